Background: an optimization exercise with open tools, aiming at small area and few clock cycles. Do not read the settings as production practice.
RTL that was checked went through simulation tests only; none was proved equivalent to the original.
The runs stand in the order in which they began. Some may have run side by side, so a run need not build on the results above it, and the first need not be the original design.
Some runs may be left out. An edit can pass the tests and still lose a function that they never use.
The RTL of runs 10 to 12 was laid out without a check of its function.
Power figures rest on the tool's default switching activity, not on a simulated workload.

`flow/config.mk`:
```
export PLATFORM = sky130hd
export DESIGN_NAME = task_injector
export DESIGN_NICKNAME = task_injector
export VERILOG_FILES = /design/flow/design.v
export SDC_FILE = /design/flow/constraint.sdc
export NUM_CORES = 4
export LEC_CHECK = 0
export CAP_MARGIN = 20
export CORE_MARGIN = 2
export CORE_UTILIZATION = 40
export SLEW_MARGIN = 20
```
`flow/design.v`:
```
package ti_pkg;
    localparam int FLIT_W = 32;
    typedef logic [FLIT_W-1:0] flit_t;       
    localparam int HEADER_SIZE = 13;
    typedef logic [3:0] hdr_idx_t;           
    typedef logic [7:0] task_idx_t;
    typedef logic [7:0] app_id_t;
    localparam flit_t MESSAGE_DELIVERY = 32'h0000_0001;
    localparam flit_t TASK_ALLOCATION  = 32'h0000_0040;
    localparam flit_t APP_ALLOCATION_REQUEST = 32'h0000_0240;
    localparam flit_t APP_MAPPING_COMPLETE   = 32'h0000_0241;
    localparam int SIZE_WORDS = 4;
endpackage
module noc_receiver (
    input  logic            clk_i,
    input  logic            rst_ni,
    input  logic            noc_rx_i,
    input  ti_pkg::flit_t   noc_data_i,
    input  logic            tgt_take_i,    
    input  logic            tgt_last_i,    
    output logic            noc_credit_o,
    output logic            tgt_valid_o,   
    output ti_pkg::app_id_t app_id_o
);
    logic [3:0]      hc_q;       
    ti_pkg::flit_t   rem_q;      
    logic            svc_q;      
    logic            alc_q;      
    ti_pkg::app_id_t app_q;
    logic xfer, at_tgt, pkt_end;
    assign at_tgt       = alc_q && hc_q == 4'd15;
    assign noc_credit_o = at_tgt ? tgt_take_i : 1'b1;
    assign tgt_valid_o  = at_tgt && noc_rx_i;
    assign xfer         = noc_rx_i && noc_credit_o;
    assign pkt_end      = hc_q >= 4'd2 && rem_q == 32'd1;
    always_ff @(posedge clk_i or negedge rst_ni) begin
        if (!rst_ni) begin
            hc_q  <= '0;
            alc_q <= 1'b0;
        end else if (xfer) begin
            if (pkt_end)
                hc_q <= '0;
            else if (hc_q != 4'd15)
                hc_q <= hc_q + 4'd1;
            if (pkt_end || (at_tgt && tgt_last_i))
                alc_q <= 1'b0;
            else if (hc_q == 4'd13 && svc_q && noc_data_i == ti_pkg::APP_ALLOCATION_REQUEST)
                alc_q <= 1'b1;
        end
    end
    always_ff @(posedge clk_i) begin
        if (xfer) begin
            rem_q <= (hc_q == 4'd1) ? noc_data_i : rem_q - 32'd1;
            if (hc_q == 4'd2)
                svc_q <= noc_data_i == ti_pkg::MESSAGE_DELIVERY;
            if (hc_q == 4'd14 && alc_q)
                app_q <= noc_data_i[7:0];
        end
    end
    assign app_id_o = app_q;
endmodule
module task_injector #(
    parameter ti_pkg::flit_t MAPPER_ADDRESS = 32'h0000_0000,
    parameter int            MAX_PAYLOAD    = 32
) (
    input  logic          clk_i,
    input  logic          rst_ni,
    input  logic          src_rx_i,
    input  ti_pkg::flit_t src_data_i,
    output logic          src_credit_o,
    output logic          noc_tx_o,
    output ti_pkg::flit_t noc_data_o,
    input  logic          noc_credit_i,
    input  logic          noc_rx_i,
    input  ti_pkg::flit_t noc_data_i,
    output logic          noc_credit_o
);
    localparam logic [3:0] CODE = 4'd13;
    localparam logic [3:0] IDLE = 4'd15;
    logic [3:0]      st_q;
    logic            txt_q;      
    ti_pkg::flit_t   acc_q;      
    logic [4:0]      task_q, ntask_q;
    ti_pkg::app_id_t app_id;
    logic            tgt_valid, tgt_take, last_task, src_xfer, tx_xfer, code_end;
    ti_pkg::flit_t   sum, code_len;
    assign sum       = acc_q + src_data_i;
    assign code_len  = {2'b00, sum[31:2]};
    assign last_task = task_q + 5'd1 == ntask_q;
    assign tgt_take  = st_q == 4'd0 && noc_credit_i;
    assign src_xfer  = src_rx_i && src_credit_o;
    assign tx_xfer   = noc_tx_o && noc_credit_i;
    assign code_end  = (st_q == 4'd12 && acc_q == '0) || (st_q == CODE && acc_q == 32'd1);
    noc_receiver u_receiver (
        .clk_i, .rst_ni, .noc_rx_i, .noc_data_i,
        .tgt_take_i  (tgt_take),
        .tgt_last_i  (last_task),
        .noc_credit_o,
        .tgt_valid_o (tgt_valid),
        .app_id_o    (app_id)
    );
    always_comb begin
        noc_tx_o     = 1'b0;
        noc_data_o   = src_data_i;
        src_credit_o = 1'b0;
        case (st_q)
            4'd0: begin
                noc_tx_o     = tgt_valid;
                noc_data_o   = noc_data_i;
                src_credit_o = !txt_q;
            end
            4'd1: begin
                noc_tx_o     = txt_q && src_rx_i;
                noc_data_o   = code_len + ti_pkg::flit_t'(ti_pkg::HEADER_SIZE - 2);
                src_credit_o = !txt_q;
            end
            4'd2: begin
                noc_tx_o   = 1'b1;
                noc_data_o = ti_pkg::TASK_ALLOCATION;
            end
            4'd3: begin
                noc_tx_o   = 1'b1;
                noc_data_o = {16'h0000, app_id, 3'b000, task_q};
            end
            4'd4, 4'd5, 4'd6, 4'd7, 4'd8: begin
                noc_tx_o   = 1'b1;
                noc_data_o = (st_q == 4'd4) ? MAPPER_ADDRESS : '0;
            end
            4'd9: noc_tx_o = src_rx_i;
            4'd10: begin
                noc_tx_o     = src_rx_i;
                noc_data_o   = acc_q;
                src_credit_o = noc_credit_i;
            end
            4'd11, 4'd12, CODE: begin
                noc_tx_o     = src_rx_i;
                src_credit_o = noc_credit_i;
            end
            default: src_credit_o = 1'b1;     
        endcase
    end
    always_ff @(posedge clk_i or negedge rst_ni) begin
        if (!rst_ni) begin
            st_q <= IDLE;
        end else if (st_q == IDLE) begin
            if (src_rx_i)
                st_q <= 4'd0;
        end else if (tx_xfer) begin
            if (code_end)
                st_q <= last_task ? IDLE : 4'd0;
            else if (st_q != CODE)
                st_q <= st_q + 4'd1;
        end
    end
    always_ff @(posedge clk_i) begin
        if (st_q == IDLE) begin
            ntask_q <= src_data_i[4:0];
            task_q  <= '0;
            txt_q   <= 1'b0;
        end else if (tx_xfer && code_end) begin
            task_q  <= task_q + 5'd1;
            txt_q   <= 1'b0;
        end else if (src_xfer && (st_q == 4'd0 || st_q == 4'd1)) begin
            txt_q   <= 1'b1;
        end
        if (src_xfer && (st_q == 4'd0 || st_q == 4'd1))
            acc_q <= src_data_i;
        else if (tx_xfer && st_q == 4'd10)
            acc_q <= code_len;
        else if (tx_xfer && st_q == CODE)
            acc_q <= acc_q - 32'd1;
    end
endmodule
```
`flow/constraint.sdc`:
```
create_clock -name core_clock -period 6.5 [get_ports {clk_i}]
set_input_delay 1.3000 -clock core_clock [delete_from_list [all_inputs] [get_ports {clk_i}]]
set_output_delay 1.3000 -clock core_clock [all_outputs]
set_load 0.01 [all_outputs]
```
`flow/run.sh`:
```
#!/bin/bash
# synth_recipe.tcl (not shown) runs the flow's synth.tcl, then flattens the netlist and writes it again
# the make line also repeats each setting of config.mk as NAME=value (left out here)
make -C /OpenROAD-flow-scripts/flow DESIGN_CONFIG=/design/flow/config.mk WORK_HOME=/design/flow/orfs CLKGATE_MAP_FILE= SYNTH_SCRIPT=/design/flow/synth_recipe.tcl finish
```
==> summary.md, run 1 <==
| Metric | Value |
|---|---|
| Result of the run | `timing/DRC/antenna clean` |
| Core box area | `0.0218 sq mm` |
| Avg Inst Size Synth | `8.36 sq um` |
| Util after Layout | `0.521` |
| Per-cell routed wire length | `approximately 21 microns` |
| Internal power contribution | `approximately 2.7 mW` |
| Pre-antenna DRT Iters | `9` |
| Number of register bits inferred by synthesis | `93` |
| Area fraction of the dominant cell type after synthesis | `0.265` |
| Count of nets after finishing | `1340` |
| Area delta synth->final | `28.1%` |
| Post-synthesis instance area | `0.00884 sq mm` |
| Yosys warns | `2` |
| Critical Path, Cell by Cell | `clkdlybuf4s50_1 -> ha_4 -> nand4_2 -> a21o_1 -> buf_4 -> a211o_1 -> a211oi_2 -> nand3b_1 -> nor4_4 -> nand3_2 -> buf_4 -> nor3_2 -> xnor2_1 -> o21ai_1 -> clkdlybuf4s50_1` |
| Area after DPL | `0.0108 sq mm` |
| Primary flip-flop cell chosen by synthesis mapping | `sky130_fd_sc_hd__edfxtp_1` |
| Worst reg2reg startpoint | `st_q[0]` |
| Ant. Diodes | `0` |
| HP Start | `txt_q` |
| Worst hold path cell count | `2` |
| Die Outline Area | `0.0233 sq mm` |
| Via count | `between 9000 and 10000` |
| Quantity of I/O buffers inserted on ports | `103` |
| ANT nets after route | `0` |
| Library cell occupying the most area in the post-synthesis netlist | `sky130_fd_sc_hd__edfxtp_1` |
| Max Clk Rate | `156 MHz` |
| Number of cells traversed by the worst register-to-register path | `11` |
| Combinational group share of total power | `0.670` |
| Worst-case register-to-register setup slack | `2340 ps` |
| Largest fanout of any net on the critical path | `7` |
| Pins over their slew limit | `0` |
| Required time of the critical path | `about 5200 ps` |
| GRT Util Overall | `0.259` |
| Number of synthesized flops with an enable pin | `78` |
| Category of cells accounting for the largest share of critical-path delay | `buffers and inverters` |
| Top-count cell post-synth | `sky130_fd_sc_hd__nand2_1` |
| Final hold violations | `0` |
| Proportion of synthesized chip area in sequential cells | `0.305` |
| Synth unique cells | `89` |
| Iteration-0 DRC Markers | `970` |
| Clock insertion delay at the later pin of the skew report | `around 360 ps` |
| Seq pwr share | `0.222` |
| Final period utilization | `0.984` |
| Buffer levels on the longest clock path | `2` |
| Number of buffers added by the clock tree synthesis step | `9` |
| Period minus WS final | `6400 ps` |
| Clock tree root driver cell | `sky130_fd_sc_hd__clkbuf_16` |
| Synthesized instance count | `1057` |
| DRC viols | `0` |
| Leakage power summed over all cells | `approximately 4.2 nW` |
| Cell row count | `54` |
| Vias in the first global route | `8421` |
| Clock network power share | `0.108` |
| Critical path's slowest cell | `sky130_fd_sc_hd__clkdlybuf4s50_1` |
| Starting density of the core | `0.406` |
| Chip Width | `153 microns` |
| H-tree depth | `3` |
| Global placement routability congestion | `0.914` |
| Skew final | `about 10 ps` |
| Post-detailed-routing wire length | `approximately 31000 microns` |
| Type of the worst setup path | `input pin to output port` |
| Num Clock Sinks | `93` |
| Height of the chip | `~150 microns` |
| Hold crit path type | `flop to flop` |
| Post-Synthesis Net Count | `between 1000 and 1500` |
| Via/cell ratio | `5.99` |
| Clock tree from TritonCTS | `built` |
| Max-slew headroom at the worst pin | `0.310` |
| Worst-case hold path end point | `txt_q` |
| Power Density | `roughly 450 mW/mm^2` |
| Post-DP HPWL | `23800 microns` |
| Critical path buffer and inverter count | `4` |
| Proportion of total power due to net switching | `0.463` |
| Share of post-route cells with drive strength above 1 | `0.148` |
| Synth area leaders | `sky130_fd_sc_hd__edfxtp_1 26%, sky130_fd_sc_hd__xnor2_1 7.2%, sky130_fd_sc_hd__ha_1 6.1%` |
| Hold_buf cts | `0` |
| IR Drop Worst-Case VDD | `255 uV` |
| Setup-failing EPs final | `0` |
| Switching power | `2.36 mW` |
| Worst-margin pin slew | `1030 ps` |
| Max-cap viol count | `0` |
| Pin count of the biggest net entering global routing | `65` |
| Type of destination of the critical path | `output port` |
| Capture point of the worst reg-to-reg path | `acc_q[6]` |
| Number of top-level pins | `104` |
| Antenna violations before repair | `0` |
| Kind of start point of the critical path | `input pin` |
| Fraction of synthesis flops using an asynchronous set or reset pin | `0.0968` |
| Total congestion overflow | `0` |
| Synth cell count leaders | `131 x sky130_fd_sc_hd__nand2_1, 111 x sky130_fd_sc_hd__nor2_1, 78 x sky130_fd_sc_hd__edfxtp_1, 74 x sky130_fd_sc_hd__o21ai_0, 73 x sky130_fd_sc_hd__xnor2_1` |
| Delay of the slowest cell on the worst path | `570 ps` |
| Global-route wire length before repair | `47900 microns` |
| Register clock-pin slew on the reported worst setup and hold paths | `70 ps` |
| Area of all placed cells without fillers | `between 0.01 and 0.015 sq mm` |
| Data arrival, critical path | `5100 ps` |
## metal layers
layer  share of wire  up-vias  GRT usage  wire, microns
met5               0        -          0              0
met1            0.44     4267      0.372          13800
met4           0.029        0     0.0825            908
met2            0.44      425      0.400          13800
met3           0.085       57     0.0401           2640
li1                -     4318          -              -
## what timing repair did
item,CTS,global route
setup endpoints to repair,6,17
gates resized for setup,3,49
hold endpoints to repair,0,0
setup buffers,0,7
pin swaps,0,10
## sequential cells by signal, indices dropped and copies added, names as in the netlist, 4 cells and up
name / count
acc_q: 32
u_receiver.rem_q: 32
u_receiver.app_q: 8
ntask_q: 5
task_q: 5
st_q: 4
u_receiver.hc_q: 4
## worst max-delay path by stage
stage	start	end	depth (start not counted)
floorplan	src_data_i[4]	noc_data_o[30]	12
detailed placement	src_data_i[7]	noc_data_o[30]	14
CTS	src_data_i[2]	noc_data_o[30]	13
global placement	src_data_i[7]	noc_data_o[30]	14
finish	src_data_i[2]	noc_data_o[26]	15
global route	src_data_i[2]	noc_data_o[26]	15
## tightest hold or removal path: stages (launching register included)
cell	delay (ps)
sky130_fd_sc_hd__dfxtp_1	330
sky130_fd_sc_hd__nor2_1	110
sky130_fd_sc_hd__a211oi_1	50
## cells in the final DEF, fill, tap and decap left out, types with 5 or more instances in the layout
cell	n
sky130_fd_sc_hd__nand2_1	131
sky130_fd_sc_hd__nor2_1	110
sky130_fd_sc_hd__buf_4	108
sky130_fd_sc_hd__clkdlybuf4s50_1	90
sky130_fd_sc_hd__edfxtp_1	78
sky130_fd_sc_hd__xnor2_1	73
sky130_fd_sc_hd__o21ai_0	68
sky130_fd_sc_hd__a21oi_1	53
sky130_fd_sc_hd__xor2_1	49
sky130_fd_sc_hd__ha_1	36
sky130_fd_sc_hd__nor3_1	34
sky130_fd_sc_hd__a222oi_1	25
sky130_fd_sc_hd__nand4_1	22
sky130_fd_sc_hd__inv_1	21
sky130_fd_sc_hd__nand3_1	20
sky130_fd_sc_hd__nor4_1	19
sky130_fd_sc_hd__o22ai_1	18
sky130_fd_sc_hd__o21ai_1	17
sky130_fd_sc_hd__a31oi_1	14
sky130_fd_sc_hd__and3_1	12
sky130_fd_sc_hd__dlymetal6s2s_1	11
sky130_fd_sc_hd__or3_1	10
sky130_fd_sc_hd__and2_1	10
sky130_fd_sc_hd__a21o_1	9
sky130_fd_sc_hd__clkbuf_16	9
sky130_fd_sc_hd__or4_1	8
sky130_fd_sc_hd__o21a_1	7
sky130_fd_sc_hd__a22oi_1	6
sky130_fd_sc_hd__nand2b_1	6
sky130_fd_sc_hd__nor2b_1	6
sky130_fd_sc_hd__a221o_1	6
sky130_fd_sc_hd__dfxtp_1	6
sky130_fd_sc_hd__and4_1	5
sky130_fd_sc_hd__dfrtp_1	5
## through the flow
stage	std cells	total power [mW]	setup slack [ps]	TNS, ps	hold slack, ps
detailed placement	1490	4.46	-97.5	-291	511
global route	1513	5.43	-75.2	-215	553
CTS	1506	5.02	13.7	0	526
finish	1513	5.10	101	0	527
floorplan	1057	3.00	1130	0	479
global placement	1490	4.45	-112	-231	508
## final cells by class
class / count / area [sq um]
Fill cell: 2089 / 10400
Multi-Input combinational cell: 893 / 6050
Sequential cell: 93 / 2690
Timing Repair Buffer: 210 / 1850
Tap cell: 280 / 350
Clock buffer: 9 / 225
Inverter: 21 / 78.8
Clock inverter: 7 / 72.6
## kinds of logic after synthesis
kind of cell             count (synthesis)  synth area share
adder cells (fa/ha/maj)                 43            0.0609
multiplexers                             3           0.00340
flip-flops                              93             0.305
XOR/XNOR                               127             0.131
AND/OR/NAND/NOR                        433             0.245
buffers and inverters                   71            0.0345
AO/OA/AOI/OAI                          287             0.221
## power by group through the flow
| stage | logic, mW | clock network, mW | registers (mW) |
|---|---|---|---|
| floorplan | 1.95 | 0 | 1.05 |
| global placement | 3.32 | 0 | 1.13 |
| detailed placement | 3.33 | 0 | 1.13 |
| CTS | 3.35 | 0.555 | 1.12 |
| global route | 3.70 | 0.582 | 1.15 |
| finish | 3.42 | 0.553 | 1.13 |
Testbench counts, summed over its fixed seeds: cycles 38,988.
==> run 2, diff against run 1 <==
--- a/flow/design.v
+++ b/flow/design.v
@@ -29,4 +29,13 @@
     ti_pkg::app_id_t app_q;
     logic xfer, at_tgt, pkt_end;
+    ti_pkg::flit_t rem_dec;
+    always_comb begin
+        logic nz;
+        nz = 1'b0;
+        for (int i = 0; i < ti_pkg::FLIT_W; i++) begin
+            rem_dec[i] = rem_q[i] ^ !nz;
+            nz         = nz | rem_q[i];
+        end
+    end
     assign at_tgt       = alc_q && hc_q == 4'd15;
     assign noc_credit_o = at_tgt ? tgt_take_i : 1'b1;
@@ -51,5 +60,5 @@
     always_ff @(posedge clk_i) begin
         if (xfer) begin
-            rem_q <= (hc_q == 4'd1) ? noc_data_i : rem_q - 32'd1;
+            rem_q <= (hc_q == 4'd1) ? noc_data_i : rem_dec;
             if (hc_q == 4'd2)
                 svc_q <= noc_data_i == ti_pkg::MESSAGE_DELIVERY;
@@ -76,4 +85,6 @@
     output logic          noc_credit_o
 );
+    localparam int          W     = ti_pkg::FLIT_W;
+    localparam ti_pkg::flit_t K44 = ti_pkg::flit_t'(4 * (ti_pkg::HEADER_SIZE - 2));
     localparam logic [3:0] CODE = 4'd13;
     localparam logic [3:0] IDLE = 4'd15;
@@ -84,7 +95,7 @@
     ti_pkg::app_id_t app_id;
     logic            tgt_valid, tgt_take, last_task, src_xfer, tx_xfer, code_end;
-    ti_pkg::flit_t   sum, code_len;
-    assign sum       = acc_q + src_data_i;
-    assign code_len  = {2'b00, sum[31:2]};
+    logic            ld_text, wrap;
+    ti_pkg::flit_t   aop, dop, sum, len11;
+    assign ld_text   = (st_q == 4'd0 || st_q == 4'd1) && !txt_q;
     assign last_task = task_q + 5'd1 == ntask_q;
     assign tgt_take  = st_q == 4'd0 && noc_credit_i;
@@ -92,4 +103,24 @@
     assign tx_xfer   = noc_tx_o && noc_credit_i;
     assign code_end  = (st_q == 4'd12 && acc_q == '0) || (st_q == CODE && acc_q == 32'd1);
+    assign aop = ld_text ? K44 : acc_q;
+    assign dop = (st_q == CODE) ? '1 : (st_q == 4'd9) ? -K44 : src_data_i;
+    always_comb begin
+        ti_pkg::flit_t g, p;
+        g = aop & dop;
+        p = aop ^ dop;
+        for (int l = 1; l < W; l = 2 * l)
+            for (int i = 2 * l - 1; i < W; i += 2 * l) begin
+                g[i] = g[i] | (p[i] & g[i-l]);
+                p[i] = p[i] & p[i-l];
+            end
+        for (int l = W / 4; l >= 1; l = l / 2)
+            for (int i = 3 * l - 1; i < W; i += 2 * l) begin
+                g[i] = g[i] | (p[i] & g[i-l]);
+                p[i] = p[i] & p[i-l];
+            end
+        sum = (aop ^ dop) ^ {g[W-2:0], 1'b0};
+    end
+    assign wrap  = !(|sum[W-1:6]) && (!sum[5] || (!sum[4] && !(sum[3] && sum[2])));
+    assign len11 = {1'b0, wrap, sum[W-1:2]};
     noc_receiver u_receiver (
         .clk_i, .rst_ni, .noc_rx_i, .noc_data_i,
@@ -112,5 +143,5 @@
             4'd1: begin
                 noc_tx_o     = txt_q && src_rx_i;
-                noc_data_o   = code_len + ti_pkg::flit_t'(ti_pkg::HEADER_SIZE - 2);
+                noc_data_o   = len11;
                 src_credit_o = !txt_q;
             end
@@ -161,13 +192,11 @@
             task_q  <= task_q + 5'd1;
             txt_q   <= 1'b0;
-        end else if (src_xfer && (st_q == 4'd0 || st_q == 4'd1)) begin
+        end else if (src_xfer && ld_text) begin
             txt_q   <= 1'b1;
         end
-        if (src_xfer && (st_q == 4'd0 || st_q == 4'd1))
-            acc_q <= src_data_i;
+        if ((src_xfer && ld_text) || (tx_xfer && (st_q == 4'd9 || st_q == CODE)))
+            acc_q <= sum;
         else if (tx_xfer && st_q == 4'd10)
-            acc_q <= code_len;
-        else if (tx_xfer && st_q == CODE)
-            acc_q <= acc_q - 32'd1;
+            acc_q <= {2'b00, sum[W-1:2]};
     end
 endmodule
==> run 2 against run 1 <==
  * Global-route usage shrank 1.7 points
  * Critical path depth rose by 1
  * Highest routed layer unchanged
  * Fmax is essentially flat
  * Power rose by 24%
  * Via count shrank 23%
  * First-iteration DRC count shrank 39%
  * Clock power barely moved
  * Synthesized area fell by 14%
  * Critical path type unchanged
  * Non-clock buffer count rose by 1
  * Die area is 14% lower
  * Wire length down 23%
  * Combinational power increased by 35%
==> summary.md, run 2 <==
| Metric | Value |
|---|---|
| Result of the run | `timing/DRC/antenna clean` |
| Non-filler instance count after layout | `1280 (-15%)` |
| Cell row count | `50 (-7.4%)` |
| Number of placed instances with taps included | `1254 (-16%)` |
| Fraction of synthesis flops using an asynchronous set or reset pin | `0.0968 (unchanged)` |
| Max-slew headroom at the worst pin | `0.438 (+0.128)` |
| IR Drop Worst-Case VDD | `289 uV (+13%)` |
| Proportion of synthesized chip area in sequential cells | `0.354 (+0.0493)` |
| Critical path's slowest cell | `sky130_fd_sc_hd__fa_1` |
| Yosys warns | `2 (unchanged)` |
| GRT Util Overall | `0.242 (-0.0174)` |
| Starting density of the core | `0.407 (+0.000451)` |
| Top-count cell post-synth | `sky130_fd_sc_hd__nor2_1` |
| Share of post-route cells with drive strength above 1 | `0.180 (+0.0313)` |
| Required time of the critical path | `5200 ps (about the same)` |
| Max-cap viol count | `0 (unchanged)` |
| Pin count of the biggest net entering global routing | `65 (unchanged)` |
| Synthesized instance count | `858 (-19%)` |
| Area delta synth->final | `33.8%` |
| Largest fanout of any net on the critical path | `3 (-4)` |
| H-tree depth | `3 (unchanged)` |
| Final hold violations | `0 (unchanged)` |
| Commonest non-fill, non-tap cell in the layout | `sky130_fd_sc_hd__nor2_1` |
| Clock tree root driver cell | `sky130_fd_sc_hd__clkbuf_16` |
| Count of nets after finishing | `1194 (-11%)` |
| Final period utilization | `0.984 (about the same)` |
| Post-Synthesis Net Count | `1011 (-14%)` |
| Ant. Diodes | `0 (unchanged)` |
| Critical path buffer and inverter count | `2 (-2)` |
| Number of top-level pins | `104 (unchanged)` |
| Register clock-pin slew on the reported worst setup and hold paths | `70 ps (about the same)` |
| DRC viols | `0 (unchanged)` |
| Per-cell routed wire length | `18.7 microns (-9.0%)` |
| Util after Layout | `0.544 (+0.0236)` |
| Via/cell ratio | `5.44 (-9.2%)` |
| Type of destination of the critical path | `output port` |
| Global-route wire length before repair | `37500 microns (-22%)` |
| Synth cell count leaders | `110 x sky130_fd_sc_hd__nor2_1, 89 x sky130_fd_sc_hd__a21oi_1, 78 x sky130_fd_sc_hd__edfxtp_1, 68 x sky130_fd_sc_hd__ha_1` |
| Number of register bits inferred by synthesis | `93 (unchanged)` |
| Number of buffers added by the clock tree synthesis step | `9 (unchanged)` |
| Iteration-0 DRC Markers | `589 (-39%)` |
| Post-synthesis instance area | `0.00761 sq mm (-14%)` |
| Area fraction of the dominant cell type after synthesis | `0.308 (+0.0429)` |
| Height of the chip | `142 microns (-7.0%)` |
| ANT nets after route | `0 (unchanged)` |
| Worst-margin pin slew | `843 ps (-192 ps)` |
| Synth area leaders | `sky130_fd_sc_hd__edfxtp_1 31%, sky130_fd_sc_hd__ha_1 11%, sky130_fd_sc_hd__a21oi_1 5.9%` |
| Largest registers | `acc_q x32, u_receiver.rem_q x32, u_receiver.app_q x8` |
| Worst hold slack | `561 ps (+34.9 ps)` |
| Die Outline Area | `0.0201 sq mm (-14%)` |
| Max Clk Rate | `156 MHz (about the same)` |
| Leading cell types in the layout, fill and taps excluded | `109 x sky130_fd_sc_hd__nor2_1, 104 x sky130_fd_sc_hd__buf_4, 95 x sky130_fd_sc_hd__clkdlybuf4s50_1, 86 x sky130_fd_sc_hd__a21oi_1, 78 x sky130_fd_sc_hd__edfxtp_1` |
| Data arrival, critical path | `5100 ps (about the same)` |
| Vias in the first global route | `6856 (-19%)` |
| Number of synthesized flops with an enable pin | `78 (unchanged)` |
| Antenna violations before repair | `0 (unchanged)` |
| Critical Path, Cell by Cell | `clkdlybuf4s50_1 -> nand2b_1 -> ha_1 -> nand2_1 -> nor2_1 -> nand3_2 -> o21ai_2 -> a21oi_2 -> or2_4 -> fa_1 -> nand3_1 -> or4_1 -> nor4_1 -> nand4b_1 -> a31oi_2 -> buf_2` |
| Num Clock Sinks | `93 (unchanged)` |
| Clock tree from TritonCTS | `built` |
| Delay of the slowest cell on the worst path | `520 ps (-50 ps)` |
| Hold_buf cts | `0 (unchanged)` |
| Skew final | `11.9 ps (+1.48 ps)` |
| Kind of start point of the critical path | `input pin` |
| Post-DP HPWL | `18100 microns (-24%)` |
| Power consumption | `6.34 mW (+24%)` |
| Core box area | `0.0187 sq mm (-14%)` |
| Power Density | `622 mW/mm^2 (+38%)` |
| Library cell occupying the most area in the post-synthesis netlist | `sky130_fd_sc_hd__edfxtp_1` |
| Period minus WS final | `6400 ps (-3.85 ps)` |
| Leakage power summed over all cells | `4.29 nW (+2.5%)` |
| Total congestion overflow | `0 (unchanged)` |
| Via count | `6963 (-23%)` |
| Setup repair after global routing missed its margin | `true` |
| Buffer levels on the longest clock path | `2 (unchanged)` |
| Clock insertion delay at the later pin of the skew report | `360 ps (about the same)` |
| Count of filler cells inserted in the layout | `1726 (-17%)` |
| Synth unique cells | `64 (-28%)` |
| Pins over their slew limit | `0 (unchanged)` |
| Pre-antenna DRT Iters | `5 (-4)` |
| Primary flip-flop cell chosen by synthesis mapping | `sky130_fd_sc_hd__edfxtp_1` |
| Chip Width | `142 microns (-7.0%)` |
| Quantity of I/O buffers inserted on ports | `103 (unchanged)` |
| Post-detailed-routing wire length | `24000 microns (-23%)` |
| Avg Inst Size Synth | `8.87 sq um (+6.0%)` |
| Hold crit path type | `flop to flop` |
| Type of the worst setup path | `input pin to output port` |
| Area after DPL | `0.00957 sq mm (-11%)` |
| Global placement routability congestion | `0.881 (-3.6%)` |
| Setup-failing EPs final | `0 (unchanged)` |
| Area of all placed cells without fillers | `0.0102 sq mm (-10%)` |
| Category of cells accounting for the largest share of critical-path delay | `simple AND/OR/NAND/NOR gates` |
-- run 2: cell count changes after synthesis, sizes merged, moves of 17 or more --
cell    before  now
inv         21   68
o22ai       18    1
ha          43   68
o21ai       85   36
nand2b       6   30
and2        10   29
nand2      131   67
a21oi       60   90
xor2        51   16
a222oi      25    3
nor3        37   11
xnor2       76   17
-- run 2: final cells by class --
cell class                      count  area, sq um  share of cell area
Sequential cell                    93         2690               0.264
Clock inverter                      7         77.6             0.00762
Clock buffer                        9          225              0.0221
Timing Repair Buffer              211         1890               0.186
Inverter                           68          255              0.0251
Multi-Input combinational cell    658         4750               0.466
Tap cell                          234          293              0.0288
-- run 2: worst paths after layout --
kind	start	endpoint	slack, ps	cells after the start
setup reg to reg	u_receiver.rem_q[0]	u_receiver.rem_q[31]	280	33
min in group asynchronous	rst_ni	u_receiver.hc_q[2]	1250	1
hold / removal	txt_q	txt_q	560	2
max in group asynchronous	rst_ni	st_q[2]	4930	1
hold reg to reg	txt_q	txt_q	560	2
setup / recovery	src_data_i[15]	noc_data_o[30]	100	16
-- run 2: routing by layer --
metal	global-route usage	vias up	part of all wire
met1	0.345	3295	0.48
met3	0.0343	33	0.056
met5	0	-	0
met2	0.379	200	0.45
li1	-	3435	-
met4	0.0774	0	0.021
-- run 2: report_power, final --
group          internal (mW)  switching (mW)
clock                  0.275           0.277
sequential              1.02           0.155
combinational           2.24            2.37
total                   3.54            2.80
-- run 2: through the flow --
| stage | setup TNS (ps) | worst slack, ps |
|---|---|---|
| 4_1_cts | 0 | 6.52 |
| 2_1_floorplan | 0 | 11.4 |
| 3_5_place_dp | -4660 | -983 |
| 6_report | 0 | 105 |
| 5_1_grt | -386 | -122 |
| 3_3_place_gp | -4080 | -929 |
-- run 2: kinds of logic after synthesis --
family	after synthesis	synth area share
AO/OA/AOI/OAI	210	0.178
XOR/XNOR	33	0.0380
adder cells (fa/ha/maj)	84	0.154
buffers and inverters	107	0.0554
flip-flops	93	0.354
multiplexers	15	0.0202
AND/OR/NAND/NOR	316	0.201
-- run 2: tightest hold or removal path: stages, from the launching register on --
cell,delay (ps)
sky130_fd_sc_hd__dfxtp_1,340
sky130_fd_sc_hd__a21oi_1,120
sky130_fd_sc_hd__nor3_1,50
-- run 2: timing repair --
action	4_1_cts	5_1_grt
pin swaps	22	6
setup endpoints to repair	18	15
gates cloned	1	0
gates resized for setup	36	22
setup buffers	8	1
Testbench counts for the RTL of run 2, summed over its fixed seeds: cycles 38,988.
==> run 3, diff against run 2 <==
--- a/flow/config.mk
+++ b/flow/config.mk
@@ -9,3 +9,4 @@
 export CORE_MARGIN = 2
 export CORE_UTILIZATION = 40
+export GPL_TIMING_DRIVEN = 0
 export SLEW_MARGIN = 20
==> run 3 against run 2 <==
  * The layout now fails its checks (setup timing)
  * Sequential cell count unchanged
  * Sequential power about the same
  * Cell area decreased by 2.8%
  * Register-to-register slack about the same
  * Largest cell class unchanged
  * Die area unchanged
  * Critical path type is now flop to output port
  * Global-route usage increased by 2.0 points
  * Worst hold slack got worse by 11 ps
  * Non-clock buffer count decreased by 40
  * First-iteration DRC count increased by 28%
  * Synthesized cell count unchanged
  * Worst setup slack got worse by 280 ps
  * Power decreased by 3.4%
==> summary.md, run 3 <==
| Metric | Value |
|---|---|
| Result of the run | `complete, but fails checks` |
| SO Viols | `setup timing` |
| Num Clock Sinks | `93 (unchanged)` |
| Share of post-route cells with drive strength above 1 | `0.144 (-0.0356)` |
| Global-route wire length before repair | `40000 microns (+6.6%)` |
| HP Start | `txt_q` |
| Via/cell ratio | `5.87 (+7.8%)` |
| Period minus WS final | `6680 ps (+283 ps)` |
| Area fraction of the dominant cell type after synthesis | `0.308 (unchanged)` |
| Ant. Diodes | `0 (unchanged)` |
| Clock tree root driver cell | `sky130_fd_sc_hd__clkbuf_16` |
| Skew final | `6.97 ps (-4.91 ps)` |
| Synthesized instance count | `858 (unchanged)` |
| Post-detailed-routing wire length | `26400 microns (+10%)` |
| Setup Total Neg Slack | `-208 ps (-208 ps)` |
| Post-DP HPWL | `19600 microns (+8.4%)` |
| Largest fanout of any net on the critical path | `5 (+2)` |
| Worst-case hold path end point | `txt_q` |
| Post-synthesis instance area | `0.00761 sq mm (unchanged)` |
| Fraction of synthesis flops using an asynchronous set or reset pin | `0.0968 (unchanged)` |
| Vias in the first global route | `6930 (+1.1%)` |
| Library cell occupying the most area in the post-synthesis netlist | `sky130_fd_sc_hd__edfxtp_1` |
| Worst-case register-to-register setup slack | `280 ps (about the same)` |
| Core box area | `0.0187 sq mm (unchanged)` |
| Util after Layout | `0.529 (-0.0155)` |
| Final hold violations | `0 (unchanged)` |
| Worst hold slack | `550 ps (-11.0 ps)` |
| Clock tree from TritonCTS | `built` |
| Type of destination of the critical path | `output port` |
| Global placement routability congestion | `0.907 (+2.9%)` |
| Number of cells traversed by the worst register-to-register path | `33 (unchanged)` |
| Max Clk Rate | `150 MHz (-4.2%)` |
| Clock insertion delay at the later pin of the skew report | `350 ps (about the same)` |
| Kind of start point of the critical path | `flop` |
| Commonest non-fill, non-tap cell in the layout | `sky130_fd_sc_hd__nor2_1` |
| Pins over their slew limit | `0 (unchanged)` |
| Number of register bits inferred by synthesis | `93 (unchanged)` |
| Count of nets after finishing | `1154 (-3.4%)` |
| Leakage power summed over all cells | `3.99 nW (-6.9%)` |
| GRT Util Overall | `0.261 (+0.0197)` |
| Die Outline Area | `0.0201 sq mm (unchanged)` |
| Pin count of the biggest net entering global routing | `33 (-49%)` |
| Type of the worst setup path | `flop to output port` |
| H-tree depth | `3 (unchanged)` |
| Data arrival, critical path | `5380 ps (+280 ps)` |
| Worst hold path cell count | `2 (unchanged)` |
| Leading cell types in the layout, fill and taps excluded | `108 x sky130_fd_sc_hd__nor2_1, 96 x sky130_fd_sc_hd__clkdlybuf4s50_1, 84 x sky130_fd_sc_hd__a21oi_1, 78 x sky130_fd_sc_hd__edfxtp_1` |
| Final worst setup slack | `-178 ps (-283 ps)` |
| Quantity of I/O buffers inserted on ports | `103 (unchanged)` |
| Required time of the critical path | `5200 ps (about the same)` |
| Per-cell routed wire length | `21.3 microns (+14%)` |
| Max-slew headroom at the worst pin | `0.412 (-0.0264)` |
| Cell row count | `50 (unchanged)` |
| DRC viols | `0 (unchanged)` |
| Starting density of the core | `0.407 (unchanged)` |
| Hold crit path type | `flop to flop` |
| Area delta synth->final | `30.0%` |
| ANT nets after route | `0 (unchanged)` |
| Worst setup slack after placement | `-1930 ps (-947 ps)` |
| Primary flip-flop cell chosen by synthesis mapping | `sky130_fd_sc_hd__edfxtp_1` |
| Post-Synthesis Net Count | `1011 (unchanged)` |
| Setup repair after global routing missed its margin | `true` |
| Register clock-pin slew on the reported worst setup and hold paths | `70 ps (about the same)` |
| Chip Width | `142 microns (unchanged)` |
| Power Density | `619 mW/mm^2 (-0.56%)` |
| Number of synthesized flops with an enable pin | `78 (unchanged)` |
| Number of buffers added by the clock tree synthesis step | `9 (unchanged)` |
| Number of top-level pins | `104 (unchanged)` |
| Synth area leaders | `sky130_fd_sc_hd__edfxtp_1 31%, sky130_fd_sc_hd__ha_1 11%, sky130_fd_sc_hd__a21oi_1 5.9%` |
| Power consumption | `6.12 mW (-3.4%)` |
| Proportion of synthesized chip area in sequential cells | `0.354 (unchanged)` |
| Setup-failing EPs final | `2 (+2)` |
| Final period utilization | `1.03 (+0.0435)` |
| Yosys warns | `2 (unchanged)` |
| Max-cap viol count | `0 (unchanged)` |
| Top-count cell post-synth | `sky130_fd_sc_hd__nor2_1` |
| Iteration-0 DRC Markers | `753 (+28%)` |
| Total congestion overflow | `0 (unchanged)` |
| Pre-antenna DRT Iters | `5 (unchanged)` |
| Synth cell count leaders | `110 x sky130_fd_sc_hd__nor2_1, 89 x sky130_fd_sc_hd__a21oi_1, 78 x sky130_fd_sc_hd__edfxtp_1, 68 x sky130_fd_sc_hd__ha_1` |
| Worst reg2reg startpoint | `u_receiver.rem_q[0]` |
| Antenna violations before repair | `0 (unchanged)` |
| Synth unique cells | `64 (unchanged)` |
| Capture point of the worst reg-to-reg path | `u_receiver.rem_q[31]` |
| Height of the chip | `142 microns (unchanged)` |
| Buffer levels on the longest clock path | `2 (unchanged)` |
| Largest registers | `acc_q x32, u_receiver.rem_q x32, u_receiver.app_q x8` |
| Via count | `7273 (+4.5%)` |
| IR Drop Worst-Case VDD | `353 uV (+22%)` |
| Avg Inst Size Synth | `8.87 sq um (unchanged)` |
| Worst-margin pin slew | `882 ps (+39.6 ps)` |
-- run 3: cell counts after synthesis --
No cell type changed its count.
-- run 3: layout make-up --
class                           instances  area (sq um)
Inverter                               68           258
Buffer                                 39           218
Sequential cell                        93          2690
Fill cell                            1772          8810
Clock inverter                          7          50.0
Timing Repair Buffer                  132          1270
Tap cell                              234           293
Multi-Input combinational cell        658          4890
Clock buffer                            9           225
-- run 3: power by group --
part | internal, mW | total [mW] | leakage [nW] | switching, mW
sequential | 1.03 | 1.19 | 0.883 | 0.163
combinational | 1.89 | 4.43 | 2.98 | 2.54
clock | 0.261 | 0.506 | 0.130 | 0.245
total | 3.18 | 6.12 | 3.99 | 2.94
-- run 3: what timing repair did --
action,in CTS,in global routing
setup buffers,22,6
setup endpoints to repair,30,19
pin swaps,25,17
gates resized for setup,64,43
hold buffers,0,0
-- run 3: worst max-delay path by stage --
stage                     endpoint  cells after the start  startpoint  slack [ps]
floorplan           noc_data_o[30]                     21     st_q[0]          10
finish              noc_data_o[30]                     23     st_q[1]        -180
global placement    noc_data_o[30]                     22     st_q[0]       -1900
CTS                 noc_data_o[30]                     20     st_q[0]        -130
detailed placement  noc_data_o[30]                     22     st_q[0]       -1930
global route        noc_data_o[30]                     23     st_q[0]        -340
-- run 3: routing by layer --
metal | vias up | track usage | wire length, microns
li1 | 3353 | - | -
met1 | 3542 | 0.361 | 11400
met2 | 337 | 0.412 | 12000
met3 | 41 | 0.0569 | 2270
met4 | 0 | 0.0832 | 693
met5 | - | 0 | 0
-- run 3: critical path, stage by stage, from the launching register on --
cell and delay (ps):
sky130_fd_sc_hd__dfstp_2 570, sky130_fd_sc_hd__inv_4 60, sky130_fd_sc_hd__ha_4 150, sky130_fd_sc_hd__buf_6 120
sky130_fd_sc_hd__nor3b_4 160, sky130_fd_sc_hd__o21bai_4 270, sky130_fd_sc_hd__clkbuf_16 200, sky130_fd_sc_hd__and2_4 140
sky130_fd_sc_hd__ha_4 120, sky130_fd_sc_hd__fa_2 190, sky130_fd_sc_hd__a21o_1 130, sky130_fd_sc_hd__and4_4 250
sky130_fd_sc_hd__o31ai_4 60, sky130_fd_sc_hd__buf_6 140, sky130_fd_sc_hd__o21ai_4 200, sky130_fd_sc_hd__a21oi_4 100
sky130_fd_sc_hd__or2_4 240, sky130_fd_sc_hd__fa_2 580, sky130_fd_sc_hd__nand3_2 80, sky130_fd_sc_hd__or4_4 530
sky130_fd_sc_hd__nor4_4 160, sky130_fd_sc_hd__nand4b_1 140, sky130_fd_sc_hd__a31oi_2 260, sky130_fd_sc_hd__buf_2 170
-- run 3: logic make-up after synthesis --
kind of cell	share of synthesized area
and+or+nand+nor	0.201
AOI/OAI and AO/OA	0.178
buffers and inverters	0.0554
DFF	0.354
adders and majority gates	0.154
xor gates and xnor gates	0.0380
muxes	0.0202
-- run 3: per-stage QoR --
step                      instance area (sq um)  instances
final                                      9890       1240
after detailed placement                   8980       1196
after global placement                     8960       1195
after CTS                                  9640       1234
after global routing                       9890       1240
after floorplan                            7640        858
==> run 4, diff against run 3 <==
--- a/flow/design.v
+++ b/flow/design.v
@@ -89,13 +89,18 @@
     localparam logic [3:0] CODE = 4'd13;
     localparam logic [3:0] IDLE = 4'd15;
+    localparam logic [1:0] PH_NONE = 2'd0;    
+    localparam logic [1:0] PH_TEXT = 2'd1;    
+    localparam logic [1:0] PH_SUM  = 2'd2;    
     logic [3:0]      st_q;
-    logic            txt_q;      
-    ti_pkg::flit_t   acc_q;      
+    logic [1:0]      ph_q;
+    ti_pkg::flit_t   acc_q;
     logic [4:0]      task_q, ntask_q;
     ti_pkg::app_id_t app_id;
     logic            tgt_valid, tgt_take, last_task, src_xfer, tx_xfer, code_end;
-    logic            ld_text, wrap;
-    ti_pkg::flit_t   aop, dop, sum, len11;
-    assign ld_text   = (st_q == 4'd0 || st_q == 4'd1) && !txt_q;
+    logic            in_h01, ld_text, add_data, wrap;
+    ti_pkg::flit_t   aop, dop, sum;
+    assign in_h01    = st_q == 4'd0 || st_q == 4'd1;
+    assign ld_text   = in_h01 && ph_q == PH_NONE;
+    assign add_data  = in_h01 && ph_q == PH_TEXT && src_rx_i;
     assign last_task = task_q + 5'd1 == ntask_q;
     assign tgt_take  = st_q == 4'd0 && noc_credit_i;
@@ -104,5 +109,7 @@
     assign code_end  = (st_q == 4'd12 && acc_q == '0) || (st_q == CODE && acc_q == 32'd1);
     assign aop = ld_text ? K44 : acc_q;
-    assign dop = (st_q == CODE) ? '1 : (st_q == 4'd9) ? -K44 : src_data_i;
+    assign dop = (st_q == CODE)  ? '1 :
+                 (st_q == 4'd3)  ? -(K44 - 32'd1) :
+                 (st_q == 4'd2)  ? ~src_data_i : src_data_i;
     always_comb begin
         ti_pkg::flit_t g, p;
@@ -121,6 +128,5 @@
         sum = (aop ^ dop) ^ {g[W-2:0], 1'b0};
     end
-    assign wrap  = !(|sum[W-1:6]) && (!sum[5] || (!sum[4] && !(sum[3] && sum[2])));
-    assign len11 = {1'b0, wrap, sum[W-1:2]};
+    assign wrap = !(|acc_q[W-1:6]) && (!acc_q[5] || (!acc_q[4] && !(acc_q[3] && acc_q[2])));
     noc_receiver u_receiver (
         .clk_i, .rst_ni, .noc_rx_i, .noc_data_i,
@@ -131,38 +137,31 @@
         .app_id_o    (app_id)
     );
+    logic s_noc, s_len, s_acc, s_src;
+    assign s_noc = st_q == 4'd0;
+    assign s_len = st_q == 4'd1;
+    assign s_acc = st_q == 4'd10;
+    assign s_src = st_q == 4'd9 || st_q >= 4'd11;
+    assign noc_data_o = ({W{s_noc}} & noc_data_i)
+                      | ({W{s_len}} & {1'b0, wrap, acc_q[W-1:2]})
+                      | ({W{s_acc}} & acc_q)
+                      | ({W{s_src}} & src_data_i)
+                      | ((st_q == 4'd2) ? ti_pkg::TASK_ALLOCATION : '0)
+                      | ((st_q == 4'd3) ? {16'h0000, app_id, 3'b000, task_q} : '0)
+                      | ((st_q == 4'd4) ? MAPPER_ADDRESS : '0);
     always_comb begin
         noc_tx_o     = 1'b0;
-        noc_data_o   = src_data_i;
         src_credit_o = 1'b0;
         case (st_q)
             4'd0: begin
                 noc_tx_o     = tgt_valid;
-                noc_data_o   = noc_data_i;
-                src_credit_o = !txt_q;
+                src_credit_o = ph_q == PH_NONE;
             end
             4'd1: begin
-                noc_tx_o     = txt_q && src_rx_i;
-                noc_data_o   = len11;
-                src_credit_o = !txt_q;
-            end
-            4'd2: begin
-                noc_tx_o   = 1'b1;
-                noc_data_o = ti_pkg::TASK_ALLOCATION;
-            end
-            4'd3: begin
-                noc_tx_o   = 1'b1;
-                noc_data_o = {16'h0000, app_id, 3'b000, task_q};
-            end
-            4'd4, 4'd5, 4'd6, 4'd7, 4'd8: begin
-                noc_tx_o   = 1'b1;
-                noc_data_o = (st_q == 4'd4) ? MAPPER_ADDRESS : '0;
-            end
+                noc_tx_o     = ph_q == PH_SUM;
+                src_credit_o = ph_q == PH_NONE;
+            end
+            4'd2, 4'd3, 4'd4, 4'd5, 4'd6, 4'd7, 4'd8: noc_tx_o = 1'b1;
             4'd9: noc_tx_o = src_rx_i;
-            4'd10: begin
-                noc_tx_o     = src_rx_i;
-                noc_data_o   = acc_q;
-                src_credit_o = noc_credit_i;
-            end
-            4'd11, 4'd12, CODE: begin
+            4'd10, 4'd11, 4'd12, CODE: begin
                 noc_tx_o     = src_rx_i;
                 src_credit_o = noc_credit_i;
@@ -188,12 +187,15 @@
             ntask_q <= src_data_i[4:0];
             task_q  <= '0;
-            txt_q   <= 1'b0;
+            ph_q    <= PH_NONE;
         end else if (tx_xfer && code_end) begin
             task_q  <= task_q + 5'd1;
-            txt_q   <= 1'b0;
+            ph_q    <= PH_NONE;
         end else if (src_xfer && ld_text) begin
-            txt_q   <= 1'b1;
-        end
-        if ((src_xfer && ld_text) || (tx_xfer && (st_q == 4'd9 || st_q == CODE)))
+            ph_q    <= PH_TEXT;
+        end else if (add_data) begin
+            ph_q    <= PH_SUM;
+        end
+        if ((src_xfer && ld_text) || add_data
+            || (tx_xfer && (st_q == 4'd2 || st_q == 4'd3 || st_q == CODE)))
             acc_q <= sum;
         else if (tx_xfer && st_q == 4'd10)
--- a/flow/config.mk
+++ b/flow/config.mk
@@ -9,4 +9,3 @@
 export CORE_MARGIN = 2
 export CORE_UTILIZATION = 40
-export GPL_TIMING_DRIVEN = 0
 export SLEW_MARGIN = 20
==> run 4 against run 3 <==
  * The run now finishes clean
  * Synthesized cell count is 2.7% lower
  * Cell area is 6.4% lower
  * Synthesized area is 1.1% higher
==> summary.md, run 4 <==
| Metric | Value |
|---|---|
| Seq pwr share | `0.251 (+0.057)` |
| Commonest non-fill, non-tap cell in the layout | `sky130_fd_sc_hd__nand2_1` |
| Synth unique cells | `62 (-3.1%)` |
| Post-synthesis instance area | `0.00769 sq mm (+1.1%)` |
| Vias in the first global route | `6378 (-8.0%)` |
| Cell repeated most along the worst path | `sky130_fd_sc_hd__ha_1` |
| Post-Synthesis Net Count | `988 (-2.3%)` |
| IR Drop Worst-Case VDD | `298 uV (-16%)` |
| Iteration-0 DRC Markers | `543 (-28%)` |
| Number of register bits inferred by synthesis | `94 (+1.1%)` |
| Pre-antenna DRT Iters | `6 (+1)` |
| Result of the run | `timing/DRC/antenna clean` |
| Yosys warns | `2 (unchanged)` |
| Hold crit path type | `flop to flop` |
| Non-filler instance count after layout | `1160 (-6.5%)` |
| Power consumption | `5.45 mW (-11%)` |
| Share of post-route cells with drive strength above 1 | `0.0659 (-0.0783)` |
| Count of nets after finishing | `1074 (-6.9%)` |
| Synth cell count leaders | `118 x sky130_fd_sc_hd__nand2_1, 78 x sky130_fd_sc_hd__edfxtp_1, 70 x sky130_fd_sc_hd__inv_1, 68 x sky130_fd_sc_hd__ha_1, 64 x sky130_fd_sc_hd__nor2_1` |
| Primary flip-flop cell chosen by synthesis mapping | `sky130_fd_sc_hd__edfxtp_1` |
| Starting density of the core | `0.410 (+0.00318)` |
| Largest fanout of any net on the critical path | `2 (-3)` |
| Clock insertion delay at the later pin of the skew report | `350 ps (about the same)` |
| Count of filler cells inserted in the layout | `1810 (+2.1%)` |
| Via/cell ratio | `5.63 (-4.0%)` |
| Max-slew headroom at the worst pin | `0.400 (-0.0120)` |
| Delay of the slowest cell on the worst path | `350 ps (-230 ps)` |
| ANT nets after route | `0 (unchanged)` |
| Per-cell routed wire length | `18.8 microns (-12%)` |
| Number of buffers added by the clock tree synthesis step | `9 (unchanged)` |
| Required time of the critical path | `6600 ps (+1400 ps)` |
| Period minus WS final | `6180 ps (-502 ps)` |
| Final period utilization | `0.950 (-0.0772)` |
| Power Density | `589 mW/mm^2 (-4.9%)` |
| Area fraction of the dominant cell type after synthesis | `0.304 (-0.00340)` |
| Setup crit end | `u_receiver.rem_q[31]` |
| Leading cell types in the layout, fill and taps excluded | `117 x sky130_fd_sc_hd__nand2_1, 103 x sky130_fd_sc_hd__clkdlybuf4s50_1, 78 x sky130_fd_sc_hd__edfxtp_1, 70 x sky130_fd_sc_hd__inv_1, 64 x sky130_fd_sc_hd__nor2_1` |
| Total stage count of the critical path | `33 (+43%)` |
| Chip Width | `143 microns (+0.54%)` |
| DRC viols | `0 (unchanged)` |
| Height of the chip | `143 microns (+0.54%)` |
| Number of synthesized flops with an enable pin | `78 (unchanged)` |
| Skew final | `12.0 ps (+5.04 ps)` |
| Synth area leaders | `sky130_fd_sc_hd__edfxtp_1 30%, sky130_fd_sc_hd__ha_1 11%, sky130_fd_sc_hd__nand2_1 5.8%` |
| Combinational group share of total power | `0.656 (-0.067)` |
| Post-detailed-routing wire length | `21800 microns (-17%)` |
| Post-DP HPWL | `16700 microns (-15%)` |
| Synthesized instance count | `835 (-2.7%)` |
| Switching power | `2.46 mW (-16%)` |
| Final hold violations | `0 (unchanged)` |
| Num Clock Sinks | `94 (+1.1%)` |
| Clock tree from TritonCTS | `built` |
| Data arrival, critical path | `6280 ps (+900 ps)` |
| Proportion of synthesized chip area in sequential cells | `0.353 (-0.00131)` |
| Worst setup slack after placement | `159 ps (+2090 ps)` |
| Type of the worst setup path | `flop to flop` |
| GRT Util Overall | `0.219 (-0.0422)` |
| Fraction of synthesis flops using an asynchronous set or reset pin | `0.0957 (-0.00103)` |
| Setup Total Neg Slack | `0 ps (+208 ps)` |
| Worst reg2reg startpoint | `u_receiver.rem_q[0]` |
| Buffer levels on the longest clock path | `2 (unchanged)` |
| Critical path's slowest cell | `sky130_fd_sc_hd__edfxtp_1` |
| Area of all placed cells without fillers | `0.00926 sq mm (-6.4%)` |
| Core box area | `0.0188 sq mm (+0.33%)` |
| Util after Layout | `0.493 (-0.0354)` |
| Number of placed instances with taps included | `1142 (-4.5%)` |
| Max-cap viol count | `0 (unchanged)` |
| Setup-failing EPs final | `0 (-2)` |
| Leakage power summed over all cells | `3.79 nW (-5.1%)` |
| Area delta synth->final | `20.3%` |
| Largest registers | `acc_q x32, u_receiver.rem_q x32, u_receiver.app_q x8` |
| Clock tree root driver cell | `sky130_fd_sc_hd__clkbuf_16` |
| Pins over their slew limit | `0 (unchanged)` |
| Worst-margin pin slew | `877 ps (-4.63 ps)` |
| Number of top-level pins | `104 (unchanged)` |
| Die Outline Area | `0.0204 sq mm (+1.1%)` |
| Category of cells accounting for the largest share of critical-path delay | `adder cells` |
| Total congestion overflow | `0 (unchanged)` |
| Via count | `6529 (-10%)` |
| Max Clk Rate | `162 MHz (+8.1%)` |
| Register clock-pin slew on the reported worst setup and hold paths | `70 ps (about the same)` |
| H-tree depth | `3 (unchanged)` |
| Proportion of total power due to net switching | `0.452 (-0.0292)` |
| Worst hold slack | `540 ps (-10.3 ps)` |
| Quantity of I/O buffers inserted on ports | `103 (unchanged)` |
| Clock network power share | `0.093 (+0.010)` |
| Type of destination of the critical path | `flop` |
| Library cell occupying the most area in the post-synthesis netlist | `sky130_fd_sc_hd__edfxtp_1` |
| Final worst setup slack | `324 ps (+502 ps)` |
| Timing startpoint of the critical path | `u_receiver.rem_q[0]` |
| Area after DPL | `0.00894 sq mm (-0.45%)` |
| Internal power contribution | `2.99 mW (-6.0%)` |
| Avg Inst Size Synth | `9.22 sq um (+3.9%)` |
| Cell row count | `50 (unchanged)` |
| Top-count cell post-synth | `sky130_fd_sc_hd__nand2_1` |
| Pin count of the biggest net entering global routing | `63 (+91%)` |
| Critical path buffer and inverter count | `1 (-4)` |
| Kind of start point of the critical path | `flop` |
| Capture point of the worst reg-to-reg path | `u_receiver.rem_q[31]` |
| Number of cells traversed by the worst register-to-register path | `33 (unchanged)` |
| Global placement routability congestion | `0.906 (about the same)` |
| Global-route wire length before repair | `34600 microns (-13%)` |
| Antenna violations before repair | `0 (unchanged)` |
| Worst-case register-to-register setup slack | `320 ps (+40 ps)` |
| Ant. Diodes | `0 (unchanged)` |
## run 4: changes by cell type in the layout (fill, tap and decap cells not counted), moves of 13 or more
| cell | previous run | this run |
|---|---|---|
| sky130_fd_sc_hd__clkbuf_1 | 23 | 0 |
| sky130_fd_sc_hd__nor2_1 | 108 | 64 |
| sky130_fd_sc_hd__buf_4 | 29 | 12 |
| sky130_fd_sc_hd__xnor2_1 | 13 | 40 |
| sky130_fd_sc_hd__nand2_1 | 65 | 117 |
| sky130_fd_sc_hd__a222oi_1 | 3 | 19 |
| sky130_fd_sc_hd__nand2b_1 | 30 | 8 |
| sky130_fd_sc_hd__nand3_1 | 12 | 25 |
| sky130_fd_sc_hd__o21ai_0 | 31 | 14 |
| sky130_fd_sc_hd__a21oi_1 | 84 | 49 |
| sky130_fd_sc_hd__mux2i_1 | 12 | 31 |
## run 4: cells by family (layout without fill, tap and decap cells)
| kind of cell | count (synthesis) | count (layout) | share of synthesized area |
|---|---|---|---|
| simple gates | 298 | 298 | 0.183 |
| fa+ha+maj | 84 | 84 | 0.152 |
| compound gates | 151 | 151 | 0.140 |
| mux | 35 | 35 | 0.0462 |
| flops | 94 | 94 | 0.353 |
| buf+inv | 113 | 204 | 0.0579 |
| xor+xnor | 60 | 60 | 0.0683 |
## run 4: worst min path at each step
stage | start | end | slack [ps] | cells past startpoint
3_5_place_dp | ph_q[1] | ph_q[1] | 530 | 2
4_1_cts | ph_q[1] | ph_q[1] | 550 | 2
5_1_grt | st_q[1] | st_q[1] | 590 | 2
6_report | ph_q[1] | ph_q[1] | 540 | 2
3_3_place_gp | ph_q[1] | ph_q[1] | 510 | 2
2_1_floorplan | ph_q[1] | ph_q[1] | 480 | 2
## run 4: timing repair
item	4_1_cts	5_1_grt
setup buffers	0	1
gates resized for setup	0	6
setup endpoints to repair	0	2
hold buffers	0	0
## run 4: final cells by class
class | count | area, sq um | share of cell area
timing repair buffer | 116 | 1140 | 0.123
sequential | 94 | 2710 | 0.293
inverter | 72 | 270 | 0.0292
tap | 234 | 293 | 0.0316
clock buffer | 9 | 225 | 0.0243
multi-input combinational | 628 | 4570 | 0.493
clock inverter | 7 | 48.8 | 0.00527
## run 4: per-layer routing
layer	vias to the layer above	wire length (microns)	GRT usage
li1	3153	-	-
met1	3155	10300	0.321
met2	203	9980	0.343
met3	18	1230	0.0288
met4	0	327	0.0547
met5	-	0	0
## run 4: worst reg2reg max path, delay by kind of cell (launching register included)
kind            cells  cell delay [ps]
buf+inv             1               50
compound gates      1               80
xor+xnor            1              130
fa+ha+maj          30             5340
flops               1              350
## run 4: power groups by stage
stage | logic [mW] | clock network (mW) | registers [mW]
6_report | 3.58 | 0.505 | 1.37
5_1_grt | 4.05 | 0.534 | 1.40
4_1_cts | 3.59 | 0.510 | 1.37
3_5_place_dp | 3.57 | 0 | 1.38
3_3_place_gp | 3.53 | 0 | 1.38
2_1_floorplan | 2.59 | 0 | 1.25
Testbench counts for the RTL of run 4, summed over its fixed seeds: cycles 39,247.
==> run 5, diff against run 4 <==
--- a/flow/design.v
+++ b/flow/design.v
@@ -34,5 +34,5 @@
         nz = 1'b0;
         for (int i = 0; i < ti_pkg::FLIT_W; i++) begin
-            rem_dec[i] = rem_q[i] ^ !nz;
+            rem_dec[i] = rem_q[i] ^ (xfer && !nz);
             nz         = nz | rem_q[i];
         end
@@ -59,6 +59,6 @@
     end
     always_ff @(posedge clk_i) begin
+        rem_q <= (xfer && hc_q == 4'd1) ? noc_data_i : rem_dec;
         if (xfer) begin
-            rem_q <= (hc_q == 4'd1) ? noc_data_i : rem_dec;
             if (hc_q == 4'd2)
                 svc_q <= noc_data_i == ti_pkg::MESSAGE_DELIVERY;
@@ -107,9 +107,14 @@
     assign src_xfer  = src_rx_i && src_credit_o;
     assign tx_xfer   = noc_tx_o && noc_credit_i;
-    assign code_end  = (st_q == 4'd12 && acc_q == '0) || (st_q == CODE && acc_q == 32'd1);
-    assign aop = ld_text ? K44 : acc_q;
-    assign dop = (st_q == CODE)  ? '1 :
-                 (st_q == 4'd3)  ? -(K44 - 32'd1) :
-                 (st_q == 4'd2)  ? ~src_data_i : src_data_i;
+    assign code_end  = (st_q == 4'd12 && acc_q[W-1:2] == '0)
+                       || (st_q == CODE && acc_q[W-1:2] == 30'd1);
+    logic add_src, sub_src, sub_43, sub_4;
+    assign add_src = (ld_text && src_rx_i) || add_data || (st_q == 4'd10 && tx_xfer);
+    assign sub_src = st_q == 4'd2 && tx_xfer;
+    assign sub_43  = st_q == 4'd3 && tx_xfer;
+    assign sub_4   = st_q == CODE && tx_xfer;
+    assign aop = (ld_text && src_rx_i) ? K44 : acc_q;
+    assign dop = ({W{add_src}} & src_data_i) | ({W{sub_src}} & ~src_data_i)
+               | (sub_43 ? -(K44 - 32'd1) : '0) | (sub_4 ? -32'd4 : '0);
     always_comb begin
         ti_pkg::flit_t g, p;
@@ -196,9 +201,5 @@
             ph_q    <= PH_SUM;
         end
-        if ((src_xfer && ld_text) || add_data
-            || (tx_xfer && (st_q == 4'd2 || st_q == 4'd3 || st_q == CODE)))
-            acc_q <= sum;
-        else if (tx_xfer && st_q == 4'd10)
-            acc_q <= {2'b00, sum[W-1:2]};
+        acc_q <= sum;
     end
 endmodule
==> run 5 against run 4 <==
  * Clock skew is 3.9 ps lower
  * Fmax is 7.5% higher
  * Cell count shrank 4.8%
  * Worst setup slack better by 430 ps
  * Largest cell class unchanged
  * Critical path depth is 15 lower
  * Sequential share of layout area is 4.0 points lower
  * Highest routed layer unchanged
  * Synthesized area is 14% lower
==> summary.md, run 5 <==
| Metric | Value |
|---|---|
| Result of the run | `timing/DRC/antenna clean` |
| Total congestion overflow | `0 (unchanged)` |
| Power Density | `473 mW/mm^2 (-20%)` |
| Top-count cell post-synth | `sky130_fd_sc_hd__nand2_1` |
| Number of placed instances with taps included | `1088 (-4.7%)` |
| Pre-antenna DRT Iters | `10 (+4)` |
| Post-detailed-routing wire length | `20700 microns (-5.2%)` |
| Met2 global-route usage | `0.367 (+0.0239)` |
| Required time of the critical path | `6790 ps (+190 ps)` |
| Quantity of I/O buffers inserted on ports | `103 (unchanged)` |
| Library cell occupying the most area in the post-synthesis netlist | `sky130_fd_sc_hd__dfxtp_1` |
| Count of filler cells inserted in the layout | `1608 (-11%)` |
| Yosys warns | `2 (unchanged)` |
| Largest fanout of any net on the critical path | `12 (+10)` |
| Ant. Diodes | `0 (unchanged)` |
| Resize count post-CTS | `0 (unchanged)` |
| Clock tree from TritonCTS | `built` |
| Number of synthesized flops with an enable pin | `14 (-82%)` |
| Worst hold path cell count | `2 (unchanged)` |
| Commonest non-fill, non-tap cell in the layout | `sky130_fd_sc_hd__nand2_1` |
| HP Start | `ph_q[0]` |
| Register clock-pin slew on the reported worst setup and hold paths | `70 ps (about the same)` |
| Category of cells accounting for the largest share of critical-path delay | `compound AO/OA/AOI/OAI gates` |
| Synthesized instance count | `794 (-4.9%)` |
| Vias in the first global route | `6123 (-4.0%)` |
| Buffer levels on the longest clock path | `2 (unchanged)` |
| Core box area | `0.0164 sq mm (-13%)` |
| Count of nets after finishing | `1002 (-6.7%)` |
| Type of destination of the critical path | `flop` |
| Power consumption | `3.88 mW (-29%)` |
| Synth area leaders | `sky130_fd_sc_hd__dfxtp_1 21%, sky130_fd_sc_hd__nand2_1 7.3%, sky130_fd_sc_hd__ha_1 7.2%` |
| Final period utilization | `0.884 (-0.0660)` |
| Kind of start point of the critical path | `input pin` |
| Post-synthesis instance area | `0.00665 sq mm (-14%)` |
| Worst-case hold path end point | `ph_q[0]` |
| Skew final | `8.09 ps (-3.92 ps)` |
| Grt met1 use | `0.336 (+0.0150)` |
| Synth unique cells | `67 (+8.1%)` |
| Period minus WS final | `5750 ps (-429 ps)` |
| Delay of the slowest cell on the worst path | `550 ps (+200 ps)` |
| Fraction of synthesis flops using an asynchronous set or reset pin | `0.0957 (unchanged)` |
| Chip Width | `133 microns (-6.9%)` |
| GRT Util Overall | `0.237 (+0.0173)` |
| Leading cell types in the layout, fill and taps excluded | `130 x sky130_fd_sc_hd__nand2_1, 103 x sky130_fd_sc_hd__clkdlybuf4s50_1, 71 x sky130_fd_sc_hd__dfxtp_1, 38 x sky130_fd_sc_hd__o21ai_0, 38 x sky130_fd_sc_hd__ha_1` |
| Antenna violations before repair | `0 (unchanged)` |
| Max-slew headroom at the worst pin | `0.291 (-0.109)` |
| DRC viols | `0 (unchanged)` |
| Synth cell count leaders | `130 x sky130_fd_sc_hd__nand2_1, 71 x sky130_fd_sc_hd__dfxtp_1, 38 x sky130_fd_sc_hd__ha_1, 38 x sky130_fd_sc_hd__nor2_1, 38 x sky130_fd_sc_hd__o21ai_0` |
| Critical path's slowest cell | `sky130_fd_sc_hd__clkdlybuf4s50_1` |
| Clock insertion delay at the later pin of the skew report | `360 ps (about the same)` |
| Number of buffers added by the clock tree synthesis step | `9 (unchanged)` |
| Number of top-level pins | `104 (unchanged)` |
| Height of the chip | `133 microns (-6.9%)` |
| Cell row count | `47 (-6.0%)` |
| Num Clock Sinks | `94 (unchanged)` |
| Number of register bits inferred by synthesis | `94 (unchanged)` |
| Worst reg2reg startpoint | `st_q[0]` |
| Worst setup slack after placement | `377 ps (+218 ps)` |
| Hold crit path type | `flop to flop` |
| Pins over their slew limit | `0 (unchanged)` |
| Met3 Resource Use GR | `0.0429 (+0.0141)` |
| Setup Total Neg Slack | `0 ps (unchanged)` |
| Post-Synthesis Net Count | `917 (-7.2%)` |
| Type of the worst setup path | `input pin to flop` |
| Global-route wire length before repair | `32900 microns (-5.0%)` |
| Final worst setup slack | `752 ps (+429 ps)` |
| Grt peak-use layer | `met2` |
| Pin count of the biggest net entering global routing | `65 (+3.2%)` |
| H-tree depth | `3 (unchanged)` |
| Avg Inst Size Synth | `8.37 sq um (-9.2%)` |
| Non-filler instance count after layout | `1104 (-4.8%)` |
| Cell repeated most along the worst path | `sky130_fd_sc_hd__xnor2_1` |
| Multi-input logic area | `0.00431 sq mm (-5.7%)` |
| Starting density of the core | `0.405 (-0.00491)` |
| Via count | `6362 (-2.6%)` |
| Hold_buf cts | `0 (unchanged)` |
| Area delta synth->final | `23.4%` |
| IR Drop Worst-Case VDD | `239 uV (-20%)` |
| Global placement routability congestion | `0.890 (-1.8%)` |
| Util after Layout | `0.500 (+0.00656)` |
| Capture point of the worst reg-to-reg path | `acc_q[31]` |
| Area fraction of the dominant cell type after synthesis | `0.214 (-0.0905)` |
| Via/cell ratio | `5.76 (+2.4%)` |
| ANT nets after route | `0 (unchanged)` |
| Primary flip-flop cell chosen by synthesis mapping | `sky130_fd_sc_hd__dfxtp_1` |
| Critical path buffer and inverter count | `1 (unchanged)` |
| Area taken by flip-flops and latches | `0.00207 sq mm (-24%)` |
| Critical Path, Cell by Cell | `clkdlybuf4s50_1 -> nand3_1 -> and3_1 -> a21o_1 -> o31ai_4 -> nand2_1 -> o211ai_1 -> ha_1 -> a211oi_1 -> o21ai_0 -> a311o_1 -> nand4_1 -> a31oi_1 -> a211o_1 -> a31o_2 -> fa_1 -> xnor2_1 -> xnor2_1` |
| Largest registers | `acc_q x32, u_receiver.rem_q x32, u_receiver.app_q x8` |
| Worst-case register-to-register setup slack | `1020 ps (+700 ps)` |
| Leakage power summed over all cells | `3.21 nW (-15%)` |
| Per-cell routed wire length | `18.8 microns (-0.36%)` |
| Share of post-route cells with drive strength above 1 | `0.0577 (-0.00818)` |
| Setup-failing EPs final | `0 (unchanged)` |
| Setup repair after global routing missed its margin | `false` |
| Max-cap viol count | `0 (unchanged)` |
| Postcts setup bufs | `0 (unchanged)` |
| Post-DP HPWL | `15900 microns (-5.1%)` |
| Clock tree root driver cell | `sky130_fd_sc_hd__clkbuf_16` |
| Final hold violations | `0 (unchanged)` |
| Proportion of synthesized chip area in sequential cells | `0.312 (-0.0408)` |
| Die Outline Area | `0.0177 sq mm (-13%)` |
| Number of cells traversed by the worst register-to-register path | `21 (-36%)` |
| Max Clk Rate | `174 MHz (+7.5%)` |
| Data arrival, critical path | `6040 ps (-240 ps)` |
| Iteration-0 DRC Markers | `668 (+23%)` |
| Worst-margin pin slew | `1060 ps (+180 ps)` |
==> run 5: cell count changes after synthesis, sizes merged, moves of 23 or more <==
cell / previous run / this run
edfxtp: 78 / 14
nor2: 64 / 39
ha: 68 / 38
o211ai: 5 / 28
a21oi: 51 / 18
mux2i: 31 / 1
o21ai: 20 / 48
dfxtp: 7 / 71
inv: 71 / 33
==> run 5: report_power, final <==
group          total [mW]  internal (mW)  switching (mW)
logic                2.16           1.04            1.12
clock network       0.530          0.269           0.261
registers            1.19          0.868           0.321
total                3.88           2.18            1.70
==> run 5: cells by family after synthesis <==
logic type,count (synthesis),synth area share
xor gates and xnor gates,54,0.0712
adders and majority gates,54,0.120
buffers and inverters,76,0.0448
and+or+nand+nor,318,0.238
muxes,1,0.00151
DFF,94,0.312
AOI/OAI and AO/OA,197,0.213
==> run 5: worst max-delay path by stage <==
stage          slack (ps)        end  startpoint  cells after the start
2_1_floorplan        1130  acc_q[31]    noc_rx_i                     19
3_3_place_gp          420  acc_q[31]    noc_rx_i                     19
3_5_place_dp          380  acc_q[31]    noc_rx_i                     18
4_1_cts               720  acc_q[31]    noc_rx_i                     18
5_1_grt               440  acc_q[31]    noc_rx_i                     18
6_report              750  acc_q[31]    noc_rx_i                     18
==> run 5: metrics by stage <==
step	cell area [sq um]	hold slack (ps)
3_5_place_dp	7910	484
4_1_cts	8200	494
3_3_place_gp	7910	482
6_report	8200	492
5_1_grt	8200	532
2_1_floorplan	6650	460
==> run 5: metal layers <==
metal	vias to the layer above	part of all wire	wire [microns]
met5	-	0	0
met4	0	0.020	410
li1	3068	-	-
met3	32	0.067	1380
met2	223	0.45	9380
met1	3039	0.46	9540
==> run 5: worst min-delay path, stage by stage, from the launching register on <==
cell and delay [ps]:
sky130_fd_sc_hd__dfxtp_1 340, sky130_fd_sc_hd__nand2_1 60, sky130_fd_sc_hd__a21oi_1 50
==> run 5: area by class of cell <==
type | instances | share of cell area
clock buffer | 9 | 0.0275
clock inverter | 7 | 0.00747
inverter | 33 | 0.0151
multi-input combinational | 624 | 0.525
sequential | 94 | 0.253
tap | 220 | 0.0336
timing repair buffer | 117 | 0.138
Testbench counts for the RTL of run 5, summed over its fixed seeds: cycles 39,247.
==> run 6, diff against run 5 <==
==> flow/flow/run.sh (new file) <==
#!/bin/bash
# The standard layout (standard.sh), except that the port buffers that global
# placement inserts on every input and output are buf_1 cells.
set -euo pipefail
echo "export BUFFER_PORTS_ARGS = -buffer_cell sky130_fd_sc_hd__buf_1" >> config.mk
bash standard.sh > standard.log 2>&1
==> flow/standard.sh (new file) <==
#!/bin/bash
# synth_recipe.tcl (not shown) runs the flow's synth.tcl, then flattens the netlist and writes it again
# the make line also repeats each setting of config.mk as NAME=value (left out here)
make -C /OpenROAD-flow-scripts/flow DESIGN_CONFIG=/design/flow/config.mk WORK_HOME=/design/flow/orfs CLKGATE_MAP_FILE= SYNTH_SCRIPT=/design/flow/synth_recipe.tcl "${@:-finish}"
--- a/flow/config.mk
+++ b/flow/config.mk
@@ -9,3 +9,5 @@
 export CORE_MARGIN = 2
 export CORE_UTILIZATION = 40
+export CTS_BUF_LIST = sky130_fd_sc_hd__clkbuf_8
 export SLEW_MARGIN = 20
+export BUFFER_PORTS_ARGS = -buffer_cell sky130_fd_sc_hd__buf_1
removed: flow/run.sh
==> run 6 against run 5 <==
  * Critical path depth grew 3
  * Die area is the same
  * Worst hold slack gained 47 ps
  * Highest routed layer unchanged
==> summary.md, run 6 <==
| Metric | Value |
|---|---|
| Leakage power summed over all cells | `2.87 nW (-10%)` |
| Final worst setup slack | `779 ps (+26.5 ps)` |
| Share of post-route cells with drive strength above 1 | `0.0523 (-0.00542)` |
| Type of the worst setup path | `flop to flop` |
| Chip Width | `133 microns (unchanged)` |
| Quantity of I/O buffers inserted on ports | `103 (unchanged)` |
| Via count | `6192 (-2.7%)` |
| Max-slew headroom at the worst pin | `0.305 (+0.0135)` |
| Core box area | `0.0164 sq mm (unchanged)` |
| Hold_buf cts | `0 (unchanged)` |
| Post-detailed-routing wire length | `19500 microns (-5.6%)` |
| Via/cell ratio | `5.62 (-2.4%)` |
| Final hold violations | `0 (unchanged)` |
| Worst hold path cell count | `2 (unchanged)` |
| Largest registers | `acc_q x32, u_receiver.rem_q x32, u_receiver.app_q x8` |
| Post-synthesis instance area | `0.00665 sq mm (unchanged)` |
| GRT Util Overall | `0.220 (-0.0167)` |
| Leading cell types in the layout, fill and taps excluded | `130 x sky130_fd_sc_hd__nand2_1, 103 x sky130_fd_sc_hd__buf_1, 71 x sky130_fd_sc_hd__dfxtp_1, 38 x sky130_fd_sc_hd__o21ai_0, 38 x sky130_fd_sc_hd__ha_1` |
| Per-cell routed wire length | `17.7 microns (-5.3%)` |
| Antenna violations before repair | `1 (+1)` |
| Library cell occupying the most area in the post-synthesis netlist | `sky130_fd_sc_hd__dfxtp_1` |
| Multi-input logic area | `0.00431 sq mm (about the same)` |
| Setup Total Neg Slack | `0 ps (unchanged)` |
| Synthesized instance count | `794 (unchanged)` |
| Primary flip-flop cell chosen by synthesis mapping | `sky130_fd_sc_hd__dfxtp_1` |
| Post-Synthesis Net Count | `917 (unchanged)` |
| Required time of the critical path | `6830 ps (+40 ps)` |
| Clock tree root driver cell | `sky130_fd_sc_hd__clkbuf_8` |
| Max Clk Rate | `175 MHz (+0.46%)` |
| DRC viols | `0 (unchanged)` |
| Number of register bits inferred by synthesis | `94 (unchanged)` |
| Cell row count | `47 (unchanged)` |
| Clock tree from TritonCTS | `built` |
| Clock insertion delay at the later pin of the skew report | `400 ps (+40 ps)` |
| Total congestion overflow | `0 (unchanged)` |
| Area delta synth->final | `11.8%` |
| Synth cell count leaders | `130 x sky130_fd_sc_hd__nand2_1, 71 x sky130_fd_sc_hd__dfxtp_1, 38 x sky130_fd_sc_hd__ha_1, 38 x sky130_fd_sc_hd__nor2_1, 38 x sky130_fd_sc_hd__o21ai_0` |
| H-tree depth | `3 (unchanged)` |
| Yosys warns | `2 (unchanged)` |
| Die Outline Area | `0.0177 sq mm (unchanged)` |
| Number of top-level pins | `104 (unchanged)` |
| Synth area leaders | `sky130_fd_sc_hd__dfxtp_1 21%, sky130_fd_sc_hd__nand2_1 7.3%, sky130_fd_sc_hd__ha_1 7.2%` |
| Skew final | `17.7 ps (+9.63 ps)` |
| Count of filler cells inserted in the layout | `1687 (+4.9%)` |
| Max-cap viol count | `0 (unchanged)` |
| Type of destination of the critical path | `flop` |
| Setup-failing EPs final | `0 (unchanged)` |
| Resize count post-CTS | `0 (unchanged)` |
| Pins over their slew limit | `0 (unchanged)` |
| Final period utilization | `0.880 (-0.00408)` |
| Setup repair after global routing missed its margin | `false` |
| IR Drop Worst-Case VDD | `171 uV (-29%)` |
| Post-DP HPWL | `14800 microns (-7.2%)` |
| Result of the run | `timing/DRC/antenna clean` |
| Synth unique cells | `67 (unchanged)` |
| Worst-margin pin slew | `1040 ps (-17.7 ps)` |
| Top-count cell post-synth | `sky130_fd_sc_hd__nand2_1` |
| Data arrival, critical path | `6050 ps (about the same)` |
| Avg Inst Size Synth | `8.37 sq um (unchanged)` |
| Starting density of the core | `0.405 (unchanged)` |
| Pre-antenna DRT Iters | `7 (-3)` |
| Count of nets after finishing | `998 (-0.40%)` |
| Buffer levels on the longest clock path | `2 (unchanged)` |
| Vias in the first global route | `5655 (-7.6%)` |
| Area fraction of the dominant cell type after synthesis | `0.214 (unchanged)` |
| Postcts setup bufs | `0 (unchanged)` |
| Power Density | `468 mW/mm^2 (-0.96%)` |
| Fraction of synthesis flops using an asynchronous set or reset pin | `0.0957 (unchanged)` |
| Height of the chip | `133 microns (unchanged)` |
| Global placement routability congestion | `0.873 (-2.0%)` |
| Number of buffers added by the clock tree synthesis step | `9 (unchanged)` |
| Number of cells traversed by the worst register-to-register path | `21 (unchanged)` |
| Register clock-pin slew on the reported worst setup and hold paths | `110 ps (+40 ps)` |
| Number of synthesized flops with an enable pin | `14 (unchanged)` |
| Num Clock Sinks | `94 (unchanged)` |
| Period minus WS final | `5720 ps (-26.5 ps)` |
| Pin count of the biggest net entering global routing | `65 (unchanged)` |
| ANT nets after route | `0 (unchanged)` |
| Largest fanout of any net on the critical path | `17 (+5)` |
| Critical path's slowest cell | `sky130_fd_sc_hd__dfstp_2` |
| Critical Path, Cell by Cell | `inv_1 -> ha_1 -> nor3b_2 -> nand3_1 -> and3_1 -> a21o_1 -> o31ai_4 -> nand2_1 -> o221ai_1 -> ha_1 -> fa_1 -> a211oi_1 -> o21ai_0 -> a311o_1 -> nand4_1 -> a31oi_1 -> a211o_1 -> a31o_2 -> fa_1 -> xnor2_1 -> xnor2_1` |
| Delay of the slowest cell on the worst path | `580 ps (+30 ps)` |
| Proportion of synthesized chip area in sequential cells | `0.312 (unchanged)` |
| Kind of start point of the critical path | `flop` |
| Area taken by flip-flops and latches | `0.00207 sq mm (unchanged)` |
| Commonest non-fill, non-tap cell in the layout | `sky130_fd_sc_hd__nand2_1` |
| Hold crit path type | `flop to flop` |
| Iteration-0 DRC Markers | `676 (+1.2%)` |
| Global-route wire length before repair | `30500 microns (-7.5%)` |
| Worst setup slack after placement | `439 ps (+61.7 ps)` |
==> run 6: stage by stage <==
stage,instance area (sq um),std cells,utilization,hold slack (ps),power (mW)
final,7430,1101,0.453,540,3.48
after global routing,7430,1101,0.453,581,3.77
after CTS,7430,1100,0.453,545,3.48
after detailed placement,7240,1084,0.441,520,3.07
after global placement,7240,1084,0.441,515,3.07
after floorplan,6650,794,-,460,2.51
==> run 6: worst paths after layout <==
kind | endpoint | start | slack [ps]
max | acc_q[31] | st_q[0] | 780
min | u_receiver.rem_q[30] | u_receiver.rem_q[30] | 540
max reg2reg | acc_q[31] | st_q[0] | 780
min reg2reg | u_receiver.rem_q[30] | u_receiver.rem_q[30] | 540
max in group asynchronous | st_q[3] | rst_ni | 5300
min in group asynchronous | u_receiver.alc_q | rst_ni | 840
==> run 6: critical path, delay by kind of cell (launching register included) <==
kind,cells,cell delay [ps]
compound gates,9,2350
fa+ha+maj,4,1460
simple gates,5,830
flops,1,580
xor+xnor,2,320
buf+inv,1,100
==> run 6: logic make-up (layout without fill, tap and decap cells) <==
group | after synthesis | after routing | share of synthesized area
DFF | 94 | 94 | 0.312
xor gates and xnor gates | 54 | 54 | 0.0712
AOI/OAI and AO/OA | 197 | 197 | 0.213
muxes | 1 | 1 | 0.00151
adders and majority gates | 54 | 54 | 0.120
and+or+nand+nor | 318 | 318 | 0.238
other | 0 | 1 | 0
buffers and inverters | 76 | 162 | 0.0448
==> run 6: power by group <==
part	internal [mW]	leakage [nW]	switching (mW)
combinational	0.807	1.95	1.09
clock	0.149	0.0986	0.252
sequential	0.867	0.827	0.310
==> run 6: routing by layer <==
layer,routed length [microns],global-route usage
met1,9350,0.325
met5,0,0
met4,538,0.0944
met2,8470,0.320
met3,1190,0.0280
==> run 6: cell type report <==
type                    instances  area share
well taps                     220      0.0370
flip-flops and latches         94       0.279
clock buffers                   9      0.0167
clock inverters                 7     0.00859
diodes                          1    0.000337
multi-input cells             624       0.580
inverters                      33      0.0167
repair buffers                113      0.0621
==> run 7, diff against run 6 <==
--- a/flow/config.mk
+++ b/flow/config.mk
@@ -9,5 +9,4 @@
 export CORE_MARGIN = 2
 export CORE_UTILIZATION = 40
-export CTS_BUF_LIST = sky130_fd_sc_hd__clkbuf_8
 export SLEW_MARGIN = 20
 export BUFFER_PORTS_ARGS = -buffer_cell sky130_fd_sc_hd__buf_1
==> run 7 against run 6 <==
  * Synthesized cell count unchanged
  * Power up 4.1%
  * Critical endpoint unchanged
  * Clock power up 34%
==> summary.md, run 7 <==
| Metric | Value |
|---|---|
| Result of the run | `timing/DRC/antenna clean` |
| Type of destination of the critical path | `flop` |
| Top-count cell post-synth | `sky130_fd_sc_hd__nand2_1` |
| Clock insertion delay at the later pin of the skew report | `360 ps (-40 ps)` |
| Antenna violations before repair | `1 (unchanged)` |
| Core box area | `0.0164 sq mm (unchanged)` |
| Commonest non-fill, non-tap cell in the layout | `sky130_fd_sc_hd__nand2_1` |
| Vias in the first global route | `5676 (+0.37%)` |
| Worst reg2reg startpoint | `st_q[0]` |
| Leading cell types in the layout, fill and taps excluded | `130 x sky130_fd_sc_hd__nand2_1, 103 x sky130_fd_sc_hd__buf_1, 71 x sky130_fd_sc_hd__dfxtp_1, 38 x sky130_fd_sc_hd__o21ai_0, 38 x sky130_fd_sc_hd__ha_1` |
| Largest fanout of any net on the critical path | `17 (unchanged)` |
| Height of the chip | `133 microns (unchanged)` |
| Required time of the critical path | `6790 ps (-40 ps)` |
| Chip Width | `133 microns (unchanged)` |
| Max-slew headroom at the worst pin | `0.299 (-0.00585)` |
| Worst hold slack | `535 ps (-4.75 ps)` |
| Synth cell count leaders | `130 x sky130_fd_sc_hd__nand2_1, 71 x sky130_fd_sc_hd__dfxtp_1, 38 x sky130_fd_sc_hd__ha_1, 38 x sky130_fd_sc_hd__nor2_1, 38 x sky130_fd_sc_hd__o21ai_0` |
| Synth unique cells | `67 (unchanged)` |
| Global-route wire length before repair | `30500 microns (+0.11%)` |
| Primary flip-flop cell chosen by synthesis mapping | `sky130_fd_sc_hd__dfxtp_1` |
| Total congestion overflow | `0 (unchanged)` |
| Number of cells traversed by the worst register-to-register path | `21 (unchanged)` |
| Number of top-level pins | `104 (unchanged)` |
| Setup-failing EPs final | `0 (unchanged)` |
| Via/cell ratio | `5.63 (about the same)` |
| Area of all placed cells without fillers | `0.00753 sq mm (+1.4%)` |
| Period minus WS final | `5730 ps (+11.4 ps)` |
| HP Start | `u_receiver.rem_q[30]` |
| Proportion of synthesized chip area in sequential cells | `0.312 (unchanged)` |
| Seq pwr share | `0.325 (-0.013)` |
| Met2 global-route usage | `0.323 (+0.00230)` |
| IR Drop Worst-Case VDD | `179 uV (+5.1%)` |
| Pin count of the biggest net entering global routing | `65 (unchanged)` |
| Share of post-route cells with drive strength above 1 | `0.0523 (unchanged)` |
| Final period utilization | `0.882 (+0.00176)` |
| Clock network power share | `0.149 (+0.034)` |
| Worst hold path cell count | `2 (unchanged)` |
| Switching power | `1.68 mW (+1.2%)` |
| Number of placed instances with taps included | `1084 (unchanged)` |
| Yosys warns | `2 (unchanged)` |
| Hold_buf cts | `0 (unchanged)` |
| Met3 Resource Use GR | `0.0287 (+0.000766)` |
| Post-detailed-routing wire length | `19600 microns (+0.11%)` |
| Per-cell routed wire length | `17.8 microns (+0.11%)` |
| Number of synthesized flops with an enable pin | `14 (unchanged)` |
| Buffer levels on the longest clock path | `2 (unchanged)` |
| Max-cap viol count | `0 (unchanged)` |
| Internal power contribution | `1.95 mW (+6.7%)` |
| Library cell occupying the most area in the post-synthesis netlist | `sky130_fd_sc_hd__dfxtp_1` |
| Largest registers | `acc_q x32, u_receiver.rem_q x32, u_receiver.app_q x8` |
| Avg Inst Size Synth | `8.37 sq um (unchanged)` |
| Register clock-pin slew on the reported worst setup and hold paths | `80 ps (-30 ps)` |
| Type of the worst setup path | `flop to flop` |
| Count of nets after finishing | `998 (unchanged)` |
| Setup Total Neg Slack | `0 ps (unchanged)` |
| Non-filler instance count after layout | `1101 (unchanged)` |
| Count of filler cells inserted in the layout | `1671 (-0.95%)` |
| Kind of start point of the critical path | `flop` |
| Max Clk Rate | `174 MHz (-0.20%)` |
| Die Outline Area | `0.0177 sq mm (unchanged)` |
| Post-Synthesis Net Count | `917 (unchanged)` |
| Combinational group share of total power | `0.526 (-0.020)` |
| Data arrival, critical path | `6030 ps (-20 ps)` |
| Iteration-0 DRC Markers | `657 (-2.8%)` |
| Pre-antenna DRT Iters | `7 (unchanged)` |
| Grt peak-use layer | `met1` |
| Worst-case hold path end point | `u_receiver.rem_q[30]` |
| Synthesized instance count | `794 (unchanged)` |
| ANT nets after route | `0 (unchanged)` |
| Via count | `6198 (+0.097%)` |
| Post-DP HPWL | `14800 microns (unchanged)` |
| GRT Util Overall | `0.220 (+0.000244)` |
| Hold crit path type | `flop to flop` |
| Quantity of I/O buffers inserted on ports | `103 (unchanged)` |
| Proportion of total power due to net switching | `0.463 (-0.0132)` |
| Postcts setup bufs | `0 (unchanged)` |
| Number of buffers added by the clock tree synthesis step | `9 (unchanged)` |
| H-tree depth | `3 (unchanged)` |
| Skew final | `11.0 ps (-6.69 ps)` |
| Leakage power summed over all cells | `2.92 nW (+1.6%)` |
| Synth area leaders | `sky130_fd_sc_hd__dfxtp_1 21%, sky130_fd_sc_hd__nand2_1 7.3%, sky130_fd_sc_hd__ha_1 7.2%` |
| Clock tree from TritonCTS | `built` |
| Grt met1 use | `0.324 (-0.00167)` |
| Fraction of synthesis flops using an asynchronous set or reset pin | `0.0957 (unchanged)` |
| Global placement routability congestion | `0.873 (unchanged)` |
| DRC viols | `0 (unchanged)` |
| Cell row count | `47 (unchanged)` |
| Resize count post-CTS | `0 (unchanged)` |
| Pins over their slew limit | `0 (unchanged)` |
| Starting density of the core | `0.405 (unchanged)` |
| Area after DPL | `0.00724 sq mm (unchanged)` |
| Worst-margin pin slew | `1050 ps (+8.75 ps)` |
| Power consumption | `3.62 mW (+4.1%)` |
| Num Clock Sinks | `94 (unchanged)` |
| Power Density | `481 mW/mm^2 (+2.7%)` |
| Final hold violations | `0 (unchanged)` |
| Clock tree root driver cell | `sky130_fd_sc_hd__clkbuf_16` |
| Worst-case register-to-register setup slack | `770 ps (about the same)` |
| Area fraction of the dominant cell type after synthesis | `0.214 (unchanged)` |
| Area delta synth->final | `13.3%` |
| Post-synthesis instance area | `0.00665 sq mm (unchanged)` |
| Capture point of the worst reg-to-reg path | `acc_q[31]` |
| Setup repair after global routing missed its margin | `false` |
| Number of register bits inferred by synthesis | `94 (unchanged)` |
run 7: cell count changes in the layout (fill, tap and decap cells not counted):
cell	before	now
sky130_fd_sc_hd__clkbuf_16	0	9
sky130_fd_sc_hd__clkbuf_8	9	0
run 7: cell families (layout without fill, tap and decap cells):
kind of cell	after synthesis	count (layout)	synth area share
AOI/OAI and AO/OA	197	197	0.213
xor gates and xnor gates	54	54	0.0712
adders and majority gates	54	54	0.120
buffers and inverters	76	162	0.0448
DFF	94	94	0.312
muxes	1	1	0.00151
other	0	1	0
and+or+nand+nor	318	318	0.238
run 7: metrics by stage:
stage / setup WS [ps] / utilization
after global routing: 370 / 0.459
after floorplan: 1130 / -
after CTS: 779 / 0.459
after global placement: 518 / 0.441
final: 767 / 0.459
after detailed placement: 439 / 0.441
run 7: power by group through the flow:
stage	logic, mW	registers (mW)	clock network [mW]
after floorplan	1.46	1.05	0
after CTS	1.90	1.17	0.549
after detailed placement	1.89	1.18	0
final	1.90	1.18	0.539
after global routing	2.14	1.21	0.566
after global placement	1.88	1.18	0
run 7: worst max path at each step:
stage | startpoint | endpoint | slack, ps | depth (start not counted)
finish | st_q[0] | acc_q[31] | 770 | 21
global route | st_q[0] | acc_q[31] | 370 | 21
CTS | st_q[0] | acc_q[31] | 780 | 21
detailed placement | noc_rx_i | acc_q[31] | 440 | 18
global placement | noc_rx_i | acc_q[31] | 520 | 18
floorplan | noc_rx_i | acc_q[31] | 1130 | 19
run 7: layout make-up:
cell class / count / area, sq um / area share
inverter: 33 / 124 / 0.0164
multi-input combinational: 624 / 4310 / 0.572
clock inverter: 7 / 63.8 / 0.00847
timing repair buffer: 113 / 462 / 0.0613
clock buffer: 9 / 225 / 0.0299
antenna: 1 / 2.50 / 0.000332
tap: 220 / 275 / 0.0366
sequential: 94 / 2070 / 0.275
run 7: metal layers:
metal,wire length (microns),part of all wire,up-vias
li1,-,-,3051
met1,9360,0.48,2880
met2,8450,0.43,229
met3,1180,0.060,38
met4,573,0.029,0
met5,0,0,-
run 7: worst max-delay path, stage by stage, from the launching register on:
cell	delay, ps
sky130_fd_sc_hd__dfstp_2	570
sky130_fd_sc_hd__inv_1	100
sky130_fd_sc_hd__ha_1	290
sky130_fd_sc_hd__nor3_1	190
sky130_fd_sc_hd__a21oi_1	60
sky130_fd_sc_hd__o211ai_1	320
sky130_fd_sc_hd__a21o_1	390
sky130_fd_sc_hd__o31ai_4	230
sky130_fd_sc_hd__nand2_1	120
sky130_fd_sc_hd__o221ai_1	110
sky130_fd_sc_hd__ha_1	260
sky130_fd_sc_hd__fa_1	460
sky130_fd_sc_hd__a211oi_1	260
sky130_fd_sc_hd__o21ai_0	170
sky130_fd_sc_hd__a311o_1	420
sky130_fd_sc_hd__nand4_1	140
sky130_fd_sc_hd__a31oi_1	190
sky130_fd_sc_hd__a211o_1	350
sky130_fd_sc_hd__a31o_2	270
sky130_fd_sc_hd__fa_1	430
sky130_fd_sc_hd__xnor2_1	190
sky130_fd_sc_hd__xnor2_1	130
==> run 8, diff against run 7 <==
--- a/flow/config.mk
+++ b/flow/config.mk
@@ -8,5 +8,7 @@
 export CAP_MARGIN = 20
 export CORE_MARGIN = 2
-export CORE_UTILIZATION = 40
+export CORE_UTILIZATION = 55
+export CTS_BUF_LIST = sky130_fd_sc_hd__clkbuf_8
+export GPL_TIMING_DRIVEN = 0
 export SLEW_MARGIN = 20
 export BUFFER_PORTS_ARGS = -buffer_cell sky130_fd_sc_hd__buf_1
==> run 8 against run 7 <==
  * Largest power group unchanged
  * Sequential cell count unchanged
  * Non-clock buffer count up 33
  * Worst setup slack worse by 350 ps
  * Register-to-register slack worse by 350 ps
  * Die area down 27%
==> summary.md, run 8 <==
| Metric | Value |
|---|---|
| Synth unique cells | `67 (unchanged)` |
| H-tree depth | `3 (unchanged)` |
| Area delta synth->final | `11.9%` |
| Period minus WS final | `6090 ps (+354 ps)` |
| Leakage power summed over all cells | `2.90 nW (-0.68%)` |
| Starting density of the core | `0.558 (+0.153)` |
| Combinational group share of total power | `0.566 (+0.040)` |
| Proportion of total power due to net switching | `0.473 (+0.00988)` |
| Ant. Diodes | `0 (-1)` |
| Global placement routability congestion | `0.948 (+8.6%)` |
| DRC viols | `0 (unchanged)` |
| Number of placed instances with taps included | `1044 (-3.7%)` |
| Largest registers | `acc_q x32, u_receiver.rem_q x32, u_receiver.app_q x8` |
| Via/cell ratio | `6.23 (+11%)` |
| Final period utilization | `0.936 (+0.0545)` |
| Setup repair after global routing missed its margin | `false` |
| Type of destination of the critical path | `flop` |
| ANT nets after route | `0 (unchanged)` |
| Cell row count | `40 (-15%)` |
| Worst-margin pin slew | `951 ps (-96.8 ps)` |
| Count of filler cells inserted in the layout | `1099 (-34%)` |
| Core box area | `0.0119 sq mm (-27%)` |
| Fraction of synthesis flops using an asynchronous set or reset pin | `0.0957 (unchanged)` |
| Number of synthesized flops with an enable pin | `14 (unchanged)` |
| Post-DP HPWL | `16000 microns (+8.5%)` |
| Share of post-route cells with drive strength above 1 | `0.0427 (-0.00956)` |
| Buffer levels on the longest clock path | `2 (unchanged)` |
| Pins over their slew limit | `0 (unchanged)` |
| Synth cell count leaders | `130 x sky130_fd_sc_hd__nand2_1, 71 x sky130_fd_sc_hd__dfxtp_1, 38 x sky130_fd_sc_hd__ha_1, 38 x sky130_fd_sc_hd__nor2_1, 38 x sky130_fd_sc_hd__o21ai_0` |
| Post-detailed-routing wire length | `20700 microns (+5.8%)` |
| Area taken by flip-flops and latches | `0.00207 sq mm (unchanged)` |
| Post-Synthesis Net Count | `917 (unchanged)` |
| Primary flip-flop cell chosen by synthesis mapping | `sky130_fd_sc_hd__dfxtp_1` |
| Data arrival, critical path | `6420 ps (+390 ps)` |
| Number of top-level pins | `104 (unchanged)` |
| Setup Total Neg Slack | `0 ps (unchanged)` |
| Kind of start point of the critical path | `flop` |
| Die Outline Area | `0.0130 sq mm (-27%)` |
| Max-slew headroom at the worst pin | `0.362 (+0.0633)` |
| Type of the worst setup path | `flop to flop` |
| IR Drop Worst-Case VDD | `302 uV (+69%)` |
| Timing startpoint of the critical path | `st_q[0]` |
| Clock tree from TritonCTS | `built` |
| Final hold violations | `0 (unchanged)` |
| Worst-case register-to-register setup slack | `410 ps (-350 ps)` |
| Power Density | `478 mW/mm^2 (-0.67%)` |
| Num Clock Sinks | `94 (unchanged)` |
| Clock network power share | `0.114 (-0.035)` |
| Area fraction of the dominant cell type after synthesis | `0.214 (unchanged)` |
| Proportion of synthesized chip area in sequential cells | `0.312 (unchanged)` |
| Multi-input logic area | `0.00430 sq mm (-0.26%)` |
| Capture point of the worst reg-to-reg path | `acc_q[31]` |
| Clock insertion delay at the later pin of the skew report | `390 ps (+30 ps)` |
| Count of nets after finishing | `1031 (+3.3%)` |
| Number of cells traversed by the worst register-to-register path | `21 (unchanged)` |
| Library cell occupying the most area in the post-synthesis netlist | `sky130_fd_sc_hd__dfxtp_1` |
| GRT Util Overall | `0.322 (+0.102)` |
| Quantity of I/O buffers inserted on ports | `103 (unchanged)` |
| Clock tree root driver cell | `sky130_fd_sc_hd__clkbuf_8` |
| Pre-antenna DRT Iters | `7 (unchanged)` |
| Internal power contribution | `1.87 mW (-3.7%)` |
| Height of the chip | `114 microns (-14%)` |
| Yosys warns | `2 (unchanged)` |
| Setup-failing EPs final | `0 (unchanged)` |
| Worst reg2reg startpoint | `st_q[0]` |
| Max-cap viol count | `0 (unchanged)` |
| Non-filler instance count after layout | `1060 (-3.7%)` |
| Required time of the critical path | `6830 ps (+40 ps)` |
| Commonest non-fill, non-tap cell in the layout | `sky130_fd_sc_hd__nand2_1` |
| Leading cell types in the layout, fill and taps excluded | `130 x sky130_fd_sc_hd__nand2_1, 103 x sky130_fd_sc_hd__buf_1, 71 x sky130_fd_sc_hd__dfxtp_1` |
| Total congestion overflow | `0 (unchanged)` |
| Antenna violations before repair | `0 (-1)` |
| Number of buffers added by the clock tree synthesis step | `9 (unchanged)` |
| Switching power | `1.68 mW (+0.21%)` |
| Postcts setup bufs | `0 (unchanged)` |
| Skew final | `16.1 ps (+5.11 ps)` |
| Setup crit end | `acc_q[31]` |
| Hold crit path type | `flop to flop` |
| Result of the run | `timing/DRC/antenna clean` |
| Vias in the first global route | `6285 (+11%)` |
| Seq pwr share | `0.320 (-0.005)` |
| Max Clk Rate | `164 MHz (-5.8%)` |
| Number of register bits inferred by synthesis | `94 (unchanged)` |
| Synthesized instance count | `794 (unchanged)` |
| Post-synthesis instance area | `0.00665 sq mm (unchanged)` |
| Per-cell routed wire length | `19.5 microns (+9.9%)` |
| Synth area leaders | `sky130_fd_sc_hd__dfxtp_1 21%, sky130_fd_sc_hd__nand2_1 7.3%, sky130_fd_sc_hd__ha_1 7.2%` |
| Global-route wire length before repair | `32400 microns (+6.3%)` |
| Pin count of the biggest net entering global routing | `16 (-75%)` |
| Largest fanout of any net on the critical path | `10 (-7)` |
| Iteration-0 DRC Markers | `844 (+28%)` |
| Via count | `6603 (+6.5%)` |
| Register clock-pin slew on the reported worst setup and hold paths | `100 ps (+20 ps)` |
| Avg Inst Size Synth | `8.37 sq um (unchanged)` |
| Chip Width | `114 microns (-14%)` |
| Top-count cell post-synth | `sky130_fd_sc_hd__nand2_1` |
==> run 8: cell counts after synthesis <==
No cell type changed its count.
==> run 8: worst max-delay path, stage by stage, from the launching register on <==
cell                       delay [ps]
sky130_fd_sc_hd__dfstp_2          570
sky130_fd_sc_hd__inv_1            100
sky130_fd_sc_hd__ha_1             300
sky130_fd_sc_hd__nor3b_2          240
sky130_fd_sc_hd__nand3_1          130
sky130_fd_sc_hd__and3_1           250
sky130_fd_sc_hd__a21o_1           390
sky130_fd_sc_hd__a21o_1           120
sky130_fd_sc_hd__clkbuf_1         330
sky130_fd_sc_hd__clkbuf_1         480
sky130_fd_sc_hd__o211ai_1         180
sky130_fd_sc_hd__ha_1             360
sky130_fd_sc_hd__and4_1           230
sky130_fd_sc_hd__a21o_1           170
sky130_fd_sc_hd__a311o_1          400
sky130_fd_sc_hd__nand4_1          160
sky130_fd_sc_hd__a31oi_1          190
sky130_fd_sc_hd__a211o_1          360
sky130_fd_sc_hd__a31o_2           270
sky130_fd_sc_hd__fa_1             430
sky130_fd_sc_hd__xnor2_1          220
sky130_fd_sc_hd__xnor2_1          140
==> run 8: power by group through the flow <==
stage	sequential [mW]	combinational, mW	clock, mW
6_report	1.14	2.01	0.407
3_5_place_dp	1.13	1.97	0
3_3_place_gp	1.13	1.90	0
2_1_floorplan	1.05	1.46	0
5_1_grt	1.16	2.25	0.434
4_1_cts	1.12	1.98	0.411
==> run 8: layer usage <==
metal,track usage,up-vias,wire length (microns)
li1,-,3125,-
met1,0.435,3095,8710
met2,0.511,322,9580
met3,0.0563,61,1690
met4,0.135,0,722
met5,0,-,0
==> run 8: layout make-up <==
cell class | count | area share
multi-input combinational | 624 | 0.577
clock buffer | 10 | 0.0185
inverter | 33 | 0.0167
tap | 147 | 0.0247
timing repair buffer | 103 | 0.0520
sequential | 94 | 0.279
clock inverter | 6 | 0.00841
buffer | 43 | 0.0237
==> run 8: logic make-up after synthesis <==
family	synth area share
buffers and inverters	0.0448
adders and majority gates	0.120
xor gates and xnor gates	0.0712
and+or+nand+nor	0.238
AOI/OAI and AO/OA	0.213
muxes	0.00151
DFF	0.312
==> run 8: worst min path at each step <==
| stage | from | end | slack [ps] | cells past startpoint |
|---|---|---|---|---|
| after global placement | ph_q[0] | ph_q[0] | 480 | 2 |
| after detailed placement | ph_q[0] | ph_q[0] | 490 | 2 |
| after CTS | ph_q[0] | ph_q[0] | 510 | 2 |
| after global routing | ph_q[1] | ph_q[1] | 550 | 2 |
| final | ph_q[1] | ph_q[1] | 510 | 2 |
| after floorplan | ph_q[1] | ph_q[1] | 460 | 2 |
==> run 8: metrics by stage <==
| stage | setup slack (ps) | cell area [sq um] | util | hold slack (ps) | total power [mW] |
|---|---|---|---|---|---|
| detailed placement | 53.8 | 7220 | 0.606 | 491 | 3.10 |
| floorplan | 1130 | 6650 | - | 460 | 2.51 |
| global route | 23.9 | 7440 | 0.624 | 553 | 3.84 |
| global placement | 69.9 | 7220 | 0.606 | 483 | 3.03 |
| finish | 414 | 7440 | 0.624 | 513 | 3.55 |
| CTS | 88.4 | 7420 | 0.623 | 509 | 3.51 |
==> run 8: repair_timing <==
item | CTS | global route
hold buffers | 0 | 0
endpoints found under the setup margin | 0 | 3
hold endpoints to repair | 0 | 0
gates resized for setup | 0 | 7
==> run 9, diff against run 8 <==
==> flow/flow/run.sh (replaced) <==
#!/bin/bash
# The standard layout (standard.sh) with two changes:
#  - synthesis maps the logic with the area-oriented ABC script in flow/abc_map.script
#    (the flip-flops are mapped before ABC runs, as in the standard synthesis);
#  - the port buffers that global placement puts on every input and output are buf_1.
set -euo pipefail
work=$PWD
mkdir -p scripts
for f in "$FLOW_HOME"/scripts/*; do
    ln -s "$f" scripts/
done
rm scripts/abc_speed.script
cp flow/abc_map.script scripts/abc_speed.script
echo "export BUFFER_PORTS_ARGS = -buffer_cell sky130_fd_sc_hd__buf_1" >> config.mk
bash standard.sh SCRIPTS_DIR="$work/scripts" synth > synth.log 2>&1
bash standard.sh > standard.log 2>&1
==> flow/flow/abc_map.script (new file) <==
strash
dc2
&get -n
&dch -f
&nf -R 1000
&put
--- a/flow/config.mk
+++ b/flow/config.mk
@@ -8,7 +8,6 @@
 export CAP_MARGIN = 20
 export CORE_MARGIN = 2
-export CORE_UTILIZATION = 55
+export CORE_UTILIZATION = 40
 export CTS_BUF_LIST = sky130_fd_sc_hd__clkbuf_8
-export GPL_TIMING_DRIVEN = 0
 export SLEW_MARGIN = 20
 export BUFFER_PORTS_ARGS = -buffer_cell sky130_fd_sc_hd__buf_1
==> run 9 against run 8 <==
  * Fmax fell by 2.7%
  * Sequential cell count did not move
  * Highest routed layer unchanged
  * Power rose by 1.3%
  * Synthesized area fell by 9.9%
  * Clock-buffer cell count fell by 1
  * Synthesized cell count fell by 11%
  * Critical path depth rose by 20
  * Still clean on timing, DRC and antenna
==> summary.md, run 9 <==
| Metric | Value |
|---|---|
| Critical path's slowest cell | `sky130_fd_sc_hd__dfstp_2` |
| Synth area leaders | `sky130_fd_sc_hd__dfxtp_1 24%, sky130_fd_sc_hd__ha_1 7.9%, sky130_fd_sc_hd__edfxtp_1 7.0%` |
| Post-synthesis instance area | `0.00599 sq mm (-9.9%)` |
| Starting density of the core | `0.410 (-0.148)` |
| Count of nets after finishing | `993 (-3.7%)` |
| Yosys warns | `2 (unchanged)` |
| ANT nets after route | `0 (unchanged)` |
| Number of buffers added by the clock tree synthesis step | `9 (unchanged)` |
| Synth cell count leaders | `87 x sky130_fd_sc_hd__nand2_1, 71 x sky130_fd_sc_hd__dfxtp_1, 65 x sky130_fd_sc_hd__nor2_1, 64 x sky130_fd_sc_hd__a21oi_1, 54 x sky130_fd_sc_hd__o21ai_0` |
| Area taken by flip-flops and latches | `0.00207 sq mm (unchanged)` |
| Pre-antenna DRT Iters | `9 (+2)` |
| Global-route wire length before repair | `30500 microns (-6.0%)` |
| Worst hold slack | `473 ps (-39.4 ps)` |
| Area delta synth->final | `23.5%` |
| Share of post-route cells with drive strength above 1 | `0.123 (+0.0807)` |
| Area fraction of the dominant cell type after synthesis | `0.237 (+0.0236)` |
| Power Density | `487 mW/mm^2 (+1.9%)` |
| Total congestion overflow | `0 (unchanged)` |
| Clock tree root driver cell | `sky130_fd_sc_hd__clkbuf_8` |
| Proportion of total power due to net switching | `0.451 (-0.0215)` |
| Number of synthesized flops with an enable pin | `14 (unchanged)` |
| Type of the worst setup path | `flop to flop` |
| Area after DPL | `0.00681 sq mm (-5.6%)` |
| Final hold violations | `0 (unchanged)` |
| Met2 wire len | `8970 microns (-6.4%)` |
| Util after Layout | `0.507 (-0.118)` |
| Synthesized instance count | `705 (-11%)` |
| Switching power | `1.62 mW (-3.3%)` |
| Non-filler instance count after layout | `1059 (-0.094%)` |
| Height of the chip | `126 microns (+11%)` |
| Count of filler cells inserted in the layout | `1402 (+28%)` |
| Leading cell types in the layout, fill and taps excluded | `103 x sky130_fd_sc_hd__buf_1, 81 x sky130_fd_sc_hd__nand2_1, 71 x sky130_fd_sc_hd__dfxtp_1, 64 x sky130_fd_sc_hd__nor2_1, 61 x sky130_fd_sc_hd__a21oi_1` |
| Iteration-0 DRC Markers | `600 (-29%)` |
| Quantity of I/O buffers inserted on ports | `103 (unchanged)` |
| Post-detailed-routing wire length | `19200 microns (-7.3%)` |
| Result of the run | `timing/DRC/antenna clean` |
| Area of all placed cells without fillers | `0.00739 sq mm (-0.64%)` |
| Worst setup slack after placement | `-105 ps (-159 ps)` |
| Delay of the slowest cell on the worst path | `570 ps (about the same)` |
| Library cell occupying the most area in the post-synthesis netlist | `sky130_fd_sc_hd__dfxtp_1` |
| Max-cap viol count | `0 (unchanged)` |
| Internal power contribution | `1.97 mW (+5.4%)` |
| Vias in the first global route | `5852 (-6.9%)` |
| Final worst setup slack | `245 ps (-168 ps)` |
| Data arrival, critical path | `6530 ps (+110 ps)` |
| Number of placed instances with taps included | `1008 (-3.4%)` |
| Final period utilization | `0.962 (+0.0259)` |
| Multi-input logic area | `0.00396 sq mm (-7.8%)` |
| Proportion of synthesized chip area in sequential cells | `0.346 (+0.0344)` |
| Chip Width | `126 microns (+11%)` |
| IR Drop Worst-Case VDD | `205 uV (-32%)` |
| Setup-failing EPs final | `0 (unchanged)` |
| Leakage power summed over all cells | `2.85 nW (-1.5%)` |
| Worst-case hold path end point | `u_receiver.rem_q[30]` |
| Via/cell ratio | `5.84 (-6.2%)` |
| Worst-margin pin slew | `894 ps (-57.2 ps)` |
| Avg Inst Size Synth | `8.49 sq um (+1.4%)` |
| Hold crit path type | `flop to flop` |
| Skew final | `14.6 ps (-1.50 ps)` |
| Per-cell routed wire length | `18.1 microns (-7.2%)` |
| Capture point of the worst reg-to-reg path | `acc_q[31]` |
| Met3 routed wirelength | `1350 microns (-20%)` |
| Number of register bits inferred by synthesis | `94 (unchanged)` |
| Die Outline Area | `0.0160 sq mm (+23%)` |
| DRC viols | `0 (unchanged)` |
| Top-count cell post-synth | `sky130_fd_sc_hd__nand2_1` |
| Setup repair after global routing missed its margin | `true` |
| GRT Util Overall | `0.239 (-0.0836)` |
| Max Clk Rate | `160 MHz (-2.7%)` |
| HP Start | `u_receiver.rem_q[30]` |
| Power consumption | `3.60 mW (+1.3%)` |
| Seq pwr share | `0.316 (-0.004)` |
| Number of top-level pins | `104 (unchanged)` |
| Synth unique cells | `40 (-40%)` |
| Worst reg2reg startpoint | `st_q[1]` |
| Hold_buf cts | `0 (unchanged)` |
| Fraction of synthesis flops using an asynchronous set or reset pin | `0.0957 (unchanged)` |
| Largest fanout of any net on the critical path | `4 (-6)` |
| Post-Route M1 WL | `8390 microns (-3.7%)` |
| Post-DP HPWL | `13900 microns (-13%)` |
| Post-Synthesis Net Count | `828 (-9.7%)` |
| Type of destination of the critical path | `flop` |
| Max-slew headroom at the worst pin | `0.398 (+0.0365)` |
| Largest registers | `acc_q x32, u_receiver.rem_q x32, u_receiver.app_q x8` |
| Buffer levels on the longest clock path | `2 (unchanged)` |
| Clock network power share | `0.112 (-0.002)` |
| Pin count of the biggest net entering global routing | `41 (+25)` |
| Number of cells traversed by the worst register-to-register path | `41 (+95%)` |
| Clock tree from TritonCTS | `built` |
| Setup Total Neg Slack | `0 ps (unchanged)` |
| Num Clock Sinks | `94 (unchanged)` |
| Worst-case register-to-register setup slack | `250 ps (-170 ps)` |
| Combinational group share of total power | `0.572 (+0.006)` |
| Commonest non-fill, non-tap cell in the layout | `sky130_fd_sc_hd__buf_1` |
| Global placement routability congestion | `0.871 (-8.1%)` |
| Pins over their slew limit | `0 (unchanged)` |
| Top routing layer used | `met4` |
| Primary flip-flop cell chosen by synthesis mapping | `sky130_fd_sc_hd__dfxtp_1` |
| Core box area | `0.0146 sq mm (+22%)` |
| Clock insertion delay at the later pin of the skew report | `380 ps (about the same)` |
| Required time of the critical path | `6770 ps (-60 ps)` |
| Worst hold path cell count | `2 (unchanged)` |
| Cell repeated most along the worst path | `sky130_fd_sc_hd__nand2_2` |
| Ant. Diodes | `0 (unchanged)` |
| Kind of start point of the critical path | `flop` |
| Period minus WS final | `6250 ps (+168 ps)` |
| Via count | `6187 (-6.3%)` |
| H-tree depth | `3 (unchanged)` |
| Antenna violations before repair | `0 (unchanged)` |
| Register clock-pin slew on the reported worst setup and hold paths | `100 ps (about the same)` |
| Cell row count | `44 (+10%)` |
[run 9: repair_timing]
action	CTS	global route
setup endpoints to repair	1	9
pin swaps	11	26
gates resized for setup	17	12
setup buffers	23	12
[run 9: worst max path at each step]
stage / start / slack, ps / depth (start not counted) / to
after floorplan: src_rx_i / 40 / 36 / acc_q[31]
after global placement: src_rx_i / 70 / 37 / acc_q[31]
after detailed placement: src_rx_i / -100 / 37 / acc_q[31]
after CTS: st_q[0] / 3 / 41 / acc_q[31]
after global routing: st_q[1] / -140 / 41 / acc_q[31]
final: st_q[1] / 250 / 41 / acc_q[31]
[run 9: per-layer routing]
layer,global-route usage,vias to the layer above
met3,0.0358,38
met2,0.384,256
met5,0,-
li1,-,2949
met4,0.0834,0
met1,0.329,2944
[run 9: power groups by stage]
stage	clock (mW)	sequential, mW	combinational (mW)
final	0.404	1.14	2.06
after global placement	0	1.14	1.74
after CTS	0.415	1.13	1.94
after detailed placement	0	1.14	1.80
after global routing	0.438	1.18	2.28
after floorplan	0	1.06	1.31
[run 9: cell type report]
cell class / instances / area share
multi-input cells: 572 / 0.536
flip-flops and latches: 94 / 0.280
inverters: 39 / 0.0205
well taps: 184 / 0.0311
clock inverters: 7 / 0.00965
clock buffers: 9 / 0.0168
repair buffers: 154 / 0.106
[run 9: kinds of logic (layout without fill, tap and decap cells)]
logic type | count (synthesis) | count (layout) | share of synthesized area
xor gates and xnor gates | 41 | 41 | 0.0600
and+or+nand+nor | 264 | 264 | 0.208
buffers and inverters | 39 | 209 | 0.0245
adders and majority gates | 54 | 54 | 0.133
AOI/OAI and AO/OA | 213 | 213 | 0.229
DFF | 94 | 94 | 0.346
[run 9: worst max-delay path: cells and delay by family (launching register included)]
kind / cells / cell delay (ps)
compound gates: 17 / 2440
xor+xnor: 2 / 270
fa+ha+maj: 4 / 1130
buf+inv: 1 / 50
flops: 1 / 570
simple gates: 17 / 1700
==> run 10, diff against run 9 <==
--- a/flow/design.v
+++ b/flow/design.v
@@ -109,10 +109,12 @@
     assign code_end  = (st_q == 4'd12 && acc_q[W-1:2] == '0)
                        || (st_q == CODE && acc_q[W-1:2] == 30'd1);
-    logic add_src, sub_src, sub_43, sub_4;
-    assign add_src = (ld_text && src_rx_i) || add_data || (st_q == 4'd10 && tx_xfer);
-    assign sub_src = st_q == 4'd2 && tx_xfer;
-    assign sub_43  = st_q == 4'd3 && tx_xfer;
-    assign sub_4   = st_q == CODE && tx_xfer;
-    assign aop = (ld_text && src_rx_i) ? K44 : acc_q;
+    logic add_src, sub_src, sub_43, sub_4, set_44;
+    assign set_44  = in_h01 && ph_q == PH_NONE && src_rx_i;
+    assign add_src = (in_h01 && ph_q != PH_SUM && src_rx_i)
+                     || (st_q == 4'd10 && src_rx_i && noc_credit_i);
+    assign sub_src = st_q == 4'd2 && noc_credit_i;
+    assign sub_43  = st_q == 4'd3 && noc_credit_i;
+    assign sub_4   = st_q == CODE && src_rx_i && noc_credit_i;
+    assign aop = set_44 ? K44 : acc_q;
     assign dop = ({W{add_src}} & src_data_i) | ({W{sub_src}} & ~src_data_i)
                | (sub_43 ? -(K44 - 32'd1) : '0) | (sub_4 ? -32'd4 : '0);
==> run 10 against run 9 <==
  * Die area up 1.4%
  * Cell count rose by 2.5%
  * Wire length shrank 2.7%
  * Sequential cell count is the same
  * Power down 28%
  * Clock-buffer cell count unchanged
  * Global-route usage is 0.66 points lower
  * Clock power decreased by 2%
  * Worst setup slack worse by 73 ps
  * Core utilization decreased by 1.2 points
  * Worst hold slack gained 13 ps
==> summary.md, run 10 <==
| Metric | Value |
|---|---|
| Result of the run | `timing/DRC/antenna clean` |
| Max Clk Rate | `158 MHz (-1.2%)` |
| Global placement routability congestion | `0.868 (-0.29%)` |
| Largest registers | `acc_q x32, u_receiver.rem_q x32, u_receiver.app_q x8` |
| Ant. Diodes | `0 (unchanged)` |
| Vias in the first global route | `5650 (-3.5%)` |
| Hold_buf cts | `0 (unchanged)` |
| Clock insertion delay at the later pin of the skew report | `380 ps (about the same)` |
| Critical path buffer and inverter count | `4 (+3)` |
| Number of buffers added by the clock tree synthesis step | `9 (unchanged)` |
| Top-count cell post-synth | `sky130_fd_sc_hd__nand2_1` |
| H-tree depth | `3 (unchanged)` |
| IR Drop Worst-Case VDD | `163 uV (-20%)` |
| Setup repair after global routing missed its margin | `true` |
| Synthesized instance count | `726 (+3.0%)` |
| Synth unique cells | `41 (+2.5%)` |
| Yosys warns | `2 (unchanged)` |
| Share of post-route cells with drive strength above 1 | `0.117 (-0.00637)` |
| Clock tree from TritonCTS | `built` |
| Clock tree root driver cell | `sky130_fd_sc_hd__clkbuf_8` |
| Number of placed instances with taps included | `1057 (+4.9%)` |
| Number of top-level pins | `104 (unchanged)` |
| Critical path's slowest cell | `sky130_fd_sc_hd__dfstp_2` |
| Power Density | `348 mW/mm^2 (-29%)` |
| Type of the worst setup path | `flop to flop` |
| Library cell occupying the most area in the post-synthesis netlist | `sky130_fd_sc_hd__dfxtp_1` |
| Power consumption | `2.59 mW (-28%)` |
| Total congestion overflow | `0 (unchanged)` |
| DRC viols | `0 (unchanged)` |
| ANT nets after route | `0 (unchanged)` |
| Area fraction of the dominant cell type after synthesis | `0.234 (-0.00328)` |
| Count of filler cells inserted in the layout | `1516 (+8.1%)` |
| Register clock-pin slew on the reported worst setup and hold paths | `90 ps (about the same)` |
| Setup Total Neg Slack | `0 ps (unchanged)` |
| Util after Layout | `0.494 (-0.0123)` |
| Required time of the critical path | `6830 ps (+60 ps)` |
| Data arrival, critical path | `6660 ps (+130 ps)` |
| Worst-margin pin slew | `905 ps (+11.2 ps)` |
| Max-cap viol count | `0 (unchanged)` |
| Via count | `6128 (-0.95%)` |
| Post-detailed-routing wire length | `18700 microns (-2.7%)` |
| Core box area | `0.0150 sq mm (+3.0%)` |
| Leakage power summed over all cells | `2.79 nW (-2.2%)` |
| Chip Width | `127 microns (+0.67%)` |
| Height of the chip | `127 microns (+0.67%)` |
| Category of cells accounting for the largest share of critical-path delay | `compound AO/OA/AOI/OAI gates` |
| Die Outline Area | `0.0162 sq mm (+1.4%)` |
| Num Clock Sinks | `94 (unchanged)` |
| Largest fanout of any net on the critical path | `4 (unchanged)` |
| Final hold violations | `0 (unchanged)` |
| Synth area leaders | `sky130_fd_sc_hd__dfxtp_1 23%, sky130_fd_sc_hd__ha_1 7.8%, sky130_fd_sc_hd__edfxtp_1 6.9%` |
| Fraction of synthesis flops using an asynchronous set or reset pin | `0.0957 (unchanged)` |
| Type of destination of the critical path | `flop` |
| Count of nets after finishing | `1015 (+2.2%)` |
| Quantity of I/O buffers inserted on ports | `103 (unchanged)` |
| Avg Inst Size Synth | `8.36 sq um (-1.5%)` |
| Number of register bits inferred by synthesis | `94 (unchanged)` |
| Synth cell count leaders | `96 x sky130_fd_sc_hd__nand2_1, 79 x sky130_fd_sc_hd__nor2_1, 71 x sky130_fd_sc_hd__dfxtp_1, 60 x sky130_fd_sc_hd__a21oi_1, 55 x sky130_fd_sc_hd__clkinv_1` |
| Cell row count | `45 (+2.3%)` |
| Max-slew headroom at the worst pin | `0.394 (-0.00419)` |
| Global-route wire length before repair | `29300 microns (-3.7%)` |
| Delay of the slowest cell on the worst path | `580 ps (about the same)` |
| Per-cell routed wire length | `17.2 microns (-5.0%)` |
| Via/cell ratio | `5.65 (-3.3%)` |
| Antenna violations before repair | `0 (unchanged)` |
| Buffer levels on the longest clock path | `2 (unchanged)` |
| Commonest non-fill, non-tap cell in the layout | `sky130_fd_sc_hd__buf_1` |
| Post-Synthesis Net Count | `849 (+2.5%)` |
| Iteration-0 DRC Markers | `618 (+3.0%)` |
| GRT Util Overall | `0.232 (-0.00663)` |
| Leading cell types in the layout, fill and taps excluded | `102 x sky130_fd_sc_hd__buf_1, 94 x sky130_fd_sc_hd__nand2_1, 77 x sky130_fd_sc_hd__nor2_1, 71 x sky130_fd_sc_hd__dfxtp_1, 57 x sky130_fd_sc_hd__a21oi_1` |
| Post-synthesis instance area | `0.00607 sq mm (+1.4%)` |
| Setup-failing EPs final | `0 (unchanged)` |
| Proportion of synthesized chip area in sequential cells | `0.341 (-0.00478)` |
| Period minus WS final | `6330 ps (+73.1 ps)` |
| Starting density of the core | `0.404 (-0.00655)` |
| Kind of start point of the critical path | `flop` |
| Hold crit path type | `flop to flop` |
| Area delta synth->final | `22.4%` |
| Non-filler instance count after layout | `1085 (+2.5%)` |
| Post-DP HPWL | `13900 microns (+0.11%)` |
| Pins over their slew limit | `0 (unchanged)` |
| Number of synthesized flops with an enable pin | `14 (unchanged)` |
| Final period utilization | `0.974 (+0.0113)` |
| Pin count of the biggest net entering global routing | `65 (+59%)` |
| Skew final | `10.7 ps (-3.94 ps)` |
| Primary flip-flop cell chosen by synthesis mapping | `sky130_fd_sc_hd__dfxtp_1` |
| Pre-antenna DRT Iters | `7 (-2)` |
[run 10: area by class of cell]
type                            count  area, sq um  area share
Clock buffer                        9          124      0.0167
Sequential cell                    94         2070       0.279
Inverter                           55          213      0.0286
Clock inverter                      7         67.6     0.00909
Multi-Input combinational cell    577         3940       0.530
Tap cell                          188          235      0.0317
Timing Repair Buffer              155          778       0.105
[run 10: tightest hold or removal path, delay by kind of cell, from the launching register on]
| family | cells | cell delay (ps) |
|---|---|---|
| AND/OR/NAND/NOR | 1 | 50 |
| flip-flops | 1 | 320 |
| AO/OA/AOI/OAI | 1 | 70 |
[run 10: power by group]
| group | internal (mW) | leakage, nW | switching (mW) |
|---|---|---|---|
| registers | 0.838 | 0.822 | 0.259 |
| clock network | 0.176 | 0.102 | 0.218 |
| logic | 0.530 | 1.87 | 0.565 |
[run 10: cell families after synthesis]
logic type | share of synthesized area
multiplexers | 0.00165
flip-flops | 0.341
adder cells (fa/ha/maj) | 0.131
XOR/XNOR | 0.0635
AND/OR/NAND/NOR | 0.204
buffers and inverters | 0.0340
AO/OA/AOI/OAI | 0.224
[run 10: path summary, 6_finish.rpt]
kind | start | to | slack, ps | depth (start not counted)
max in group asynchronous | rst_ni | u_receiver.hc_q[1] | 5220 | 1
setup / recovery | st_q[0] | acc_q[30] | 170 | 41
hold reg to reg | u_receiver.rem_q[15] | u_receiver.rem_q[15] | 490 | 2
hold / removal | u_receiver.rem_q[15] | u_receiver.rem_q[15] | 490 | 2
setup reg to reg | st_q[0] | acc_q[30] | 170 | 41
min in group asynchronous | rst_ni | u_receiver.alc_q | 890 | 1
[run 10: timing repair]
item,CTS,global route
setup endpoints to repair,3,6
cloned,0,0
resized for setup,1,8
pin swaps,3,2
setup buffers,2,10
[run 10: stage by stage]
| step | area (sq um) | setup WS [ps] | hold WS, ps |
|---|---|---|---|
| 3_3_place_gp | 7110 | -121 | 463 |
| 2_1_floorplan | 6190 | -301 | 448 |
| 4_1_cts | 7320 | 39.6 | 483 |
| 3_5_place_dp | 7110 | -298 | 471 |
| 6_report | 7430 | 172 | 486 |
| 5_1_grt | 7430 | -319 | 512 |
[run 10: per-layer routing]
metal  global-route usage  routed length (microns)  share of wire  up-vias
met3               0.0356                     1150          0.061       33
met1                0.312                     8280           0.44     2906
met5                    0                        0              0        -
met4               0.0989                      483          0.026        0
met2                0.373                     8780           0.47      176
li1                     -                        -              -     3013
==> run 11, diff against run 10 <==
--- a/flow/design.v
+++ b/flow/design.v
@@ -123,14 +123,10 @@
         g = aop & dop;
         p = aop ^ dop;
-        for (int l = 1; l < W; l = 2 * l)
-            for (int i = 2 * l - 1; i < W; i += 2 * l) begin
-                g[i] = g[i] | (p[i] & g[i-l]);
-                p[i] = p[i] & p[i-l];
-            end
-        for (int l = W / 4; l >= 1; l = l / 2)
-            for (int i = 3 * l - 1; i < W; i += 2 * l) begin
-                g[i] = g[i] | (p[i] & g[i-l]);
-                p[i] = p[i] & p[i-l];
-            end
+        for (int l = 0; l < 5; l++)
+            for (int i = 0; i < W; i++)
+                if ((i >> l) & 1) begin
+                    g[i] = g[i] | (p[i] & g[((i >> l) << l) - 1]);
+                    p[i] = p[i] & p[((i >> l) << l) - 1];
+                end
         sum = (aop ^ dop) ^ {g[W-2:0], 1'b0};
     end
==> run 11 against run 10 <==
  * Worst hold slack got worse by 3.1 ps
  * Synthesized cell count fell by 2.1%
  * Via count up 8.4%
  * First-iteration DRC count is 4.0% higher
==> summary.md, run 11 <==
| Metric | Value |
|---|---|
| Result of the run | `timing/DRC/antenna clean` |
| Register clock-pin slew on the reported worst setup and hold paths | `100 ps (about the same)` |
| Core box area | `0.0144 sq mm (-4.1%)` |
| Via count | `6645 (+8.4%)` |
| H-tree depth | `3 (unchanged)` |
| Critical path buffer and inverter count | `30 (+26)` |
| Via/cell ratio | `5.79 (+2.5%)` |
| GRT Util Overall | `0.264 (+0.0320)` |
| Period minus WS final | `6390 ps (+62.5 ps)` |
| Delay of the slowest cell on the worst path | `210 ps (-370 ps)` |
| Area after DPL | `0.00699 sq mm (-1.8%)` |
| Number of register bits inferred by synthesis | `94 (unchanged)` |
| Largest fanout of any net on the critical path | `4 (unchanged)` |
| Post-Synthesis Net Count | `824 (-2.9%)` |
| Height of the chip | `125 microns (-1.5%)` |
| Vias in the first global route | `6507 (+15%)` |
| Met2 wire len | `9670 microns (+10%)` |
| Type of destination of the critical path | `flop` |
| Clock tree from TritonCTS | `built` |
| Pre-antenna DRT Iters | `7 (unchanged)` |
| Proportion of synthesized chip area in sequential cells | `0.352 (+0.0109)` |
| Final hold violations | `0 (unchanged)` |
| Data arrival, critical path | `6680 ps (+20 ps)` |
| Ant. Diodes | `0 (unchanged)` |
| Share of post-route cells with drive strength above 1 | `0.201 (+0.0842)` |
| Pins over their slew limit | `0 (unchanged)` |
| IR Drop Worst-Case VDD | `257 uV (+57%)` |
| ANT nets after route | `0 (unchanged)` |
| Number of top-level pins | `104 (unchanged)` |
| Clock insertion delay at the later pin of the skew report | `390 ps (about the same)` |
| Buffer levels on the longest clock path | `2 (unchanged)` |
| Setup repair after global routing missed its margin | `true` |
| Quantity of I/O buffers inserted on ports | `103 (unchanged)` |
| Post-detailed-routing wire length | `20700 microns (+11%)` |
| Post-Route M1 WL | `8760 microns (+5.7%)` |
| Global placement routability congestion | `0.898 (+3.4%)` |
| Skew final | `12.8 ps (+2.10 ps)` |
| Hold_buf cts | `0 (unchanged)` |
| Hold crit path type | `flop to flop` |
| Commonest non-fill, non-tap cell in the layout | `sky130_fd_sc_hd__buf_4` |
| Number of synthesized flops with an enable pin | `14 (unchanged)` |
| Count of filler cells inserted in the layout | `1388 (-8.4%)` |
| Cell repeated most along the worst path | `sky130_fd_sc_hd__buf_4` |
| Synthesized instance count | `711 (-2.1%)` |
| Max Clk Rate | `156 MHz (-0.98%)` |
| Num Clock Sinks | `94 (unchanged)` |
| Global-route wire length before repair | `33400 microns (+14%)` |
| Synth cell count leaders | `87 x sky130_fd_sc_hd__nor2_1, 78 x sky130_fd_sc_hd__nand2_1, 71 x sky130_fd_sc_hd__dfxtp_1, 64 x sky130_fd_sc_hd__a21oi_1, 55 x sky130_fd_sc_hd__o21ai_0` |
| Cell row count | `44 (-2.2%)` |
| Power Density | `539 mW/mm^2 (+55%)` |
| Top routing layer used | `met4` |
| Kind of start point of the critical path | `input pin` |
| Met3 routed wirelength | `1560 microns (+36%)` |
| Type of the worst setup path | `input pin to flop` |
| DRC viols | `0 (unchanged)` |
| Fraction of synthesis flops using an asynchronous set or reset pin | `0.0957 (unchanged)` |
| Per-cell routed wire length | `18.0 microns (+4.6%)` |
| Count of nets after finishing | `1072 (+5.6%)` |
| Die Outline Area | `0.0157 sq mm (-3.0%)` |
| Synth area leaders | `sky130_fd_sc_hd__dfxtp_1 24%, sky130_fd_sc_hd__ha_1 8.3%, sky130_fd_sc_hd__edfxtp_1 7.1%` |
| Library cell occupying the most area in the post-synthesis netlist | `sky130_fd_sc_hd__dfxtp_1` |
| Required time of the critical path | `6790 ps (-40 ps)` |
| Area of all placed cells without fillers | `0.00792 sq mm (+6.6%)` |
| Area fraction of the dominant cell type after synthesis | `0.242 (+0.00747)` |
| Max-cap viol count | `0 (unchanged)` |
| Primary flip-flop cell chosen by synthesis mapping | `sky130_fd_sc_hd__dfxtp_1` |
| Clock tree root driver cell | `sky130_fd_sc_hd__clkbuf_8` |
| Pin count of the biggest net entering global routing | `65 (unchanged)` |
| Area delta synth->final | `34.6%` |
| Post-DP HPWL | `14400 microns (+3.4%)` |
| Max-slew headroom at the worst pin | `0.384 (-0.0107)` |
| Avg Inst Size Synth | `8.27 sq um (-1.0%)` |
| Iteration-0 DRC Markers | `643 (+4.0%)` |
| Starting density of the core | `0.408 (+0.00404)` |
| Util after Layout | `0.549 (+0.0547)` |
| Final period utilization | `0.983 (+0.00962)` |
| Leading cell types in the layout, fill and taps excluded | `126 x sky130_fd_sc_hd__buf_4, 101 x sky130_fd_sc_hd__buf_1, 85 x sky130_fd_sc_hd__nor2_1, 72 x sky130_fd_sc_hd__nand2_1, 71 x sky130_fd_sc_hd__dfxtp_1` |
| Top-count cell post-synth | `sky130_fd_sc_hd__nor2_1` |
| Category of cells accounting for the largest share of critical-path delay | `buffers and inverters` |
| Number of buffers added by the clock tree synthesis step | `9 (unchanged)` |
| Worst-margin pin slew | `916 ps (+10.9 ps)` |
| Total congestion overflow | `0 (unchanged)` |
| Chip Width | `125 microns (-1.5%)` |
| Leakage power summed over all cells | `3.26 nW (+17%)` |
| Antenna violations before repair | `0 (unchanged)` |
| Yosys warns | `2 (unchanged)` |
| Post-synthesis instance area | `0.00588 sq mm (-3.1%)` |
| Synth unique cells | `41 (unchanged)` |
| Critical path's slowest cell | `sky130_fd_sc_hd__fa_2` |
| Largest registers | `acc_q x32, u_receiver.rem_q x32, u_receiver.app_q x8` |
| Setup-failing EPs final | `0 (unchanged)` |
run 11: changes by cell type after synthesis, moves of 11 or more:
cell / change
sky130_fd_sc_hd__fa_1: -11
sky130_fd_sc_hd__and2_0: +13
sky130_fd_sc_hd__nand2_1: -18
sky130_fd_sc_hd__clkinv_1: -34
run 11: area by class of cell:
type	count	area (sq um)	share of cell area
multi-input combinational	596	3910	0.494
tap	184	230	0.0291
clock inverter	7	65.1	0.00822
inverter	21	85.1	0.0107
timing repair buffer	237	1430	0.181
sequential	94	2070	0.262
clock buffer	9	124	0.0156
run 11: worst paths after layout:
| check | from | endpoint | slack, ps | cells past startpoint |
|---|---|---|---|---|
| setup / recovery | noc_credit_i | acc_q[10] | 110 | 45 |
| max in group asynchronous | rst_ni | st_q[0] | 5290 | 1 |
| hold reg to reg | u_receiver.rem_q[30] | u_receiver.rem_q[30] | 480 | 2 |
| hold / removal | u_receiver.rem_q[30] | u_receiver.rem_q[30] | 480 | 2 |
| min in group asynchronous | rst_ni | u_receiver.alc_q | 840 | 1 |
| setup reg to reg | st_q[0] | acc_q[10] | 130 | 48 |
run 11: metal layers:
metal | vias to the layer above | global-route usage
li1 | 3174 | -
met1 | 3129 | 0.340
met2 | 288 | 0.430
met3 | 54 | 0.0561
met4 | 0 | 0.113
met5 | - | 0
run 11: per-stage QoR:
step                setup TNS [ps]  setup WS [ps]  power (mW)  cells  hold WS [ps]
detailed placement           -1180           -477        3.33   1054           470
finish                           0            110        4.26   1148           483
global route                  -516           -213        4.62   1148           512
global placement              -661           -317        3.26   1054           464
CTS                              0           5.71        4.12   1150           484
floorplan                     -187           -184        2.56    711           444
run 11: power by group:
| part | internal, mW | switching (mW) |
|---|---|---|
| registers | 0.880 | 0.276 |
| logic | 1.33 | 1.37 |
| clock network | 0.177 | 0.230 |
| total | 2.38 | 1.88 |
run 11: cells by family after synthesis:
| family | Yosys count | share of synthesized area |
|---|---|---|
| adders and majority gates | 44 | 0.100 |
| DFF | 94 | 0.352 |
| xor gates and xnor gates | 40 | 0.0596 |
| AOI/OAI and AO/OA | 220 | 0.242 |
| and+or+nand+nor | 292 | 0.233 |
| buffers and inverters | 21 | 0.0134 |
run 11: repair_timing:
action	4_1_cts	5_1_grt
setup buffers	80	5
endpoints found under the hold margin	0	0
endpoints found under the setup margin	2	9
gates resized for setup	15	31
pin swaps	28	36
run 11: tightest hold or removal path: cells and delay by family (launching register included):
kind	cells	cell delay, ps
AOI/OAI and AO/OA	1	70
and+or+nand+nor	1	50
DFF	1	320
==> run 12, diff against run 11 <==
==> flow/flow/abc_map.script (replaced) <==
strash
dc2
&get -n
&dch -f
&nf
&put
==> run 12 against run 11 <==
  * Still clean on timing, DRC and antenna
  * Clock skew down 6.3 ps
  * Clock power up 4%
  * Cell count down 8.5%
  * Sequential power about the same
  * Register-to-register slack better by 280 ps
  * Cell area down 11%
  * Core utilization down 6.1 points
  * Die area up 0.66%
  * Clock-buffer cell count unchanged
  * Global-route usage down 1.8 points
  * Wire length down 6.2%
  * Synthesized cell count up 1.1%
==> summary.md, run 12 <==
| Metric | Value |
|---|---|
| Worst hold path cell count | `2 (unchanged)` |
| Synthesized instance count | `719 (+1.1%)` |
| Die Outline Area | `0.0158 sq mm (+0.66%)` |
| GRT Util Overall | `0.246 (-0.0178)` |
| Worst-margin pin slew | `893 ps (-23.5 ps)` |
| Capture point of the worst reg-to-reg path | `acc_q[31]` |
| Met2 global-route usage | `0.402 (-0.0287)` |
| Post-Synthesis Net Count | `832 (+0.97%)` |
| Skew final | `6.55 ps (-6.26 ps)` |
| Number of cells traversed by the worst register-to-register path | `28 (-42%)` |
| Non-filler instance count after layout | `1050 (-8.5%)` |
| Post-DP HPWL | `14700 microns (+2.5%)` |
| Total congestion overflow | `0 (unchanged)` |
| Synth cell count leaders | `84 x sky130_fd_sc_hd__nand2_1, 83 x sky130_fd_sc_hd__nor2_1, 71 x sky130_fd_sc_hd__dfxtp_1, 64 x sky130_fd_sc_hd__a21oi_1, 55 x sky130_fd_sc_hd__o21ai_0` |
| Met3 Resource Use GR | `0.0463 (-0.00975)` |
| IR Drop Worst-Case VDD | `261 uV (+1.7%)` |
| Core box area | `0.0145 sq mm (+0.38%)` |
| Worst hold slack | `482 ps (-1.59 ps)` |
| Worst reg2reg startpoint | `st_q[0]` |
| Global placement routability congestion | `0.982 (+9.5%)` |
| Result of the run | `timing/DRC/antenna clean` |
| Per-cell routed wire length | `18.5 microns (+2.6%)` |
| Global-route wire length before repair | `31000 microns (-7.1%)` |
| Antenna violations before repair | `0 (unchanged)` |
| Area after DPL | `0.00675 sq mm (-3.4%)` |
| Cell repeated most along the worst path | `sky130_fd_sc_hd__o21a_1` |
| Setup-failing EPs final | `0 (unchanged)` |
| Delay of the slowest cell on the worst path | `310 ps (+100 ps)` |
| Power consumption | `3.72 mW (-13%)` |
| Number of placed instances with taps included | `1028 (-2.5%)` |
| Max Clk Rate | `162 MHz (+3.4%)` |
| Yosys warns | `2 (unchanged)` |
| DRC viols | `0 (unchanged)` |
| Height of the chip | `126 microns (+0.33%)` |
| Clock tree from TritonCTS | `built` |
| Chip Width | `126 microns (+0.33%)` |
| ANT nets after route | `0 (unchanged)` |
| Type of the worst setup path | `input pin to flop` |
| Max-slew headroom at the worst pin | `0.399 (+0.0158)` |
| Area fraction of the dominant cell type after synthesis | `0.240 (-0.00163)` |
| Multi-input logic area | `0.00383 sq mm (-2.0%)` |
| Cell row count | `44 (unchanged)` |
| Count of filler cells inserted in the layout | `1433 (+3.2%)` |
| Critical path's slowest cell | `sky130_fd_sc_hd__buf_4` |
| Pins over their slew limit | `0 (unchanged)` |
| Util after Layout | `0.488 (-0.0608)` |
| Area delta synth->final | `19.4%` |
| Area taken by flip-flops and latches | `0.00207 sq mm (unchanged)` |
| Library cell occupying the most area in the post-synthesis netlist | `sky130_fd_sc_hd__dfxtp_1` |
| Type of destination of the critical path | `flop` |
| Hold crit path type | `flop to flop` |
| Quantity of I/O buffers inserted on ports | `103 (unchanged)` |
| Via count | `6264 (-5.7%)` |
| Vias in the first global route | `6050 (-7.0%)` |
| Starting density of the core | `0.409 (+0.00121)` |
| Via/cell ratio | `5.97 (+3.1%)` |
| Avg Inst Size Synth | `8.24 sq um (-0.44%)` |
| Post-synthesis instance area | `0.00592 sq mm (+0.68%)` |
| Kind of start point of the critical path | `input pin` |
| Grt met1 use | `0.318 (-0.0212)` |
| Final worst setup slack | `320 ps (+211 ps)` |
| Worst-case hold path end point | `u_receiver.rem_q[30]` |
| Ant. Diodes | `0 (unchanged)` |
| Leading cell types in the layout, fill and taps excluded | `103 x sky130_fd_sc_hd__buf_1, 83 x sky130_fd_sc_hd__nand2_1, 81 x sky130_fd_sc_hd__nor2_1, 71 x sky130_fd_sc_hd__dfxtp_1, 64 x sky130_fd_sc_hd__a21oi_1` |
| H-tree depth | `3 (unchanged)` |
| HP Start | `u_receiver.rem_q[30]` |
| Pre-antenna DRT Iters | `9 (+2)` |
| Iteration-0 DRC Markers | `566 (-12%)` |
| Leakage power summed over all cells | `2.72 nW (-17%)` |
| Required time of the critical path | `6820 ps (+30 ps)` |
| Synth area leaders | `sky130_fd_sc_hd__dfxtp_1 24%, sky130_fd_sc_hd__ha_1 8.2%, sky130_fd_sc_hd__edfxtp_1 7.1%` |
| Area of all placed cells without fillers | `0.00707 sq mm (-11%)` |
| Largest fanout of any net on the critical path | `27 (+23)` |
| Pin count of the biggest net entering global routing | `35 (-46%)` |
| Fraction of synthesis flops using an asynchronous set or reset pin | `0.0957 (unchanged)` |
| Final period utilization | `0.951 (-0.0324)` |
| Grt peak-use layer | `met2` |
| Final hold violations | `0 (unchanged)` |
| Commonest non-fill, non-tap cell in the layout | `sky130_fd_sc_hd__buf_1` |
| Count of nets after finishing | `974 (-9.1%)` |
| Worst-case register-to-register setup slack | `410 ps (+280 ps)` |
| Number of buffers added by the clock tree synthesis step | `9 (unchanged)` |
| Hold_buf cts | `0 (unchanged)` |
| Largest registers | `acc_q x32, u_receiver.rem_q x32, u_receiver.app_q x8` |
| Buffer levels on the longest clock path | `2 (unchanged)` |
| Max-cap viol count | `0 (unchanged)` |
| Worst setup slack after placement | `-64.2 ps (+413 ps)` |
| Period minus WS final | `6180 ps (-211 ps)` |
| Number of register bits inferred by synthesis | `94 (unchanged)` |
| Synth unique cells | `43 (+4.9%)` |
| Data arrival, critical path | `6500 ps (-180 ps)` |
| Power Density | `526 mW/mm^2 (-2.3%)` |
| Top-count cell post-synth | `sky130_fd_sc_hd__nand2_1` |
| Number of top-level pins | `104 (unchanged)` |
| Proportion of synthesized chip area in sequential cells | `0.350 (-0.00238)` |
| Setup Total Neg Slack | `0 ps (unchanged)` |
| Register clock-pin slew on the reported worst setup and hold paths | `100 ps (about the same)` |
| Number of synthesized flops with an enable pin | `14 (unchanged)` |
| Clock tree root driver cell | `sky130_fd_sc_hd__clkbuf_8` |
| Share of post-route cells with drive strength above 1 | `0.0739 (-0.127)` |
| Post-detailed-routing wire length | `19400 microns (-6.2%)` |
| Num Clock Sinks | `94 (unchanged)` |
| Clock insertion delay at the later pin of the skew report | `390 ps (about the same)` |
| Primary flip-flop cell chosen by synthesis mapping | `sky130_fd_sc_hd__dfxtp_1` |
-- run 12: critical path, delay by kind of cell --
kind / cells / cell delay (ps)
AOI/OAI and AO/OA: 22 / 3740
adders and majority gates: 1 / 290
xor gates and xnor gates: 1 / 130
buffers and inverters: 3 / 640
and+or+nand+nor: 3 / 370
-- run 12: logic make-up after synthesis --
family / after synthesis / share of synthesized area
fa+ha+maj: 44 / 0.0993
simple gates: 289 / 0.227
compound gates: 226 / 0.248
buf+inv: 26 / 0.0165
xor+xnor: 40 / 0.0592
flops: 94 / 0.350
-- run 12: worst max path at each step --
stage                  from   endpoint  slack (ps)
6_report           src_rx_i  acc_q[31]         320
5_1_grt             st_q[0]  acc_q[31]         -40
4_1_cts             st_q[0]  acc_q[31]          20
3_5_place_dp   noc_credit_i  acc_q[31]         -60
3_3_place_gp       src_rx_i  acc_q[31]          40
2_1_floorplan      src_rx_i  acc_q[31]          60
-- run 12: where the power goes --
part,internal (mW),total (mW),switching [mW],leakage [nW]
clock,0.184,0.424,0.240,0.106
combinational,0.903,2.12,1.22,1.79
sequential,0.881,1.17,0.291,0.825
total,1.97,3.72,1.75,2.72
-- run 12: final cells by class --
type	instances	share of cell area
Clock buffer	9	0.0175
Clock inverter	7	0.0112
Tap cell	184	0.0326
Timing Repair Buffer	131	0.0896
Inverter	26	0.0138
Multi-Input combinational cell	599	0.542
Sequential cell	94	0.293
-- run 12: routing by layer --
| metal | vias to the layer above | wire, microns |
|---|---|---|
| met4 | 0 | 691 |
| met5 | - | 0 |
| met2 | 288 | 8800 |
| li1 | 2989 | - |
| met1 | 2940 | 8190 |
| met3 | 47 | 1720 |
-- run 12: repair_timing --
item                                    CTS  global route
setup buffers                             0             6
resized for setup                         0            25
endpoints found under the setup margin    0             9
hold endpoints to repair                  0             0
==> run 13, diff against run 12 <==
--- a/flow/design.v
+++ b/flow/design.v
@@ -92,4 +92,5 @@
     localparam logic [1:0] PH_TEXT = 2'd1;    
     localparam logic [1:0] PH_SUM  = 2'd2;    
+    localparam logic [1:0] PH_REST = 2'd3;    
     logic [3:0]      st_q;
     logic [1:0]      ph_q;
@@ -109,18 +110,19 @@
     assign code_end  = (st_q == 4'd12 && acc_q[W-1:2] == '0)
                        || (st_q == CODE && acc_q[W-1:2] == 30'd1);
-    logic add_src, sub_src, sub_43, sub_4, set_44;
-    assign set_44  = in_h01 && ph_q == PH_NONE && src_rx_i;
-    assign add_src = (in_h01 && ph_q != PH_SUM && src_rx_i)
-                     || (st_q == 4'd10 && src_rx_i && noc_credit_i);
-    assign sub_src = st_q == 4'd2 && noc_credit_i;
-    assign sub_43  = st_q == 4'd3 && noc_credit_i;
-    assign sub_4   = st_q == CODE && src_rx_i && noc_credit_i;
-    assign aop = set_44 ? K44 : acc_q;
+    logic add_src, sub_src, sub_43, set_44, in_code, cin;
+    assign set_44  = ld_text;
+    assign add_src = ld_text || add_data || (st_q == 4'd10 && src_rx_i && noc_credit_i);
+    assign sub_src = !in_h01 && ph_q == PH_SUM;
+    assign sub_43  = ph_q == PH_REST;
+    assign in_code = st_q == CODE;
+    assign cin     = in_code && !(src_rx_i && noc_credit_i);
+    assign aop = set_44 ? K44 : {acc_q[W-1:2], acc_q[1:0] | {2{in_code}}};
     assign dop = ({W{add_src}} & src_data_i) | ({W{sub_src}} & ~src_data_i)
-               | (sub_43 ? -(K44 - 32'd1) : '0) | (sub_4 ? -32'd4 : '0);
+               | (sub_43 ? -(K44 - 32'd1) : '0) | (in_code ? -32'd4 : '0);
     always_comb begin
         ti_pkg::flit_t g, p;
         g = aop & dop;
         p = aop ^ dop;
+        g[0] = g[0] | (p[0] & cin);
         for (int l = 0; l < 5; l++)
             for (int i = 0; i < W; i++)
@@ -129,5 +131,5 @@
                     p[i] = p[i] & p[((i >> l) << l) - 1];
                 end
-        sum = (aop ^ dop) ^ {g[W-2:0], 1'b0};
+        sum = (aop ^ dop) ^ {g[W-2:0], cin};
     end
     assign wrap = !(|acc_q[W-1:6]) && (!acc_q[5] || (!acc_q[4] && !(acc_q[3] && acc_q[2])));
@@ -198,4 +200,8 @@
         end else if (add_data) begin
             ph_q    <= PH_SUM;
+        end else if (sub_src) begin
+            ph_q    <= PH_REST;
+        end else if (sub_43) begin
+            ph_q    <= PH_NONE;
         end
         acc_q <= sum;
==> flow/flow/run.sh (replaced) <==
#!/bin/bash
# The standard layout (standard.sh), except that the port buffers that global
# placement inserts on every input and output are buf_1 cells.
set -euo pipefail
echo "export BUFFER_PORTS_ARGS = -buffer_cell sky130_fd_sc_hd__buf_1" >> config.mk
bash standard.sh > standard.log 2>&1
removed: flow/flow/abc_map.script
==> run 13 against run 12 <==
  * Non-clock buffer count shrank 19
  * Core utilization shrank 2.9 points
  * Worst hold slack gained 23 ps
  * Largest cell class unchanged
==> summary.md, run 13 <==
| Metric | Value |
|---|---|
| Avg Inst Size Synth | `8.04 sq um (-2.3%)` |
| Starting density of the core | `0.410 (+0.000664)` |
| Vias in the first global route | `5718 (-5.5%)` |
| Internal power contribution | `2.23 mW (+13%)` |
| IR Drop Worst-Case VDD | `263 uV (+0.63%)` |
| Leading cell types in the layout, fill and taps excluded | `109 x sky130_fd_sc_hd__nand2_1, 103 x sky130_fd_sc_hd__buf_1, 94 x sky130_fd_sc_hd__nor2_1, 71 x sky130_fd_sc_hd__dfxtp_1, 49 x sky130_fd_sc_hd__a21oi_1` |
| Area of all placed cells without fillers | `0.00732 sq mm (+3.6%)` |
| ANT nets after route | `0 (unchanged)` |
| Delay of the slowest cell on the worst path | `590 ps (+280 ps)` |
| Post-detailed-routing wire length | `19500 microns (+0.29%)` |
| Setup-failing EPs final | `0 (unchanged)` |
| Library cell occupying the most area in the post-synthesis netlist | `sky130_fd_sc_hd__dfxtp_1` |
| Skew final | `17.3 ps (+10.7 ps)` |
| Pre-antenna DRT Iters | `7 (-2)` |
| Height of the chip | `132 microns (+4.9%)` |
| Synth area leaders | `sky130_fd_sc_hd__dfxtp_1 22%, sky130_fd_sc_hd__ha_1 7.3%, sky130_fd_sc_hd__edfxtp_1 6.4%` |
| Proportion of synthesized chip area in sequential cells | `0.317 (-0.0326)` |
| Via count | `6220 (-0.70%)` |
| Worst setup slack after placement | `1340 ps (+1410 ps)` |
| Final worst setup slack | `1360 ps (+1040 ps)` |
| Die Outline Area | `0.0174 sq mm (+10%)` |
| Num Clock Sinks | `94 (unchanged)` |
| Clock tree from TritonCTS | `built` |
| Postcts setup bufs | `0 (unchanged)` |
| Synth cell count leaders | `109 x sky130_fd_sc_hd__nand2_1, 94 x sky130_fd_sc_hd__nor2_1, 71 x sky130_fd_sc_hd__dfxtp_1, 51 x sky130_fd_sc_hd__a21oi_1, 41 x sky130_fd_sc_hd__xnor2_1` |
| Category of cells accounting for the largest share of critical-path delay | `compound AO/OA/AOI/OAI gates` |
| Post-Synthesis Net Count | `925 (+11%)` |
| Register clock-pin slew on the reported worst setup and hold paths | `110 ps (about the same)` |
| GRT Util Overall | `0.224 (-0.0226)` |
| Number of buffers added by the clock tree synthesis step | `9 (unchanged)` |
| Chip Width | `132 microns (+4.9%)` |
| Final hold violations | `0 (unchanged)` |
| Switching power | `2.05 mW (+17%)` |
| H-tree depth | `3 (unchanged)` |
| Per-cell routed wire length | `17.5 microns (-5.6%)` |
| Antenna violations before repair | `0 (unchanged)` |
| Hold crit path type | `flop to flop` |
| Leakage power summed over all cells | `2.92 nW (+7.2%)` |
| Total congestion overflow | `0 (unchanged)` |
| Critical path's slowest cell | `sky130_fd_sc_hd__dfstp_2` |
| Global-route wire length before repair | `30900 microns (-0.38%)` |
| Synthesized instance count | `812 (+13%)` |
| Type of destination of the critical path | `flop` |
| Number of register bits inferred by synthesis | `94 (unchanged)` |
| Worst hold slack | `505 ps (+22.8 ps)` |
| Max-slew headroom at the worst pin | `0.307 (-0.0926)` |
| Core box area | `0.0159 sq mm (+10%)` |
| Top-count cell post-synth | `sky130_fd_sc_hd__nand2_1` |
| Max-cap viol count | `0 (unchanged)` |
| Yosys warns | `2 (unchanged)` |
| Final period utilization | `0.791 (-0.160)` |
| Post-DP HPWL | `14600 microns (-0.88%)` |
| Synth unique cells | `66 (+53%)` |
| Proportion of total power due to net switching | `0.480 (+0.00855)` |
| Combinational group share of total power | `0.622 (+0.051)` |
| Via/cell ratio | `5.58 (-6.5%)` |
| Largest registers | `acc_q x32, u_receiver.rem_q x32, u_receiver.app_q x8` |
| Type of the worst setup path | `flop to flop` |
| Cell row count | `46 (+4.5%)` |
| Buffer levels on the longest clock path | `2 (unchanged)` |
| Count of nets after finishing | `1007 (+3.4%)` |
| Data arrival, critical path | `5430 ps (-1070 ps)` |
| Pin count of the biggest net entering global routing | `65 (+86%)` |
| Post-synthesis instance area | `0.00653 sq mm (+10%)` |
| Primary flip-flop cell chosen by synthesis mapping | `sky130_fd_sc_hd__dfxtp_1` |
| Required time of the critical path | `6790 ps (-30 ps)` |
| Number of synthesized flops with an enable pin | `14 (unchanged)` |
| Setup Total Neg Slack | `0 ps (unchanged)` |
| Number of placed instances with taps included | `1099 (+6.9%)` |
| Kind of start point of the critical path | `flop` |
| DRC viols | `0 (unchanged)` |
| Share of post-route cells with drive strength above 1 | `0.0545 (-0.0194)` |
| Seq pwr share | `0.280 (-0.035)` |
| Non-filler instance count after layout | `1115 (+6.2%)` |
| Setup repair after global routing missed its margin | `false` |
| Fraction of synthesis flops using an asynchronous set or reset pin | `0.0957 (unchanged)` |
| Area after DPL | `0.00712 sq mm (+5.5%)` |
| Period minus WS final | `5140 ps (-1040 ps)` |
| Worst-margin pin slew | `1040 ps (+143 ps)` |
| Largest fanout of any net on the critical path | `34 (+26%)` |
| Quantity of I/O buffers inserted on ports | `103 (unchanged)` |
| Ant. Diodes | `0 (unchanged)` |
| Max Clk Rate | `194 MHz (+20%)` |
| Critical Path, Cell by Cell | `ha_1 -> inv_1 -> nor3_2 -> buf_4 -> nor2_1 -> or3_1 -> buf_4 -> o21ai_0 -> fa_1 -> inv_1 -> fa_1 -> a21oi_1 -> nor2_1 -> o41a_1 -> o211ai_2 -> a31oi_1 -> o211ai_2 -> a21oi_1 -> o41ai_1 -> xor3_1` |
| Number of top-level pins | `104 (unchanged)` |
| Hold_buf cts | `0 (unchanged)` |
| Resize count post-CTS | `0 (unchanged)` |
| Area fraction of the dominant cell type after synthesis | `0.218 (-0.0224)` |
| Pins over their slew limit | `0 (unchanged)` |
| Power Density | `585 mW/mm^2 (+11%)` |
| Iteration-0 DRC Markers | `576 (+1.8%)` |
| Clock insertion delay at the later pin of the skew report | `400 ps (about the same)` |
| Critical path buffer and inverter count | `4 (+1)` |
| Clock network power share | `0.099 (-0.015)` |
| Result of the run | `timing/DRC/antenna clean` |
| Clock tree root driver cell | `sky130_fd_sc_hd__clkbuf_8` |
| Area delta synth->final | `12.1%` |
| Global placement routability congestion | `0.902 (-8.2%)` |
| Commonest non-fill, non-tap cell in the layout | `sky130_fd_sc_hd__nand2_1` |
[run 13: cell count changes in the layout (fill, tap and decap cells not counted), sizes merged, moves of 19 or more]
cell | previous run | this run
o21ai | 55 | 14
clkinv | 26 | 2
inv | 6 | 28
buf | 131 | 112
o211ai | 2 | 30
xnor2 | 18 | 41
nand2 | 84 | 110
[run 13: cell type report]
class,count,area (sq um)
clock inverters,7,80.1
flip-flops and latches,94,2070
inverters,25,93.8
clock buffers,9,124
well taps,216,270
multi-input cells,652,4230
fillers,1660,8620
repair buffers,112,454
[run 13: stage by stage]
step	power (mW)	util
final	4.28	0.459
after global routing	4.68	0.459
after CTS	4.28	0.459
after detailed placement	3.84	0.446
after global placement	3.83	0.446
after floorplan	3.16	-
[run 13: path summary, 6_finish.rpt]
path | from | end | slack [ps] | cells past startpoint
min in group asynchronous | rst_ni | u_receiver.hc_q[3] | 840 | 1
min | u_receiver.rem_q[4] | u_receiver.rem_q[4] | 500 | 2
min reg2reg | u_receiver.rem_q[4] | u_receiver.rem_q[4] | 500 | 2
max in group asynchronous | rst_ni | st_q[1] | 5300 | 1
max | st_q[0] | acc_q[31] | 1360 | 20
max reg2reg | st_q[0] | acc_q[31] | 1360 | 20
[run 13: power groups by stage]
| stage | combinational [mW] | clock, mW | sequential (mW) |
|---|---|---|---|
| 2_1_floorplan | 2.09 | 0 | 1.07 |
| 3_3_place_gp | 2.63 | 0 | 1.20 |
| 3_5_place_dp | 2.64 | 0 | 1.20 |
| 4_1_cts | 2.66 | 0.435 | 1.19 |
| 5_1_grt | 3.00 | 0.453 | 1.23 |
| 6_report | 2.66 | 0.422 | 1.20 |
[run 13: logic make-up (layout without fill, tap and decap cells)]
logic type | Yosys count | in the layout | synth area share
fa+ha+maj | 44 | 44 | 0.0912
compound gates | 191 | 191 | 0.204
buf+inv | 66 | 153 | 0.0381
mux | 1 | 1 | 0.00153
simple gates | 352 | 352 | 0.260
xor+xnor | 64 | 64 | 0.0881
flops | 94 | 94 | 0.317
[run 13: tightest hold or removal path: cells and delay by family, from the launching register on]
kind	cells	cell delay, ps
AO/OA/AOI/OAI	2	140
flip-flops	1	330
[run 13: layer usage]
layer  GRT usage  share of wire  up-vias
met5           0              0        -
met4      0.0948          0.031        0
met3      0.0392          0.054       45
met2       0.323           0.43      201
met1       0.327           0.49     2889
li1            -              -     3085
Testbench counts for the RTL of run 13, summed over its fixed seeds: cycles 39,247.
==> run 14, diff against run 13 <==
==> flow/flow/run.sh (replaced) <==
#!/bin/bash
# The standard layout (standard.sh) with two changes:
#  - synthesis maps the logic with the area-oriented ABC script in flow/abc_map.script
#    (the flip-flops are mapped before ABC runs, as in the standard synthesis);
#  - the port buffers that global placement puts on every input and output are buf_1.
set -euo pipefail
work=$PWD
mkdir -p scripts
for f in "$FLOW_HOME"/scripts/*; do
    ln -s "$f" scripts/
done
rm scripts/abc_speed.script
cp flow/abc_map.script scripts/abc_speed.script
echo "export BUFFER_PORTS_ARGS = -buffer_cell sky130_fd_sc_hd__buf_1" >> config.mk
bash standard.sh SCRIPTS_DIR="$work/scripts" synth > synth.log 2>&1
bash standard.sh > standard.log 2>&1
==> flow/flow/abc_map.script (new file) <==
strash
dc2
&get -n
&dch -f
&nf
&put
==> run 14 against run 13 <==
  * Still clean
  * Core utilization rose by 2.5 points
  * Sequential cell count stayed put
  * Clock power decreased by 3%
  * Critical path depth is 12 higher
  * Non-clock buffer count up 13
  * Worst setup slack got worse by 1000 ps
  * Die area fell by 9.0%
  * Worst hold slack worse by 21 ps
  * Power down 2.6%
  * Global-route usage increased by 1.5 points
==> summary.md, run 14 <==
| Metric | Value |
|---|---|
| Result of the run | `timing/DRC/antenna clean` |
| Max Clk Rate | `162 MHz (-17%)` |
| Commonest non-fill, non-tap cell in the layout | `sky130_fd_sc_hd__buf_1` |
| Area after DPL | `0.00676 sq mm (-5.1%)` |
| Power Density | `595 mW/mm^2 (+1.8%)` |
| Primary flip-flop cell chosen by synthesis mapping | `sky130_fd_sc_hd__dfxtp_1` |
| Chip Width | `126 microns (-4.6%)` |
| Required time of the critical path | `6820 ps (+30 ps)` |
| Num Clock Sinks | `94 (unchanged)` |
| Delay of the slowest cell on the worst path | `590 ps (about the same)` |
| Cell repeated most along the worst path | `sky130_fd_sc_hd__a21oi_2` |
| Global placement routability congestion | `0.938 (+4.0%)` |
| Worst hold path cell count | `2 (unchanged)` |
| Data arrival, critical path | `6500 ps (+1070 ps)` |
| Core box area | `0.0145 sq mm (-9.2%)` |
| Area delta synth->final | `18.3%` |
| Final hold violations | `0 (unchanged)` |
| Pre-antenna DRT Iters | `5 (-2)` |
| Leakage power summed over all cells | `2.70 nW (-7.6%)` |
| DRC viols | `0 (unchanged)` |
| Area of all placed cells without fillers | `0.00701 sq mm (-4.3%)` |
| Area fraction of the dominant cell type after synthesis | `0.240 (+0.0222)` |
| Per-cell routed wire length | `18.7 microns (+6.9%)` |
| Util after Layout | `0.484 (+0.0248)` |
| Post-synthesis instance area | `0.00593 sq mm (-9.3%)` |
| Top-count cell post-synth | `sky130_fd_sc_hd__nand2_1` |
| H-tree depth | `3 (unchanged)` |
| Vias in the first global route | `5693 (-0.44%)` |
| Number of buffers added by the clock tree synthesis step | `9 (unchanged)` |
| Worst reg2reg startpoint | `st_q[0]` |
| HP Start | `u_receiver.rem_q[30]` |
| Max-slew headroom at the worst pin | `0.376 (+0.0694)` |
| Critical path's slowest cell | `sky130_fd_sc_hd__dfstp_2` |
| Yosys warns | `2 (unchanged)` |
| Setup Total Neg Slack | `0 ps (unchanged)` |
| Synthesized instance count | `708 (-13%)` |
| Avg Inst Size Synth | `8.37 sq um (+4.1%)` |
| Leading cell types in the layout, fill and taps excluded | `103 x sky130_fd_sc_hd__buf_1, 80 x sky130_fd_sc_hd__nand2_1, 72 x sky130_fd_sc_hd__nor2_1, 71 x sky130_fd_sc_hd__dfxtp_1, 59 x sky130_fd_sc_hd__a21oi_1` |
| Clock tree from TritonCTS | `built` |
| Register clock-pin slew on the reported worst setup and hold paths | `100 ps (about the same)` |
| ANT nets after route | `0 (unchanged)` |
| Pin count of the biggest net entering global routing | `42 (-35%)` |
| Buffer levels on the longest clock path | `2 (unchanged)` |
| Grt met1 use | `0.328 (+0.000653)` |
| Via/cell ratio | `5.93 (+6.2%)` |
| Antenna violations before repair | `0 (unchanged)` |
| Library cell occupying the most area in the post-synthesis netlist | `sky130_fd_sc_hd__dfxtp_1` |
| Global-route wire length before repair | `30000 microns (-3.0%)` |
| Met3 Resource Use GR | `0.0416 (+0.00242)` |
| Iteration-0 DRC Markers | `694 (+20%)` |
| Worst-case register-to-register setup slack | `310 ps (-1040 ps)` |
| Starting density of the core | `0.409 (about the same)` |
| Critical path buffer and inverter count | `2 (-2)` |
| Count of nets after finishing | `957 (-5.0%)` |
| IR Drop Worst-Case VDD | `235 uV (-11%)` |
| Area taken by flip-flops and latches | `0.00207 sq mm (unchanged)` |
| Final period utilization | `0.952 (+0.161)` |
| Total congestion overflow | `0 (unchanged)` |
| Synth area leaders | `sky130_fd_sc_hd__dfxtp_1 24%, sky130_fd_sc_hd__ha_1 8.0%, sky130_fd_sc_hd__edfxtp_1 7.1%` |
| Number of register bits inferred by synthesis | `94 (unchanged)` |
| Capture point of the worst reg-to-reg path | `acc_q[31]` |
| Fraction of synthesis flops using an asynchronous set or reset pin | `0.0957 (unchanged)` |
| GRT Util Overall | `0.239 (+0.0150)` |
| Grt peak-use layer | `met2` |
| Hold crit path type | `flop to flop` |
| Share of post-route cells with drive strength above 1 | `0.0695 (+0.0150)` |
| Height of the chip | `126 microns (-4.6%)` |
| Worst-case hold path end point | `u_receiver.rem_q[30]` |
| Pins over their slew limit | `0 (unchanged)` |
| Setup-failing EPs final | `0 (unchanged)` |
| Number of top-level pins | `104 (unchanged)` |
| Post-DP HPWL | `14300 microns (-2.4%)` |
| Largest fanout of any net on the critical path | `10 (-71%)` |
| Cell row count | `44 (-4.3%)` |
| Type of the worst setup path | `flop to flop` |
| Number of synthesized flops with an enable pin | `14 (unchanged)` |
| Number of cells traversed by the worst register-to-register path | `32 (+60%)` |
| Period minus WS final | `6190 ps (+1040 ps)` |
| Synth cell count leaders | `80 x sky130_fd_sc_hd__nand2_1, 73 x sky130_fd_sc_hd__nor2_1, 71 x sky130_fd_sc_hd__dfxtp_1, 67 x sky130_fd_sc_hd__a21oi_1, 58 x sky130_fd_sc_hd__o21ai_0` |
| Ant. Diodes | `0 (unchanged)` |
| Power consumption | `4.17 mW (-2.6%)` |
| Largest registers | `acc_q x32, u_receiver.rem_q x32, u_receiver.app_q x8` |
| Type of destination of the critical path | `flop` |
| Quantity of I/O buffers inserted on ports | `103 (unchanged)` |
| Die Outline Area | `0.0158 sq mm (-9.0%)` |
| Post-Synthesis Net Count | `821 (-11%)` |
| Met2 global-route usage | `0.380 (+0.0574)` |
| Category of cells accounting for the largest share of critical-path delay | `compound AO/OA/AOI/OAI gates` |
| Clock tree root driver cell | `sky130_fd_sc_hd__clkbuf_8` |
| Multi-input logic area | `0.00384 sq mm (-9.1%)` |
| Max-cap viol count | `0 (unchanged)` |
| Post-detailed-routing wire length | `19300 microns (-0.97%)` |
| Clock insertion delay at the later pin of the skew report | `390 ps (about the same)` |
| Count of filler cells inserted in the layout | `1447 (-13%)` |
| Kind of start point of the critical path | `flop` |
| Synth unique cells | `44 (-33%)` |
| Proportion of synthesized chip area in sequential cells | `0.350 (+0.0323)` |
| Worst-margin pin slew | `927 ps (-109 ps)` |
| Via count | `6121 (-1.6%)` |
| Skew final | `14.6 ps (-2.70 ps)` |
| Hold_buf cts | `0 (unchanged)` |
-- run 14: cell count changes after synthesis, sizes merged, moves of 15 or more --
cell,before,now
o211ai,30,2
a22oi,28,13
a21oi,51,67
inv,25,0
xnor2,41,20
clkbuf,39,0
nor2,95,73
clkinv,0,26
nand2,110,80
o21ai,14,58
-- run 14: cells by family (layout without fill, tap and decap cells) --
logic type	count (synthesis)	count (layout)	synth area share
adder cells (fa/ha/maj)	44	44	0.100
AO/OA/AOI/OAI	231	231	0.251
buffers and inverters	26	167	0.0165
XOR/XNOR	48	48	0.0709
flip-flops	94	94	0.350
AND/OR/NAND/NOR	265	265	0.211
-- run 14: power by group --
part	total [mW]	switching [mW]	internal (mW)
Combinational	2.61	1.49	1.12
Sequential	1.15	0.266	0.886
Clock	0.408	0.229	0.180
-- run 14: final cells by class --
class                      count  area share
tap                          184      0.0328
clock inverter                 7      0.0104
multi-input combinational    588       0.549
sequential                    94       0.296
clock buffer                   9      0.0177
inverter                      26      0.0139
timing repair buffer         125      0.0810
-- run 14: how the worst max path moves through the flow --
stage	from	to	slack (ps)	cells past startpoint
6_report	st_q[0]	acc_q[31]	310	32
5_1_grt	st_q[0]	acc_q[31]	-30	33
4_1_cts	st_q[0]	acc_q[31]	0.9	32
3_5_place_dp	src_rx_i	acc_q[31]	-210	30
3_3_place_gp	src_rx_i	acc_q[31]	-80	30
2_1_floorplan	st_q[0]	acc_q[31]	5	33
-- run 14: per-layer routing --
layer	part of all wire	vias to the layer above
met1	0.44	2898
met5	0	-
li1	-	2938
met3	0.079	35
met4	0.020	0
met2	0.46	250
-- run 14: metrics by stage --
step | hold WS, ps | setup slack [ps] | instances
floorplan | 449 | 4.82 | 708
CTS | 488 | 0.945 | 1031
global placement | 466 | -75.2 | 1013
detailed placement | 470 | -215 | 1014
global route | 504 | -34.4 | 1033
finish | 483 | 314 | 1033
-- run 14: repair_timing --
item	4_1_cts	5_1_grt
setup endpoints to repair	1	6
gates cloned	0	0
pin swaps	1	3
hold endpoints to repair	0	0
resized for setup	1	7
setup buffers	1	2
-- run 14: tightest hold or removal path: cells and delay by family (launching register included) --
kind               cells  cell delay, ps
DFF                    1             330
AOI/OAI and AO/OA      1              70
and+or+nand+nor        1              50
==> run 15, diff against run 14 <==
--- a/flow/config.mk
+++ b/flow/config.mk
@@ -10,4 +10,5 @@
 export CORE_UTILIZATION = 40
 export CTS_BUF_LIST = sky130_fd_sc_hd__clkbuf_8
+export GPL_TIMING_DRIVEN = 0
 export SLEW_MARGIN = 20
 export BUFFER_PORTS_ARGS = -buffer_cell sky130_fd_sc_hd__buf_1
==> run 15 against run 14 <==
  * Still clean on timing, DRC and antenna
  * Worst setup slack worse by 41 ps
  * Synthesized area stayed put
  * Critical path depth is 2 higher
  * Cell count is 0.97% higher
  * Global-route usage is 2.7 points higher
  * First-iteration DRC count is 7.1% higher
  * Combinational power is 8.0% higher
  * Worst hold slack better by 11 ps
  * Fmax is 0.66% lower
  * Largest cell class unchanged
==> summary.md, run 15 <==
| Metric | Value |
|---|---|
| Max-cap viol count | `0 (unchanged)` |
| Count of filler cells inserted in the layout | `1412 (-2.4%)` |
| Per-cell routed wire length | `20.3 microns (+8.9%)` |
| Area delta synth->final | `20.9%` |
| Delay of the slowest cell on the worst path | `570 ps (-20 ps)` |
| Avg Inst Size Synth | `8.37 sq um (unchanged)` |
| Internal power contribution | `2.22 mW (+1.8%)` |
| Post-detailed-routing wire length | `21200 microns (+9.9%)` |
| Synth area leaders | `sky130_fd_sc_hd__dfxtp_1 24%, sky130_fd_sc_hd__ha_1 8.0%, sky130_fd_sc_hd__edfxtp_1 7.1%` |
| Kind of start point of the critical path | `flop` |
| Proportion of total power due to net switching | `0.490 (+0.0130)` |
| Required time of the critical path | `6820 ps (about the same)` |
| Max Clk Rate | `161 MHz (-0.66%)` |
| Setup crit end | `acc_q[31]` |
| Power consumption | `4.36 mW (+4.4%)` |
| Num Clock Sinks | `94 (unchanged)` |
| Post-DP HPWL | `13900 microns (-2.7%)` |
| Number of synthesized flops with an enable pin | `14 (unchanged)` |
| Core box area | `0.0145 sq mm (unchanged)` |
| Library cell occupying the most area in the post-synthesis netlist | `sky130_fd_sc_hd__dfxtp_1` |
| Cell row count | `44 (unchanged)` |
| Largest registers | `acc_q x32, u_receiver.rem_q x32, u_receiver.app_q x8` |
| Leakage power summed over all cells | `2.76 nW (+2.4%)` |
| Post-Synthesis Net Count | `821 (unchanged)` |
| Total congestion overflow | `0 (unchanged)` |
| Util after Layout | `0.495 (+0.0106)` |
| Via/cell ratio | `6.10 (+2.9%)` |
| Capture point of the worst reg-to-reg path | `acc_q[31]` |
| GRT Util Overall | `0.265 (+0.0267)` |
| Hold crit path type | `flop to flop` |
| Worst-margin pin slew | `930 ps (+3.12 ps)` |
| Max-slew headroom at the worst pin | `0.379 (+0.00327)` |
| Top-count cell post-synth | `sky130_fd_sc_hd__nand2_1` |
| Type of the worst setup path | `flop to flop` |
| Type of destination of the critical path | `flop` |
| Synth unique cells | `44 (unchanged)` |
| Register clock-pin slew on the reported worst setup and hold paths | `100 ps (about the same)` |
| Die Outline Area | `0.0158 sq mm (unchanged)` |
| DRC viols | `0 (unchanged)` |
| Setup-failing EPs final | `0 (unchanged)` |
| Global-route wire length before repair | `33200 microns (+11%)` |
| Yosys warns | `2 (unchanged)` |
| Combinational group share of total power | `0.647 (+0.021)` |
| Timing startpoint of the critical path | `st_q[1]` |
| Clock tree from TritonCTS | `built` |
| Hold_buf cts | `0 (unchanged)` |
| Clock insertion delay at the later pin of the skew report | `390 ps (about the same)` |
| Starting density of the core | `0.409 (unchanged)` |
| Number of buffers added by the clock tree synthesis step | `9 (unchanged)` |
| Primary flip-flop cell chosen by synthesis mapping | `sky130_fd_sc_hd__dfxtp_1` |
| Chip Width | `126 microns (unchanged)` |
| Worst-case register-to-register setup slack | `270 ps (-40 ps)` |
| Vias in the first global route | `6271 (+10%)` |
| Area after DPL | `0.00664 sq mm (-1.8%)` |
| Critical path's slowest cell | `sky130_fd_sc_hd__dfstp_2` |
| Worst reg2reg startpoint | `st_q[1]` |
| Buffer levels on the longest clock path | `2 (unchanged)` |
| ANT nets after route | `0 (unchanged)` |
| Iteration-0 DRC Markers | `743 (+7.1%)` |
| Worst hold slack | `494 ps (+11.2 ps)` |
| Pins over their slew limit | `0 (unchanged)` |
| Final hold violations | `0 (unchanged)` |
| Ant. Diodes | `0 (unchanged)` |
| Pin count of the biggest net entering global routing | `44 (+4.8%)` |
| Via count | `6360 (+3.9%)` |
| HP Start | `u_receiver.rem_q[30]` |
| Post-synthesis instance area | `0.00593 sq mm (unchanged)` |
| Pre-antenna DRT Iters | `8 (+3)` |
| H-tree depth | `3 (unchanged)` |
| Seq pwr share | `0.268 (-0.008)` |
| Count of nets after finishing | `967 (+1.0%)` |
| Clock tree root driver cell | `sky130_fd_sc_hd__clkbuf_8` |
| Number of cells traversed by the worst register-to-register path | `34 (+6.3%)` |
| Clock network power share | `0.085 (-0.013)` |
| Setup Total Neg Slack | `0 ps (unchanged)` |
| Cell repeated most along the worst path | `sky130_fd_sc_hd__a21oi_2` |
| Proportion of synthesized chip area in sequential cells | `0.350 (unchanged)` |
| Fraction of synthesis flops using an asynchronous set or reset pin | `0.0957 (unchanged)` |
| IR Drop Worst-Case VDD | `283 uV (+20%)` |
| Leading cell types in the layout, fill and taps excluded | `103 x sky130_fd_sc_hd__buf_1, 78 x sky130_fd_sc_hd__nand2_1, 71 x sky130_fd_sc_hd__dfxtp_1, 70 x sky130_fd_sc_hd__nor2_1, 59 x sky130_fd_sc_hd__a21oi_1` |
| Synth cell count leaders | `80 x sky130_fd_sc_hd__nand2_1, 73 x sky130_fd_sc_hd__nor2_1, 71 x sky130_fd_sc_hd__dfxtp_1, 67 x sky130_fd_sc_hd__a21oi_1, 58 x sky130_fd_sc_hd__o21ai_0` |
| Quantity of I/O buffers inserted on ports | `103 (unchanged)` |
| Skew final | `9.07 ps (-5.54 ps)` |
| Period minus WS final | `6230 ps (+41.3 ps)` |
| Number of register bits inferred by synthesis | `94 (unchanged)` |
| Switching power | `2.13 mW (+7.3%)` |
| Share of post-route cells with drive strength above 1 | `0.100 (+0.0306)` |
| Result of the run | `timing/DRC/antenna clean` |
| Final period utilization | `0.958 (+0.00635)` |
| Number of top-level pins | `104 (unchanged)` |
| Data arrival, critical path | `6550 ps (+50 ps)` |
| Synthesized instance count | `708 (unchanged)` |
| Global placement routability congestion | `0.883 (-5.9%)` |
| Area fraction of the dominant cell type after synthesis | `0.240 (unchanged)` |
| Area of all placed cells without fillers | `0.00716 sq mm (+2.2%)` |
| Largest fanout of any net on the critical path | `10 (unchanged)` |
| Commonest non-fill, non-tap cell in the layout | `sky130_fd_sc_hd__buf_1` |
| Power Density | `608 mW/mm^2 (+2.2%)` |
| Height of the chip | `126 microns (unchanged)` |
| Antenna violations before repair | `0 (unchanged)` |
[run 15: cell counts after synthesis]
No cell type changed its count.
[run 15: layout make-up]
class | instances | area, sq um | share of cell area
clock buffers | 9 | 124 | 0.0173
clock inverters | 7 | 48.8 | 0.00681
inverters | 26 | 97.6 | 0.0136
multi-input cells | 593 | 3980 | 0.555
flip-flops and latches | 94 | 2080 | 0.290
well taps | 184 | 230 | 0.0321
repair buffers | 130 | 609 | 0.0851
[run 15: worst max-delay path, delay by kind of cell, from the launching register on]
kind,cells,cell delay (ps)
DFF,1,570
and+or+nand+nor,4,530
buffers and inverters,4,450
xor gates and xnor gates,1,110
AOI/OAI and AO/OA,22,3680
adders and majority gates,3,820
[run 15: kinds of logic after synthesis]
group | after synthesis | synth area share
and+or+nand+nor | 265 | 0.211
DFF | 94 | 0.350
adders and majority gates | 44 | 0.100
AOI/OAI and AO/OA | 231 | 0.251
xor gates and xnor gates | 48 | 0.0709
buffers and inverters | 26 | 0.0165
[run 15: power by group through the flow]
| stage | combinational [mW] | clock (mW) | sequential, mW |
|---|---|---|---|
| 6_report | 2.82 | 0.370 | 1.17 |
| 5_1_grt | 3.13 | 0.397 | 1.20 |
| 4_1_cts | 2.65 | 0.376 | 1.16 |
| 3_5_place_dp | 2.44 | 0 | 1.17 |
| 3_3_place_gp | 2.33 | 0 | 1.16 |
| 2_1_floorplan | 1.84 | 0 | 1.08 |
[run 15: worst min path at each step]
stage / end / slack (ps) / depth (start not counted)
after floorplan: u_receiver.rem_q[30] / 450 / 2
after global placement: u_receiver.rem_q[30] / 470 / 2
after detailed placement: u_receiver.rem_q[25] / 480 / 2
after CTS: u_receiver.rem_q[25] / 500 / 2
after global routing: u_receiver.rem_q[12] / 540 / 2
final: u_receiver.rem_q[30] / 490 / 2
[run 15: stage by stage]
stage	instances	worst slack, ps
floorplan	708	4.82
global placement	995	-1210
CTS	1029	24.6
finish	1043	273
global route	1043	-43.2
detailed placement	997	-1260
[run 15: metal layers]
metal  vias up  part of all wire  GRT usage
met5         -                 0          0
met1      3034              0.42      0.348
met2       299              0.46      0.432
met3        50             0.083     0.0412
met4         0             0.035      0.119
li1       2977                 -          -
[run 15: repair_timing]
item / 4_1_cts / 5_1_grt
gates resized for setup: 18 / 13
pin swaps: 9 / 7
setup buffers: 11 / 14
cloned: 5 / 0
setup endpoints to repair: 14 / 8
==> run 16, diff against run 15 <==
--- a/flow/config.mk
+++ b/flow/config.mk
@@ -10,5 +10,6 @@
 export CORE_UTILIZATION = 40
 export CTS_BUF_LIST = sky130_fd_sc_hd__clkbuf_8
-export GPL_TIMING_DRIVEN = 0
+export CTS_CLUSTER_DIAMETER = 80
+export CTS_CLUSTER_SIZE = 30
 export SLEW_MARGIN = 20
 export BUFFER_PORTS_ARGS = -buffer_cell sky130_fd_sc_hd__buf_1
==> run 16 against run 15 <==
  * Synthesized area stayed put
  * Clock-buffer cell count stayed put
  * Worst hold slack worse by 11 ps
  * Non-clock buffer count is 5 lower
  * Global-route usage is 2.7 points lower
  * Fmax is 0.67% higher
  * Wire length is 9.0% lower
  * Largest power group unchanged
  * Highest routed layer unchanged
==> summary.md, run 16 <==
| Metric | Value |
|---|---|
| Result of the run | `timing/DRC/antenna clean` |
| Via count | `6121 (-3.8%)` |
| Proportion of total power due to net switching | `0.477 (-0.0130)` |
| Leakage power summed over all cells | `2.70 nW (-2.4%)` |
| Delay of the slowest cell on the worst path | `590 ps (+20 ps)` |
| Worst-margin pin slew | `927 ps (-3.12 ps)` |
| Synth unique cells | `44 (unchanged)` |
| Pre-antenna DRT Iters | `5 (-3)` |
| Ant. Diodes | `0 (unchanged)` |
| Vias in the first global route | `5693 (-9.2%)` |
| Largest fanout of any net on the critical path | `10 (unchanged)` |
| Required time of the critical path | `6820 ps (about the same)` |
| Pin count of the biggest net entering global routing | `42 (-4.5%)` |
| Post-synthesis instance area | `0.00593 sq mm (unchanged)` |
| Max-cap viol count | `0 (unchanged)` |
| Buffer levels on the longest clock path | `2 (unchanged)` |
| Non-filler instance count after layout | `1033 (-0.96%)` |
| Number of synthesized flops with an enable pin | `14 (unchanged)` |
| Max Clk Rate | `162 MHz (+0.67%)` |
| Global placement routability congestion | `0.938 (+6.3%)` |
| Switching power | `1.99 mW (-6.8%)` |
| Post-DP HPWL | `14300 microns (+2.8%)` |
| Yosys warns | `2 (unchanged)` |
| GRT Util Overall | `0.239 (-0.0267)` |
| Proportion of synthesized chip area in sequential cells | `0.350 (unchanged)` |
| Combinational group share of total power | `0.626 (-0.021)` |
| Primary flip-flop cell chosen by synthesis mapping | `sky130_fd_sc_hd__dfxtp_1` |
| Hold_buf cts | `0 (unchanged)` |
| Util after Layout | `0.484 (-0.0106)` |
| Area delta synth->final | `18.3%` |
| Quantity of I/O buffers inserted on ports | `103 (unchanged)` |
| Post-Synthesis Net Count | `821 (unchanged)` |
| Pins over their slew limit | `0 (unchanged)` |
| Per-cell routed wire length | `18.7 microns (-8.2%)` |
| Starting density of the core | `0.409 (unchanged)` |
| Clock tree root driver cell | `sky130_fd_sc_hd__clkbuf_8` |
| Largest registers | `acc_q x32, u_receiver.rem_q x32, u_receiver.app_q x8` |
| Chip Width | `126 microns (unchanged)` |
| Setup crit end | `acc_q[31]` |
| Total congestion overflow | `0 (unchanged)` |
| Die Outline Area | `0.0158 sq mm (unchanged)` |
| IR Drop Worst-Case VDD | `235 uV (-17%)` |
| Kind of start point of the critical path | `flop` |
| Period minus WS final | `6190 ps (-41.3 ps)` |
| Max-slew headroom at the worst pin | `0.376 (-0.00327)` |
| Via/cell ratio | `5.93 (-2.8%)` |
| Number of top-level pins | `104 (unchanged)` |
| Fraction of synthesis flops using an asynchronous set or reset pin | `0.0957 (unchanged)` |
| Worst reg2reg startpoint | `st_q[0]` |
| Share of post-route cells with drive strength above 1 | `0.0695 (-0.0306)` |
| Timing startpoint of the critical path | `st_q[0]` |
| Internal power contribution | `2.18 mW (-1.8%)` |
| Clock tree from TritonCTS | `built` |
| Avg Inst Size Synth | `8.37 sq um (unchanged)` |
| Library cell occupying the most area in the post-synthesis netlist | `sky130_fd_sc_hd__dfxtp_1` |
| Final period utilization | `0.952 (-0.00635)` |
| Area taken by flip-flops and latches | `0.00207 sq mm (-0.18%)` |
| Core box area | `0.0145 sq mm (unchanged)` |
| Cell repeated most along the worst path | `sky130_fd_sc_hd__a21oi_2` |
| Power consumption | `4.17 mW (-4.2%)` |
| Leading cell types in the layout, fill and taps excluded | `103 x sky130_fd_sc_hd__buf_1, 80 x sky130_fd_sc_hd__nand2_1, 72 x sky130_fd_sc_hd__nor2_1, 71 x sky130_fd_sc_hd__dfxtp_1, 59 x sky130_fd_sc_hd__a21oi_1` |
| Top-count cell post-synth | `sky130_fd_sc_hd__nand2_1` |
| Iteration-0 DRC Markers | `694 (-6.6%)` |
| Type of the worst setup path | `flop to flop` |
| H-tree depth | `3 (unchanged)` |
| Post-detailed-routing wire length | `19300 microns (-9.0%)` |
| Antenna violations before repair | `0 (unchanged)` |
| Type of destination of the critical path | `flop` |
| Global-route wire length before repair | `30000 microns (-9.8%)` |
| Count of filler cells inserted in the layout | `1447 (+2.5%)` |
| Synth cell count leaders | `80 x sky130_fd_sc_hd__nand2_1, 73 x sky130_fd_sc_hd__nor2_1, 71 x sky130_fd_sc_hd__dfxtp_1, 67 x sky130_fd_sc_hd__a21oi_1, 58 x sky130_fd_sc_hd__o21ai_0` |
| Height of the chip | `126 microns (unchanged)` |
| Area fraction of the dominant cell type after synthesis | `0.240 (unchanged)` |
| Clock insertion delay at the later pin of the skew report | `390 ps (about the same)` |
| Num Clock Sinks | `94 (unchanged)` |
| Number of register bits inferred by synthesis | `94 (unchanged)` |
| Cell row count | `44 (unchanged)` |
| Number of buffers added by the clock tree synthesis step | `9 (unchanged)` |
| Number of placed instances with taps included | `1014 (+1.7%)` |
| Seq pwr share | `0.276 (+0.008)` |
| Critical path's slowest cell | `sky130_fd_sc_hd__dfstp_2` |
| Hold crit path type | `flop to flop` |
| Synthesized instance count | `708 (unchanged)` |
| Setup-failing EPs final | `0 (unchanged)` |
| Count of nets after finishing | `957 (-1.0%)` |
| DRC viols | `0 (unchanged)` |
| Commonest non-fill, non-tap cell in the layout | `sky130_fd_sc_hd__buf_1` |
| Register clock-pin slew on the reported worst setup and hold paths | `100 ps (about the same)` |
| ANT nets after route | `0 (unchanged)` |
| Number of cells traversed by the worst register-to-register path | `32 (-5.9%)` |
| Power Density | `595 mW/mm^2 (-2.1%)` |
| Final hold violations | `0 (unchanged)` |
| Skew final | `14.6 ps (+5.54 ps)` |
| Synth area leaders | `sky130_fd_sc_hd__dfxtp_1 24%, sky130_fd_sc_hd__ha_1 8.0%, sky130_fd_sc_hd__edfxtp_1 7.1%` |
| Multi-input logic area | `0.00384 sq mm (-3.3%)` |
| Capture point of the worst reg-to-reg path | `acc_q[31]` |
| Data arrival, critical path | `6500 ps (-50 ps)` |
| Clock network power share | `0.098 (+0.013)` |
| Worst-case register-to-register setup slack | `310 ps (+40 ps)` |
[run 16: cell counts after synthesis]
No cell type changed its count.
[run 16: power by group through the flow]
| stage | Sequential (mW) | Combinational, mW | Clock (mW) |
|---|---|---|---|
| floorplan | 1.08 | 1.84 | 0 |
| global placement | 1.15 | 2.45 | 0 |
| CTS | 1.15 | 2.55 | 0.414 |
| finish | 1.15 | 2.61 | 0.408 |
| detailed placement | 1.16 | 2.53 | 0 |
| global route | 1.19 | 2.90 | 0.441 |
[run 16: cells by family after synthesis]
family / after synthesis / share of synthesized area
flip-flops: 94 / 0.350
XOR/XNOR: 48 / 0.0709
AO/OA/AOI/OAI: 231 / 0.251
AND/OR/NAND/NOR: 265 / 0.211
adder cells (fa/ha/maj): 44 / 0.100
buffers and inverters: 26 / 0.0165
[run 16: worst min-delay path by stage]
stage               depth (start not counted)                  from              endpoint  slack (ps)
finish                                      2  u_receiver.rem_q[30]  u_receiver.rem_q[30]         480
global route                                2  u_receiver.rem_q[30]  u_receiver.rem_q[30]         500
CTS                                         2  u_receiver.rem_q[30]  u_receiver.rem_q[30]         490
detailed placement                          2  u_receiver.rem_q[30]  u_receiver.rem_q[30]         470
global placement                            2  u_receiver.rem_q[30]  u_receiver.rem_q[30]         470
floorplan                                   2  u_receiver.rem_q[30]  u_receiver.rem_q[30]         450
[run 16: per-stage QoR]
| step | setup slack [ps] | cell area (sq um) | hold WS (ps) | TNS [ps] |
|---|---|---|---|---|
| final | 314 | 7010 | 483 | 0 |
| after detailed placement | -215 | 6760 | 470 | -301 |
| after global placement | -75.2 | 6740 | 466 | -75.2 |
| after global routing | -34.4 | 7010 | 504 | -34.4 |
| after CTS | 0.945 | 6960 | 488 | 0 |
| after floorplan | 4.82 | 5980 | 449 | 0 |
[run 16: timing repair]
action / CTS / global route
setup endpoints to repair: 1 / 6
pin swaps: 1 / 3
gates resized for setup: 1 / 7
setup buffers: 1 / 2
cloned: 0 / 0
[run 16: layer usage]
metal	global-route usage	wire length, microns	vias up
met5	0	0	-
met4	0.0817	386	0
met3	0.0416	1530	35
met2	0.380	8890	250
met1	0.328	8470	2898
li1	-	-	2938
[run 16: worst max-delay path, delay by kind of cell (launching register included)]
kind / cells / cell delay, ps
simple gates: 4 / 600
flops: 1 / 590
compound gates: 22 / 3710
xor+xnor: 1 / 120
fa+ha+maj: 3 / 880
buf+inv: 2 / 210
[run 16: layout make-up]
type / instances / area share
clock buffer: 9 / 0.0177
clock inverter: 7 / 0.0104
inverter: 26 / 0.0139
multi-input combinational: 588 / 0.549
sequential: 94 / 0.296
tap: 184 / 0.0328
timing repair buffer: 125 / 0.0810
==> run 17, diff against run 16 <==
--- a/flow/flow/run.sh
+++ b/flow/flow/run.sh
@@ -13,4 +13,6 @@
 cp flow/abc_map.script scripts/abc_speed.script
 echo "export BUFFER_PORTS_ARGS = -buffer_cell sky130_fd_sc_hd__buf_1" >> config.mk
+echo "export RECOVER_POWER = 100" >> config.mk
+echo "export MATCH_CELL_FOOTPRINT = 0" >> config.mk
 bash standard.sh SCRIPTS_DIR="$work/scripts" synth > synth.log 2>&1
 bash standard.sh > standard.log 2>&1
--- a/flow/config.mk
+++ b/flow/config.mk
@@ -10,6 +10,6 @@
 export CORE_UTILIZATION = 40
 export CTS_BUF_LIST = sky130_fd_sc_hd__clkbuf_8
-export CTS_CLUSTER_DIAMETER = 80
-export CTS_CLUSTER_SIZE = 30
 export SLEW_MARGIN = 20
 export BUFFER_PORTS_ARGS = -buffer_cell sky130_fd_sc_hd__buf_1
+export RECOVER_POWER = 100
+export MATCH_CELL_FOOTPRINT = 0
==> run 17 against run 16 <==
  * The layout now fails its checks (capacitance limit, slew limit)
  * Combinational power barely moved
  * Highest routed layer unchanged
  * Worst setup slack improved by 8.2 ps
  * Sequential power about the same
  * Worst hold slack is essentially flat
  * Core utilization decreased by 0.22 points
  * Clock power hardly changed
  * Via count fell by 0.20%
  * Cell count did not move
  * Power decreased by 0.25%
==> summary.md, run 17 <==
| Metric | Value |
|---|---|
| Result of the run | `complete, but fails checks` |
| SO Viols | `capacitance limit, slew limit` |
| ANT nets after route | `0 (unchanged)` |
| Number of synthesized flops with an enable pin | `14 (unchanged)` |
| Hold_buf cts | `0 (unchanged)` |
| Clock tree root driver cell | `sky130_fd_sc_hd__clkbuf_8` |
| Largest registers | `acc_q x32, u_receiver.rem_q x32, u_receiver.app_q x8` |
| Yosys warns | `2 (unchanged)` |
| Max-slew headroom at the worst pin | `-0.0518 (-0.428)` |
| Post-detailed-routing wire length | `19300 microns (+0.35%)` |
| Pre-antenna DRT Iters | `7 (+2)` |
| Max-cap viol count | `1 (+1)` |
| Ant. Diodes | `0 (unchanged)` |
| Commonest non-fill, non-tap cell in the layout | `sky130_fd_sc_hd__buf_1` |
| Via count | `6109 (-0.20%)` |
| Required time of the critical path | `6820 ps (about the same)` |
| Power Density | `597 mW/mm^2 (+0.22%)` |
| Setup Total Neg Slack | `0 ps (unchanged)` |
| Critical path's slowest cell | `sky130_fd_sc_hd__dfstp_2` |
| HP Start | `u_receiver.rem_q[30]` |
| Setup-failing EPs final | `0 (unchanged)` |
| Type of destination of the critical path | `flop` |
| Die Outline Area | `0.0158 sq mm (unchanged)` |
| Timing startpoint of the critical path | `st_q[0]` |
| Leading cell types in the layout, fill and taps excluded | `93 x sky130_fd_sc_hd__buf_1, 80 x sky130_fd_sc_hd__nand2_1, 72 x sky130_fd_sc_hd__nor2_1, 71 x sky130_fd_sc_hd__dfxtp_1, 59 x sky130_fd_sc_hd__a21oi_1` |
| Synth area leaders | `sky130_fd_sc_hd__dfxtp_1 24%, sky130_fd_sc_hd__ha_1 8.0%, sky130_fd_sc_hd__edfxtp_1 7.1%` |
| Area after DPL | `0.00676 sq mm (unchanged)` |
| Post-DP HPWL | `14300 microns (unchanged)` |
| Area delta synth->final | `17.7%` |
| Post-synthesis instance area | `0.00593 sq mm (unchanged)` |
| Buffer levels on the longest clock path | `2 (unchanged)` |
| Worst-margin pin slew | `1580 ps (+650 ps)` |
| Number of buffers added by the clock tree synthesis step | `9 (unchanged)` |
| Register clock-pin slew on the reported worst setup and hold paths | `100 ps (about the same)` |
| Util after Layout | `0.482 (-0.00225)` |
| Quantity of I/O buffers inserted on ports | `103 (unchanged)` |
| Library cell occupying the most area in the post-synthesis netlist | `sky130_fd_sc_hd__dfxtp_1` |
| Pin count of the biggest net entering global routing | `42 (unchanged)` |
| Starting density of the core | `0.409 (unchanged)` |
| Leakage power summed over all cells | `2.67 nW (-0.78%)` |
| Fraction of synthesis flops using an asynchronous set or reset pin | `0.0957 (unchanged)` |
| Core box area | `0.0145 sq mm (unchanged)` |
| Height of the chip | `126 microns (unchanged)` |
| Cell repeated most along the worst path | `sky130_fd_sc_hd__a21oi_2` |
| Met2 global-route usage | `0.380 (unchanged)` |
| Total congestion overflow | `0 (unchanged)` |
| Non-filler instance count after layout | `1033 (unchanged)` |
| Chip Width | `126 microns (unchanged)` |
| Worst reg2reg startpoint | `st_q[0]` |
| Max Clk Rate | `162 MHz (+0.13%)` |
| Area fraction of the dominant cell type after synthesis | `0.240 (unchanged)` |
| Cell row count | `44 (unchanged)` |
| Final hold violations | `0 (unchanged)` |
| Skew final | `13.9 ps (-0.667 ps)` |
| Hold crit path type | `flop to flop` |
| Via/cell ratio | `5.91 (-0.20%)` |
| Pins over their slew limit | `42 (+42)` |
| Grt met1 use | `0.328 (unchanged)` |
| Number of placed instances with taps included | `1014 (unchanged)` |
| H-tree depth | `3 (unchanged)` |
| Final worst setup slack | `322 ps (+8.16 ps)` |
| Worst-case register-to-register setup slack | `320 ps (about the same)` |
| Data arrival, critical path | `6490 ps (about the same)` |
| Number of register bits inferred by synthesis | `94 (unchanged)` |
| Vias in the first global route | `5693 (unchanged)` |
| Global-route wire length before repair | `30000 microns (unchanged)` |
| Clock insertion delay at the later pin of the skew report | `390 ps (about the same)` |
| Delay of the slowest cell on the worst path | `590 ps (about the same)` |
| Power consumption | `4.16 mW (-0.25%)` |
| Synth unique cells | `44 (unchanged)` |
| Synthesized instance count | `708 (unchanged)` |
| Post-Synthesis Net Count | `821 (unchanged)` |
| Top-count cell post-synth | `sky130_fd_sc_hd__nand2_1` |
| Num Clock Sinks | `94 (unchanged)` |
| Global placement routability congestion | `0.938 (unchanged)` |
| Share of post-route cells with drive strength above 1 | `0.0636 (-0.00589)` |
| Per-cell routed wire length | `18.7 microns (+0.35%)` |
| Avg Inst Size Synth | `8.37 sq um (unchanged)` |
| Final period utilization | `0.950 (-0.00125)` |
| Area of all placed cells without fillers | `0.00698 sq mm (-0.46%)` |
| GRT Util Overall | `0.239 (unchanged)` |
| Proportion of synthesized chip area in sequential cells | `0.350 (unchanged)` |
| Largest fanout of any net on the critical path | `10 (unchanged)` |
| Kind of start point of the critical path | `flop` |
| Number of top-level pins | `104 (unchanged)` |
| DRC viols | `0 (unchanged)` |
| Antenna violations before repair | `0 (unchanged)` |
| Iteration-0 DRC Markers | `677 (-2.4%)` |
| Primary flip-flop cell chosen by synthesis mapping | `sky130_fd_sc_hd__dfxtp_1` |
| Synth cell count leaders | `80 x sky130_fd_sc_hd__nand2_1, 73 x sky130_fd_sc_hd__nor2_1, 71 x sky130_fd_sc_hd__dfxtp_1, 67 x sky130_fd_sc_hd__a21oi_1, 58 x sky130_fd_sc_hd__o21ai_0` |
| Met3 Resource Use GR | `0.0416 (unchanged)` |
| Clock tree from TritonCTS | `built` |
| IR Drop Worst-Case VDD | `235 uV (-0.12%)` |
| Type of the worst setup path | `flop to flop` |
| Worst hold slack | `483 ps (+0.00700 ps)` |
| Period minus WS final | `6180 ps (-8.16 ps)` |
| Worst setup slack after placement | `-215 ps (unchanged)` |
| Count of nets after finishing | `957 (unchanged)` |
| Grt peak-use layer | `met2` |
## run 17: final cells by class
class                   count  area, sq um
fillers                  1454         7500
multi-input cells         588         3840
flip-flops and latches     94         2070
repair buffers            125          541
well taps                 184          230
clock buffers               9          124
inverters                  26         97.6
clock inverters             7         72.6
## run 17: timing repair
action | in CTS | in global routing
resized for setup | 1 | 7
setup buffers | 1 | 2
endpoints found under the setup margin | 1 | 6
pin swaps | 1 | 3
## run 17: report_power, final
group	switching [mW]	total (mW)	internal [mW]
Sequential	0.265	1.15	0.886
Clock	0.228	0.408	0.180
Combinational	1.49	2.60	1.11
## run 17: final timing paths
| check | to | cells past startpoint |
|---|---|---|
| hold / removal | u_receiver.rem_q[30] | 2 |
| min in group asynchronous | u_receiver.hc_q[2] | 1 |
| setup / recovery | acc_q[31] | 32 |
| hold reg to reg | u_receiver.rem_q[30] | 2 |
| setup reg to reg | acc_q[31] | 32 |
| max in group asynchronous | st_q[0] | 1 |
## run 17: cell families after synthesis
logic type | Yosys count | share of synthesized area
simple gates | 265 | 0.211
compound gates | 231 | 0.251
flops | 94 | 0.350
xor+xnor | 48 | 0.0709
fa+ha+maj | 44 | 0.100
buf+inv | 26 | 0.0165
## run 17: worst max-delay path: cells and delay by family (launching register included)
kind,cells,cell delay [ps]
xor gates and xnor gates,1,120
DFF,1,590
adders and majority gates,3,870
and+or+nand+nor,4,610
buffers and inverters,2,210
AOI/OAI and AO/OA,22,3730
## run 17: routing by layer
metal,share of wire,vias up
met4,0.022,0
li1,-,2943
met5,0,-
met1,0.45,2893
met3,0.070,40
met2,0.46,233
==> run 18, diff against run 17 <==
--- a/flow/flow/run.sh
+++ b/flow/flow/run.sh
@@ -13,6 +13,4 @@
 cp flow/abc_map.script scripts/abc_speed.script
 echo "export BUFFER_PORTS_ARGS = -buffer_cell sky130_fd_sc_hd__buf_1" >> config.mk
-echo "export RECOVER_POWER = 100" >> config.mk
-echo "export MATCH_CELL_FOOTPRINT = 0" >> config.mk
 bash standard.sh SCRIPTS_DIR="$work/scripts" synth > synth.log 2>&1
 bash standard.sh > standard.log 2>&1
==> flow/flow/abc_map.script (replaced) <==
strash
dc2
&get -n
&dch -f
&nf
&put
buffer -c
--- a/flow/config.mk
+++ b/flow/config.mk
@@ -12,4 +12,2 @@
 export SLEW_MARGIN = 20
 export BUFFER_PORTS_ARGS = -buffer_cell sky130_fd_sc_hd__buf_1
-export RECOVER_POWER = 100
-export MATCH_CELL_FOOTPRINT = 0
==> run 18 against run 17 <==
  * The run now finishes clean
  * Power increased by 2.7%
  * Non-clock buffer count grew 18
  * Sequential power hardly changed
  * First-iteration DRC count fell by 14%
  * Critical path depth down 1
  * Combinational power rose by 3%
==> summary.md, run 18 <==
| Metric | Value |
|---|---|
| Yosys warns | `2 (unchanged)` |
| Starting density of the core | `0.413 (+0.00330)` |
| Global-route wire length before repair | `30400 microns (+1.3%)` |
| Worst-margin pin slew | `827 ps (-751 ps)` |
| Library cell occupying the most area in the post-synthesis netlist | `sky130_fd_sc_hd__dfxtp_1` |
| Height of the chip | `132 microns (+5.4%)` |
| Worst hold slack | `481 ps (-1.66 ps)` |
| Post-DP HPWL | `14500 microns (+1.6%)` |
| Total congestion overflow | `0 (unchanged)` |
| Kind of start point of the critical path | `flop` |
| Avg Inst Size Synth | `8.83 sq um (+5.4%)` |
| Data arrival, critical path | `6400 ps (-90 ps)` |
| Number of placed instances with taps included | `1060 (+4.5%)` |
| Core box area | `0.0160 sq mm (+11%)` |
| Grt peak-use layer | `met2` |
| Max Clk Rate | `163 MHz (+0.99%)` |
| Via/cell ratio | `5.61 (-5.1%)` |
| Clock tree root driver cell | `sky130_fd_sc_hd__clkbuf_8` |
| Post-synthesis instance area | `0.00660 sq mm (+11%)` |
| GRT Util Overall | `0.219 (-0.0198)` |
| Pin count of the biggest net entering global routing | `65 (+55%)` |
| Synth area leaders | `sky130_fd_sc_hd__dfxtp_1 22%, sky130_fd_sc_hd__ha_1 7.2%, sky130_fd_sc_hd__edfxtp_1 6.4%` |
| Synth unique cells | `51 (+16%)` |
| Non-filler instance count after layout | `1083 (+4.8%)` |
| Final hold violations | `0 (unchanged)` |
| Count of filler cells inserted in the layout | `1651 (+14%)` |
| Count of nets after finishing | `975 (+1.9%)` |
| ANT nets after route | `0 (unchanged)` |
| Number of synthesized flops with an enable pin | `14 (unchanged)` |
| Pins over their slew limit | `0 (-100%)` |
| Top-count cell post-synth | `sky130_fd_sc_hd__nand2_1` |
| Grt met1 use | `0.312 (-0.0161)` |
| Leading cell types in the layout, fill and taps excluded | `103 x sky130_fd_sc_hd__buf_1, 78 x sky130_fd_sc_hd__nand2_1, 71 x sky130_fd_sc_hd__nor2_1, 71 x sky130_fd_sc_hd__dfxtp_1, 62 x sky130_fd_sc_hd__a21oi_1` |
| Final period utilization | `0.941 (-0.00930)` |
| Register clock-pin slew on the reported worst setup and hold paths | `100 ps (about the same)` |
| Capture point of the worst reg-to-reg path | `acc_q[31]` |
| Share of post-route cells with drive strength above 1 | `0.174 (+0.111)` |
| Skew final | `13.9 ps (-0.00450 ps)` |
| Switching power | `1.96 mW (-1.6%)` |
| Post-detailed-routing wire length | `19400 microns (+0.30%)` |
| Per-cell routed wire length | `17.9 microns (-4.3%)` |
| IR Drop Worst-Case VDD | `182 uV (-22%)` |
| Power Density | `583 mW/mm^2 (-2.3%)` |
| Iteration-0 DRC Markers | `584 (-14%)` |
| Vias in the first global route | `5608 (-1.5%)` |
| Leakage power summed over all cells | `2.93 nW (+9.5%)` |
| Proportion of synthesized chip area in sequential cells | `0.314 (-0.0358)` |
| Internal power contribution | `2.32 mW (+6.7%)` |
| Fraction of synthesis flops using an asynchronous set or reset pin | `0.0957 (unchanged)` |
| Type of destination of the critical path | `flop` |
| Clock insertion delay at the later pin of the skew report | `380 ps (about the same)` |
| Clock tree from TritonCTS | `built` |
| Number of register bits inferred by synthesis | `94 (unchanged)` |
| Area taken by flip-flops and latches | `0.00207 sq mm (unchanged)` |
| Number of buffers added by the clock tree synthesis step | `9 (unchanged)` |
| Die Outline Area | `0.0175 sq mm (+11%)` |
| Worst-case register-to-register setup slack | `380 ps (+60 ps)` |
| Proportion of total power due to net switching | `0.457 (-0.0200)` |
| Ant. Diodes | `0 (unchanged)` |
| Worst reg2reg startpoint | `st_q[0]` |
| Setup-failing EPs final | `0 (unchanged)` |
| Worst-case hold path end point | `u_receiver.rem_q[30]` |
| Type of the worst setup path | `flop to flop` |
| Max-cap viol count | `0 (-1)` |
| Largest registers | `acc_q x32, u_receiver.rem_q x32, u_receiver.app_q x8` |
| Commonest non-fill, non-tap cell in the layout | `sky130_fd_sc_hd__buf_1` |
| Pre-antenna DRT Iters | `5 (-2)` |
| H-tree depth | `3 (unchanged)` |
| Area delta synth->final | `11.1%` |
| Critical path's slowest cell | `sky130_fd_sc_hd__dfstp_2` |
| Cell row count | `46 (+4.5%)` |
| Hold crit path type | `flop to flop` |
| Largest fanout of any net on the critical path | `7 (-3)` |
| Num Clock Sinks | `94 (unchanged)` |
| Buffer levels on the longest clock path | `2 (unchanged)` |
| Primary flip-flop cell chosen by synthesis mapping | `sky130_fd_sc_hd__dfxtp_1` |
| DRC viols | `0 (unchanged)` |
| Area fraction of the dominant cell type after synthesis | `0.215 (-0.0245)` |
| Period minus WS final | `6120 ps (-60.4 ps)` |
| Worst hold path cell count | `2 (unchanged)` |
| Number of top-level pins | `104 (unchanged)` |
| Delay of the slowest cell on the worst path | `600 ps (about the same)` |
| Global placement routability congestion | `0.884 (-5.8%)` |
| Required time of the critical path | `6780 ps (-40 ps)` |
| Via count | `6076 (-0.54%)` |
| Number of cells traversed by the worst register-to-register path | `31 (-3.1%)` |
| Synth cell count leaders | `79 x sky130_fd_sc_hd__nand2_1, 73 x sky130_fd_sc_hd__nor2_1, 71 x sky130_fd_sc_hd__dfxtp_1, 67 x sky130_fd_sc_hd__a21oi_1, 58 x sky130_fd_sc_hd__o21ai_0` |
| Multi-input logic area | `0.00398 sq mm (+3.6%)` |
| HP Start | `u_receiver.rem_q[30]` |
| Synthesized instance count | `748 (+5.6%)` |
| Max-slew headroom at the worst pin | `0.444 (+0.495)` |
| Quantity of I/O buffers inserted on ports | `103 (unchanged)` |
| Cell repeated most along the worst path | `sky130_fd_sc_hd__o21bai_1` |
| Post-Synthesis Net Count | `861 (+4.9%)` |
| Antenna violations before repair | `0 (unchanged)` |
| Result of the run | `timing/DRC/antenna clean` |
| Clock network power share | `0.105 (+0.007)` |
| Met3 Resource Use GR | `0.0452 (+0.00358)` |
| Chip Width | `132 microns (+5.4%)` |
| Seq pwr share | `0.268 (-0.008)` |
| Met2 global-route usage | `0.331 (-0.0493)` |
| Combinational group share of total power | `0.626 (about the same)` |
| Util after Layout | `0.458 (-0.0235)` |
[run 18: changes by cell type after synthesis, moves of 6 or more]
cell,change
sky130_fd_sc_hd__a21o_1,-6
sky130_fd_sc_hd__a21o_2,+6
sky130_fd_sc_hd__and2_0,-29
sky130_fd_sc_hd__and2_2,+29
sky130_fd_sc_hd__clkbuf_8,+28
sky130_fd_sc_hd__clkinv_1,-26
sky130_fd_sc_hd__inv_1,+26
sky130_fd_sc_hd__or3_1,-11
sky130_fd_sc_hd__or3_2,+11
sky130_fd_sc_hd__or4_1,-9
sky130_fd_sc_hd__or4_2,+9
[run 18: layer usage]
layer  routed length (microns)  part of all wire
met1                      9030              0.47
met2                      8460              0.44
met3                      1380             0.071
met4                       522             0.027
met5                         0                 0
[run 18: metrics by stage]
stage               area [sq um]  power [mW]  setup TNS [ps]  worst slack, ps
detailed placement          7030        3.76           -10.1            -10.1
global route                7330        4.67           -26.6            -26.6
finish                      7330        4.28               0              383
floorplan                   6690        3.25               0             49.6
CTS                         7250        4.23               0             91.2
global placement            7030        3.75               0             90.9
[run 18: how the worst max path moves through the flow]
| stage | start | to | slack (ps) | depth (start not counted) |
|---|---|---|---|---|
| finish | st_q[0] | acc_q[31] | 380 | 31 |
| global route | st_q[0] | acc_q[31] | -30 | 32 |
| CTS | st_q[0] | acc_q[31] | 90 | 33 |
| detailed placement | noc_credit_i | acc_q[31] | -10 | 30 |
| global placement | noc_credit_i | u_receiver.rem_q[30] | 90 | 18 |
| floorplan | st_q[0] | acc_q[31] | 50 | 35 |
[run 18: cell type report]
cell class | instances | area share
Tap cell | 216 | 0.0369
Timing Repair Buffer | 143 | 0.0947
Clock buffer | 10 | 0.0188
Inverter | 26 | 0.0133
Clock inverter | 6 | 0.0114
Sequential cell | 94 | 0.283
Multi-Input combinational cell | 588 | 0.542
[run 18: power groups by stage]
| stage | registers (mW) | clock network, mW | logic [mW] |
|---|---|---|---|
| 5_1_grt | 1.19 | 0.485 | 3.00 |
| 4_1_cts | 1.14 | 0.460 | 2.62 |
| 3_3_place_gp | 1.16 | 0 | 2.59 |
| 3_5_place_dp | 1.15 | 0 | 2.61 |
| 2_1_floorplan | 1.06 | 0 | 2.19 |
| 6_report | 1.15 | 0.450 | 2.68 |
[run 18: what timing repair did]
| action | in CTS | in global routing |
|---|---|---|
| setup buffers | 0 | 7 |
| endpoints found under the setup margin | 0 | 6 |
| resized for setup | 0 | 9 |
| hold buffers | 0 | 0 |
[run 18: cell families (layout without fill, tap and decap cells)]
logic type,count (synthesis),in the layout,synth area share
simple gates,265,265,0.204
compound gates,231,231,0.227
flops,94,94,0.314
buf+inv,66,185,0.101
xor+xnor,48,48,0.0637
fa+ha+maj,44,44,0.0902
[run 18: critical path: cells and delay by family (launching register included)]
kind            cells  cell delay [ps]
compound gates     22             3560
simple gates        4              910
flops               1              600
fa+ha+maj           2              570
buf+inv             2              250
xor+xnor            1              110
==> run 19, diff against run 18 <==
==> flow/flow/abc_map.script (replaced) <==
strash
dc2
&get -n
&dch -f
&nf
&put
topo
stime -c
buffer -c
upsize -c
dnsize -c
==> run 19 against run 18 <==
  * Core utilization grew 1.2 points
  * Cell area shrank 3.2%
  * Highest routed layer unchanged
  * Largest cell class unchanged
  * Via count shrank 1.2%
  * Wire length shrank 2.2%
  * Critical path depth grew 2
  * Combinational power shrank 3%
  * Worst hold slack lost 2.8 ps
  * Synthesized area shrank 6.9%
  * Still clean on timing, DRC and antenna
  * Critical path type unchanged
  * Worst setup slack gained 30 ps
  * Fmax grew 0.49%
==> summary.md, run 19 <==
| Metric | Value |
|---|---|
| Data arrival, critical path | `6420 ps (+20 ps)` |
| Worst-case register-to-register setup slack | `410 ps (+30 ps)` |
| Hold crit path type | `flop to flop` |
| Count of nets after finishing | `957 (-1.8%)` |
| Capture point of the worst reg-to-reg path | `acc_q[31]` |
| Max-cap viol count | `0 (unchanged)` |
| Top-count cell post-synth | `sky130_fd_sc_hd__nand2_1` |
| Power Density | `589 mW/mm^2 (+1.1%)` |
| Number of register bits inferred by synthesis | `94 (unchanged)` |
| Height of the chip | `128 microns (-3.4%)` |
| Critical path's slowest cell | `sky130_fd_sc_hd__dfstp_2` |
| Proportion of synthesized chip area in sequential cells | `0.337 (+0.0233)` |
| Core box area | `0.0151 sq mm (-5.7%)` |
| Yosys warns | `2 (unchanged)` |
| Register clock-pin slew on the reported worst setup and hold paths | `110 ps (about the same)` |
| Starting density of the core | `0.407 (-0.00527)` |
| Final hold violations | `0 (unchanged)` |
| Worst setup slack after placement | `-46.3 ps (-36.2 ps)` |
| Cell row count | `45 (-2.2%)` |
| Number of top-level pins | `104 (unchanged)` |
| Max-slew headroom at the worst pin | `0.439 (-0.00434)` |
| Vias in the first global route | `5483 (-2.2%)` |
| Total congestion overflow | `0 (unchanged)` |
| Ant. Diodes | `0 (unchanged)` |
| Largest fanout of any net on the critical path | `6 (-1)` |
| Non-filler instance count after layout | `1037 (-4.2%)` |
| Number of synthesized flops with an enable pin | `14 (unchanged)` |
| Number of placed instances with taps included | `1019 (-3.9%)` |
| Clock network power share | `0.104 (about the same)` |
| Period minus WS final | `6090 ps (-29.8 ps)` |
| Combinational group share of total power | `0.618 (-0.008)` |
| Clock insertion delay at the later pin of the skew report | `390 ps (about the same)` |
| Clock tree root driver cell | `sky130_fd_sc_hd__clkbuf_8` |
| Library cell occupying the most area in the post-synthesis netlist | `sky130_fd_sc_hd__dfxtp_1` |
| Num Clock Sinks | `94 (unchanged)` |
| Die Outline Area | `0.0164 sq mm (-6.7%)` |
| Result of the run | `timing/DRC/antenna clean` |
| Max Clk Rate | `164 MHz (+0.49%)` |
| Worst hold path cell count | `2 (unchanged)` |
| H-tree depth | `3 (unchanged)` |
| Type of the worst setup path | `flop to flop` |
| Area delta synth->final | `15.5%` |
| Post-DP HPWL | `14100 microns (-2.5%)` |
| ANT nets after route | `0 (unchanged)` |
| Chip Width | `128 microns (-3.4%)` |
| Global-route wire length before repair | `29600 microns (-2.3%)` |
| Synth cell count leaders | `77 x sky130_fd_sc_hd__nand2_1, 72 x sky130_fd_sc_hd__nor2_1, 71 x sky130_fd_sc_hd__dfxtp_1, 67 x sky130_fd_sc_hd__a21oi_1, 57 x sky130_fd_sc_hd__o21ai_0` |
| Hold_buf cts | `0 (unchanged)` |
| Pins over their slew limit | `0 (unchanged)` |
| Antenna violations before repair | `0 (unchanged)` |
| Clock tree from TritonCTS | `built` |
| Synth unique cells | `53 (+3.9%)` |
| Iteration-0 DRC Markers | `687 (+18%)` |
| Synthesized instance count | `748 (unchanged)` |
| Leakage power summed over all cells | `2.85 nW (-2.7%)` |
| Post-detailed-routing wire length | `19000 microns (-2.2%)` |
| Setup-failing EPs final | `0 (unchanged)` |
| Post-Synthesis Net Count | `861 (unchanged)` |
| Delay of the slowest cell on the worst path | `590 ps (about the same)` |
| Pin count of the biggest net entering global routing | `42 (-35%)` |
| Proportion of total power due to net switching | `0.474 (+0.0171)` |
| Skew final | `19.3 ps (+5.38 ps)` |
| Worst-margin pin slew | `834 ps (+6.45 ps)` |
| Number of buffers added by the clock tree synthesis step | `9 (unchanged)` |
| Count of filler cells inserted in the layout | `1519 (-8.0%)` |
| Fraction of synthesis flops using an asynchronous set or reset pin | `0.0957 (unchanged)` |
| IR Drop Worst-Case VDD | `253 uV (+39%)` |
| Internal power contribution | `2.20 mW (-5.2%)` |
| Global placement routability congestion | `0.912 (+3.1%)` |
| Via/cell ratio | `5.79 (+3.2%)` |
| Primary flip-flop cell chosen by synthesis mapping | `sky130_fd_sc_hd__dfxtp_1` |
| Final worst setup slack | `413 ps (+29.8 ps)` |
| Cell repeated most along the worst path | `sky130_fd_sc_hd__a21oi_2` |
| Post-synthesis instance area | `0.00615 sq mm (-6.9%)` |
| Share of post-route cells with drive strength above 1 | `0.0860 (-0.0882)` |
| HP Start | `u_receiver.rem_q[30]` |
| GRT Util Overall | `0.232 (+0.0133)` |
| Quantity of I/O buffers inserted on ports | `103 (unchanged)` |
| Pre-antenna DRT Iters | `9 (+4)` |
| Seq pwr share | `0.278 (+0.010)` |
| Largest registers | `acc_q x32, u_receiver.rem_q x32, u_receiver.app_q x8` |
| Synth area leaders | `sky130_fd_sc_hd__dfxtp_1 23%, sky130_fd_sc_hd__ha_1 7.7%, sky130_fd_sc_hd__edfxtp_1 6.8%` |
| Avg Inst Size Synth | `8.22 sq um (-6.9%)` |
| Type of destination of the critical path | `flop` |
| Buffer levels on the longest clock path | `2 (unchanged)` |
| Kind of start point of the critical path | `flop` |
| Worst-case hold path end point | `u_receiver.rem_q[30]` |
| Number of cells traversed by the worst register-to-register path | `33 (+6.5%)` |
| Required time of the critical path | `6830 ps (+50 ps)` |
| Worst reg2reg startpoint | `st_q[0]` |
| DRC viols | `0 (unchanged)` |
| Final period utilization | `0.937 (-0.00459)` |
| Per-cell routed wire length | `18.3 microns (+2.1%)` |
| Util after Layout | `0.471 (+0.0122)` |
| Commonest non-fill, non-tap cell in the layout | `sky130_fd_sc_hd__buf_1` |
| Area fraction of the dominant cell type after synthesis | `0.231 (+0.0159)` |
| Leading cell types in the layout, fill and taps excluded | `103 x sky130_fd_sc_hd__buf_1, 77 x sky130_fd_sc_hd__nand2_1, 71 x sky130_fd_sc_hd__nor2_1, 71 x sky130_fd_sc_hd__dfxtp_1, 59 x sky130_fd_sc_hd__a21oi_1` |
| Switching power | `1.98 mW (+1.5%)` |
| Via count | `6003 (-1.2%)` |
run 19: changes by cell type after synthesis, moves of 5 or more:
cell and delta:
sky130_fd_sc_hd__a21o_1 +6, sky130_fd_sc_hd__a21o_2 -6, sky130_fd_sc_hd__and2_1 +29, sky130_fd_sc_hd__and2_2 -29, sky130_fd_sc_hd__clkbuf_1 +33, sky130_fd_sc_hd__clkbuf_8 -28, sky130_fd_sc_hd__or2b_2 -5, sky130_fd_sc_hd__or3_2 -11
sky130_fd_sc_hd__or3_4 +7, sky130_fd_sc_hd__or4_1 +9, sky130_fd_sc_hd__or4_2 -9
run 19: final cells by class:
type,count,area (sq um),area share
multi-input cells,588,3910,0.551
flip-flops and latches,94,2070,0.292
repair buffers,125,572,0.0805
well taps,188,235,0.0331
clock buffers,10,138,0.0194
inverters,26,97.6,0.0137
clock inverters,6,73.8,0.0104
run 19: per-layer routing:
layer  GRT usage  share of wire
met5           0              0
met4      0.0640          0.017
met3      0.0522          0.079
met2       0.343           0.43
met1       0.340           0.47
run 19: cell families after synthesis:
group	count (synthesis)	share of synthesized area
fa+ha+maj	44	0.0969
compound gates	231	0.242
flops	94	0.337
simple gates	265	0.215
xor+xnor	48	0.0684
buf+inv	66	0.0409
run 19: worst max path at each step:
stage / slack [ps] / to / startpoint / cells past startpoint
floorplan: 30 / acc_q[31] / st_q[0] / 36
global placement: 120 / acc_q[31] / src_rx_i / 30
detailed placement: -50 / acc_q[31] / src_rx_i / 30
CTS: 100 / acc_q[31] / st_q[0] / 33
global route: -50 / acc_q[31] / st_q[0] / 33
finish: 410 / acc_q[31] / st_q[0] / 33
run 19: power groups by stage:
stage	clock network, mW	logic, mW	registers [mW]
final	0.435	2.59	1.16
after global routing	0.468	2.89	1.20
after CTS	0.442	2.49	1.16
after detailed placement	0	2.48	1.17
after global placement	0	2.47	1.17
after floorplan	0	1.90	1.07
run 19: critical path, delay by kind of cell, from the launching register on:
kind	cells	cell delay, ps
AOI/OAI and AO/OA	21	3400
xor gates and xnor gates	1	120
adders and majority gates	3	810
buffers and inverters	2	120
DFF	1	590
and+or+nand+nor	6	960
run 19: what timing repair did:
item                                    4_1_cts  5_1_grt
setup buffers                                 0        2
resized for setup                             0       12
endpoints found under the setup margin        0        5
run 19: stage by stage:
stage | TNS (ps) | total power [mW] | hold WS (ps) | instance area [sq um]
2_1_floorplan | 0 | 2.97 | 449 | 6180
3_3_place_gp | 0 | 3.63 | 462 | 6790
3_5_place_dp | -46.3 | 3.65 | 461 | 6810
4_1_cts | 0 | 4.09 | 480 | 7020
5_1_grt | -50.5 | 4.56 | 524 | 7100
6_report | 0 | 4.18 | 479 | 7100
==> run 20, diff against run 19 <==
==> flow/flow/abc_map.script (replaced) <==
strash
dc2
&get -n
&dch -f
&nf
&put
--- a/flow/config.mk
+++ b/flow/config.mk
@@ -8,5 +8,5 @@
 export CAP_MARGIN = 20
 export CORE_MARGIN = 2
-export CORE_UTILIZATION = 40
+export CORE_UTILIZATION = 30
 export CTS_BUF_LIST = sky130_fd_sc_hd__clkbuf_8
 export SLEW_MARGIN = 20
==> run 20 against run 19 <==
  * Core utilization down 10 points
  * Worst setup slack improved by 8.7 ps
  * Global-route usage decreased by 4.6 points
  * Critical endpoint unchanged
==> summary.md, run 20 <==
| Metric | Value |
|---|---|
| Synth area leaders | `sky130_fd_sc_hd__dfxtp_1 24%, sky130_fd_sc_hd__ha_1 8.0%, sky130_fd_sc_hd__edfxtp_1 7.1%` |
| Number of top-level pins | `104 (unchanged)` |
| Post-synthesis instance area | `0.00593 sq mm (-3.6%)` |
| Clock insertion delay at the later pin of the skew report | `390 ps (about the same)` |
| Post-DP HPWL | `14600 microns (+3.7%)` |
| Cell row count | `51 (+13%)` |
| Chip Width | `145 microns (+13%)` |
| Avg Inst Size Synth | `8.37 sq um (+1.9%)` |
| Count of filler cells inserted in the layout | `2072 (+36%)` |
| Fraction of synthesis flops using an asynchronous set or reset pin | `0.0957 (unchanged)` |
| Buffer levels on the longest clock path | `2 (unchanged)` |
| Proportion of synthesized chip area in sequential cells | `0.350 (+0.0125)` |
| Register clock-pin slew on the reported worst setup and hold paths | `110 ps (about the same)` |
| Antenna violations before repair | `0 (unchanged)` |
| Per-cell routed wire length | `17.5 microns (-4.4%)` |
| Leading cell types in the layout, fill and taps excluded | `103 x sky130_fd_sc_hd__buf_1, 80 x sky130_fd_sc_hd__nand2_1, 72 x sky130_fd_sc_hd__nor2_1, 71 x sky130_fd_sc_hd__dfxtp_1, 59 x sky130_fd_sc_hd__a21oi_1` |
| GRT Util Overall | `0.186 (-0.0461)` |
| Leakage power summed over all cells | `2.70 nW (-5.1%)` |
| Synth unique cells | `44 (-17%)` |
| Number of synthesized flops with an enable pin | `14 (unchanged)` |
| Cell repeated most along the worst path | `sky130_fd_sc_hd__a21oi_2` |
| Post-detailed-routing wire length | `19500 microns (+3.0%)` |
| Commonest non-fill, non-tap cell in the layout | `sky130_fd_sc_hd__buf_1` |
| Primary flip-flop cell chosen by synthesis mapping | `sky130_fd_sc_hd__dfxtp_1` |
| Height of the chip | `145 microns (+13%)` |
| Synthesized instance count | `708 (-5.3%)` |
| Result of the run | `timing/DRC/antenna clean` |
| Global placement routability congestion | `0.891 (-2.3%)` |
| Power consumption | `4.16 mW (-0.68%)` |
| Kind of start point of the critical path | `flop` |
| Hold_buf cts | `0 (unchanged)` |
| Type of destination of the critical path | `flop` |
| Skew final | `16.4 ps (-2.94 ps)` |
| Iteration-0 DRC Markers | `640 (-6.8%)` |
| DRC viols | `0 (unchanged)` |
| Power Density | `584 mW/mm^2 (-0.82%)` |
| Pre-antenna DRT Iters | `5 (-4)` |
| Final period utilization | `0.935 (-0.00133)` |
| Type of the worst setup path | `flop to flop` |
| Count of nets after finishing | `960 (+0.31%)` |
| Max Clk Rate | `165 MHz (+0.14%)` |
| Final hold violations | `0 (unchanged)` |
| Library cell occupying the most area in the post-synthesis netlist | `sky130_fd_sc_hd__dfxtp_1` |
| Num Clock Sinks | `94 (unchanged)` |
| Worst setup slack after placement | `-24.6 ps (+21.8 ps)` |
| Largest registers | `acc_q x32, u_receiver.rem_q x32, u_receiver.app_q x8` |
| Via count | `6046 (+0.72%)` |
| IR Drop Worst-Case VDD | `181 uV (-29%)` |
| Worst-margin pin slew | `915 ps (+81.6 ps)` |
| Ant. Diodes | `0 (unchanged)` |
| Area delta synth->final | `20.0%` |
| Period minus WS final | `6080 ps (-8.67 ps)` |
| Synth cell count leaders | `80 x sky130_fd_sc_hd__nand2_1, 73 x sky130_fd_sc_hd__nor2_1, 71 x sky130_fd_sc_hd__dfxtp_1, 67 x sky130_fd_sc_hd__a21oi_1, 58 x sky130_fd_sc_hd__o21ai_0` |
| Yosys warns | `2 (unchanged)` |
| Clock tree root driver cell | `sky130_fd_sc_hd__clkbuf_8` |
| Final worst setup slack | `421 ps (+8.67 ps)` |
| Starting density of the core | `0.306 (-0.102)` |
| Share of post-route cells with drive strength above 1 | `0.0751 (-0.0109)` |
| Vias in the first global route | `5599 (+2.1%)` |
| Number of buffers added by the clock tree synthesis step | `9 (unchanged)` |
| Quantity of I/O buffers inserted on ports | `103 (unchanged)` |
| Total congestion overflow | `0 (unchanged)` |
| Number of register bits inferred by synthesis | `94 (unchanged)` |
| Largest fanout of any net on the critical path | `8 (+2)` |
| Max-cap viol count | `0 (unchanged)` |
| Die Outline Area | `0.0209 sq mm (+28%)` |
| Setup-failing EPs final | `0 (unchanged)` |
| Critical path's slowest cell | `sky130_fd_sc_hd__dfstp_2` |
| Via/cell ratio | `5.41 (-6.5%)` |
| Delay of the slowest cell on the worst path | `590 ps (about the same)` |
| Worst hold slack | `491 ps (+12.3 ps)` |
| Area fraction of the dominant cell type after synthesis | `0.240 (+0.00859)` |
| Clock tree from TritonCTS | `built` |
| Pins over their slew limit | `0 (unchanged)` |
| Core box area | `0.0194 sq mm (+29%)` |
| ANT nets after route | `0 (unchanged)` |
| Post-Synthesis Net Count | `821 (-4.6%)` |
| H-tree depth | `3 (unchanged)` |
| Global-route wire length before repair | `30100 microns (+1.6%)` |
| Hold crit path type | `flop to flop` |
| Required time of the critical path | `6830 ps (about the same)` |
| Data arrival, critical path | `6400 ps (-20 ps)` |
| Pin count of the biggest net entering global routing | `65 (+55%)` |
| Top-count cell post-synth | `sky130_fd_sc_hd__nand2_1` |
| Max-slew headroom at the worst pin | `0.390 (-0.0496)` |
## run 20: cell types whose count changed in the layout (fill, tap and decap cells not counted), sizes merged
| cell | delta |
|---|---|
| inv | -25 |
| clkinv | +26 |
| buf | +3 |
| bufinv | -1 |
## run 20: area by class of cell
class                   instances  area (sq um)  share of cell area
flip-flops and latches         94          2070               0.291
clock buffers                  10           138              0.0194
repair buffers                128           574              0.0808
clock inverters                 6          48.8             0.00686
well taps                     265           332              0.0466
inverters                      26          97.6              0.0137
multi-input cells             588          3850               0.541
## run 20: routing by layer
metal | track usage | part of all wire
met5 | 0 | 0
met4 | 0.0966 | 0.048
met3 | 0.0344 | 0.068
met2 | 0.283 | 0.44
met1 | 0.251 | 0.44
## run 20: logic make-up (layout without fill, tap and decap cells)
kind of cell,after synthesis,after routing,synth area share
and+or+nand+nor,265,265,0.211
xor gates and xnor gates,48,48,0.0709
buffers and inverters,26,170,0.0165
DFF,94,94,0.350
adders and majority gates,44,44,0.100
AOI/OAI and AO/OA,231,231,0.251
## run 20: worst max-delay path, delay by kind of cell, from the launching register on
family | cells | cell delay (ps)
buffers and inverters | 2 | 180
AO/OA/AOI/OAI | 22 | 3700
XOR/XNOR | 1 | 120
AND/OR/NAND/NOR | 4 | 610
adder cells (fa/ha/maj) | 3 | 830
flip-flops | 1 | 590
## run 20: path summary, 6_finish.rpt
check	cells after the start	slack, ps	from	end
worst max-delay path	32	420	st_q[1]	acc_q[31]
worst min-delay path	2	490	u_receiver.rem_q[30]	u_receiver.rem_q[30]
worst max register to register	32	420	st_q[1]	acc_q[31]
worst min register to register	2	490	u_receiver.rem_q[30]	u_receiver.rem_q[30]
max in group asynchronous	1	5290	rst_ni	st_q[3]
min in group asynchronous	1	850	rst_ni	u_receiver.hc_q[3]
## run 20: report_power, final
group	leakage (nW)	switching (mW)	internal, mW
Clock	0.101	0.237	0.157
Combinational	1.78	1.48	1.13
Sequential	0.824	0.272	0.886
## run 20: what timing repair did
| item | CTS | global route |
|---|---|---|
| resized for setup | 0 | 7 |
| setup buffers | 0 | 3 |
| endpoints found under the setup margin | 0 | 5 |
## run 20: per-stage QoR
step	cell area [sq um]	TNS, ps	utilization	cells
2_1_floorplan	5980	0	-	708
3_3_place_gp	6870	0	0.354	1098
3_5_place_dp	6870	-24.6	0.354	1098
5_1_grt	7110	-25.3	0.367	1117
6_report	7110	0	0.367	1117
4_1_cts	7050	0	0.364	1114
==> run 21, diff against run 20 <==
--- a/flow/flow/run.sh
+++ b/flow/flow/run.sh
@@ -13,4 +13,5 @@
 cp flow/abc_map.script scripts/abc_speed.script
 echo "export BUFFER_PORTS_ARGS = -buffer_cell sky130_fd_sc_hd__buf_1" >> config.mk
+echo "export CTS_ARGS = -sink_clustering_enable -repair_clock_nets -buf_list sky130_fd_sc_hd__clkbuf_8 -dont_use_dummy_load" >> config.mk
 bash standard.sh SCRIPTS_DIR="$work/scripts" synth > synth.log 2>&1
 bash standard.sh > standard.log 2>&1
--- a/flow/config.mk
+++ b/flow/config.mk
@@ -8,6 +8,7 @@
 export CAP_MARGIN = 20
 export CORE_MARGIN = 2
-export CORE_UTILIZATION = 30
+export CORE_UTILIZATION = 40
 export CTS_BUF_LIST = sky130_fd_sc_hd__clkbuf_8
 export SLEW_MARGIN = 20
 export BUFFER_PORTS_ARGS = -buffer_cell sky130_fd_sc_hd__buf_1
+export CTS_ARGS = -sink_clustering_enable -repair_clock_nets -buf_list sky130_fd_sc_hd__clkbuf_8 -dont_use_dummy_load
==> run 21 against run 20 <==
  * Fmax fell by 1.7%
  * Worst hold slack got worse by 9.4 ps
  * Sequential share of layout area increased by 0.76 points
  * Die area decreased by 24%
  * Sequential cell count is the same
  * Cell count down 8.2%
  * Global-route usage up 5.3 points
  * Critical path type unchanged
  * Worst setup slack got worse by 100 ps
  * Register-to-register slack worse by 100 ps
  * Highest routed layer unchanged
  * Sequential power about the same
  * Wire length is 0.62% lower
==> summary.md, run 21 <==
| Metric | Value |
|---|---|
| Chip Width | `126 microns (-13%)` |
| Combinational group share of total power | `0.639 (+0.012)` |
| Leading cell types in the layout, fill and taps excluded | `103 x sky130_fd_sc_hd__buf_1, 80 x sky130_fd_sc_hd__nand2_1, 72 x sky130_fd_sc_hd__nor2_1, 71 x sky130_fd_sc_hd__dfxtp_1, 59 x sky130_fd_sc_hd__a21oi_1` |
| Clock tree from TritonCTS | `built` |
| Post-synthesis instance area | `0.00593 sq mm (unchanged)` |
| Final period utilization | `0.951 (+0.0158)` |
| Global placement routability congestion | `0.938 (+5.3%)` |
| Total congestion overflow | `0 (unchanged)` |
| Buffer levels on the longest clock path | `2 (unchanged)` |
| Clock insertion delay at the later pin of the skew report | `380 ps (about the same)` |
| Met3 Resource Use GR | `0.0421 (+0.00762)` |
| Setup-failing EPs final | `0 (unchanged)` |
| Area fraction of the dominant cell type after synthesis | `0.240 (unchanged)` |
| Fraction of synthesis flops using an asynchronous set or reset pin | `0.0957 (unchanged)` |
| Worst setup slack after placement | `-215 ps (-190 ps)` |
| Pin count of the biggest net entering global routing | `42 (-35%)` |
| Number of synthesized flops with an enable pin | `14 (unchanged)` |
| Proportion of total power due to net switching | `0.480 (+0.00251)` |
| Top-count cell post-synth | `sky130_fd_sc_hd__nand2_1` |
| Grt peak-use layer | `met2` |
| Met2 global-route usage | `0.381 (+0.0984)` |
| Delay of the slowest cell on the worst path | `590 ps (about the same)` |
| Max Clk Rate | `162 MHz (-1.7%)` |
| Largest fanout of any net on the critical path | `10 (+2)` |
| Core box area | `0.0145 sq mm (-25%)` |
| Area delta synth->final | `16.9%` |
| Proportion of synthesized chip area in sequential cells | `0.350 (unchanged)` |
| Worst-case register-to-register setup slack | `320 ps (-100 ps)` |
| Avg Inst Size Synth | `8.37 sq um (unchanged)` |
| Via/cell ratio | `5.98 (+10%)` |
| Result of the run | `timing/DRC/antenna clean` |
| DRC viols | `0 (unchanged)` |
| Yosys warns | `2 (unchanged)` |
| Critical path's slowest cell | `sky130_fd_sc_hd__dfstp_2` |
| Category of cells accounting for the largest share of critical-path delay | `compound AO/OA/AOI/OAI gates` |
| Via count | `6129 (+1.4%)` |
| Pins over their slew limit | `0 (unchanged)` |
| Number of buffers added by the clock tree synthesis step | `9 (unchanged)` |
| Vias in the first global route | `5695 (+1.7%)` |
| Power Density | `589 mW/mm^2 (+0.88%)` |
| Skew final | `25.7 ps (+9.36 ps)` |
| Per-cell routed wire length | `18.9 microns (+8.3%)` |
| Commonest non-fill, non-tap cell in the layout | `sky130_fd_sc_hd__buf_1` |
| Antenna violations before repair | `0 (unchanged)` |
| Capture point of the worst reg-to-reg path | `acc_q[31]` |
| Starting density of the core | `0.409 (+0.104)` |
| Number of cells traversed by the worst register-to-register path | `32 (unchanged)` |
| Data arrival, critical path | `6480 ps (+80 ps)` |
| Switching power | `1.96 mW (-1.2%)` |
| Cell repeated most along the worst path | `sky130_fd_sc_hd__a21oi_2` |
| Hold crit path type | `flop to flop` |
| Largest registers | `acc_q x32, u_receiver.rem_q x32, u_receiver.app_q x8` |
| Worst reg2reg startpoint | `st_q[0]` |
| Count of nets after finishing | `956 (-0.42%)` |
| Clock network power share | `0.079 (-0.016)` |
| Synth cell count leaders | `80 x sky130_fd_sc_hd__nand2_1, 73 x sky130_fd_sc_hd__nor2_1, 71 x sky130_fd_sc_hd__dfxtp_1, 67 x sky130_fd_sc_hd__a21oi_1, 58 x sky130_fd_sc_hd__o21ai_0` |
| Critical path buffer and inverter count | `2 (unchanged)` |
| Iteration-0 DRC Markers | `713 (+11%)` |
| Final worst setup slack | `318 ps (-103 ps)` |
| Post-detailed-routing wire length | `19400 microns (-0.62%)` |
| Number of register bits inferred by synthesis | `94 (unchanged)` |
| GRT Util Overall | `0.239 (+0.0529)` |
| Synth area leaders | `sky130_fd_sc_hd__dfxtp_1 24%, sky130_fd_sc_hd__ha_1 8.0%, sky130_fd_sc_hd__edfxtp_1 7.1%` |
| Library cell occupying the most area in the post-synthesis netlist | `sky130_fd_sc_hd__dfxtp_1` |
| Post-DP HPWL | `14300 microns (-2.6%)` |
| Global-route wire length before repair | `30000 microns (-0.34%)` |
| Primary flip-flop cell chosen by synthesis mapping | `sky130_fd_sc_hd__dfxtp_1` |
| Share of synthesized cell area in full adder, half adder and majority cells | `0.100 (unchanged)` |
| Register clock-pin slew on the reported worst setup and hold paths | `100 ps (about the same)` |
| Kind of start point of the critical path | `flop` |
| HP Start | `u_receiver.rem_q[30]` |
| Height of the chip | `126 microns (-13%)` |
| Period minus WS final | `6180 ps (+103 ps)` |
| Worst-margin pin slew | `922 ps (+6.88 ps)` |
| Worst hold path cell count | `2 (unchanged)` |
| Die Outline Area | `0.0158 sq mm (-24%)` |
| Area after DPL | `0.00676 sq mm (-1.6%)` |
| Worst-case hold path end point | `u_receiver.rem_q[30]` |
| Synthesized instance count | `708 (unchanged)` |
| Seq pwr share | `0.282 (+0.003)` |
| Basic-gate share of the synthesized area counting and, or, nand and nor cells | `0.211 (unchanged)` |
| Hold_buf cts | `0 (unchanged)` |
| Main combinational cell family by area after synthesis | `compound AO/OA/AOI/OAI gates` |
| IR Drop Worst-Case VDD | `235 uV (+29%)` |
| Type of the worst setup path | `flop to flop` |
| Number of top-level pins | `104 (unchanged)` |
| Required time of the critical path | `6800 ps (-30 ps)` |
| Share of post-route cells with drive strength above 1 | `0.0618 (-0.0133)` |
| Area of all placed cells without fillers | `0.00693 sq mm (-2.6%)` |
| Max-cap viol count | `0 (unchanged)` |
| Cell row count | `44 (-14%)` |
| Pre-antenna DRT Iters | `6 (+1)` |
| Grt met1 use | `0.326 (+0.0749)` |
| Max-slew headroom at the worst pin | `0.380 (-0.00991)` |
| Multiplexer share of the synthesized area | `0 (unchanged)` |
| Worst hold slack | `482 ps (-9.37 ps)` |
| ANT nets after route | `0 (unchanged)` |
| Synthesized-area fraction occupied by xor and xnor cells | `0.0709 (unchanged)` |
| Final hold violations | `0 (unchanged)` |
| Type of destination of the critical path | `flop` |
| H-tree depth | `3 (unchanged)` |
| Ant. Diodes | `0 (unchanged)` |
| Quantity of I/O buffers inserted on ports | `103 (unchanged)` |
| Leakage power summed over all cells | `2.65 nW (-2.0%)` |
| Clock tree root driver cell | `sky130_fd_sc_hd__clkbuf_8` |
| Compound-gate portion of the synthesized area | `0.251 (unchanged)` |
| Util after Layout | `0.479 (+0.112)` |
| Synth unique cells | `44 (unchanged)` |
| Post-Synthesis Net Count | `821 (unchanged)` |
| Internal power contribution | `2.12 mW (-2.2%)` |
| Num Clock Sinks | `94 (unchanged)` |
==> run 21: logic make-up (layout without fill, tap and decap cells) <==
kind of cell	after synthesis	after routing
buf+inv	26	159
compound gates	231	231
simple gates	265	265
fa+ha+maj	44	44
flops	94	94
xor+xnor	48	48
==> run 21: power by group through the flow <==
| stage | clock network (mW) | logic (mW) | registers (mW) |
|---|---|---|---|
| finish | 0.321 | 2.61 | 1.15 |
| global route | 0.350 | 2.89 | 1.19 |
| CTS | 0.326 | 2.55 | 1.15 |
| detailed placement | 0 | 2.53 | 1.16 |
| global placement | 0 | 2.45 | 1.15 |
| floorplan | 0 | 1.84 | 1.08 |
==> run 21: routing by layer <==
metal,share of wire,vias to the layer above
li1,-,2923
met4,0.022,0
met5,0,-
met1,0.44,2907
met2,0.46,263
met3,0.076,36
==> run 21: timing repair <==
action                     in CTS  in global routing
setup buffers                   1                  1
setup endpoints to repair       1                  6
pin swaps                       1                  2
resized for setup               1                  7
==> run 21: area by class of cell <==
cell class / count / area (sq um)
Tap cell: 184 / 230
Sequential cell: 94 / 2070
Timing Repair Buffer: 124 / 561
Inverter: 26 / 97.6
Multi-Input combinational cell: 588 / 3840
Clock buffer: 9 / 124
Fill cell: 1457 / 7550
==> run 21: worst max-delay path by stage <==
stage	startpoint	end	slack, ps	cells past startpoint
after floorplan	st_q[0]	acc_q[31]	5	33
after global placement	src_rx_i	acc_q[31]	-80	30
after detailed placement	src_rx_i	acc_q[31]	-210	30
after CTS	st_q[0]	acc_q[31]	30	32
after global routing	st_q[0]	acc_q[31]	-10	33
final	st_q[0]	acc_q[31]	320	32
==> run 21: per-stage QoR <==
step / total power [mW] / TNS (ps) / instances
floorplan: 2.92 / 0 / 708
global placement: 3.59 / -75.2 / 1013
detailed placement: 3.69 / -301 / 1014
CTS: 4.02 / 0 / 1024
global route: 4.43 / -13.0 / 1025
finish: 4.08 / 0 / 1025
==> run 21: worst min-delay path, stage by stage, from the launching register on <==
cell and delay, ps:
sky130_fd_sc_hd__dfxtp_1 320, sky130_fd_sc_hd__nand2_1 50, sky130_fd_sc_hd__a31oi_1 70
==> run 22, diff against run 21 <==
--- a/flow/flow/run.sh
+++ b/flow/flow/run.sh
@@ -1,7 +1,11 @@
 #!/bin/bash
-# The standard layout (standard.sh) with two changes:
-#  - synthesis maps the logic with the area-oriented ABC script in flow/abc_map.script
-#    (the flip-flops are mapped before ABC runs, as in the standard synthesis);
-#  - the port buffers that global placement puts on every input and output are buf_1.
+# The standard layout (standard.sh) with these changes:
+#  - synthesis maps the logic with the ABC script in flow/abc_map.script (delay-oriented
+#    mapping with area recovery, without the standard script's buffering and sizing).
+#    The flip-flops are mapped before ABC runs, as in the standard synthesis, so the
+#    registers, their names and their cells are the standard synthesis's;
+#  - the port buffers that global placement puts on every input and output are buf_1;
+#  - clock tree synthesis uses clkbuf_8 and inserts no dummy loads.
+# Each step's full log is in orfs/logs/; synth.log and standard.log hold make's output.
 set -euo pipefail
 work=$PWD
==> run 22 against run 21 <==
  * Still clean
  * Sequential share of layout area unchanged
  * Critical path depth unchanged
  * Clock skew unchanged
  * Sequential cell count unchanged
  * Critical path type unchanged
  * Critical endpoint unchanged
==> summary.md, run 22 <==
| Metric | Value |
|---|---|
| Area delta synth->final | `16.9% (unchanged)` |
| Vias in the first global route | `5695 (unchanged)` |
| Cell row count | `44 (unchanged)` |
| Data arrival, critical path | `6480 ps (about the same)` |
| Antenna violations before repair | `0 (unchanged)` |
| ANT nets after route | `0 (unchanged)` |
| Commonest non-fill, non-tap cell in the layout | `sky130_fd_sc_hd__buf_1` |
| Starting density of the core | `0.409 (unchanged)` |
| Clock tree from TritonCTS | `built` |
| Clock tree root driver cell | `sky130_fd_sc_hd__clkbuf_8` |
| Delay of the slowest cell on the worst path | `590 ps (about the same)` |
| Util after Layout | `0.479 (unchanged)` |
| Leading cell types in the layout, fill and taps excluded | `103 x sky130_fd_sc_hd__buf_1, 80 x sky130_fd_sc_hd__nand2_1, 72 x sky130_fd_sc_hd__nor2_1, 71 x sky130_fd_sc_hd__dfxtp_1, 59 x sky130_fd_sc_hd__a21oi_1` |
| Count of nets after finishing | `956 (unchanged)` |
| Primary flip-flop cell chosen by synthesis mapping | `sky130_fd_sc_hd__dfxtp_1` |
| Type of the worst setup path | `flop to flop` |
| Worst hold slack | `482 ps (unchanged)` |
| Yosys warns | `2 (unchanged)` |
| Pin count of the biggest net entering global routing | `42 (unchanged)` |
| Ant. Diodes | `0 (unchanged)` |
| Global-route wire length before repair | `30000 microns (unchanged)` |
| Number of top-level pins | `104 (unchanged)` |
| Post-Synthesis Net Count | `821 (unchanged)` |
| Hold_buf cts | `0 (unchanged)` |
| Final hold violations | `0 (unchanged)` |
| Clock network power share | `0.079 (about the same)` |
| Power consumption | `4.08 mW (unchanged)` |
| Top-count cell post-synth | `sky130_fd_sc_hd__nand2_1` |
| GRT Util Overall | `0.239 (unchanged)` |
| Core box area | `0.0145 sq mm (unchanged)` |
| Buffer levels on the longest clock path | `2 (unchanged)` |
| Share of post-route cells with drive strength above 1 | `0.0618 (unchanged)` |
| Post-detailed-routing wire length | `19400 microns (unchanged)` |
| Number of register bits inferred by synthesis | `94 (unchanged)` |
| Proportion of total power due to net switching | `0.480 (unchanged)` |
| Period minus WS final | `6180 ps (unchanged)` |
| Post-synthesis instance area | `0.00593 sq mm (unchanged)` |
| Largest fanout of any net on the critical path | `10 (unchanged)` |
| Count of filler cells inserted in the layout | `1457 (unchanged)` |
| Iteration-0 DRC Markers | `713 (unchanged)` |
| Synth unique cells | `44 (unchanged)` |
| Area fraction of the dominant cell type after synthesis | `0.240 (unchanged)` |
| Pins over their slew limit | `0 (unchanged)` |
| Post-DP HPWL | `14300 microns (unchanged)` |
| Power Density | `589 mW/mm^2 (unchanged)` |
| H-tree depth | `3 (unchanged)` |
| Register clock-pin slew on the reported worst setup and hold paths | `100 ps (about the same)` |
| Max-cap viol count | `0 (unchanged)` |
| Seq pwr share | `0.282 (about the same)` |
| Synth cell count leaders | `80 x sky130_fd_sc_hd__nand2_1, 73 x sky130_fd_sc_hd__nor2_1, 71 x sky130_fd_sc_hd__dfxtp_1, 67 x sky130_fd_sc_hd__a21oi_1, 58 x sky130_fd_sc_hd__o21ai_0` |
| Internal power contribution | `2.12 mW (unchanged)` |
| Worst-case register-to-register setup slack | `320 ps (about the same)` |
| Clock insertion delay at the later pin of the skew report | `380 ps (about the same)` |
| Type of destination of the critical path | `flop` |
| Skew final | `25.7 ps (unchanged)` |
| Library cell occupying the most area in the post-synthesis netlist | `sky130_fd_sc_hd__dfxtp_1` |
| Pre-antenna DRT Iters | `6 (unchanged)` |
| Quantity of I/O buffers inserted on ports | `103 (unchanged)` |
| Kind of start point of the critical path | `flop` |
| Cell repeated most along the worst path | `sky130_fd_sc_hd__a21oi_2` |
| Number of synthesized flops with an enable pin | `14 (unchanged)` |
| Hold crit path type | `flop to flop` |
| DRC viols | `0 (unchanged)` |
| Non-filler instance count after layout | `1025 (unchanged)` |
| Max Clk Rate | `162 MHz (unchanged)` |
| Leakage power summed over all cells | `2.65 nW (unchanged)` |
| Per-cell routed wire length | `18.9 microns (unchanged)` |
| Num Clock Sinks | `94 (unchanged)` |
| Critical path's slowest cell | `sky130_fd_sc_hd__dfstp_2` |
| Worst-margin pin slew | `922 ps (unchanged)` |
| Required time of the critical path | `6800 ps (about the same)` |
| IR Drop Worst-Case VDD | `235 uV (unchanged)` |
| Global placement routability congestion | `0.938 (unchanged)` |
| Setup-failing EPs final | `0 (unchanged)` |
| Worst setup slack after placement | `-215 ps (unchanged)` |
| Combinational group share of total power | `0.639 (about the same)` |
| Avg Inst Size Synth | `8.37 sq um (unchanged)` |
| Fraction of synthesis flops using an asynchronous set or reset pin | `0.0957 (unchanged)` |
| Total congestion overflow | `0 (unchanged)` |
| Height of the chip | `126 microns (unchanged)` |
| Number of placed instances with taps included | `1014 (unchanged)` |
| Die Outline Area | `0.0158 sq mm (unchanged)` |
| Number of buffers added by the clock tree synthesis step | `9 (unchanged)` |
| Result of the run | `timing/DRC/antenna clean` |
| Largest registers | `acc_q x32, u_receiver.rem_q x32, u_receiver.app_q x8` |
| Max-slew headroom at the worst pin | `0.380 (unchanged)` |
| Synth area leaders | `sky130_fd_sc_hd__dfxtp_1 24%, sky130_fd_sc_hd__ha_1 8.0%, sky130_fd_sc_hd__edfxtp_1 7.1%` |
| Switching power | `1.96 mW (unchanged)` |
| Final worst setup slack | `318 ps (unchanged)` |
| Final period utilization | `0.951 (unchanged)` |
| Via count | `6129 (unchanged)` |
| Chip Width | `126 microns (unchanged)` |
| Via/cell ratio | `5.98 (unchanged)` |
| Proportion of synthesized chip area in sequential cells | `0.350 (unchanged)` |
| Synthesized instance count | `708 (unchanged)` |
run 22: cell counts after synthesis:
No cell type changed its count.
run 22: cells by family after synthesis:
kind of cell	Yosys count	synth area share
XOR/XNOR	48	0.0709
flip-flops	94	0.350
adder cells (fa/ha/maj)	44	0.100
buffers and inverters	26	0.0165
AND/OR/NAND/NOR	265	0.211
AO/OA/AOI/OAI	231	0.251
run 22: cell type report:
type,instances,area [sq um],share of cell area
clock buffer,9,124,0.0179
inverter,26,97.6,0.0141
multi-input combinational,588,3840,0.555
sequential,94,2070,0.299
tap,184,230,0.0332
timing repair buffer,124,561,0.0809
run 22: through the flow:
step | instance area (sq um) | TNS, ps
finish | 6930 | 0
global route | 6930 | -13.0
CTS | 6890 | 0
detailed placement | 6760 | -301
global placement | 6740 | -75.2
floorplan | 5980 | 0
run 22: worst max-delay path, delay by kind of cell (launching register included):
family,cells,cell delay (ps)
xor gates and xnor gates,1,120
and+or+nand+nor,4,610
DFF,1,590
adders and majority gates,3,870
AOI/OAI and AO/OA,22,3730
buffers and inverters,2,200
run 22: final timing paths:
| kind | cells past startpoint | end | start |
|---|---|---|---|
| worst min-delay path | 2 | u_receiver.rem_q[30] | u_receiver.rem_q[30] |
| worst min register to register | 2 | u_receiver.rem_q[30] | u_receiver.rem_q[30] |
| min in group asynchronous | 1 | u_receiver.alc_q | rst_ni |
| max in group asynchronous | 1 | st_q[2] | rst_ni |
| worst max register to register | 32 | acc_q[31] | st_q[0] |
| worst max-delay path | 32 | acc_q[31] | st_q[0] |
run 22: metal layers:
layer / up-vias / global-route usage / share of wire
met2: 263 / 0.381 / 0.46
met4: 0 / 0.0863 / 0.022
met1: 2907 / 0.326 / 0.44
li1: 2923 / - / -
met3: 36 / 0.0421 / 0.076
met5: - / 0 / 0
run 22: power groups by stage:
stage                     Clock (mW)  Sequential, mW  Combinational (mW)
final                          0.321            1.15                2.61
after detailed placement           0            1.16                2.53
after global routing           0.350            1.19                2.89
after CTS                      0.326            1.15                2.55
after floorplan                    0            1.08                1.84
after global placement             0            1.15                2.45
run 22: repair_timing:
| item | CTS | global route |
|---|---|---|
| endpoints found under the setup margin | 1 | 6 |
| pin swaps | 1 | 2 |
| gates resized for setup | 1 | 7 |
| hold endpoints to repair | 0 | 0 |
| setup buffers | 1 | 1 |

[static timing again, ports no longer ideal]
Ports are ideal in the flow. The routed layouts listed here were re-timed in OpenROAD.
Step 1: set_driving_cell puts a clkbuf_16 on clk_i and a buf_2 on each other input, an assumption about the parent block.
Step 2, shift: input delay + t, output delay - t, t = (earliest + latest rising clock arrival at the registers) / 2. This alone moves slack from input paths to output paths.
a / b / c = no drivers / after step 1 / after step 2; a / b = the first two.
| run | shift t [ns] | setup WS [ns] | clock arrival spread, ns | worst register clock-pin slew, ns | worst data-port slew with drivers (ns) |
|---|---|---|---|---|---|
| run 1 | 0.396 | 0.101 / 0.081 / 0.081 | 0.011 / 0.011 | 0.08 / 0.08 | 0.04 |
| run 2 | 0.400 | 0.105 / 0.067 / 0.084 | 0.011 / 0.012 | 0.08 / 0.08 | 0.06 |
| run 3 | 0.392 | -0.178 / -0.226 / -0.193 | 0.007 / 0.007 | 0.07 / 0.07 | 0.06 |
| run 4 | 0.390 | 0.324 / 0.324 / 0.324 | 0.013 / 0.013 | 0.07 / 0.07 | 0.04 |
| run 5 | 0.404 | 0.752 / 0.774 / 0.370 | 0.008 / 0.008 | 0.07 / 0.07 | 0.06 |
| run 6 | 0.433 | 0.779 / 0.779 / 0.444 | 0.018 / 0.017 | 0.11 / 0.11 | 0.07 |
| run 7 | 0.402 | 0.767 / 0.767 / 0.423 | 0.013 / 0.013 | 0.08 / 0.08 | 0.07 |
| run 8 | 0.423 | 0.414 / 0.414 / 0.148 | 0.017 / 0.017 | 0.10 / 0.10 | 0.06 |
| run 9 | 0.408 | 0.245 / 0.245 / 0.161 | 0.015 / 0.015 | 0.10 / 0.10 | 0.04 |
| run 10 | 0.415 | 0.172 / 0.172 / -0.201 | 0.012 / 0.011 | 0.10 / 0.10 | 0.04 |
| run 11 | 0.421 | 0.110 / 0.121 / -0.300 | 0.013 / 0.013 | 0.10 / 0.10 | 0.04 |
| run 12 | 0.424 | 0.320 / 0.329 / -0.095 | 0.008 / 0.007 | 0.10 / 0.10 | 0.07 |
| run 13 | 0.427 | 1.358 / 1.358 / 1.358 | 0.018 / 0.018 | 0.11 / 0.11 | 0.07 |
| run 14 | 0.419 | 0.314 / 0.314 / 0.133 | 0.014 / 0.014 | 0.10 / 0.10 | 0.03 |
| run 15 | 0.418 | 0.273 / 0.273 / -0.031 | 0.010 / 0.010 | 0.10 / 0.10 | 0.05 |
| run 16 | 0.419 | 0.314 / 0.314 / 0.133 | 0.014 / 0.014 | 0.10 / 0.10 | 0.03 |
| run 17 | 0.420 | 0.322 / 0.322 / 0.134 | 0.014 / 0.014 | 0.10 / 0.10 | 0.03 |
| run 18 | 0.414 | 0.383 / 0.383 / 0.054 | 0.014 / 0.014 | 0.10 / 0.10 | 0.07 |
| run 19 | 0.419 | 0.413 / 0.413 / 0.164 | 0.020 / 0.020 | 0.11 / 0.11 | 0.05 |
| run 20 | 0.416 | 0.421 / 0.421 / 0.199 | 0.017 / 0.017 | 0.11 / 0.11 | 0.06 |
| run 21 | 0.411 | 0.318 / 0.318 / 0.126 | 0.026 / 0.025 | 0.10 / 0.10 | 0.04 |
| run 22 | 0.411 | 0.318 / 0.318 / 0.126 | 0.026 / 0.025 | 0.10 / 0.10 | 0.04 |
Met with ideal ports but missed after step 2: setup timing in run 10, run 11, run 12 and run 15. The setup slack of run 12, which loses most, moves by +0.009 ns with the drivers and by -0.415 ns with both steps.
